Source: an optimization exercise on an open RTL-to-GDS flow (aim: small area and a short achievable clock period). Production flows keep margins and buffers that such runs may drop.
RTL that was checked went through simulation tests only; none was proved equivalent to the original.
Order is by start time. A run may have started before the one above it ended, and the first run may already hold edits.
The series may have gaps, and a smaller design here may also do less where the tests do not look.
Only the layout flow was run in runs 1 to 3, 5 to 9, 15 and 16; the RTL was not checked for function there.

==> flow/design.v <==
module cic_rca #(
    parameter int W = 8
) (
    input  logic [W-1:0] a,
    input  logic [W-1:0] b,
    input  logic         ci,
    output logic [W-1:0] s,
    output logic         co
);
    logic [W:0] c;
    assign c[0] = ci;
    for (genvar i = 0; i < W; i++) begin : g_bit
        assign s[i]   = a[i] ^ b[i] ^ c[i];
        assign c[i+1] = (a[i] & b[i]) | (c[i] & (a[i] ^ b[i]));
    end
    assign co = c[W];
endmodule
module cic_lane #(
    parameter int SW    = 8,
    parameter int NSEG  = 8,
    parameter int ACC_W = 60
) (
    input  logic            dspclk,
    input  logic [11:0]     x,       
    input  logic [NSEG-1:0] en,      
    input  logic [NSEG-1:0] ce,      
    input  logic [NSEG-1:0] sh,      
    input  logic            jodd,    
    input  logic            jzero,   
    output logic [15:0]     dout
);
    logic [3:0]      xd1;
    logic [NSEG-1:2] sdr;
    logic [NSEG-1:0] sd;
    always_ff @(posedge dspclk) begin
        xd1 <= x[11:8];
        sdr <= sd[NSEG-2:1];
    end
    assign sd = {sdr, xd1[3], x[11]};
    logic [NSEG-1:0][3:0]    ico, bco;    
    logic [NSEG-1:0][SW-1:0] vseg;        
    logic [SW-1:0]           win_in;
    for (genvar k = 0; k < NSEG; k++) begin : g_seg
        localparam int LO = SW * k;
        localparam int WK = (ACC_W - LO < SW) ? ACC_W - LO : SW;
        logic [WK-1:0] xs;
        logic [3:0]    ici, bci;
        if (k == 0)      assign xs = x[WK-1:0];
        else if (k == 1) assign xs = {{(WK-4){xd1[3]}}, xd1};
        else             assign xs = {WK{sd[k]}};
        if (k == 0) begin : g_c0
            assign ici = 4'b0000;
            assign bci = 4'b1111;
        end else begin : g_cn
            logic [3:0] icr, bcr;
            always_ff @(posedge dspclk) begin
                icr <= ico[k-1];
                bcr <= bco[k-1];
            end
            assign ici = icr;
            assign bci = bcr;
        end
        for (genvar i = 0; i < 4; i++) begin : g_int
            logic [WK-1:0] acc, add, sum;
            if (i == 0) begin : g_first
                assign add = en[k] ? xs : '0;
            end else begin : g_next
                assign add = en[k] ? g_int[i-1].sum : '0;
            end
            cic_rca #(.W(WK)) u_add (
                .a(acc), .b(add), .ci(ici[i]), .s(sum), .co(ico[k][i])
            );
            always_ff @(posedge dspclk) acc <= sum;
        end
        for (genvar i = 0; i < 4; i++) begin : g_cmb
            logic [WK-1:0] cin, dly, dif;
            if (i == 0) begin : g_first
                assign cin = g_int[3].acc;
            end else begin : g_next
                assign cin = g_cmb[i-1].dif;
            end
            cic_rca #(.W(WK)) u_sub (
                .a(cin), .b(~dly), .ci(bci[i]), .s(dif), .co(bco[k][i])
            );
            always_ff @(posedge dspclk) begin
                if (ce[k]) dly <= cin;
            end
        end
        if (WK == SW) begin : g_full
            assign vseg[k] = g_cmb[3].dif;
        end else begin : g_part
            assign vseg[k] = {{(SW-WK){1'b0}}, g_cmb[3].dif};
        end
    end
    always_comb begin
        win_in = '0;
        for (int k = 0; k < NSEG; k++)
            win_in = win_in | (vseg[k] & {SW{sh[k]}});
    end
    logic [3*SW-1:0] sr;
    logic [16:0]     win;
    always_ff @(posedge dspclk) begin
        if (|sh) sr <= {win_in, sr[3*SW-1:SW]};
    end
    assign win  = jodd ? sr[19:3] : sr[23:7];
    assign dout = win[16:1] + {15'd0, win[0] & ~jzero};
endmodule
module cic_decim_mc #(
    parameter int CHANNELS     = 2,
    parameter int DIN_W        = 12,
    parameter int DOUT_W       = 16,
    parameter int STAGES       = 4,
    parameter int RATE_W       = 13,
    parameter int MAX_RATE     = 4096,
    parameter int DEFAULT_RATE = 4
) (
    input  logic                       dspclk,
    input  logic                       reset,
    input  logic                       sclr,
    input  logic                       rate_we,
    input  logic [RATE_W-1:0]          rate,
    input  logic                       nd,
    input  logic [CHANNELS*DIN_W-1:0]  din,
    output logic                       rfd,
    output logic                       rdy,
    output logic [CHANNELS*DOUT_W-1:0] dout
);
    localparam int SW   = 8;
    localparam int NSEG = 8;
    logic clr, clr_q;
    assign clr = reset | sclr | rate_we;
    assign rfd = ~(clr | clr_q);
    always_ff @(posedge dspclk) clr_q <= clr;
    logic                      a_q;
    logic [CHANNELS*DIN_W-1:0] din_q;
    always_ff @(posedge dspclk) begin
        a_q   <= nd & rfd;
        din_q <= din;
    end
    logic [RATE_W-1:0] rate_raw, rate_cl;
    logic [11:0]       rm1, rm1_q;
    logic [3:0]        j;
    logic [NSEG-1:0]   mask, mask_q, k2sel, k2sel_q;
    logic              jodd_q, jzero_q;
    always_ff @(posedge dspclk) begin
        if (reset)        rate_raw <= RATE_W'(DEFAULT_RATE);
        else if (rate_we) rate_raw <= rate;
    end
    always_comb begin
        rate_cl = (rate_raw < RATE_W'(2))        ? RATE_W'(2) :
                  (rate_raw > RATE_W'(MAX_RATE)) ? RATE_W'(MAX_RATE) : rate_raw;
        rm1 = 12'(rate_cl - RATE_W'(1));
        j   = '0;
        for (int b = 1; b < 12; b++)
            if (rm1[b]) j = 4'(b);
        mask  = '0;
        k2sel = '0;
        for (int k = 0; k < NSEG; k++) begin
            if (k <= ((32'(j) * 4 + 15) >> 3)) mask[k] = 1'b1;
            if (k == ((32'(j) * 4 + 15) >> 3)) k2sel[k] = 1'b1;
        end
    end
    always_ff @(posedge dspclk) begin
        rm1_q   <= rm1;
        mask_q  <= mask;
        k2sel_q <= k2sel;
        jodd_q  <= j[0];
        jzero_q <= (j == 4'd0);
    end
    logic [11:0] ph;
    logic [2:0]  warm;
    logic        last, blk, keep;
    assign last = (ph == rm1_q);
    assign blk  = a_q & last;
    assign keep = blk & warm[2];
    always_ff @(posedge dspclk) begin
        if (clr_q) begin
            ph   <= '0;
            warm <= '0;
        end else begin
            if (a_q) ph <= last ? '0 : ph + 12'd1;
            if (blk && !warm[2]) warm <= warm + 3'd1;
        end
    end
    logic [NSEG-1:0] en, ce, kp;
    logic [NSEG-1:1] en_r;
    assign en = {en_r, a_q};
    always_ff @(posedge dspclk) begin
        en_r         <= en[NSEG-2:0];
        ce           <= {ce[NSEG-2:0], blk};
        kp           <= {kp[NSEG-2:0] & {(NSEG-1){~clr_q}}, keep};
        rdy          <= (|(kp & k2sel_q)) & ~clr & ~clr_q;
    end
    for (genvar c = 0; c < CHANNELS; c++) begin : g_lane
        cic_lane #(.SW(SW), .NSEG(NSEG), .ACC_W(60)) u_lane (
            .dspclk (dspclk),
            .x      (din_q[c*DIN_W +: DIN_W]),
            .en     (en),
            .ce     (ce),
            .sh     (ce & mask_q),
            .jodd   (jodd_q),
            .jzero  (jzero_q),
            .dout   (dout[c*DOUT_W +: DOUT_W])
        );
    end
endmodule
==> flow/run.sh <==
#!/bin/bash
# synth_recipe.tcl (not shown) runs the flow's synth.tcl, then flattens the netlist and writes it again
# the make line also repeats each setting of config.mk as NAME=value (left out here)
make -C /OpenROAD-flow-scripts/flow DESIGN_CONFIG=/design/flow/config.mk WORK_HOME=/design/flow/orfs CLKGATE_MAP_FILE= SYNTH_SCRIPT=/design/flow/synth_recipe.tcl finish
==> flow/config.mk <==
export PLATFORM = sky130hd
export DESIGN_NAME = cic_decim_mc
export DESIGN_NICKNAME = cic_decim_mc
export VERILOG_FILES = /design/flow/design.v
export SDC_FILE = /design/flow/constraint.sdc
export NUM_CORES = 4
export LEC_CHECK = 0
export CAP_MARGIN = 20
export CORE_MARGIN = 2
export CORE_UTILIZATION = 40
export SETUP_SLACK_MARGIN = 0.3
export SLEW_MARGIN = 20
==> flow/constraint.sdc <==
create_clock -name core_clock -period 11.0 [get_ports {dspclk}]
set_input_delay 2.2000 -clock core_clock [delete_from_list [all_inputs] [get_ports {dspclk}]]
set_output_delay 2.2000 -clock core_clock [all_outputs]
set_load 0.01 [all_outputs]
==> out/results.ini, run 1 <==
[logic_synthesis]
seq_area_frac_synth = 0.504
synth-edff-count = 522
avgSynthCellArea_um2 = 13.3
synth_top_area_frac = 0.311
synthTopCellsByArea = fa_1 (31%), edfxtp_1 (26%), dfxtp_1 (24%), inv_1 (8.4%), and2_1 (1.7%)
ys_ff_latch = 1242
yosysTopAreaCell = fa_1
syn_area_um2 = 59700
synth.distinct_cells = 62
async_flop_share = 0
ys.flop_type = dfxtp_1
syn_inst = 4505
synth_warnings = 2

[global_route]
antenna_found_initial = 1
grt_overflow = 0
grt_pass1_wl_um = 161000
grt_usage = 0.132
grt_max_degree = 81
grt_pass1_vias = 31300

[worst_setup_path]
r2r_slack_ns = 4.18
cp_top_family = adder cells
cp-start-kind = flop
cp_cell_sequence = buf_4, nand2_1, fa_1, fa_1, fa_1, fa_1, fa_1, inv_1, fa_1, and2_1, fa_1, and2_1, fa_1, inv_1, fa_1, inv_1, fa_1, nand2_1, fa_1, inv_1
path_class = flop to flop
crit_top_cell = fa_1
path_buf_inv = 5
slowest_stage = fa_1
worst-endpoint-arrival_ns = 7.46
crit_required_ns = 11.64
worst_setup_path_end_kind = flop
slowest_delay_ns = 0.57
cp_max_fo = 51

[detailed_routing]
wire_per_inst_um = 14.0
drtIter0Drc = 1510
drt-total-wl_um = 94000
dr_total_vias = 28600
drc = 0
first_pass_iters = 5
vias_per_cell = 4.27
final_antenna_net_count = 0

[clock_tree]
cts_htree_levels = 4
clock-sinks = 1242
cts_setup_buffers = 0
cts_buffers = 134
cts_root_buffer = clkbuf_16
clockBufferDepth = 3
clkTransAtPathRegs_ns = 0.06
cts_resized = 0
cts_tree = done
hold_buffers = 0
clk_latency_ns = 0.75

[run]
drv_cap = 0

[place]
place_congestion = 0.853
port_buffers = 75
dp_hpwl_um = 69800

[floorplan]
core_um2 = 148000
ios = 76
die_x_um = 390
rows = 141
fp.dieH_um = 390
die-area_um2 = 152000
initial_utilization = 0.404

[min_path]
hp-class = flop to flop

[sta]
finalCritPeriodShare = 0.620
rsz0062_at_grt = no
finalHoldWorstSlack_ns = 0.325
drv_slew = 0
final.setup.tns_ns = 0
period_needed_ns = 6.82
slew_headroom = 0.339
hold_viol = 0
setup_viol = 0
fin_skew_ns = 0.0281
fmax_mhz = 147
worst_pin_slew_ns = 0.991

[cells_and_area]
final_nets = 5653
n_fill_cell = 13200
drive_gt1_frac = 0.0516
syn_to_final_growth_pct = 12.4

[run_status]
outcome = no timing/DRC/antenna violations

sequential cells by signal, summed over array words and instances (netlist names), 3 cells and up:
signal                         cells
g_lane.u_lane.g_seg.g_cmb.dly    480
g_lane.u_lane.g_seg.g_cn.icr      56
rate_raw                          13
rm1_q                             12
ce                                 8
din_q                             24
kp                                 8
g_lane.u_lane.g_seg.g_cn.bcr      56
g_lane.u_lane.sdr                 12
k2sel_q                            8
g_lane.u_lane.xd1                  8
warm                               3
g_lane.u_lane.g_seg.g_int.acc    480
mask_q                             8
ph                                12
g_lane.u_lane.sr                  42
en_r                               7
final timing paths:
| path | depth (start not counted) | to | startpoint |
|---|---|---|---|
| max | 20 | g_lane[1].u_lane.g_seg[6].g_int[3].acc[7]$_DFF_P_ | en_r[6]$_DFF_P_ |
| min | 0 | g_lane[0].u_lane.xd1[2]$_DFF_P_ | din_q[10]$_DFF_P_ |
| max reg2reg | 20 | g_lane[1].u_lane.g_seg[6].g_int[3].acc[7]$_DFF_P_ | en_r[6]$_DFF_P_ |
| min reg2reg | 0 | g_lane[0].u_lane.xd1[2]$_DFF_P_ | din_q[10]$_DFF_P_ |
through the flow:
stage	setup slack, ns	instance area, µm²	instances	utilization
finish	4.18	67100	6700	0.454
global route	3.71	67100	6699	0.453
CTS	4.06	67100	6699	0.453
detailed placement	4.13	62700	6453	0.424
global placement	4.19	62700	6453	0.424
floorplan	4.59	59700	4505	-
worst reg2reg max path, cell delays in order (launching register included):
cell and delay (ns):
dfxtp_1 0.31, buf_4 0.37, nand2_1 0.43, fa_1 0.58, fa_1 0.44, fa_1 0.44
fa_1 0.44, fa_1 0.42, inv_1 0.09, fa_1 0.42, and2_1 0.19, fa_1 0.48
and2_1 0.19, fa_1 0.42, inv_1 0.09, fa_1 0.17, inv_1 0.05, fa_1 0.52
nand2_1 0.08, fa_1 0.55, inv_1 0.04
cell usage after synthesis, types with 2 or more instances:
| cell | count |
|---|---|
| or3_1 | 2 |
| inv_1 | 1336 |
| nor3b_1 | 3 |
| clkbuf_1 | 67 |
| and3_1 | 2 |
| o21ai_0 | 28 |
| nand2b_1 | 3 |
| nor4_1 | 5 |
| o21bai_1 | 2 |
| nand3_1 | 40 |
| o211ai_1 | 4 |
| xnor2_1 | 49 |
| nor2_1 | 53 |
| a22oi_1 | 6 |
| nor3_1 | 10 |
| ha_1 | 24 |
| xor2_1 | 43 |
| a21oi_1 | 17 |
| a32oi_1 | 16 |
| a311oi_1 | 2 |
| edfxtp_1 | 522 |
| nor2b_1 | 97 |
| dfxtp_1 | 720 |
| mux2i_1 | 42 |
| nand4_1 | 17 |
| or4_1 | 12 |
| o221ai_1 | 2 |
| and2_1 | 160 |
| or2_2 | 3 |
| nand2_1 | 210 |
| fa_1 | 928 |
| buf_1 | 3 |
| o22ai_1 | 42 |
| buf_2 | 2 |
| buf_6 | 2 |
| mux2_2 | 5 |
cells by family after synthesis:
kind of cell	synth area share
adders and majority gates	0.316
xor gates and xnor gates	0.0135
buffers and inverters	0.0889
DFF	0.504
muxes	0.00798
and+or+nand+nor	0.0543
other	0.0000628
AOI/OAI and AO/OA	0.0154
layout by cell type (no fill, tap or decap), drive strengths merged, types with 10 or more instances in the layout:
master            n
a21oi            17
a32oi            16
and2            161
buf              17
bufinv           10
clkbuf          189
clkdlybuf4s50    75
clkinv           34
dfxtp           720
edfxtp          522
fa              928
ha               24
inv            1348
mux2i            42
nand2           211
nand3            40
nand4            17
nor2             53
nor2b            97
nor3             11
o21ai            28
o22ai            42
or4              13
xnor2            49
xor2             43
layer usage:
metal	GRT usage	wire length, µm
met1	0.182	43400
met2	0.211	44700
met3	0.0244	3680
met5	0	0
met4	0.0426	2250
final cells by class:
type	instances	area, µm²	area share
sequential	1242	30100	0.448
timing repair buffer	92	878	0.0131
antenna	1	2.50	0.0000373
clock buffer	189	3790	0.0564
clock inverter	57	597	0.00889
inverter	1336	5010	0.0747
multi-input combinational	1853	24300	0.362
tap	1930	2410	0.0360
Power of run 1 is not shown: the default activity estimate is doubtful for this run.
==> run 2, diff against run 1 <==
--- a/flow/design.v
+++ b/flow/design.v
@@ -12,5 +12,5 @@
     for (genvar i = 0; i < W; i++) begin : g_bit
         assign s[i]   = a[i] ^ b[i] ^ c[i];
-        assign c[i+1] = (a[i] & b[i]) | (c[i] & (a[i] ^ b[i]));
+        assign c[i+1] = (a[i] & b[i]) | (a[i] & c[i]) | (b[i] & c[i]);
     end
     assign co = c[W];
@@ -21,12 +21,12 @@
     parameter int ACC_W = 60
 ) (
-    input  logic            dspclk,
-    input  logic [11:0]     x,       
-    input  logic [NSEG-1:0] en,      
-    input  logic [NSEG-1:0] ce,      
-    input  logic [NSEG-1:0] sh,      
-    input  logic            jodd,    
-    input  logic            jzero,   
-    output logic [15:0]     dout
+    input  logic             dspclk,
+    input  logic [11:0]      x,       
+    input  logic [NSEG+2:0]  e,       
+    input  logic [NSEG-1:0]  ce,      
+    input  logic [NSEG-1:0]  sh,      
+    input  logic             jodd,    
+    input  logic             jzero,   
+    output logic [15:0]      dout
 );
     logic [3:0]      xd1;
@@ -38,12 +38,16 @@
     end
     assign sd = {sdr, xd1[3], x[11]};
-    logic [NSEG-1:0][3:0]    ico, bco;    
-    logic [NSEG-1:0][SW-1:0] vseg;        
-    logic [SW-1:0]           win_in;
+    logic [NSEG-1:0][3:0]    ico;     
+    logic [NSEG-1:0][3:0]    cco;     
+    logic [NSEG-1:0]         gco;     
+    logic [NSEG-1:0][1:0]    uco;     
+    logic [NSEG-1:0][SW-1:0] vseg;    
     for (genvar k = 0; k < NSEG; k++) begin : g_seg
         localparam int LO = SW * k;
         localparam int WK = (ACC_W - LO < SW) ? ACC_W - LO : SW;
         logic [WK-1:0] xs;
-        logic [3:0]    ici, bci;
+        logic [3:0]    ici, cci;
+        logic          gci;
+        logic [1:0]    uci;
         if (k == 0)      assign xs = x[WK-1:0];
         else if (k == 1) assign xs = {{(WK-4){xd1[3]}}, xd1};
@@ -51,20 +55,28 @@
         if (k == 0) begin : g_c0
             assign ici = 4'b0000;
-            assign bci = 4'b1111;
+            assign cci = 4'b1010;       
+            assign gci = 1'b0;
+            assign uci = 2'b00;
         end else begin : g_cn
-            logic [3:0] icr, bcr;
+            logic [3:0] icr, ccr;
+            logic       gcr;
+            logic [1:0] ucr;
             always_ff @(posedge dspclk) begin
                 icr <= ico[k-1];
-                bcr <= bco[k-1];
+                ccr <= cco[k-1];
+                gcr <= gco[k-1];
+                ucr <= uco[k-1];
             end
             assign ici = icr;
-            assign bci = bcr;
+            assign cci = ccr;
+            assign gci = gcr;
+            assign uci = ucr;
         end
         for (genvar i = 0; i < 4; i++) begin : g_int
             logic [WK-1:0] acc, add, sum;
             if (i == 0) begin : g_first
-                assign add = en[k] ? xs : '0;
+                assign add = e[i+k] ? xs : '0;
             end else begin : g_next
-                assign add = en[k] ? g_int[i-1].sum : '0;
+                assign add = e[i+k] ? g_int[i-1].acc : '0;
             end
             cic_rca #(.W(WK)) u_add (
@@ -73,24 +85,33 @@
             always_ff @(posedge dspclk) acc <= sum;
         end
-        for (genvar i = 0; i < 4; i++) begin : g_cmb
-            logic [WK-1:0] cin, dly, dif;
-            if (i == 0) begin : g_first
-                assign cin = g_int[3].acc;
-            end else begin : g_next
-                assign cin = g_cmb[i-1].dif;
+        logic [WK-1:0] u, u4, u2, t1, t2, t3, t4;
+        logic [WK-1:0] v, t1n, t2n, t3n, cp, cg, cgs;
+        assign u  = g_int[3].acc;
+        assign u4 = {u[WK-3:0], uci};
+        assign u2 = {u[WK-2:0], uci[1]};
+        assign uco[k] = u[WK-1:WK-2];
+        assign cp  = t3 ^ u4 ^ u2;
+        assign cg  = (t3 & u4) | (t3 & u2) | (u4 & u2);
+        assign cgs = {cg[WK-2:0], gci};
+        assign gco[k] = cg[WK-1];
+        cic_rca #(.W(WK)) u_v  (.a(u),  .b(t1),  .ci(cci[0]), .s(v),   .co(cco[k][0]));
+        cic_rca #(.W(WK)) u_t1 (.a(t2), .b(~u4), .ci(cci[1]), .s(t1n), .co(cco[k][1]));
+        cic_rca #(.W(WK)) u_t2 (.a(cp), .b(cgs), .ci(cci[2]), .s(t2n), .co(cco[k][2]));
+        cic_rca #(.W(WK)) u_t3 (.a(t4), .b(~u4), .ci(cci[3]), .s(t3n), .co(cco[k][3]));
+        always_ff @(posedge dspclk) begin
+            if (ce[k]) begin
+                t1 <= t1n;
+                t2 <= t2n;
+                t3 <= t3n;
+                t4 <= u;
             end
-            cic_rca #(.W(WK)) u_sub (
-                .a(cin), .b(~dly), .ci(bci[i]), .s(dif), .co(bco[k][i])
-            );
-            always_ff @(posedge dspclk) begin
-                if (ce[k]) dly <= cin;
-            end
         end
         if (WK == SW) begin : g_full
-            assign vseg[k] = g_cmb[3].dif;
+            assign vseg[k] = v;
         end else begin : g_part
-            assign vseg[k] = {{(SW-WK){1'b0}}, g_cmb[3].dif};
-        end
-    end
+            assign vseg[k] = {{(SW-WK){1'b0}}, v};
+        end
+    end
+    logic [SW-1:0] win_in;
     always_comb begin
         win_in = '0;
@@ -103,6 +124,6 @@
         if (|sh) sr <= {win_in, sr[3*SW-1:SW]};
     end
-    assign win  = jodd ? sr[19:3] : sr[23:7];
-    assign dout = win[16:1] + {15'd0, win[0] & ~jzero};
+    assign win = jodd ? sr[19:3] : sr[23:7];
+    always_ff @(posedge dspclk) dout <= win[16:1] + {15'd0, win[0] & ~jzero};
 endmodule
 module cic_decim_mc #(
@@ -157,6 +178,6 @@
         k2sel = '0;
         for (int k = 0; k < NSEG; k++) begin
-            if (k <= ((32'(j) * 4 + 15) >> 3)) mask[k] = 1'b1;
-            if (k == ((32'(j) * 4 + 15) >> 3)) k2sel[k] = 1'b1;
+            if (k <= ((32'(j) * 4 + 15) / SW)) mask[k] = 1'b1;
+            if (k == ((32'(j) * 4 + 15) / SW)) k2sel[k] = 1'b1;
         end
     end
@@ -183,12 +204,14 @@
         end
     end
-    logic [NSEG-1:0] en, ce, kp;
-    logic [NSEG-1:1] en_r;
-    assign en = {en_r, a_q};
-    always_ff @(posedge dspclk) begin
-        en_r         <= en[NSEG-2:0];
-        ce           <= {ce[NSEG-2:0], blk};
-        kp           <= {kp[NSEG-2:0] & {(NSEG-1){~clr_q}}, keep};
-        rdy          <= (|(kp & k2sel_q)) & ~clr & ~clr_q;
+    logic [NSEG+2:0] e;
+    logic [NSEG+2:1] e_r;
+    logic [NSEG+3:1] bp;
+    logic [NSEG+4:1] kp;
+    assign e = {e_r, a_q};
+    always_ff @(posedge dspclk) begin
+        e_r <= e[NSEG+1:0];
+        bp  <= {bp[NSEG+2:1], blk};
+        kp  <= {kp[NSEG+3:1] & {(NSEG+3){~clr_q}}, keep};
+        rdy <= (|(kp[NSEG+4:5] & k2sel_q)) & ~clr & ~clr_q;
     end
     for (genvar c = 0; c < CHANNELS; c++) begin : g_lane
@@ -196,7 +219,7 @@
             .dspclk (dspclk),
             .x      (din_q[c*DIN_W +: DIN_W]),
-            .en     (en),
-            .ce     (ce),
-            .sh     (ce & mask_q),
+            .e      (e),
+            .ce     (bp[NSEG+3:4]),
+            .sh     (bp[NSEG+3:4] & mask_q),
             .jodd   (jodd_q),
             .jzero  (jzero_q),
==> run 2 against run 1 <==
Still clean. Final cell count increased by 0.49%. Routed wire length increased by 3.7%. Register-to-register slack improved by 1.9 ns. Non-clock buffer count increased by 2. Count of clock-buffer cells in the layout increased by 23. Clock skew increased by 0.0027 ns. First-iteration DRC count decreased by 14%. Die area increased by 5.1%. Core utilization about the same. Largest cell class unchanged.
==> out/results.ini, run 2 <==
[detailed_routing]
drtIter0Drc = 1300
final_antenna_net_count = 0
drc = 0
dr_total_vias = 28900
vias_per_cell = 4.29
wire_per_inst_um = 14.5
first_pass_iters = 5
drt-total-wl_um = 97500

[cells_and_area]
regMostFlops = g_lane.u_lane.g_seg.g_int.acc
fin_area_um2 = 70700
layout_commonest_cell = fa_1
antennaDiodeCount = 0
largest_register_ffs = 480
syn_to_final_growth_pct = 12.6
final_cell_mix = fa_1 (1030), inv_1 (996), dfxtp_1 (796)
utilization = 0.453
final_nets = 5651
instances_no_fill = 6733
drive_gt1_frac = 0.0599

[global_route]
grt_pass1_vias = 31800
grt_usage = 0.132
grt_util_met2 = 0.223
use_met1 = 0.163
grt_busiest_layer = met2
grt_max_degree = 82
grt_overflow = 0
antenna_found_initial = 4
grtUsageMet3 = 0.0262
grt_pass1_wl_um = 164000

[worst_setup_path]
cp_top_family = buffers and inverters
r2r_cells = 11
path_class = input port to output pin
slowest_delay_ns = 0.78
worst-endpoint-arrival_ns = 4.27
slowest_stage = clkdlybuf4s50_1
path_buf_inv = 2
cp-start-kind = input port
crit_required_ns = 8.80
cp_max_fo = 15
worst_setup_path_end_kind = output pin
cp_num_cells = 4
cp_cell_sequence = clkdlybuf4s50_1, or3_1, nor2_1, clkdlybuf4s50_1
crit_top_cell = clkdlybuf4s50_1

[sta]
fmax_mhz = 155
setup_viol = 0
fin_skew_ns = 0.0309
slew_headroom = 0.366
finalCritPeriodShare = 0.588
rsz0062_at_grt = no
worst_pin_slew_ns = 0.951
hold_viol = 0
final.setup.tns_ns = 0
period_needed_ns = 6.47
drv_slew = 0

[place]
place_congestion = 0.962
port_buffers = 75
dp.cells = 6465
placed_area_um2 = 66000
dp_hpwl_um = 73400

[floorplan]
die-area_um2 = 160000
fp.dieH_um = 400
ios = 76
rows = 145
initial_utilization = 0.402
die_x_um = 400
core_um2 = 156000

[logic_synthesis]
synth_warnings = 2
synthMostInstantiatedCell = fa_1
synth_comb_area_leader = adder cells
muxShareOfSynthArea = 0.00747
synthTopCellsByCount = fa_1 (1030), inv_1 (996), dfxtp_1 (804)
synth-compound-area-share = 0.0164
synthTopCellsByArea = fa_1 (33%), dfxtp_1 (26%), edfxtp_1 (25%), inv_1 (6.0%), and2_1 (3.5%)
synthSimpleGateAreaFrac = 0.0586
synthAdderAreaFrac = 0.334
avgSynthCellArea_um2 = 14.3
async_flop_share = 0
synth_top_area_frac = 0.328
synth.distinct_cells = 72
syn_inst = 4388
synth-edff-count = 522
ys_ff_latch = 1326
synth-xor-area-share = 0.0133
syn_area_um2 = 62800
seq_area_frac_synth = 0.506
yosysTopAreaCell = fa_1
ys.flop_type = dfxtp_1

[clock_tree]
clk_latency_ns = 0.76
clock-sinks = 1326
cts_setup_buffers = 0
cts_buffers = 144
clockBufferDepth = 3
cts_htree_levels = 4
cts_tree = done
cts_root_buffer = clkbuf_16
hold_buffers = 0
clkTransAtPathRegs_ns = 0.06
cts_resized = 0

[run]
drv_cap = 0

[min_path]
hold_depth = 0
hp-class = flop to flop

[run_status]
outcome = no timing/DRC/antenna violations

run 2: cell types whose count changed in the layout (fill, tap and decap cells not counted), moves of 11 or more:
cell and change:
and2_1 +187, fa_1 +102, nor2b_1 -75, clkbuf_16 +16, nor2_1 +11, nand2_1 -103, inv_1 -340, dfxtp_1 +86
nand3_1 -12
run 2: through the flow:
stage | hold WS, ns | setup WS (ns)
2_1_floorplan | 0.310 | 5.84
3_3_place_gp | 0.313 | 4.50
3_5_place_dp | 0.313 | 4.52
4_1_cts | 0.324 | 4.51
5_1_grt | 0.331 | 4.43
6_report | 0.320 | 4.53
run 2: kinds of logic after synthesis:
family / after synthesis
AO/OA/AOI/OAI: 140
XOR/XNOR: 95
adder cells (fa/ha/maj): 1056
buffers and inverters: 1073
flip-flops: 1326
multiplexers: 45
other: 1
AND/OR/NAND/NOR: 652
run 2: worst paths after layout:
check / start / to / slack [ns]
worst max-delay path: rate_we / rfd / 4.53
worst min-delay path: din_q[22]$_DFF_P_ / g_lane[1].u_lane.xd1[2]$_DFF_P_ / 0.32
worst max register to register: e_r[6]$_DFF_P_ / g_lane[1].u_lane.g_seg[6].g_int[0].acc[7]$_DFF_P_ / 6.09
worst min register to register: din_q[22]$_DFF_P_ / g_lane[1].u_lane.xd1[2]$_DFF_P_ / 0.32
run 2: final cells by class:
class / count / area (µm²)
clock buffer: 212 / 4250
clock inverter: 56 / 504
fill: 13700 / 85300
inverter: 998 / 3750
multi-input combinational: 1989 / 27000
sequential: 1326 / 31800
tap: 2058 / 2570
timing repair buffer: 94 / 893
run 2: metal layers:
| metal | share of wire | wire [µm] | vias to the layer above |
|---|---|---|---|
| li1 | - | - | 13700 |
| met1 | 0.43 | 42000 | 14600 |
| met2 | 0.49 | 47500 | 407 |
| met3 | 0.039 | 3810 | 212 |
| met4 | 0.043 | 4230 | 0 |
| met5 | 0 | 0 | - |
run 2: worst reg2reg max path, cell delays in order, from the launching register on:
cell and delay (ns):
dfxtp_1 0.77, buf_4 0.38, and2_1 0.32, inv_1 0.24
fa_1 0.50, fa_1 0.44, fa_1 0.43, fa_1 0.42
fa_1 0.42, fa_1 0.39, inv_1 0.08, fa_1 0.42
Power of run 2 is not shown: the default activity estimate is doubtful for this run.
==> run 3, diff against run 2 <==
--- a/flow/design.v
+++ b/flow/design.v
@@ -39,7 +39,6 @@
     assign sd = {sdr, xd1[3], x[11]};
     logic [NSEG-1:0][3:0]    ico;     
-    logic [NSEG-1:0][3:0]    cco;     
-    logic [NSEG-1:0]         gco;     
-    logic [NSEG-1:0][1:0]    uco;     
+    logic [NSEG-1:0][4:0]    cco;     
+    logic [NSEG-1:0]         wco;     
     logic [NSEG-1:0][SW-1:0] vseg;    
     for (genvar k = 0; k < NSEG; k++) begin : g_seg
@@ -47,7 +46,7 @@
         localparam int WK = (ACC_W - LO < SW) ? ACC_W - LO : SW;
         logic [WK-1:0] xs;
-        logic [3:0]    ici, cci;
-        logic          gci;
-        logic [1:0]    uci;
+        logic [3:0]    ici;
+        logic [4:0]    cci;
+        logic          wci;
         if (k == 0)      assign xs = x[WK-1:0];
         else if (k == 1) assign xs = {{(WK-4){xd1[3]}}, xd1};
@@ -55,54 +54,61 @@
         if (k == 0) begin : g_c0
             assign ici = 4'b0000;
-            assign cci = 4'b1010;       
-            assign gci = 1'b0;
-            assign uci = 2'b00;
+            assign cci = 5'b01110;      
+            assign wci = 1'b0;
         end else begin : g_cn
-            logic [3:0] icr, ccr;
-            logic       gcr;
-            logic [1:0] ucr;
+            logic [3:0] icr;
+            logic [4:0] ccr;
+            logic       wcr;
             always_ff @(posedge dspclk) begin
                 icr <= ico[k-1];
                 ccr <= cco[k-1];
-                gcr <= gco[k-1];
-                ucr <= uco[k-1];
+                wcr <= wco[k-1];
             end
             assign ici = icr;
             assign cci = ccr;
-            assign gci = gcr;
-            assign uci = ucr;
+            assign wci = wcr;
         end
         for (genvar i = 0; i < 4; i++) begin : g_int
-            logic [WK-1:0] acc, add, sum;
+            logic [WK-1:0] acc, hold, add, sum;
             if (i == 0) begin : g_first
-                assign add = e[i+k] ? xs : '0;
+                assign add = xs;
             end else begin : g_next
                 assign add = e[i+k] ? g_int[i-1].acc : '0;
             end
+            if (i == 3) begin : g_dump
+                assign hold = ce[k] ? '0 : acc;
+            end else begin : g_keep
+                assign hold = acc;
+            end
             cic_rca #(.W(WK)) u_add (
-                .a(acc), .b(add), .ci(ici[i]), .s(sum), .co(ico[k][i])
+                .a(hold), .b(add), .ci(ici[i]), .s(sum), .co(ico[k][i])
             );
             always_ff @(posedge dspclk) acc <= sum;
         end
-        logic [WK-1:0] u, u4, u2, t1, t2, t3, t4;
-        logic [WK-1:0] v, t1n, t2n, t3n, cp, cg, cgs;
-        assign u  = g_int[3].acc;
-        assign u4 = {u[WK-3:0], uci};
-        assign u2 = {u[WK-2:0], uci[1]};
-        assign uco[k] = u[WK-1:WK-2];
-        assign cp  = t3 ^ u4 ^ u2;
-        assign cg  = (t3 & u4) | (t3 & u2) | (u4 & u2);
-        assign cgs = {cg[WK-2:0], gci};
-        assign gco[k] = cg[WK-1];
-        cic_rca #(.W(WK)) u_v  (.a(u),  .b(t1),  .ci(cci[0]), .s(v),   .co(cco[k][0]));
-        cic_rca #(.W(WK)) u_t1 (.a(t2), .b(~u4), .ci(cci[1]), .s(t1n), .co(cco[k][1]));
-        cic_rca #(.W(WK)) u_t2 (.a(cp), .b(cgs), .ci(cci[2]), .s(t2n), .co(cco[k][2]));
-        cic_rca #(.W(WK)) u_t3 (.a(t4), .b(~u4), .ci(cci[3]), .s(t3n), .co(cco[k][3]));
+        logic [WK-1:0] w, wn, w2, wn2, t1, t2, pw;
+        logic [WK-1:0] v, t1n, t2n, p1, g1, p2, g2;
+        assign w   = g_int[3].acc;
+        assign wn  = ~w;
+        assign w2  = {w[WK-2:0], wci};
+        assign wn2 = ~w2;
+        assign wco[k] = w[WK-1];
+        assign p1 = t2 ^ wn2 ^ wn;
+        assign g1 = (t2 & wn2) | (t2 & wn) | (wn2 & wn);
+        assign p2 = w2 ^ w ^ pw;
+        assign g2 = (w2 & w) | (w2 & pw) | (w & pw);
+        assign cco[k][1] = g1[WK-1];
+        assign cco[k][3] = g2[WK-1];
+        cic_rca #(.W(WK)) u_v  (.a(w),  .b(t1), .ci(cci[0]), .s(v), .co(cco[k][0]));
+        cic_rca #(.W(WK)) u_t1 (
+            .a(p1), .b({g1[WK-2:0], cci[1]}), .ci(cci[2]), .s(t1n), .co(cco[k][2])
+        );
+        cic_rca #(.W(WK)) u_t2 (
+            .a(p2), .b({g2[WK-2:0], cci[3]}), .ci(cci[4]), .s(t2n), .co(cco[k][4])
+        );
         always_ff @(posedge dspclk) begin
             if (ce[k]) begin
                 t1 <= t1n;
                 t2 <= t2n;
-                t3 <= t3n;
-                t4 <= u;
+                pw <= wn;
             end
         end
@@ -157,5 +163,5 @@
     always_ff @(posedge dspclk) begin
         a_q   <= nd & rfd;
-        din_q <= din;
+        din_q <= (nd & rfd) ? din : '0;
     end
     logic [RATE_W-1:0] rate_raw, rate_cl;
--- a/flow/config.mk
+++ b/flow/config.mk
@@ -9,4 +9,4 @@
 export CORE_MARGIN = 2
 export CORE_UTILIZATION = 40
-export SETUP_SLACK_MARGIN = 0.3
+export SETUP_SLACK_MARGIN = 5
 export SLEW_MARGIN = 20
==> run 3 against run 2 <==
Sequential cell count down 134. Maximum frequency increased by 9.8%. Register-to-register slack improved by 0.14 ns. Final cell count down 9.0%. Critical path type unchanged. Highest routed layer is now met5.
==> out/results.ini, run 3 <==
[floorplan]
initial_utilization = 0.403
die-area_um2 = 148000
fp.dieH_um = 384
core_um2 = 143000
rows = 139
die_x_um = 384
ios = 76

[clock_tree]
clockBufferDepth = 3
cts_tree = done
cts_htree_levels = 4
cts_root_buffer = clkbuf_16
clk_latency_ns = 0.71
cts_buffers = 132
clkTransAtPathRegs_ns = 0.06
clock-sinks = 1192

[detailed_routing]
dr_wl_met2_um = 44100
vias_per_cell = 4.41
first_pass_iters = 6
dr_total_vias = 27000
drtIter0Drc = 1237
final_antenna_net_count = 0
drt-total-wl_um = 93700
wl_met3_um = 3920
wire_per_inst_um = 15.3
m1WireLength_um = 43600
topRoutingLayerUsed = met5
drc = 0

[sta]
period_needed_ns = 5.89
slew_headroom = 0.366
rsz0062_at_grt = no
final.setup.tns_ns = 0
setup_viol = 0
drv_slew = 0
worst_pin_slew_ns = 0.951
fin_skew_ns = 0.0234
finalCritPeriodShare = 0.535
fmax_mhz = 170
hold_viol = 0

[worst_setup_path]
worstReg2RegStart = bp[10]$_DFF_P_
path_buf_inv = 3
cp_max_fo = 13
crit_required_ns = 8.80
worst-endpoint-arrival_ns = 3.69
cp_cell_sequence = clkdlybuf4s50_1, or3_4, nor2_4, buf_12, dlygate4sd2_1
startpoint = sclr
cp_num_cells = 5
critPathCapture = rfd
reg2reg_to = g_lane[0].u_lane.g_seg[6].g_int[3].acc[7]$_DFF_P_
worst_setup_path_end_kind = output pin
slowest_stage = clkdlybuf4s50_1
r2r_cells = 13
path_class = input port to output pin
r2r_slack_ns = 6.23
cp-start-kind = input port
slowest_delay_ns = 0.40
cp_top_family = buffers and inverters

[logic_synthesis]
synth.distinct_cells = 60
ys.flop_type = dfxtp_1
async_flop_share = 0
yosysTopAreaCell = fa_1
syn_area_um2 = 57800
avgSynthCellArea_um2 = 14.6
synth-edff-count = 402
synthMostInstantiatedCell = fa_1
ys_ff_latch = 1192
synthTopCellsByArea = fa_1 (36%), dfxtp_1 (27%), edfxtp_1 (21%), inv_1 (4.0%), and2_1 (3.3%)
seq_area_frac_synth = 0.482
synth_warnings = 2
syn_inst = 3960
synth_top_area_frac = 0.361
synthTopCellsByCount = fa_1 (1042), dfxtp_1 (790), inv_1 (612)

[run]
drv_cap = 0

[cells_and_area]
final_cell_mix = fa_1 (1042), dfxtp_1 (782), inv_1 (612)
utilization = 0.455
n_fill_cell = 12700
largest_register_ffs = 480
multiInputGateArea_um2 = 27300
syn_to_final_growth_pct = 13.0
drive_gt1_frac = 0.0598
final_nets = 5216
regMostFlops = g_lane.u_lane.g_seg.g_int.acc
seqCellArea_um2 = 27900
layout_commonest_cell = fa_1

[global_route]
grt_usage = 0.137
grt_pass1_wl_um = 160000
grt_pass1_vias = 30300
antenna_found_initial = 4
grt_overflow = 0
grt_max_degree = 84

[place]
place_congestion = 0.841
port_buffers = 75
dp_hpwl_um = 72100

[min_path]
hp-class = flop to flop
min_from = din_q[20]$_SDFF_PN0_

[run_status]
outcome = no timing/DRC/antenna violations

==> run 3: cell types whose count changed in the layout (fill, tap and decap cells not counted), moves of 9 or more <==
cell	before	now
a31oi_1	1	10
and2_1	347	306
and3_1	5	29
clkinv_2	27	18
dfxtp_1	796	782
edfxtp_1	522	402
fa_1	1030	1042
inv_1	996	612
nand2b_1	6	37
nor2_1	64	154
==> run 3: kinds of logic after synthesis <==
group                      Yosys count  synth area share
AOI/OAI and AO/OA                  126            0.0148
xor gates and xnor gates            91            0.0139
adders and majority gates         1065             0.366
other                                2          0.000130
buffers and inverters              696            0.0455
DFF                               1192             0.482
muxes                               45           0.00787
and+or+nand+nor                    743            0.0699
==> run 3: what timing repair did <==
item	4_1_cts	5_1_grt
gates resized for setup	14	0
setup buffers	1	0
setup endpoints to repair	1	0
hold buffers	0	0
==> run 3: worst min-delay path by stage <==
stage	end	slack [ns]	cells past startpoint
2_1_floorplan	bp[2]$_DFF_P_	0.31	0
3_3_place_gp	g_lane[1].u_lane.xd1[1]$_DFF_P_	0.32	0
3_5_place_dp	bp[4]$_DFF_P_	0.31	0
4_1_cts	g_lane[1].u_lane.xd1[1]$_DFF_P_	0.33	0
5_1_grt	g_lane[1].u_lane.xd1[0]$_DFF_P_	0.33	0
6_report	g_lane[1].u_lane.xd1[0]$_DFF_P_	0.32	0
==> run 3: per-stage QoR <==
step	setup slack, ns	hold WS [ns]	cells	cell area, µm²
floorplan	5.52	0.310	3961	57800
global placement	4.09	0.316	5876	60800
detailed placement	4.06	0.314	5876	60800
CTS	5.11	0.328	6120	65300
global route	5.07	0.330	6120	65300
finish	5.11	0.325	6124	65300
==> run 3: layout make-up <==
class / count / area share
Antenna cell: 4 / 0.000153
Clock buffer: 209 / 0.0631
Timing Repair Buffer: 98 / 0.0146
Sequential cell: 1192 / 0.427
Tap cell: 1903 / 0.0364
Clock inverter: 33 / 0.00508
Inverter: 612 / 0.0352
Multi-Input combinational cell: 2073 / 0.418
==> run 3: routing by layer <==
layer	global-route usage	vias up
met5	0	-
met4	0.0411	2
met3	0.0242	145
met2	0.222	382
met1	0.189	13900
li1	-	12600
Power of run 3 is not shown: the default activity estimate is doubtful for this run.
==> run 4, diff against run 3 <==
--- a/flow/design.v
+++ b/flow/design.v
@@ -163,5 +163,5 @@
     always_ff @(posedge dspclk) begin
         a_q   <= nd & rfd;
-        din_q <= (nd & rfd) ? din : '0;
+        din_q <= nd ? din : '0;
     end
     logic [RATE_W-1:0] rate_raw, rate_cl;
==> flow/flow/run.sh (new file) <==
#!/bin/bash
set -euo pipefail
bash standard.sh SETUP_SLACK_MARGIN=6.1 finish > flow_make.log 2>&1
==> flow/standard.sh (new file) <==
#!/bin/bash
# synth_recipe.tcl (not shown) runs the flow's synth.tcl, then flattens the netlist and writes it again
# the make line also repeats each setting of config.mk as NAME=value (left out here)
make -C /OpenROAD-flow-scripts/flow DESIGN_CONFIG=/design/flow/config.mk WORK_HOME=/design/flow/orfs CLKGATE_MAP_FILE= SYNTH_SCRIPT=/design/flow/synth_recipe.tcl "${@:-finish}"
--- a/flow/config.mk
+++ b/flow/config.mk
@@ -9,4 +9,3 @@
 export CORE_MARGIN = 2
 export CORE_UTILIZATION = 40
-export SETUP_SLACK_MARGIN = 5
 export SLEW_MARGIN = 20
removed: flow/run.sh
==> run 4 against run 3 <==
Still clean. Sequential cell count unchanged. Core utilization decreased by 0.10 points. Register-to-register slack gained 0.04 ns. Global-route usage rose by 0.68 points. First-iteration DRC count rose by 30%. Clock skew rose by 0.0055 ns. Via count up 0.96%. Synthesized area about the same. Maximum frequency is 15% higher. Worst setup slack better by 0.79 ns. Largest cell class unchanged.
==> out/results.ini, run 4 <==
[global_route]
grt_pass1_vias = 30400
grt_usage = 0.144
grt_overflow = 0
antenna_found_initial = 0
grt_max_degree = 79
grt_pass1_wl_um = 166000

[run_status]
outcome = no timing/DRC/antenna violations

[clock_tree]
hold_buffers = 0
clockBufferDepth = 3
clkTransAtPathRegs_ns = 0.05
cts_htree_levels = 4
cts_root_buffer = clkbuf_16
cts_buffers = 133
clock-sinks = 1192
cts_tree = done
clk_latency_ns = 0.75

[sta]
worst_pin_slew_ns = 0.964
period_needed_ns = 5.10
rsz0062_at_grt = yes
setup_viol = 0
fin_skew_ns = 0.0288
final.setup.tns_ns = 0
drv_slew = 0
hold_viol = 0
fmax_mhz = 196
slew_headroom = 0.357
finalCritPeriodShare = 0.464

[logic_synthesis]
synth_warnings = 2
synthMostInstantiatedCell = fa_1
seq_area_frac_synth = 0.482
ys.flop_type = dfxtp_1
syn_inst = 3954
synth.distinct_cells = 69
syn_area_um2 = 57800
yosysTopAreaCell = fa_1
synthTopCellsByCount = fa_1 (1042), dfxtp_1 (790), inv_1 (617)
avgSynthCellArea_um2 = 14.6
ys_ff_latch = 1192
async_flop_share = 0
synthTopCellsByArea = fa_1 (36%), dfxtp_1 (27%), edfxtp_1 (21%), inv_1 (4.0%), and2_1 (3.5%)
synth_top_area_frac = 0.361
synth-edff-count = 402

[floorplan]
initial_utilization = 0.403
fp.dieH_um = 384
die-area_um2 = 148000
core_um2 = 143000
ios = 76
die_x_um = 384
rows = 139

[place]
dp_hpwl_um = 74400
place_congestion = 0.837
placed_area_um2 = 60800
port_buffers = 75

[cells_and_area]
final_nets = 5212
largest_register_ffs = 480
fin_area_um2 = 65200
antennaDiodeCount = 0
drive_gt1_frac = 0.0638
regMostFlops = g_lane.u_lane.g_seg.g_int.acc
syn_to_final_growth_pct = 12.7
final_cell_mix = fa_1 (1042), dfxtp_1 (779), inv_1 (617)
layout_commonest_cell = fa_1

[detailed_routing]
drc = 0
wire_per_inst_um = 16.0
first_pass_iters = 6
drt-total-wl_um = 97700
dr_total_vias = 27300
final_antenna_net_count = 0
vias_per_cell = 4.45
drtIter0Drc = 1611

[worst_setup_path]
worst-endpoint-arrival_ns = 2.90
cp-start-kind = input port
crit_required_ns = 8.80
cp_max_fo = 2
path_class = input port to output pin
worst_setup_path_end_kind = output pin

[run]
drv_cap = 0

[min_path]
hp-class = flop to flop

run 4: changes by cell type after synthesis, sizes merged, moves of 7 or more:
cell / before / now
nand2: 108 / 115
and2: 306 / 328
inv: 612 / 619
and3: 29 / 2
nand2b: 37 / 30
run 4: per-stage QoR:
step                hold WS [ns]  std cells  utilization  worst slack [ns]
CTS                        0.321       6118        0.454              5.89
floorplan                  0.310       3955            -              5.99
global route               0.322       6118        0.454              5.87
detailed placement         0.312       5870        0.424              4.55
finish                     0.318       6118        0.454              5.90
global placement           0.313       5870        0.424              4.59
run 4: final timing paths:
kind	startpoint	endpoint	slack (ns)	cells after the start
min reg2reg	din_q[23]$_SDFF_PN0_	g_lane[1].u_lane.xd1[3]$_DFF_P_	0.32	0
max reg2reg	g_lane[1].u_lane.g_seg[5].g_int[3].acc[0]$_DFF_P_	g_lane[1].u_lane.g_seg[5].t1[7]$_DFFE_PP_	6.27	10
min	din_q[23]$_SDFF_PN0_	g_lane[1].u_lane.xd1[3]$_DFF_P_	0.32	0
max	sclr	rfd	5.90	4
run 4: worst max-delay path, stage by stage:
cell and delay, ns:
buf_6 0.09, or3_4 0.39, nor2_4 0.10, buf_6 0.11
run 4: cells by family after synthesis:
logic type,count (synthesis),synth area share
xor gates and xnor gates,89,0.0135
other,2,0.000130
adders and majority gates,1065,0.366
and+or+nand+nor,730,0.0680
muxes,47,0.00837
AOI/OAI and AO/OA,128,0.0159
DFF,1192,0.482
buffers and inverters,701,0.0460
run 4: area by class of cell:
type | instances | area, µm²
inverters | 619 | 2320
fillers | 12600 | 78300
flip-flops and latches | 1192 | 27900
clock buffers | 201 | 3940
repair buffers | 97 | 950
well taps | 1903 | 2380
multi-input cells | 2062 | 27300
clock inverters | 44 | 397
run 4: metal layers:
layer | track usage | vias up | routed length [µm]
met3 | 0.0315 | 162 | 5110
met1 | 0.202 | 14100 | 45200
met4 | 0.0437 | 0 | 2250
li1 | - | 12500 | -
met5 | 0 | - | 0
met2 | 0.224 | 470 | 45200
run 4: repair_timing:
action	CTS	global route
setup endpoints to repair	1	7
resized for setup	27	6
setup buffers	3	0
hold endpoints to repair	0	0
pin swaps	2	0
Power of run 4 is not shown: the default activity estimate is doubtful for this run.
==> run 5, diff against run 4 <==
--- a/flow/design.v
+++ b/flow/design.v
@@ -16,17 +16,14 @@
     assign co = c[W];
 endmodule
-module cic_lane #(
+module cic_int #(
     parameter int SW    = 8,
     parameter int NSEG  = 8,
     parameter int ACC_W = 60
 ) (
-    input  logic             dspclk,
-    input  logic [11:0]      x,       
-    input  logic [NSEG+2:0]  e,       
-    input  logic [NSEG-1:0]  ce,      
-    input  logic [NSEG-1:0]  sh,      
-    input  logic             jodd,    
-    input  logic             jzero,   
-    output logic [15:0]      dout
+    input  logic                    dspclk,
+    input  logic [11:0]             x,
+    input  logic [NSEG+2:0]         e,
+    input  logic [NSEG-1:0]         dump,
+    output logic [NSEG-1:0][SW-1:0] w
 );
     logic [3:0]      xd1;
@@ -38,8 +35,5 @@
     end
     assign sd = {sdr, xd1[3], x[11]};
-    logic [NSEG-1:0][3:0]    ico;     
-    logic [NSEG-1:0][4:0]    cco;     
-    logic [NSEG-1:0]         wco;     
-    logic [NSEG-1:0][SW-1:0] vseg;    
+    logic [NSEG-1:0][3:0] ico;
     for (genvar k = 0; k < NSEG; k++) begin : g_seg
         localparam int LO = SW * k;
@@ -47,6 +41,4 @@
         logic [WK-1:0] xs;
         logic [3:0]    ici;
-        logic [4:0]    cci;
-        logic          wci;
         if (k == 0)      assign xs = x[WK-1:0];
         else if (k == 1) assign xs = {{(WK-4){xd1[3]}}, xd1};
@@ -54,18 +46,8 @@
         if (k == 0) begin : g_c0
             assign ici = 4'b0000;
-            assign cci = 5'b01110;      
-            assign wci = 1'b0;
         end else begin : g_cn
             logic [3:0] icr;
-            logic [4:0] ccr;
-            logic       wcr;
-            always_ff @(posedge dspclk) begin
-                icr <= ico[k-1];
-                ccr <= cco[k-1];
-                wcr <= wco[k-1];
-            end
+            always_ff @(posedge dspclk) icr <= ico[k-1];
             assign ici = icr;
-            assign cci = ccr;
-            assign wci = wcr;
         end
         for (genvar i = 0; i < 4; i++) begin : g_int
@@ -77,5 +59,5 @@
             end
             if (i == 3) begin : g_dump
-                assign hold = ce[k] ? '0 : acc;
+                assign hold = dump[k] ? '0 : acc;
             end else begin : g_keep
                 assign hold = acc;
@@ -86,7 +68,50 @@
             always_ff @(posedge dspclk) acc <= sum;
         end
+        if (WK == SW) begin : g_full
+            assign w[k] = g_int[3].acc;
+        end else begin : g_part
+            assign w[k] = {{(SW-WK){1'b0}}, g_int[3].acc};
+        end
+    end
+endmodule
+module cic_comb #(
+    parameter int SW    = 8,
+    parameter int NSEG  = 8,
+    parameter int ACC_W = 60
+) (
+    input  logic                    dspclk,
+    input  logic [NSEG-1:0][SW-1:0] w0,
+    input  logic [NSEG-1:0][SW-1:0] w1,
+    input  logic [NSEG-1:0]         ce0,
+    input  logic [NSEG-1:0]         ce1,
+    output logic [NSEG-1:0][SW-1:0] vseg
+);
+    logic [NSEG-1:0][4:0] cco;     
+    logic [NSEG-1:0]      wco;     
+    for (genvar k = 0; k < NSEG; k++) begin : g_seg
+        localparam int LO = SW * k;
+        localparam int WK = (ACC_W - LO < SW) ? ACC_W - LO : SW;
+        logic [4:0] cci;
+        logic       wci;
+        if (k == 0) begin : g_c0
+            assign cci = 5'b01110;      
+            assign wci = 1'b0;
+        end else begin : g_cn
+            logic [4:0] ccr;
+            logic       wcr;
+            always_ff @(posedge dspclk) begin
+                ccr <= cco[k-1];
+                wcr <= wco[k-1];
+            end
+            assign cci = ccr;
+            assign wci = wcr;
+        end
+        logic [WK-1:0] t1_0, t2_0, pw_0, t1_1, t2_1, pw_1;
         logic [WK-1:0] w, wn, w2, wn2, t1, t2, pw;
         logic [WK-1:0] v, t1n, t2n, p1, g1, p2, g2;
-        assign w   = g_int[3].acc;
+        assign w  = ce1[k] ? w1[k][WK-1:0] : w0[k][WK-1:0];
+        assign t1 = ce1[k] ? t1_1 : t1_0;
+        assign t2 = ce1[k] ? t2_1 : t2_0;
+        assign pw = ce1[k] ? pw_1 : pw_0;
         assign wn  = ~w;
         assign w2  = {w[WK-2:0], wci};
@@ -107,8 +132,13 @@
         );
         always_ff @(posedge dspclk) begin
-            if (ce[k]) begin
-                t1 <= t1n;
-                t2 <= t2n;
-                pw <= wn;
+            if (ce0[k]) begin
+                t1_0 <= t1n;
+                t2_0 <= t2n;
+                pw_0 <= wn;
+            end
+            if (ce1[k]) begin
+                t1_1 <= t1n;
+                t2_1 <= t2n;
+                pw_1 <= wn;
             end
         end
@@ -119,4 +149,17 @@
         end
     end
+endmodule
+module cic_out #(
+    parameter int SW   = 8,
+    parameter int NSEG = 8
+) (
+    input  logic                    dspclk,
+    input  logic [NSEG-1:0][SW-1:0] vseg,
+    input  logic [NSEG-1:0]         sh,      
+    input  logic                    ld,      
+    input  logic                    jodd,    
+    input  logic                    jzero,   
+    output logic [15:0]             dout
+);
     logic [SW-1:0] win_in;
     always_comb begin
@@ -131,5 +174,7 @@
     end
     assign win = jodd ? sr[19:3] : sr[23:7];
-    always_ff @(posedge dspclk) dout <= win[16:1] + {15'd0, win[0] & ~jzero};
+    always_ff @(posedge dspclk) begin
+        if (ld) dout <= win[16:1] + {15'd0, win[0] & ~jzero};
+    end
 endmodule
 module cic_decim_mc #(
@@ -155,13 +200,19 @@
     localparam int SW   = 8;
     localparam int NSEG = 8;
-    logic clr, clr_q;
-    assign clr = reset | sclr | rate_we;
-    assign rfd = ~(clr | clr_q);
-    always_ff @(posedge dspclk) clr_q <= clr;
+    logic rst_q, sclr_q, rwe_q, clr_q;
+    always_ff @(posedge dspclk) begin
+        rst_q  <= reset;
+        sclr_q <= sclr;
+        rwe_q  <= rate_we;
+    end
+    assign clr_q = rst_q | sclr_q | rwe_q;
+    assign rfd   = ~(reset | sclr | rate_we | clr_q);
     logic                      a_q;
     logic [CHANNELS*DIN_W-1:0] din_q;
-    always_ff @(posedge dspclk) begin
-        a_q   <= nd & rfd;
-        din_q <= nd ? din : '0;
+    logic [DIN_W-1:0]          din1_q;
+    always_ff @(posedge dspclk) begin
+        a_q    <= nd & rfd;
+        din_q  <= nd ? din : '0;
+        din1_q <= din_q[2*DIN_W-1:DIN_W];
     end
     logic [RATE_W-1:0] rate_raw, rate_cl;
@@ -210,26 +261,58 @@
         end
     end
-    logic [NSEG+2:0] e;
-    logic [NSEG+2:1] e_r;
-    logic [NSEG+3:1] bp;
-    logic [NSEG+4:1] kp;
+    logic [NSEG+3:0] e;
+    logic [NSEG+3:1] e_r;
+    logic [NSEG+4:1] bp;
+    logic [NSEG+5:1] kp;
     assign e = {e_r, a_q};
     always_ff @(posedge dspclk) begin
-        e_r <= e[NSEG+1:0];
-        bp  <= {bp[NSEG+2:1], blk};
-        kp  <= {kp[NSEG+3:1] & {(NSEG+3){~clr_q}}, keep};
-        rdy <= (|(kp[NSEG+4:5] & k2sel_q)) & ~clr & ~clr_q;
-    end
-    for (genvar c = 0; c < CHANNELS; c++) begin : g_lane
-        cic_lane #(.SW(SW), .NSEG(NSEG), .ACC_W(60)) u_lane (
-            .dspclk (dspclk),
-            .x      (din_q[c*DIN_W +: DIN_W]),
-            .e      (e),
-            .ce     (bp[NSEG+3:4]),
-            .sh     (bp[NSEG+3:4] & mask_q),
-            .jodd   (jodd_q),
-            .jzero  (jzero_q),
-            .dout   (dout[c*DOUT_W +: DOUT_W])
-        );
-    end
-endmodule
+        e_r <= e[NSEG+2:0];
+        bp  <= {bp[NSEG+3:1], blk};
+        kp  <= {kp[NSEG+4:1] & {(NSEG+4){~clr_q}}, keep};
+        rdy <= (|(kp[NSEG+5:6] & k2sel_q)) & rfd;
+    end
+    logic [NSEG-1:0][SW-1:0] w0, w1, vseg;
+    logic [NSEG-1:0]         ce0, ce1;
+    assign ce0 = bp[NSEG+3:4];
+    assign ce1 = bp[NSEG+4:5];
+    cic_int #(.SW(SW), .NSEG(NSEG), .ACC_W(60)) u_int0 (
+        .dspclk (dspclk),
+        .x      (din_q[DIN_W-1:0]),
+        .e      (e[NSEG+2:0]),
+        .dump   (ce0),
+        .w      (w0)
+    );
+    cic_int #(.SW(SW), .NSEG(NSEG), .ACC_W(60)) u_int1 (
+        .dspclk (dspclk),
+        .x      (din1_q),
+        .e      (e[NSEG+3:1]),
+        .dump   (ce1),
+        .w      (w1)
+    );
+    cic_comb #(.SW(SW), .NSEG(NSEG), .ACC_W(60)) u_comb (
+        .dspclk (dspclk),
+        .w0     (w0),
+        .w1     (w1),
+        .ce0    (ce0),
+        .ce1    (ce1),
+        .vseg   (vseg)
+    );
+    cic_out #(.SW(SW), .NSEG(NSEG)) u_out0 (
+        .dspclk (dspclk),
+        .vseg   (vseg),
+        .sh     (ce0 & mask_q),
+        .ld     (|(bp[NSEG+4:5] & k2sel_q)),
+        .jodd   (jodd_q),
+        .jzero  (jzero_q),
+        .dout   (dout[DOUT_W-1:0])
+    );
+    cic_out #(.SW(SW), .NSEG(NSEG)) u_out1 (
+        .dspclk (dspclk),
+        .vseg   (vseg),
+        .sh     (ce1 & mask_q),
+        .ld     (1'b1),
+        .jodd   (jodd_q),
+        .jzero  (jzero_q),
+        .dout   (dout[2*DOUT_W-1:DOUT_W])
+    );
+endmodule
==> flow/flow/run.sh (replaced) <==
#!/bin/bash
set -euo pipefail
bash standard.sh SETUP_SLACK_MARGIN=6.1 "BUFFER_PORTS_ARGS=-buffer_cell sky130_fd_sc_hd__buf_1" finish > flow_make.log 2>&1
--- a/flow/config.mk
+++ b/flow/config.mk
@@ -8,4 +8,7 @@
 export CAP_MARGIN = 20
 export CORE_MARGIN = 2
-export CORE_UTILIZATION = 40
+export CORE_UTILIZATION = 55
+export CTS_BUF_LIST = sky130_fd_sc_hd__clkbuf_16
+export CTS_CLUSTER_DIAMETER = 150
+export CTS_CLUSTER_SIZE = 25
 export SLEW_MARGIN = 20
==> run 5 against run 4 <==
Hold slack improved by 0.0033 ns. First-iteration DRC count fell by 16%. Synthesized area shrank 6.5%. Worst setup slack better by 0.17 ns. Critical path depth decreased by 1. Non-clock buffer count grew 67. Sequential share of layout area grew 4.3 points.
==> out/results.ini, run 5 <==
[sta]
period_needed_ns = 4.93
final.setup.tns_ns = 0
drv_slew = 0
fmax_mhz = 203
fin_skew_ns = 0.0288
hold_viol = 0
slew_headroom = 0.336
finalCritPeriodShare = 0.448
rsz0062_at_grt = yes
worst_pin_slew_ns = 0.995
setup_viol = 0

[logic_synthesis]
ys_ff_latch = 1167
seq_area_frac_synth = 0.510
synthTopCellsByArea = fa_1 (28%), dfxtp_1 (28%), edfxtp_1 (23%), and2_1 (3.8%), inv_1 (3.4%)
syn_area_um2 = 54000
synthMostInstantiatedCell = fa_1
ys.flop_type = dfxtp_1
async_flop_share = 0
syn_inst = 3796
avgSynthCellArea_um2 = 14.2
synth.distinct_cells = 59
synth-edff-count = 418
yosysTopAreaCell = fa_1
synthTopCellsByCount = fa_1 (753), dfxtp_1 (749), inv_1 (496)
synth_warnings = 4
synth_top_area_frac = 0.279

[detailed_routing]
drtIter0Drc = 1348
dr_wl_met2_um = 43900
dr_total_vias = 26200
first_pass_iters = 7
drc = 0
m1WireLength_um = 44500
topRoutingLayerUsed = met4
wire_per_inst_um = 17.8
wl_met3_um = 2570
drt-total-wl_um = 92800
vias_per_cell = 5.02
final_antenna_net_count = 0

[floorplan]
fp.dieH_um = 317
ios = 76
initial_utilization = 0.557
core_um2 = 97000
die_x_um = 317
rows = 114
die-area_um2 = 101000

[min_path]
min_from = din_q[21]$_SDFF_PN0_
hp-class = flop to flop

[place]
place_congestion = 0.825
dp_hpwl_um = 68000
placed_area_um2 = 56300
port_buffers = 75

[run_status]
outcome = no timing/DRC/antenna violations

[clock_tree]
cts_root_buffer = clkbuf_16
cts_tree = done
hold_buffers = 0
clkTransAtPathRegs_ns = 0.09
cts_buffers = 52
clk_latency_ns = 0.69
clockBufferDepth = 3
cts_htree_levels = 2
clock-sinks = 1167

[global_route]
grt_pass1_wl_um = 156000
grt_max_degree = 82
grt_overflow = 0
grt_pass1_vias = 29000
grt_usage = 0.192
antenna_found_initial = 1

[worst_setup_path]
cp_cell_sequence = buf_6, nor4_4, buf_2
cp_max_fo = 2
path_class = input port to output pin
slowest_stage = nor4_4
worstReg2RegStart = bp[6]$_DFF_P_
cp-start-kind = input port
worst-endpoint-arrival_ns = 2.73
startpoint = sclr
slowest_delay_ns = 0.26
crit_required_ns = 8.80
worst_setup_path_end_kind = output pin

[cells_and_area]
layout_commonest_cell = dfxtp_1
final_cell_mix = dfxtp_1 (741), fa_1 (655), inv_1 (519)
reg_top3 = u_int0.g_seg.g_int.acc: 240 flops, u_int1.g_seg.g_int.acc: 240 flops
final_nets = 4727
drive_gt1_frac = 0.110
multiInputGateArea_um2 = 24700
seqCellArea_um2 = 27600
syn_to_final_growth_pct = 8.43
n_fill_cell = 7552
fin_area_um2 = 58600

[run]
drv_cap = 0

[run 5: critical path: cells and delay by family]
| family | cells | cell delay (ns) |
|---|---|---|
| simple gates | 1 | 0.26 |
| buf+inv | 2 | 0.27 |
[run 5: repair_timing]
action,CTS,global route
gates cloned,1,5
endpoints found under the setup margin,57,23
setup buffers,19,22
gates resized for setup,36,18
pin swaps,1,5
[run 5: worst paths after layout]
path | to | slack [ns] | cells after the start
worst max-delay path | rfd | 6.07 | 3
worst max register to register | u_comb.g_seg[1].t2_0[7]$_DFFE_PP_ | 6.19 | 13
worst min register to register | din1_q[9]$_DFF_P_ | 0.32 | 0
worst min-delay path | din1_q[9]$_DFF_P_ | 0.32 | 0
[run 5: final cells by class]
type / count / share of cell area
Antenna cell: 1 / 0.0000427
Clock buffer: 54 / 0.0231
Clock inverter: 32 / 0.00235
Inverter: 497 / 0.0319
Multi-Input combinational cell: 2030 / 0.421
Sequential cell: 1167 / 0.471
Tap cell: 1276 / 0.0273
Timing Repair Buffer: 164 / 0.0233
[run 5: layer usage]
| layer | global-route usage | vias to the layer above |
|---|---|---|
| met5 | 0 | - |
| met4 | 0.0456 | 0 |
| met3 | 0.0200 | 99 |
| met2 | 0.310 | 313 |
| met1 | 0.284 | 13500 |
| li1 | - | 12300 |
[run 5: cells by family (layout without fill, tap and decap cells)]
kind of cell,Yosys count,count (layout),share of synthesized area
buffers and inverters,599,747,0.0416
xor gates and xnor gates,85,85,0.0141
adders and majority gates,773,773,0.284
and+or+nand+nor,757,757,0.0788
DFF,1167,1167,0.510
other,1,2,0.0000694
AOI/OAI and AO/OA,132,132,0.0166
muxes,282,282,0.0553
[run 5: stage by stage]
stage	setup slack [ns]	hold slack, ns	util	cells
finish	6.07	0.321	0.604	5221
global route	6.00	0.322	0.604	5220
CTS	6.06	0.326	0.600	5193
detailed placement	5.19	0.312	0.580	5087
global placement	5.26	0.310	0.580	5087
floorplan	5.96	0.310	-	3796
Power of run 5 is not shown: the default activity estimate is doubtful for this run.
==> run 6, diff against run 5 <==
==> flow/flow/run.sh (replaced) <==
#!/bin/bash
set -euo pipefail
bash standard.sh SETUP_SLACK_MARGIN=6.1 finish > flow_make.log 2>&1
--- a/flow/config.mk
+++ b/flow/config.mk
@@ -8,5 +8,5 @@
 export CAP_MARGIN = 20
 export CORE_MARGIN = 2
-export CORE_UTILIZATION = 55
+export CORE_UTILIZATION = 40
 export CTS_BUF_LIST = sky130_fd_sc_hd__clkbuf_16
 export CTS_CLUSTER_DIAMETER = 150
==> run 6 against run 5 <==
Global-route usage is 5.8 points lower. Critical path depth stayed put. Core utilization is 16 points lower. Clock skew is 0.0019 ns lower. Worst setup slack worse by 0.032 ns. Synthesized area stayed put. Non-clock buffer count is 5 higher. Hold slack better by 0.010 ns. Largest cell class unchanged.
==> out/results.ini, run 6 <==
[run]
drv_cap = 0

[global_route]
grt_pass1_wl_um = 148000
grt_overflow = 0
antenna_found_initial = 1
grt_usage = 0.134
grt_pass1_vias = 27600
grt_max_degree = 64

[detailed_routing]
wire_per_inst_um = 15.8
drc = 0
vias_per_cell = 4.55
drtIter0Drc = 1305
dr_total_vias = 26000
final_antenna_net_count = 0
drt-total-wl_um = 90200
first_pass_iters = 5

[logic_synthesis]
synth.distinct_cells = 59
syn_area_um2 = 54000
yosysTopAreaCell = fa_1
seq_area_frac_synth = 0.510
ys_ff_latch = 1167
async_flop_share = 0
synthTopCellsByArea = fa_1 (28%), dfxtp_1 (28%), edfxtp_1 (23%), and2_1 (3.8%), inv_1 (3.4%)
synth_warnings = 4
ys.flop_type = dfxtp_1
synth-edff-count = 418
synth_top_area_frac = 0.279
syn_inst = 3796
synthMostInstantiatedCell = fa_1
avgSynthCellArea_um2 = 14.2
synthTopCellsByCount = fa_1 (753), dfxtp_1 (749), inv_1 (496)

[sta]
hold_viol = 0
final.setup.tns_ns = 0
drv_slew = 0
finalCritPeriodShare = 0.451
setup_viol = 0
fmax_mhz = 202
fin_skew_ns = 0.0268
rsz0062_at_grt = yes
slew_headroom = 0.304
period_needed_ns = 4.96
worst_pin_slew_ns = 1.04

[clock_tree]
hold_buffers = 0
cts_htree_levels = 2
cts_root_buffer = clkbuf_16
clk_latency_ns = 0.68
cts_buffers = 52
clock-sinks = 1167
clockBufferDepth = 3
clkTransAtPathRegs_ns = 0.08
cts_tree = done

[cells_and_area]
reg_top3 = u_int0.g_seg.g_int.acc: 240 flops, u_int1.g_seg.g_int.acc: 240 flops
drive_gt1_frac = 0.110
final_cell_mix = dfxtp_1 (741), fa_1 (659), inv_1 (518)
n_fill_cell = 12000
layout_commonest_cell = dfxtp_1
final_nets = 4732
syn_to_final_growth_pct = 10.2
fin_area_um2 = 59600
antennaDiodeCount = 0

[floorplan]
fp.dieH_um = 372
core_um2 = 134000
rows = 134
die-area_um2 = 138000
die_x_um = 372
initial_utilization = 0.404
ios = 76

[place]
placed_area_um2 = 57300
port_buffers = 75
place_congestion = 0.831
dp_hpwl_um = 66200

[min_path]
min_from = din_q[14]$_SDFF_PN0_
hp-class = flop to flop

[worst_setup_path]
crit_required_ns = 8.80
cp-start-kind = input port
worst_setup_path_end_kind = output pin
worst-endpoint-arrival_ns = 2.76
path_class = input port to output pin
worstReg2RegStart = bp[10]$_DFF_P_
startpoint = rate_we
cp_max_fo = 3

[run_status]
outcome = no timing/DRC/antenna violations

run 6: cell counts after synthesis:
No cell type changed its count.
run 6: final cells by class:
type                    instances  area [µm²]  area share
flip-flops and latches       1167       27600       0.463
multi-input cells            2030       24700       0.414
well taps                    1768        2210      0.0371
inverters                     497        1870      0.0313
repair buffers                169        1780      0.0298
clock buffers                  52        1300      0.0218
clock inverters                33         166     0.00279
run 6: final timing paths:
path | end | slack, ns | cells after the start
max | rfd | 6.04 | 3
min | din1_q[2]$_DFF_P_ | 0.33 | 0
max reg2reg | u_comb.g_seg[5].t1_1[7]$_DFFE_PP_ | 6.21 | 11
min reg2reg | din1_q[2]$_DFF_P_ | 0.33 | 0
run 6: stage by stage:
| step | setup slack, ns | hold slack [ns] | std cells | util |
|---|---|---|---|---|
| after detailed placement | 4.65 | 0.312 | 5576 | 0.428 |
| after floorplan | 5.96 | 0.310 | 3796 | - |
| final | 6.04 | 0.331 | 5716 | 0.445 |
| after CTS | 6.02 | 0.333 | 5675 | 0.442 |
| after global placement | 4.73 | 0.310 | 5576 | 0.428 |
| after global routing | 6.01 | 0.338 | 5716 | 0.445 |
run 6: cells by family after synthesis:
| kind of cell | share of synthesized area |
|---|---|
| xor gates and xnor gates | 0.0141 |
| and+or+nand+nor | 0.0788 |
| buffers and inverters | 0.0416 |
| muxes | 0.0553 |
| DFF | 0.510 |
| adders and majority gates | 0.284 |
| AOI/OAI and AO/OA | 0.0166 |
| other | 0.0000694 |
run 6: worst max-delay path, cell delays in order:
cell and delay, ns:
buf_16 0.11, nor4_4 0.28, buf_2 0.17
run 6: what timing repair did:
action,in CTS,in global routing
gates cloned,1,3
endpoints found under the setup margin,48,32
resized for setup,42,13
setup buffers,13,38
pin swaps,1,1
run 6: layer usage:
layer	vias up	wire [µm]	GRT usage
li1	12300	-	-
met1	13300	43900	0.193
met2	333	41900	0.218
met3	93	2680	0.0153
met4	0	1760	0.0312
met5	-	0	0
Power of run 6 is not shown: the default activity estimate is doubtful for this run.
==> run 7, diff against run 6 <==
--- a/flow/design.v
+++ b/flow/design.v
@@ -107,11 +107,8 @@
             assign wci = wcr;
         end
-        logic [WK-1:0] t1_0, t2_0, pw_0, t1_1, t2_1, pw_1;
-        logic [WK-1:0] w, wn, w2, wn2, t1, t2, pw;
+        logic [WK-1:0] t1, t2, pw, t1_b, t2_b, pw_b;
+        logic [WK-1:0] w, wn, w2, wn2;
         logic [WK-1:0] v, t1n, t2n, p1, g1, p2, g2;
-        assign w  = ce1[k] ? w1[k][WK-1:0] : w0[k][WK-1:0];
-        assign t1 = ce1[k] ? t1_1 : t1_0;
-        assign t2 = ce1[k] ? t2_1 : t2_0;
-        assign pw = ce1[k] ? pw_1 : pw_0;
+        assign w = ce1[k] ? w1[k][WK-1:0] : w0[k][WK-1:0];
         assign wn  = ~w;
         assign w2  = {w[WK-2:0], wci};
@@ -132,13 +129,11 @@
         );
         always_ff @(posedge dspclk) begin
-            if (ce0[k]) begin
-                t1_0 <= t1n;
-                t2_0 <= t2n;
-                pw_0 <= wn;
-            end
-            if (ce1[k]) begin
-                t1_1 <= t1n;
-                t2_1 <= t2n;
-                pw_1 <= wn;
+            if (ce0[k] | ce1[k]) begin
+                t1   <= t1_b;
+                t2   <= t2_b;
+                pw   <= pw_b;
+                t1_b <= t1n;
+                t2_b <= t2n;
+                pw_b <= wn;
             end
         end
==> run 7 against run 6 <==
Global-route usage is 0.21 points higher. Synthesized cell count is 3.0% lower. Die area is 2.9% lower. Synthesized area is 2.9% lower. Count of clock-buffer cells in the layout stayed put. First-iteration DRC count is 2.5% lower. Clock skew is 0.0070 ns higher.
==> out/results.ini, run 7 <==
[run]
drv_cap = 0

[detailed_routing]
first_pass_iters = 5
vias_per_cell = 4.46
drc = 0
final_antenna_net_count = 0
drtIter0Drc = 1272
drt-total-wl_um = 87600
dr_total_vias = 24900
wire_per_inst_um = 15.7

[sta]
hold_viol = 0
worst_pin_slew_ns = 0.898
final.setup.tns_ns = 0
rsz0062_at_grt = yes
slew_headroom = 0.384
fin_skew_ns = 0.0338
finalCritPeriodShare = 0.449
fmax_mhz = 203
period_needed_ns = 4.94
setup_viol = 0
drv_slew = 0

[clock_tree]
cts_tree = done
clock-sinks = 1167
cts_buffers = 52
hold_buffers = 0
cts_root_buffer = clkbuf_16
clk_latency_ns = 0.69
clkTransAtPathRegs_ns = 0.10
clockBufferDepth = 3
cts_htree_levels = 2

[global_route]
grt_overflow = 0
grt_max_degree = 81
grt_pass1_vias = 26700
grt_usage = 0.136
grt_pass1_wl_um = 146000
antenna_found_initial = 0

[cells_and_area]
layout_commonest_cell = dfxtp_1
final_cell_mix = dfxtp_1 (741), fa_1 (686), inv_1 (594)
final_nets = 4617
n_fill_cell = 11700
syn_to_final_growth_pct = 10.2
reg_top3 = u_int0.g_seg.g_int.acc: 240 flops, u_int1.g_seg.g_int.acc: 240 flops
drive_gt1_frac = 0.0712

[place]
place_congestion = 0.863
port_buffers = 75
dp_hpwl_um = 65200

[logic_synthesis]
seq_area_frac_synth = 0.525
synthTopCellsByCount = fa_1 (753), dfxtp_1 (749), inv_1 (570)
ys.flop_type = dfxtp_1
synthTopCellsByArea = fa_1 (29%), dfxtp_1 (29%), edfxtp_1 (24%), inv_1 (4.1%), and2_1 (3.9%)
avgSynthCellArea_um2 = 14.2
ys_ff_latch = 1167
synth-edff-count = 418
syn_area_um2 = 52500
synth_top_area_frac = 0.287
synthMostInstantiatedCell = fa_1
syn_inst = 3682
synth.distinct_cells = 70
synth_warnings = 4
async_flop_share = 0
yosysTopAreaCell = fa_1

[floorplan]
rows = 132
die-area_um2 = 134000
initial_utilization = 0.404
fp.dieH_um = 366
ios = 76
die_x_um = 366
core_um2 = 130000

[worst_setup_path]
startpoint = sclr
cp_max_fo = 2
path_class = input port to output pin
worstReg2RegStart = bp[11]$_DFF_P_
path_buf_inv = 2
worst_setup_path_end_kind = output pin
slowest_delay_ns = 0.26
slowest_stage = nor4_4
cp_top_family = buffers and inverters
worst-endpoint-arrival_ns = 2.74
crit_required_ns = 8.80
cp-start-kind = input port
cp_cell_sequence = buf_8, nor4_4, buf_2

[min_path]
hp-class = flop to flop
min_from = din_q[13]$_SDFF_PN0_

[run_status]
outcome = no timing/DRC/antenna violations

run 7: final cells by class:
cell class / count / area (µm²) / area share
Clock buffer: 52 / 1300 / 0.0225
Clock inverter: 35 / 174 / 0.00301
Sequential cell: 1167 / 27600 / 0.477
Multi-Input combinational cell: 1861 / 22800 / 0.395
Inverter: 570 / 2140 / 0.0370
Antenna cell: 1 / 2.50 / 0.0000433
Timing Repair Buffer: 150 / 1610 / 0.0278
Tap cell: 1742 / 2180 / 0.0377
run 7: layer usage:
metal  GRT usage  routed length [µm]  vias up
met5           0                   0        -
met4      0.0419                3250        0
met3      0.0179                2630      125
met2       0.220               40000      326
met1       0.192               41700    12700
li1            -                   -    11800
run 7: path summary, 6_finish.rpt:
path                                             to  slack (ns)  depth (start not counted)
setup / recovery                                rfd        6.06                          3
hold / removal                    din1_q[1]$_DFF_P_        0.32                          0
setup reg to reg  u_comb.g_seg[6].t1_b[7]$_DFFE_PP_        6.16                         12
hold reg to reg                   din1_q[1]$_DFF_P_        0.32                          0
run 7: cells by family after synthesis:
group,Yosys count,share of synthesized area
AOI/OAI and AO/OA,146,0.0197
and+or+nand+nor,758,0.0830
buffers and inverters,654,0.0471
DFF,1167,0.525
other,1,0.0000715
xor gates and xnor gates,84,0.0140
muxes,99,0.0190
adders and majority gates,773,0.292
run 7: timing repair:
action,CTS,global route
setup buffers,27,12
resized for setup,88,71
setup endpoints to repair,38,25
cloned,7,0
pin swaps,10,12
run 7: per-stage QoR:
step	hold WS (ns)	setup WS [ns]	utilization	std cells	instance area, µm²
finish	0.320	6.06	0.445	5578	57800
global route	0.325	6.05	0.445	5577	57800
CTS	0.324	6.06	0.443	5564	57500
detailed placement	0.312	4.68	0.427	5443	55400
global placement	0.312	4.73	0.427	5443	55400
floorplan	0.310	6.07	-	3682	52600
Power of run 7 is not shown: the default activity estimate is doubtful for this run.
==> run 8, diff against run 7 <==
==> flow/flow/run.sh (replaced) <==
#!/bin/bash
set -euo pipefail
bash standard.sh SETUP_SLACK_MARGIN=6.25 "BUFFER_PORTS_ARGS=-buffer_cell sky130_fd_sc_hd__buf_1" finish > flow_make.log 2>&1
--- a/flow/config.mk
+++ b/flow/config.mk
@@ -8,5 +8,5 @@
 export CAP_MARGIN = 20
 export CORE_MARGIN = 2
-export CORE_UTILIZATION = 40
+export CORE_UTILIZATION = 65
 export CTS_BUF_LIST = sky130_fd_sc_hd__clkbuf_16
 export CTS_CLUSTER_DIAMETER = 150
==> run 8 against run 7 <==
Still clean. Die area is 38% lower. Count of clock-buffer cells in the layout is 1 higher. Clock skew is 0.012 ns lower. Global-route usage is 8.9 points higher. Worst setup slack better by 0.00094 ns. Final cell count is 12% lower. Via count is 2.0% higher. Synthesized area stayed put. Hold slack hardly changed. Maximum frequency hardly changed. Final area is 2.4% lower. Non-clock buffer count is 2 lower. Critical path type unchanged. Critical endpoint unchanged. Largest cell class unchanged.
==> out/results.ini, run 8 <==
[clock_tree]
clkTransAtPathRegs_ns = 0.09
cts_tree = done
cts_buffers = 52
cts_root_buffer = clkbuf_16
clk_latency_ns = 0.65
cts_htree_levels = 2
clockBufferDepth = 3
clock-sinks = 1167

[global_route]
grt_max_degree = 81
grt_overflow = 0
grt_usage = 0.225
grt_pass1_wl_um = 147000
antenna_found_initial = 0
grt_pass1_vias = 27900

[detailed_routing]
wire_per_inst_um = 18.0
first_pass_iters = 5
vias_per_cell = 5.19
drc = 0
drt-total-wl_um = 88200
dr_total_vias = 25400
drtIter0Drc = 1263
final_antenna_net_count = 0

[floorplan]
die_x_um = 288
initial_utilization = 0.655
rows = 104
fp.dieH_um = 288
core_um2 = 80200
ios = 76
die-area_um2 = 83000

[sta]
drv_slew = 0
slew_headroom = 0.329
fmax_mhz = 203
worst_pin_slew_ns = 0.978
rsz0062_at_grt = yes
hold_viol = 0
finalCritPeriodShare = 0.449
fin_skew_ns = 0.0216
final.setup.tns_ns = 0
setup_viol = 0
period_needed_ns = 4.94

[cells_and_area]
seqCellArea_um2 = 27600
multiInputGateArea_um2 = 22900
drive_gt1_frac = 0.0744
final_nets = 4615
syn_to_final_growth_pct = 7.61
n_fill_cell = 5430
final_cell_mix = dfxtp_1 (741), fa_1 (674), inv_1 (591)
reg_top3 = u_int0.g_seg.g_int.acc: 240 flops, u_int1.g_seg.g_int.acc: 240 flops
antennaDiodeCount = 0
layout_commonest_cell = dfxtp_1

[worst_setup_path]
r2r_cells = 15
path_buf_inv = 2
cp_num_cells = 3
cp-start-kind = input port
cp_max_fo = 2
worst-endpoint-arrival_ns = 2.74
slowest_delay_ns = 0.26
slowest_stage = nor4_4
cp_top_family = buffers and inverters
path_class = input port to output pin
crit_required_ns = 8.80
cp_cell_sequence = buf_6, nor4_4, buf_2
worst_setup_path_end_kind = output pin

[logic_synthesis]
syn_inst = 3682
ys_ff_latch = 1167
synth_top_area_frac = 0.287
yosysTopAreaCell = fa_1
seq_area_frac_synth = 0.525
ys.flop_type = dfxtp_1
synth_warnings = 4
synth-edff-count = 418
async_flop_share = 0
avgSynthCellArea_um2 = 14.2
synthMostInstantiatedCell = fa_1
syn_area_um2 = 52500
synth.distinct_cells = 70
synthTopCellsByArea = fa_1 (29%), dfxtp_1 (29%), edfxtp_1 (24%), inv_1 (4.1%), and2_1 (3.9%)
synthTopCellsByCount = fa_1 (753), dfxtp_1 (749), inv_1 (570)

[place]
dp_hpwl_um = 65800
place_congestion = 0.858
port_buffers = 75

[run]
drv_cap = 0

[min_path]
hold_depth = 0
hp-class = flop to flop

[run_status]
outcome = no timing/DRC/antenna violations

run 8: cell counts after synthesis:
Identical to the previous run, type by type.
run 8: repair_timing:
action,4_1_cts,5_1_grt
pin swaps,11,23
cloned,3,0
endpoints found under the hold margin,0,0
endpoints found under the setup margin,40,27
gates resized for setup,82,51
hold buffers,0,0
setup buffers,34,9
run 8: worst paths after layout:
path,end,slack [ns],from
worst min-delay path,din1_q[2]$_DFF_P_,0.32,din_q[14]$_SDFF_PN0_
worst min register to register,din1_q[2]$_DFF_P_,0.32,din_q[14]$_SDFF_PN0_
worst max-delay path,rfd,6.06,sclr
worst max register to register,u_out1.sr[23]$_DFFE_PP_,6.30,bp[7]$_DFF_P_
run 8: layer usage:
layer  routed length [µm]  track usage  vias to the layer above
met1                41200        0.336                    13200
met2                43000        0.372                      362
li1                     -            -                    11700
met4                 1300       0.0376                        0
met3                 2670       0.0213                       78
met5                    0            0                        -
run 8: area by class of cell:
class | instances | share of cell area
Timing Repair Buffer | 148 | 0.0182
Clock buffer | 53 | 0.0235
Multi-Input combinational cell | 1861 | 0.406
Sequential cell | 1167 | 0.488
Inverter | 570 | 0.0379
Tap cell | 1060 | 0.0235
Clock inverter | 32 | 0.00290
run 8: worst register-to-register path: cells and delay by family (launching register included):
family / cells / cell delay (ns)
DFF: 1 / 0.39
adders and majority gates: 8 / 3.07
buffers and inverters: 3 / 0.29
muxes: 1 / 0.20
AOI/OAI and AO/OA: 3 / 0.48
run 8: logic make-up (layout without fill, tap and decap cells):
| logic type | after synthesis | after routing | synth area share |
|---|---|---|---|
| other cells | 1 | 1 | 0.0000715 |
| compound gates | 146 | 146 | 0.0197 |
| buf+inv | 654 | 803 | 0.0471 |
| simple gates | 758 | 758 | 0.0830 |
| fa+ha+maj | 773 | 773 | 0.292 |
| mux | 99 | 99 | 0.0190 |
| xor+xnor | 84 | 84 | 0.0140 |
| flops | 1167 | 1167 | 0.525 |
run 8: metrics by stage:
step           std cells   util  area, µm²  worst slack [ns]  hold WS, ns
3_3_place_gp        4759  0.674      54100              5.65        0.312
2_1_floorplan       3682      -      52700              6.19        0.310
4_1_cts             4881  0.701      56200              6.06        0.326
5_1_grt             4891  0.704      56500              6.02        0.332
3_5_place_dp        4759  0.674      54100              5.42        0.312
6_report            4891  0.704      56500              6.06        0.320
Power of run 8 is not shown: the default activity estimate is doubtful for this run.
==> run 9, diff against run 8 <==
==> flow/flow/run.sh (replaced) <==
#!/bin/bash
set -euo pipefail
bash standard.sh SETUP_SLACK_MARGIN=6.1 "BUFFER_PORTS_ARGS=-buffer_cell sky130_fd_sc_hd__buf_1" finish > flow_make.log 2>&1
--- a/flow/config.mk
+++ b/flow/config.mk
@@ -8,5 +8,5 @@
 export CAP_MARGIN = 20
 export CORE_MARGIN = 2
-export CORE_UTILIZATION = 65
+export CORE_UTILIZATION = 55
 export CTS_BUF_LIST = sky130_fd_sc_hd__clkbuf_16
 export CTS_CLUSTER_DIAMETER = 150
==> run 9 against run 8 <==
Synthesized cell count is the same. Die area up 18%. Non-clock buffer count fell by 9. Critical path depth is the same. Final area increased by 0.15%. Global-route usage shrank 3.5 points. Final cell count grew 4.0%. Sequential cell count unchanged. Routed wire length fell by 1.7%. Hold slack worse by 0.0013 ns. Core utilization fell by 11 points. Maximum frequency shrank 0.14%. Critical endpoint unchanged.
==> out/results.ini, run 9 <==
[run_status]
outcome = no timing/DRC/antenna violations

[place]
dp_hpwl_um = 64900
port_buffers = 75
dp.cells = 4968
place_congestion = 0.832

[cells_and_area]
reg_top3 = u_int0.g_seg.g_int.acc: 240 flops, u_int1.g_seg.g_int.acc: 240 flops
layout_commonest_cell = dfxtp_1
n_fill_cell = 7499
multiInputGateArea_um2 = 22800
final_nets = 4606
seqCellArea_um2 = 27600
final_cell_mix = dfxtp_1 (741), fa_1 (709), inv_1 (592)
instances_no_fill = 5088
drive_gt1_frac = 0.0620
syn_to_final_growth_pct = 7.77

[worst_setup_path]
worst-endpoint-arrival_ns = 2.74
path_class = input port to output pin
crit_required_ns = 8.80
cp_max_fo = 2
r2r_slack_ns = 6.10
worst_setup_path_end_kind = output pin
cp-start-kind = input port

[sta]
worst_pin_slew_ns = 0.985
slew_headroom = 0.343
finalHoldWorstSlack_ns = 0.319
fin_skew_ns = 0.0361
period_needed_ns = 4.94
hold_viol = 0
setup_viol = 0
final.setup.tns_ns = 0
finalCritPeriodShare = 0.449
drv_slew = 0
rsz0062_at_grt = yes
fmax_mhz = 202

[global_route]
grt_pass1_vias = 28000
antenna_found_initial = 0
grt_usage = 0.190
use_met1 = 0.283
grt_overflow = 0
grt_pass1_wl_um = 148000
grt_busiest_layer = met2
grtUsageMet3 = 0.0221
grt_util_met2 = 0.301
grt_max_degree = 81

[floorplan]
ios = 76
die_x_um = 313
initial_utilization = 0.554
die-area_um2 = 97900
fp.dieH_um = 313
rows = 113
core_um2 = 94700

[clock_tree]
clockBufferDepth = 3
hold_buffers = 0
cts_tree = done
clk_latency_ns = 0.69
cts_buffers = 52
clock-sinks = 1167
cts_htree_levels = 2
clkTransAtPathRegs_ns = 0.09
cts_root_buffer = clkbuf_16

[run]
drv_cap = 0

[logic_synthesis]
synthTopCellsByCount = fa_1 (753), dfxtp_1 (749), inv_1 (570)
synth_top_area_frac = 0.287
synth.distinct_cells = 70
ys_ff_latch = 1167
synth-edff-count = 418
synth_warnings = 4
async_flop_share = 0
ys.flop_type = dfxtp_1
synthMostInstantiatedCell = fa_1
synthTopCellsByArea = fa_1 (29%), dfxtp_1 (29%), edfxtp_1 (24%), inv_1 (4.1%), and2_1 (3.9%)
seq_area_frac_synth = 0.525
yosysTopAreaCell = fa_1
syn_area_um2 = 52500
syn_inst = 3682
avgSynthCellArea_um2 = 14.2

[detailed_routing]
dr_total_vias = 25000
vias_per_cell = 4.92
drc = 0
drtIter0Drc = 1400
final_antenna_net_count = 0
first_pass_iters = 5
wire_per_inst_um = 17.0
drt-total-wl_um = 86700

[min_path]
hp-class = flop to flop

==> run 9: cell counts after synthesis <==
Identical to the previous run, type by type.
==> run 9: cell families after synthesis <==
family | share of synthesized area
simple gates | 0.0830
other cells | 0.0000715
compound gates | 0.0197
buf+inv | 0.0471
mux | 0.0190
fa+ha+maj | 0.292
xor+xnor | 0.0140
flops | 0.525
==> run 9: what timing repair did <==
item | 4_1_cts | 5_1_grt
setup endpoints to repair | 33 | 26
setup buffers | 19 | 10
gates cloned | 5 | 0
pin swaps | 4 | 11
gates resized for setup | 67 | 50
==> run 9: worst max-delay path, stage by stage <==
cell and delay [ns]:
buf_16 0.11, nor4_4 0.26, buf_2 0.17
==> run 9: layer usage <==
metal,vias to the layer above,wire length [µm]
met3,112,2700
met4,0,1870
li1,11700,-
met2,366,40400
met5,-,0
met1,12800,41800
==> run 9: per-stage QoR <==
step                worst slack, ns  utilization  instance area, µm²
floorplan                      6.07            -               52600
global placement               5.51        0.573               54300
detailed placement             5.39        0.573               54300
CTS                            6.06        0.594               56300
global route                   6.02        0.597               56500
finish                         6.06        0.597               56500
==> run 9: final timing paths <==
kind                           from                       to  cells past startpoint
hold reg to reg   din1_q[8]$_DFF_P_    u_int1.xd1[0]$_DFF_P_                      0
hold / removal    din1_q[8]$_DFF_P_    u_int1.xd1[0]$_DFF_P_                      0
setup / recovery            rate_we                      rfd                      3
setup reg to reg      bp[7]$_DFF_P_  u_out1.sr[23]$_DFFE_PP_                     16
==> run 9: area by class of cell <==
| class | instances | share of cell area |
|---|---|---|
| multi-input cells | 1861 | 0.403 |
| clock inverters | 33 | 0.00294 |
| inverters | 570 | 0.0379 |
| flip-flops and latches | 1167 | 0.488 |
| clock buffers | 52 | 0.0230 |
| repair buffers | 139 | 0.0176 |
| diodes | 1 | 0.0000443 |
| well taps | 1265 | 0.0280 |
Power of run 9 is not shown: the default activity estimate is doubtful for this run.
==> run 10, diff against run 9 <==
--- a/flow/design.v
+++ b/flow/design.v
@@ -87,16 +87,16 @@
     output logic [NSEG-1:0][SW-1:0] vseg
 );
-    logic [NSEG-1:0][4:0] cco;     
+    logic [NSEG-1:0][3:0] cco;     
     logic [NSEG-1:0]      wco;     
     for (genvar k = 0; k < NSEG; k++) begin : g_seg
         localparam int LO = SW * k;
         localparam int WK = (ACC_W - LO < SW) ? ACC_W - LO : SW;
-        logic [4:0] cci;
+        logic [3:0] cci;
         logic       wci;
         if (k == 0) begin : g_c0
-            assign cci = 5'b01110;      
+            assign cci = 4'b1100;       
             assign wci = 1'b0;
         end else begin : g_cn
-            logic [4:0] ccr;
+            logic [3:0] ccr;
             logic       wcr;
             always_ff @(posedge dspclk) begin
@@ -108,24 +108,13 @@
         end
         logic [WK-1:0] t1, t2, pw, t1_b, t2_b, pw_b;
-        logic [WK-1:0] w, wn, w2, wn2;
-        logic [WK-1:0] v, t1n, t2n, p1, g1, p2, g2;
-        assign w = ce1[k] ? w1[k][WK-1:0] : w0[k][WK-1:0];
-        assign wn  = ~w;
-        assign w2  = {w[WK-2:0], wci};
-        assign wn2 = ~w2;
+        logic [WK-1:0] w, w2, m;
+        logic [WK-1:0] v, t1n, t2n;
+        assign w  = ce1[k] ? w1[k][WK-1:0] : w0[k][WK-1:0];
+        assign w2 = {w[WK-2:0], wci};
         assign wco[k] = w[WK-1];
-        assign p1 = t2 ^ wn2 ^ wn;
-        assign g1 = (t2 & wn2) | (t2 & wn) | (wn2 & wn);
-        assign p2 = w2 ^ w ^ pw;
-        assign g2 = (w2 & w) | (w2 & pw) | (w & pw);
-        assign cco[k][1] = g1[WK-1];
-        assign cco[k][3] = g2[WK-1];
-        cic_rca #(.W(WK)) u_v  (.a(w),  .b(t1), .ci(cci[0]), .s(v), .co(cco[k][0]));
-        cic_rca #(.W(WK)) u_t1 (
-            .a(p1), .b({g1[WK-2:0], cci[1]}), .ci(cci[2]), .s(t1n), .co(cco[k][2])
-        );
-        cic_rca #(.W(WK)) u_t2 (
-            .a(p2), .b({g2[WK-2:0], cci[3]}), .ci(cci[4]), .s(t2n), .co(cco[k][4])
-        );
+        cic_rca #(.W(WK)) u_m  (.a(w),  .b(w2), .ci(cci[1]), .s(m),   .co(cco[k][1]));
+        cic_rca #(.W(WK)) u_v  (.a(w),  .b(t1), .ci(cci[0]), .s(v),   .co(cco[k][0]));
+        cic_rca #(.W(WK)) u_t1 (.a(t2), .b(~m), .ci(cci[2]), .s(t1n), .co(cco[k][2]));
+        cic_rca #(.W(WK)) u_t2 (.a(m),  .b(pw), .ci(cci[3]), .s(t2n), .co(cco[k][3]));
         always_ff @(posedge dspclk) begin
             if (ce0[k] | ce1[k]) begin
@@ -135,5 +124,5 @@
                 t1_b <= t1n;
                 t2_b <= t2n;
-                pw_b <= wn;
+                pw_b <= ~w;
             end
         end
--- a/flow/config.mk
+++ b/flow/config.mk
@@ -11,4 +11,4 @@
 export CTS_BUF_LIST = sky130_fd_sc_hd__clkbuf_16
 export CTS_CLUSTER_DIAMETER = 150
-export CTS_CLUSTER_SIZE = 25
+export CTS_CLUSTER_SIZE = 22
 export SLEW_MARGIN = 20
==> run 10 against run 9 <==
Final cell count up 0.51%. Maximum frequency about the same. Routed wire length down 1.0%. Die area down 1.8%. Non-clock buffer count down 27. Sequential cell count down 7. Global-route usage up 0.15 points. Synthesized cell count up 1.4%. Register-to-register slack better by 0.12 ns.
==> out/results.ini, run 10 <==
[run_status]
outcome = no timing/DRC/antenna violations

[sta]
fin_skew_ns = 0.0232
drv_slew = 0
worst_pin_slew_ns = 1.04
finalCritPeriodShare = 0.450
fmax_mhz = 202
rsz0062_at_grt = yes
period_needed_ns = 4.95
setup_slack_ns = 6.05
hold_viol = 0
setup_viol = 0
finalHoldWorstSlack_ns = 0.319
final.setup.tns_ns = 0
slew_headroom = 0.306

[detailed_routing]
drc = 0
dr_total_vias = 24900
drt-total-wl_um = 85800
final_antenna_net_count = 0
first_pass_iters = 7
wire_per_inst_um = 16.8
drtIter0Drc = 1596
vias_per_cell = 4.88

[clock_tree]
cts_root_buffer = clkbuf_16
cts_htree_levels = 2
clockBufferDepth = 3
clk_latency_ns = 0.69
cts_tree = done
clock-sinks = 1160
cts_buffers = 58
clkTransAtPathRegs_ns = 0.09

[place]
place_congestion = 0.866
dp_hpwl_um = 63900
port_buffers = 75
pre_cts_slack_ns = 5.31

[logic_synthesis]
synth-edff-count = 418
synthMostInstantiatedCell = dfxtp_1
syn_area_um2 = 51500
ys_ff_latch = 1160
yosysTopAreaCell = dfxtp_1
synth.distinct_cells = 68
async_flop_share = 0
syn_inst = 3732
avgSynthCellArea_um2 = 13.8
synth_warnings = 4
seq_area_frac_synth = 0.532
ys.flop_type = dfxtp_1
synthTopCellsByArea = dfxtp_1 (29%), fa_1 (27%), edfxtp_1 (24%), inv_1 (4.9%), and2_1 (3.9%)
synthTopCellsByCount = dfxtp_1 (742), fa_1 (693), inv_1 (678)
synth_top_area_frac = 0.288

[cells_and_area]
layout_commonest_cell = dfxtp_1
final_cell_mix = dfxtp_1 (734), inv_1 (700), fa_1 (594)
drive_gt1_frac = 0.0692
syn_to_final_growth_pct = 7.83
final_nets = 4582
reg_top3 = u_int0.g_seg.g_int.acc: 240 flops, u_int1.g_seg.g_int.acc: 240 flops

[global_route]
grt_max_degree = 81
antenna_found_initial = 1
grt_usage = 0.191
grt_pass1_wl_um = 145000
grt_pass1_vias = 27400
grt_overflow = 0
use_met1 = 0.285
grt_util_met2 = 0.299
grtUsageMet3 = 0.0217
grt_busiest_layer = met2

[floorplan]
ios = 76
initial_utilization = 0.554
rows = 112
die-area_um2 = 96200
core_um2 = 93000
die_x_um = 310
fp.dieH_um = 310

[min_path]
hold-path-endpoint = u_int1.xd1[2]$_DFF_P_
hold_depth = 0
hp-class = flop to flop
min_from = din1_q[10]$_DFF_P_

[worst_setup_path]
reg2reg_to = u_out1.sr[23]$_DFFE_PP_
crit_required_ns = 8.80
worstReg2RegStart = bp[8]$_DFF_P_
cp_max_fo = 3
worst_setup_path_end_kind = output pin
r2r_cells = 13
path_class = input port to output pin
cp-start-kind = input port
worst-endpoint-arrival_ns = 2.75
r2r_slack_ns = 6.22

[run]
drv_cap = 0

## run 10: cell types whose count changed after synthesis, moves of 4 or more
cell     previous run  this run
and3_1             16        12
and3b_1             5         1
dfxtp_1           749       742
fa_1              753       693
inv_1             570       678
mux2i_1            95       100
nand3_1            24        29
nor2_1             53        57
o21ai_0            24        30
## run 10: worst max-delay path by stage
| stage | startpoint | end | slack, ns | cells past startpoint |
|---|---|---|---|---|
| floorplan | bp[10]$_DFF_P_ | u_comb.g_seg[5].t2_b[7]$_DFFE_PP_ | 6.03 | 14 |
| finish | sclr | rfd | 6.05 | 3 |
| global route | sclr | rfd | 6.00 | 3 |
| detailed placement | bp[10]$_DFF_P_ | u_comb.g_seg[5].t2_b[7]$_DFFE_PP_ | 5.31 | 13 |
| global placement | bp[9]$_DFF_P_ | u_comb.g_seg[4].t1_b[7]$_DFFE_PP_ | 5.43 | 14 |
| CTS | sclr | rfd | 6.03 | 3 |
## run 10: cell families after synthesis
family,share of synthesized area
other,0.0000728
flip-flops,0.532
AO/OA/AOI/OAI,0.0186
adder cells (fa/ha/maj),0.275
multiplexers,0.0203
XOR/XNOR,0.0139
buffers and inverters,0.0555
AND/OR/NAND/NOR,0.0850
## run 10: repair_timing
action	4_1_cts	5_1_grt
setup buffers	19	1
endpoints found under the setup margin	37	18
resized for setup	63	55
gates cloned	1	1
hold buffers	0	0
pin swaps	9	21
## run 10: per-stage QoR
step | area (µm²) | util | std cells
CTS | 55400 | 0.595 | 5110
floorplan | 51800 | - | 3732
global placement | 53400 | 0.574 | 4995
detailed placement | 53400 | 0.574 | 4995
global route | 55600 | 0.597 | 5113
finish | 55600 | 0.597 | 5114
## run 10: metal layers
layer	up-vias	part of all wire
met5	-	0
met4	0	0.025
met1	12700	0.48
li1	11700	-
met3	122	0.034
met2	369	0.46
## run 10: critical path: stages
cell	delay (ns)
buf_8	0.10
nor4_4	0.27
buf_2	0.18
## run 10: final cells by class
cell class              count  area (µm²)
repair buffers            112         704
flip-flops and latches   1160       27400
clock buffers              58        1450
clock inverters            37         166
inverters                 679        2550
well taps                1254        1570
fillers                  7484       37500
diodes                      1        2.50
multi-input cells        1813       21700
Power of run 10 is not shown: the default activity estimate is doubtful for this run.
==> run 11, diff against run 10 <==
==> flow/flow/run.sh (replaced) <==
#!/bin/bash
set -euo pipefail
NETLIST="$PWD/orfs/results/sky130hd/cic_decim_mc/base/1_2_yosys.v"
bash standard.sh "$NETLIST" > flow_synth.log 2>&1
cp "$NETLIST" "$PWD/orfs/results/sky130hd/cic_decim_mc/base/1_2_yosys_standard.v"
python3 flow/polarity.py "$NETLIST" > flow_polarity.log 2>&1
bash standard.sh SETUP_SLACK_MARGIN=6.1 "BUFFER_PORTS_ARGS=-buffer_cell sky130_fd_sc_hd__buf_1" finish > flow_make.log 2>&1
==> flow/flow/polarity.py (new file) <==
#!/usr/bin/env python3
"""Remove inverters around full-adder cells in a flat Yosys netlist.

A full adder is self-dual: FA(~a, ~b, ~c) gives ~sum and ~carry. Synthesis
often leaves a full adder with inverted inputs and inverted outputs. This
script flips such adders (inputs and outputs complemented) whenever that
leaves fewer inverter cells, and repeats until no flip helps. Only
combinational cells change: every flip-flop, port and the logic function of
the netlist stay the same.

usage: polarity.py NETLIST.v  (rewrites the file in place)
"""
import re
import sys

INV = "sky130_fd_sc_hd__inv_1"
FA_RE = re.compile(r"sky130_fd_sc_hd__fa_\d+$")
INV_RE = re.compile(r"sky130_fd_sc_hd__(inv|clkinv)_\d+$")
OUT_PINS = {"X", "Y", "Q", "Q_N", "SUM", "COUT", "HI", "LO"}


def main(path):
    text = open(path).read()
    m = re.search(r"^\s*sky130_fd_sc_hd__\w+\s+\S+\s*\(", text, re.M)
    end = text.rindex("endmodule")
    head, body = text[: m.start()], text[m.start():end]

    # Ports and their nets (a port net keeps its name and value).
    ports = set()
    for d, rng, names in re.findall(r"^\s*(input|output)\s*(\[[^\]]*\])?\s*([^;]*);", head, re.M):
        for n in names.split(","):
            n = n.strip()
            if rng:
                hi, lo = [int(x) for x in rng[1:-1].split(":")]
                for i in range(min(hi, lo), max(hi, lo) + 1):
                    ports.add(f"{n}[{i}]")
            ports.add(n)

    cells = {}  # name -> [type, {pin: net}, order]
    order = []
    for typ, name, pins in re.findall(r"(sky130_fd_sc_hd__\w+)\s+(\S+)\s*\((.*?)\);", body, re.S):
        conns = {}
        for p, n in re.findall(r"\.(\w+)\(\s*(.*?)\s*\)\s*(?:,|$)", pins, re.S):
            conns[p] = n.strip()
        cells[name] = [typ, conns]
        order.append(name)

    driver = {}
    loads = {}

    def add_pin(c, p, n):
        if p in OUT_PINS:
            driver[n] = (c, p)
        else:
            loads.setdefault(n, set()).add((c, p))

    def del_pin(c, p, n):
        if p in OUT_PINS:
            if driver.get(n) == (c, p):
                del driver[n]
        else:
            loads.get(n, set()).discard((c, p))

    for c in order:
        for p, n in cells[c][1].items():
            add_pin(c, p, n)

    counter = [0]

    def new_net():
        counter[0] += 1
        return f"_pol{counter[0]}_"

    def is_inv(c):
        return c in cells and INV_RE.match(cells[c][0])

    def inv_driving(n):
        """The inverter cell driving net n, if any."""
        d = driver.get(n)
        if d and is_inv(d[0]):
            return d[0]
        return None

    def inv_of(n):
        """An inverter whose input is n and whose output is not a port."""
        for c, p in loads.get(n, ()):
            if is_inv(c) and cells[c][1]["Y"] not in ports:
                return c
        return None

    def connect(c, p, n):
        old = cells[c][1][p]
        del_pin(c, p, old)
        cells[c][1][p] = n
        add_pin(c, p, n)

    def add_inv(a, y):
        counter[0] += 1
        name = f"_polinv{counter[0]}_"
        cells[name] = [INV, {"A": a, "Y": y}]
        order.append(name)
        add_pin(name, "A", a)
        add_pin(name, "Y", y)
        return name

    def remove_cell(c):
        for p, n in cells[c][1].items():
            del_pin(c, p, n)
        del cells[c]

    def gain(fa):
        conns = cells[fa][1]
        g = 0
        seen_inv = {}
        for p in ("A", "B", "CIN"):
            n = conns[p]
            i = inv_driving(n)
            if i is not None:
                # The inverter goes if this adder is its only load (count pins).
                seen_inv[i] = seen_inv.get(i, 0) + 1
            elif inv_of(n) is None:
                g -= 1
        for i, k in seen_inv.items():
            out = cells[i][1]["Y"]
            if out not in ports and len(loads.get(out, ())) == k:
                g += 1
        for p in ("SUM", "COUT"):
            o = conns[p]
            ls = loads.get(o, set())
            keep = o in ports
            for c, q in ls:
                if is_inv(c) and cells[c][1]["Y"] not in ports:
                    g += 1
                else:
                    keep = True
            if keep:
                g -= 1
        return g

    def flip(fa):
        conns = cells[fa][1]
        for p in ("A", "B", "CIN"):
            n = conns[p]
            i = inv_driving(n)
            if i is not None:
                connect(fa, p, cells[i][1]["A"])
                if not loads.get(n) and n not in ports:
                    remove_cell(i)
            else:
                j = inv_of(n)
                if j is None:
                    y = new_net()
                    add_inv(n, y)
                    connect(fa, p, y)
                else:
                    connect(fa, p, cells[j][1]["Y"])
        for p in ("SUM", "COUT"):
            o = conns[p]
            o2 = new_net()
            connect(fa, p, o2)
            for c, q in list(loads.get(o, set())):
                if is_inv(c) and cells[c][1]["Y"] not in ports:
                    y = cells[c][1]["Y"]
                    for c2, q2 in list(loads.get(y, set())):
                        connect(c2, q2, o2)
                    remove_cell(c)
            if loads.get(o) or o in ports:
                add_inv(o2, o)

    def count_inv():
        return sum(1 for c in cells if is_inv(c))

    before = count_inv()
    changed = True
    rounds = 0
    while changed and rounds < 20:
        changed = False
        rounds += 1
        for fa in [c for c in order if c in cells and FA_RE.match(cells[c][0])]:
            if fa in cells and gain(fa) > 0:
                flip(fa)
                changed = True
    after = count_inv()

    # Every net must have exactly one driver or be a port input.
    used = set()
    for c in cells:
        used.update(cells[c][1].values())
    for n in used:
        if n not in driver and n not in ports and n not in ("1'b0", "1'b1"):
            raise SystemExit(f"polarity.py: net {n} has no driver")

    declared = set()
    for rng, n in re.findall(r"^\s*wire\s+(\[[^\]]*\])?\s*(\S+?)\s*;", head, re.M):
        declared.add(n)
        if rng:
            hi, lo = [int(x) for x in rng[1:-1].split(":")]
            for i in range(min(hi, lo), max(hi, lo) + 1):
                declared.add(f"{n}[{i}]")
    extra = sorted(n for n in used if n not in declared and n not in ports and not n.startswith("1'"))
    out = [head]
    # Wire declarations go just before the cells.
    for n in extra:
        out.append(f"  wire {n}{' ' if n.startswith(chr(92)) else ''};\n")
    for c in order:
        if c not in cells:
            continue
        typ, conns = cells[c]
        pins = ",\n".join(f"    .{p}({n}{' ' if n.startswith(chr(92)) else ''})" for p, n in conns.items())
        out.append(f"  {typ} {c} (\n{pins}\n  );\n")
    out.append(text[end:])
    open(path, "w").write("".join(out))
    print(f"polarity.py: inverters {before} -> {after} in {rounds} rounds")


if __name__ == "__main__":
    main(sys.argv[1])
==> run 11 against run 10 <==
Die area shrank 3.0%. Highest routed layer unchanged. Synthesized cell count shrank 11%. Critical endpoint unchanged. Worst setup slack gained 0.0074 ns. Via count shrank 6.1%. Clock skew shrank 0.0037 ns. Hold slack gained 0.011 ns. Final cell count shrank 9.8%. Largest cell class unchanged. Count of clock-buffer cells in the layout is the same. Non-clock buffer count is the same. Core utilization grew 0.14 points. Sequential share of layout area grew 1.5 points.
==> out/results.ini, run 11 <==
[floorplan]
fp.dieH_um = 305
rows = 110
die_x_um = 305
initial_utilization = 0.555
ios = 76
die-area_um2 = 93300
core_um2 = 90000

[sta]
final.setup.tns_ns = 0
finalHoldWorstSlack_ns = 0.330
finalCritPeriodShare = 0.449
hold_viol = 0
rsz0062_at_grt = yes
setup_viol = 0
setup_slack_ns = 6.06
drv_slew = 0
fin_skew_ns = 0.0195
worst_pin_slew_ns = 1.04
fmax_mhz = 202
period_needed_ns = 4.94
slew_headroom = 0.290

[detailed_routing]
drtIter0Drc = 1442
vias_per_cell = 5.08
wire_per_inst_um = 18.1
first_pass_iters = 5
final_antenna_net_count = 0
dr_total_vias = 23400
drc = 0
drt-total-wl_um = 83600

[run]
drv_cap = 0

[cells_and_area]
seqCellArea_um2 = 27400
final_nets = 4164
syn_to_final_growth_pct = 7.83
instances_no_fill = 4615
final_cell_mix = dfxtp_1 (733), fa_1 (599), edfxtp_1 (418)
multiInputGateArea_um2 = 21700
drive_gt1_frac = 0.0750
layout_commonest_cell = dfxtp_1
n_fill_cell = 7099
antennaDiodeCount = 0
reg_top3 = u_int0.g_seg.g_int.acc: 240 flops, u_int1.g_seg.g_int.acc: 240 flops

[worst_setup_path]
worst-endpoint-arrival_ns = 2.74
r2r_cells = 15
path_class = input port to output pin
cp_max_fo = 3
r2r_slack_ns = 6.17
worst_setup_path_end_kind = output pin
cp-start-kind = input port
crit_required_ns = 8.80

[place]
place_congestion = 0.845
port_buffers = 75
dp.cells = 4503
dp_hpwl_um = 62200
pre_cts_slack_ns = 5.45

[global_route]
grt_pass1_vias = 25800
grt_max_degree = 81
grt_pass1_wl_um = 141000
antenna_found_initial = 0
grt_overflow = 0
grt_usage = 0.191

[clock_tree]
clk_latency_ns = 0.69
clockBufferDepth = 3
cts_buffers = 58
cts_root_buffer = clkbuf_16
clock-sinks = 1160
hold_buffers = 0
cts_htree_levels = 2
cts_tree = done
clkTransAtPathRegs_ns = 0.08

[min_path]
hold_depth = 0
hp-class = flop to flop

[logic_synthesis]
avgSynthCellArea_um2 = 15.1
syn_area_um2 = 50000
syn_inst = 3314
synth_warnings = 4

[run_status]
outcome = no timing/DRC/antenna violations

[run 11: area by class of cell]
cell class                      instances  share of cell area
Clock inverter                         35             0.00295
Inverter                              261              0.0182
Tap cell                             1176              0.0273
Clock buffer                           58              0.0269
Timing Repair Buffer                  112              0.0134
Sequential cell                      1160               0.509
Multi-Input combinational cell       1813               0.402
[run 11: repair_timing]
action | in CTS | in global routing
setup buffers | 15 | 2
pin swaps | 10 | 20
endpoints found under the setup margin | 32 | 17
resized for setup | 58 | 42
gates cloned | 2 | 0
[run 11: worst paths after layout]
path | startpoint | end
setup / recovery | sclr | rfd
hold / removal | din_q[22]$_SDFF_PN0_ | din1_q[10]$_DFF_P_
setup reg to reg | bp[7]$_DFF_P_ | u_out0.sr[23]$_DFFE_PP_
hold reg to reg | din_q[22]$_SDFF_PN0_ | din1_q[10]$_DFF_P_
[run 11: per-layer routing]
layer  vias to the layer above  wire length (µm)  GRT usage
met4                         0              2010     0.0503
met5                         -                 0          0
li1                      10900                 -          -
met3                       109              2980     0.0243
met2                       392             37500      0.291
met1                     12000             41000      0.293
[run 11: per-stage QoR]
stage                      util  area (µm²)
after floorplan               -       50200
after global placement    0.575       51800
after detailed placement  0.575       51800
after CTS                 0.597       53700
after global routing      0.599       53900
final                     0.599       53900
[run 11: worst max-delay path, stage by stage]
cell,delay [ns]
buf_6,0.10
nor4_4,0.26
buf_2,0.18
Power of run 11 is not shown: the default activity estimate is doubtful for this run.
==> run 12, diff against run 11 <==
--- a/flow/design.v
+++ b/flow/design.v
@@ -200,34 +200,31 @@
         din1_q <= din_q[2*DIN_W-1:DIN_W];
     end
-    logic [RATE_W-1:0] rate_raw, rate_cl;
+    logic [RATE_W-1:0] rate_src, rate_cl;
     logic [11:0]       rm1, rm1_q;
-    logic [3:0]        j;
-    logic [NSEG-1:0]   mask, mask_q, k2sel, k2sel_q;
-    logic              jodd_q, jzero_q;
-    always_ff @(posedge dspclk) begin
-        if (reset)        rate_raw <= RATE_W'(DEFAULT_RATE);
-        else if (rate_we) rate_raw <= rate;
-    end
+    logic [3:0]        j, j_q;
+    logic [NSEG-1:0]   mask, k2sel;
     always_comb begin
-        rate_cl = (rate_raw < RATE_W'(2))        ? RATE_W'(2) :
-                  (rate_raw > RATE_W'(MAX_RATE)) ? RATE_W'(MAX_RATE) : rate_raw;
+        rate_src = reset ? RATE_W'(DEFAULT_RATE) : rate;
+        rate_cl  = (rate_src < RATE_W'(2))        ? RATE_W'(2) :
+                   (rate_src > RATE_W'(MAX_RATE)) ? RATE_W'(MAX_RATE) : rate_src;
         rm1 = 12'(rate_cl - RATE_W'(1));
         j   = '0;
         for (int b = 1; b < 12; b++)
             if (rm1[b]) j = 4'(b);
+    end
+    always_ff @(posedge dspclk) begin
+        if (reset || rate_we) begin
+            rm1_q <= rm1;
+            j_q   <= j;
+        end
+    end
+    always_comb begin
         mask  = '0;
         k2sel = '0;
         for (int k = 0; k < NSEG; k++) begin
-            if (k <= ((32'(j) * 4 + 15) / SW)) mask[k] = 1'b1;
-            if (k == ((32'(j) * 4 + 15) / SW)) k2sel[k] = 1'b1;
+            if (k <= ((32'(j_q) * 4 + 15) / SW)) mask[k] = 1'b1;
+            if (k == ((32'(j_q) * 4 + 15) / SW)) k2sel[k] = 1'b1;
         end
     end
-    always_ff @(posedge dspclk) begin
-        rm1_q   <= rm1;
-        mask_q  <= mask;
-        k2sel_q <= k2sel;
-        jodd_q  <= j[0];
-        jzero_q <= (j == 4'd0);
-    end
     logic [11:0] ph;
     logic [2:0]  warm;
@@ -254,5 +251,5 @@
         bp  <= {bp[NSEG+3:1], blk};
         kp  <= {kp[NSEG+4:1] & {(NSEG+4){~clr_q}}, keep};
-        rdy <= (|(kp[NSEG+5:6] & k2sel_q)) & rfd;
+        rdy <= (|(kp[NSEG+5:6] & k2sel)) & rfd;
     end
     logic [NSEG-1:0][SW-1:0] w0, w1, vseg;
@@ -285,8 +282,8 @@
         .dspclk (dspclk),
         .vseg   (vseg),
-        .sh     (ce0 & mask_q),
-        .ld     (|(bp[NSEG+4:5] & k2sel_q)),
-        .jodd   (jodd_q),
-        .jzero  (jzero_q),
+        .sh     (ce0 & mask),
+        .ld     (|(bp[NSEG+4:5] & k2sel)),
+        .jodd   (j_q[0]),
+        .jzero  ((j_q == 4'd0)),
         .dout   (dout[DOUT_W-1:0])
     );
@@ -294,8 +291,8 @@
         .dspclk (dspclk),
         .vseg   (vseg),
-        .sh     (ce1 & mask_q),
+        .sh     (ce1 & mask),
         .ld     (1'b1),
-        .jodd   (jodd_q),
-        .jzero  (jzero_q),
+        .jodd   (j_q[0]),
+        .jzero  ((j_q == 4'd0)),
         .dout   (dout[2*DOUT_W-1:DOUT_W])
     );
==> run 12 against run 11 <==
Count of clock-buffer cells in the layout is the same. Die area decreased by 1.1%. Hold slack got worse by 0.012 ns. Sequential share of layout area fell by 0.31 points. Synthesized area down 1.1%. Register-to-register slack improved by 0.07 ns. First-iteration DRC count is 4.0% lower. Maximum frequency decreased by 2.9%. Non-clock buffer count up 8. Critical endpoint unchanged. Largest cell class unchanged.
==> out/results.ini, run 12 <==
[floorplan]
initial_utilization = 0.557
rows = 109
ios = 76
core_um2 = 88600
fp.dieH_um = 304
die_x_um = 304
die-area_um2 = 92300

[global_route]
antenna_found_initial = 0
grt_max_degree = 73
grt_pass1_wl_um = 138000
grt_overflow = 0
grt_pass1_vias = 25400
grt_usage = 0.186

[detailed_routing]
drt-total-wl_um = 81200
final_antenna_net_count = 0
drtIter0Drc = 1385
first_pass_iters = 5
drc = 0
dr_total_vias = 23000
wire_per_inst_um = 17.8
vias_per_cell = 5.06

[clock_tree]
clock-sinks = 1133
cts_root_buffer = clkbuf_16
cts_buffers = 57
clkTransAtPathRegs_ns = 0.08
clockBufferDepth = 3
hold_buffers = 0
cts_htree_levels = 2
clk_latency_ns = 0.68
cts_tree = done

[min_path]
hp-class = flop to flop

[worst_setup_path]
slowest_delay_ns = 0.25
cp-start-kind = input port
cp_cell_sequence = buf_6, or2_4, nor3_4, buf_2
cp_top_family = simple AND/OR/NAND/NOR gates
slowest_stage = or2_4
crit_required_ns = 8.80
path_buf_inv = 2
worst-endpoint-arrival_ns = 2.89
worst_setup_path_end_kind = output pin
path_class = input port to output pin
cp_max_fo = 2

[place]
port_buffers = 75
place_congestion = 0.832
dp.cells = 4428
dp_hpwl_um = 61000

[sta]
hold_viol = 0
fin_skew_ns = 0.0461
rsz0062_at_grt = yes
setup_viol = 0
fmax_mhz = 197
drv_slew = 0
period_needed_ns = 5.09
final.setup.tns_ns = 0
worst_pin_slew_ns = 0.989
slew_headroom = 0.322
finalCritPeriodShare = 0.463

[cells_and_area]
n_fill_cell = 6807
reg_top3 = u_int0.g_seg.g_int.acc: 240 flops, u_int1.g_seg.g_int.acc: 240 flops
final_cell_mix = dfxtp_1 (688), fa_1 (589), edfxtp_1 (434)
layout_commonest_cell = dfxtp_1
drive_gt1_frac = 0.0865
antennaDiodeCount = 0
instances_no_fill = 4551
syn_to_final_growth_pct = 8.22
final_nets = 4112

[logic_synthesis]
synth_warnings = 4
avgSynthCellArea_um2 = 15.2
syn_inst = 3250
syn_area_um2 = 49400

[run_status]
outcome = no timing/DRC/antenna violations

[run]
drv_cap = 0

## run 12: path summary, 6_finish.rpt
path	startpoint	to	slack, ns	cells after the start
worst max-delay path	rate_we	rfd	5.91	4
worst min register to register	din_q[18]$_SDFF_PN0_	din1_q[6]$_DFF_P_	0.32	0
worst max register to register	bp[9]$_DFF_P_	u_comb.g_seg[4].t1_b[7]$_DFFE_PP_	6.24	12
worst min-delay path	din_q[18]$_SDFF_PN0_	din1_q[6]$_DFF_P_	0.32	0
## run 12: routing by layer
metal	vias to the layer above	global-route usage	wire length [µm]
li1	10700	-	-
met3	77	0.0218	2710
met4	0	0.0373	1360
met5	-	0	0
met1	11900	0.287	39900
met2	326	0.291	37300
## run 12: final cells by class
cell class                      count  area (µm²)  share of cell area
Clock inverter                     33         149             0.00278
Clock buffer                       58        1450              0.0271
Timing Repair Buffer              120         800              0.0150
Multi-Input combinational cell   1773       21600               0.403
Inverter                          269        1010              0.0189
Tap cell                         1165        1460              0.0273
Sequential cell                  1133       27100               0.506
## run 12: per-stage QoR
| stage | hold slack, ns | cell area [µm²] | worst slack, ns | utilization |
|---|---|---|---|---|
| 6_report | 0.319 | 53500 | 5.91 | 0.603 |
| 3_5_place_dp | 0.312 | 51200 | 5.26 | 0.577 |
| 3_3_place_gp | 0.310 | 51200 | 5.30 | 0.577 |
| 5_1_grt | 0.328 | 53500 | 5.87 | 0.603 |
| 2_1_floorplan | 0.310 | 49700 | 5.82 | - |
| 4_1_cts | 0.321 | 53100 | 5.88 | 0.599 |
## run 12: repair_timing
item / CTS / global route
setup endpoints to repair: 38 / 32
setup buffers: 17 / 11
gates resized for setup: 57 / 60
pin swaps: 8 / 17
gates cloned: 2 / 2
Power of run 12 is not shown: the default activity estimate is doubtful for this run.
==> run 13, diff against run 12 <==
--- a/flow/config.mk
+++ b/flow/config.mk
@@ -6,4 +6,5 @@
 export NUM_CORES = 4
 export LEC_CHECK = 0
+export ABC_AREA = 1
 export CAP_MARGIN = 20
 export CORE_MARGIN = 2
==> run 13 against run 12 <==
Non-clock buffer count up 6. Final cell count up 14%. Sequential share of layout area down 0.21 points. Critical path depth unchanged. Via count up 5.7%. Final area up 0.40%. Clock skew down 0.018 ns. Die area up 0.70%. Maximum frequency up 1.3%. Hold slack better by 0.0013 ns. Register-to-register slack worse by 0.06 ns. Global-route usage up 0.058 points. Critical path type unchanged.
==> out/results.ini, run 13 <==
[cells_and_area]
instances_no_fill = 5168
drive_gt1_frac = 0.0676
antennaDiodeCount = 0
layout_commonest_cell = inv_1
final_nets = 4718
syn_to_final_growth_pct = 7.90
final_cell_mix = inv_1 (788), dfxtp_1 (690), fa_1 (627)
reg_top3 = u_int0.g_seg.g_int.acc: 240 flops, u_int1.g_seg.g_int.acc: 240 flops
n_fill_cell = 7224

[min_path]
hp-class = flop to flop

[global_route]
grt_max_degree = 50
grt_pass1_wl_um = 138000
grt_usage = 0.187
antenna_found_initial = 0
grt_overflow = 0
grt_pass1_vias = 25700

[floorplan]
rows = 110
core_um2 = 89900
die-area_um2 = 92900
fp.dieH_um = 305
initial_utilization = 0.554
ios = 76
die_x_um = 305

[clock_tree]
cts_root_buffer = clkbuf_16
cts_tree = done
hold_buffers = 0
clkTransAtPathRegs_ns = 0.08
cts_htree_levels = 2
clk_latency_ns = 0.65
clockBufferDepth = 3
clock-sinks = 1133
cts_buffers = 57

[detailed_routing]
wire_per_inst_um = 15.6
drtIter0Drc = 1305
drc = 0
first_pass_iters = 7
dr_total_vias = 24400
vias_per_cell = 4.71
final_antenna_net_count = 0
drt-total-wl_um = 80700

[sta]
drv_slew = 0
worst_pin_slew_ns = 1.01
final.setup.tns_ns = 0
slew_headroom = 0.321
hold_viol = 0
finalCritPeriodShare = 0.456
fmax_mhz = 199
fin_skew_ns = 0.0280
setup_viol = 0
period_needed_ns = 5.02
rsz0062_at_grt = yes

[place]
dp.cells = 5061
dp_hpwl_um = 61900
place_congestion = 0.882
port_buffers = 75

[logic_synthesis]
syn_area_um2 = 49800
syn_inst = 3847
avgSynthCellArea_um2 = 12.9
synth_warnings = 4

[worst_setup_path]
cp_max_fo = 2
path_class = input port to output pin
slowest_delay_ns = 0.25
worst-endpoint-arrival_ns = 2.82
worst_setup_path_end_kind = output pin
cp-start-kind = input port
slowest_stage = or2_4
crit_required_ns = 8.80
cp_cell_sequence = buf_12, or2_4, nor3_4, buf_2

[run]
drv_cap = 0

[run_status]
outcome = no timing/DRC/antenna violations

==> run 13: cell count changes in the layout (fill, tap and decap cells not counted), sizes merged, moves of 26 or more <==
cell   change
xnor2     -26
nor2     +143
mux2i     -76
nand2    +499
o21ai     +66
and2     -323
nor2b    -111
inv      +503
==> run 13: final timing paths <==
kind / from / endpoint / slack (ns) / cells past startpoint
hold / removal: din_q[19]$_SDFF_PN0_ / din1_q[7]$_DFF_P_ / 0.32 / 0
hold reg to reg: din_q[19]$_SDFF_PN0_ / din1_q[7]$_DFF_P_ / 0.32 / 0
setup reg to reg: bp[11]$_DFF_P_ / u_comb.g_seg[6].t1_b[7]$_DFFE_PP_ / 6.18 / 13
setup / recovery: reset / rfd / 5.98 / 4
==> run 13: area by class of cell <==
cell class                      instances  area, µm²  area share
Sequential cell                      1133      27100       0.504
Multi-Input combinational cell       1871      19900       0.370
Inverter                              771       2900      0.0539
Clock buffer                           59       1480      0.0275
Tap cell                             1176       1470      0.0274
Timing Repair Buffer                  126        772      0.0144
Clock inverter                         32        138     0.00256
==> run 13: worst max-delay path, delay by kind of cell <==
family                 cells  cell delay, ns
buffers and inverters      2            0.25
and+or+nand+nor            2            0.36
==> run 13: routing by layer <==
layer / wire length [µm] / track usage / part of all wire
met5: 0 / 0 / 0
met4: 1620 / 0.0419 / 0.020
met3: 2720 / 0.0204 / 0.034
met2: 34900 / 0.277 / 0.43
met1: 41400 / 0.300 / 0.51
==> run 13: what timing repair did <==
action	in CTS	in global routing
gates resized for setup	56	33
pin swaps	10	13
setup buffers	13	2
setup endpoints to repair	41	19
cloned	1	0
==> run 13: through the flow <==
stage               utilization  worst slack [ns]  hold WS, ns  area [µm²]
global placement          0.575              5.43        0.310       51600
CTS                       0.596              5.98        0.318       53500
finish                    0.597              5.98        0.320       53700
floorplan                     -              6.05        0.310       49900
global route              0.597              5.93        0.322       53700
detailed placement        0.575              5.33        0.312       51600
Power of run 13 is not shown: the default activity estimate is doubtful for this run.
==> run 14, diff against run 13 <==
--- a/flow/flow/polarity.py
+++ b/flow/flow/polarity.py
@@ -15,4 +15,5 @@
 
 INV = "sky130_fd_sc_hd__inv_1"
+LIB = "/OpenROAD-flow-scripts/flow/platforms/sky130hd/lib/sky130_fd_sc_hd__tt_025C_1v80.lib"
 FA_RE = re.compile(r"sky130_fd_sc_hd__fa_\d+$")
 INV_RE = re.compile(r"sky130_fd_sc_hd__(inv|clkinv)_\d+$")
@@ -171,4 +172,51 @@
         return sum(1 for c in cells if is_inv(c))
 
+    # A gate whose output only feeds an inverter becomes its complementary
+    # gate (same inputs), driving the inverter's output net.
+    COMPLEMENT = {
+        "nand2": "and2", "and2": "nand2", "nor2": "or2", "or2": "nor2",
+        "nand3": "and3", "and3": "nand3", "nor3": "or3", "or3": "nor3",
+        "nand4": "and4", "and4": "nand4", "nor4": "or4", "or4": "nor4",
+        "nand2b": "and2b", "and2b": "nand2b", "nor2b": "or2b", "or2b": "nor2b",
+        "xor2": "xnor2", "xnor2": "xor2",
+        "a21oi": "a21o", "a21o": "a21oi", "o21ai": "o21a", "o21a": "o21ai",
+        "a22oi": "a22o", "a22o": "a22oi", "o22ai": "o22a", "o22a": "o22ai",
+        "a211oi": "a211o", "a211o": "a211oi", "o211ai": "o211a", "o211a": "o211ai",
+        "a31oi": "a31o", "a31o": "a31oi", "o31ai": "o31a", "o31a": "o31ai",
+        "a32oi": "a32o", "a32o": "a32oi", "mux2i": "mux2", "mux2": "mux2i",
+    }
+    NONINV = {"and2", "or2", "and3", "or3", "and4", "or4", "and2b", "or2b", "xnor2",
+              "a21o", "o21a", "a22o", "o22a", "a211o", "o211a", "a31o", "o31a", "a32o", "mux2"}
+    lib = open(LIB).read() if LIB else ""
+
+    def merge_gates():
+        merged = 0
+        for c in list(order):
+            if c not in cells or not is_inv(c):
+                continue
+            a = cells[c][1]["A"]
+            d = driver.get(a)
+            if not d or a in ports or len(loads.get(a, ())) != 1:
+                continue
+            g = d[0]
+            mm = re.match(r"sky130_fd_sc_hd__(\w+?)_(\d+)$", cells[g][0])
+            if not mm or mm.group(1) not in COMPLEMENT:
+                continue
+            comp = COMPLEMENT[mm.group(1)]
+            newtyp = f"sky130_fd_sc_hd__{comp}_1"
+            if f'cell ("{newtyp}")' not in lib:
+                continue
+            outpin = "X" if comp in NONINV else "Y"
+            y = cells[c][1]["Y"]
+            remove_cell(c)
+            conns = {p: n for p, n in cells[g][1].items() if p not in OUT_PINS}
+            remove_cell(g)
+            conns[outpin] = y
+            cells[g] = [newtyp, conns]
+            for p, n in conns.items():
+                add_pin(g, p, n)
+            merged += 1
+        return merged
+
     before = count_inv()
     changed = True
@@ -181,4 +229,5 @@
                 flip(fa)
                 changed = True
+    merged = merge_gates()
     after = count_inv()
 
@@ -211,5 +260,5 @@
     out.append(text[end:])
     open(path, "w").write("".join(out))
-    print(f"polarity.py: inverters {before} -> {after} in {rounds} rounds")
+    print(f"polarity.py: inverters {before} -> {after} in {rounds} rounds, {merged} gates merged with their inverter")
 
 
--- a/flow/config.mk
+++ b/flow/config.mk
@@ -6,5 +6,4 @@
 export NUM_CORES = 4
 export LEC_CHECK = 0
-export ABC_AREA = 1
 export CAP_MARGIN = 20
 export CORE_MARGIN = 2
==> run 14 against run 13 <==
Clock skew grew 0.0058 ns. Synthesized cell count shrank 18%. Core utilization grew 0.54 points. Routed wire length grew 0.74%. Sequential share of layout area grew 0.24 points. First-iteration DRC count shrank 8.4%.
==> out/results.ini, run 14 <==
[run_status]
outcome = no timing/DRC/antenna violations

[sta]
finalCritPeriodShare = 0.456
worst_pin_slew_ns = 1.01
hold_viol = 0
drv_slew = 0
slew_headroom = 0.329
fmax_mhz = 199
setup_viol = 0
fin_skew_ns = 0.0338
rsz0062_at_grt = yes
period_needed_ns = 5.02
final.setup.tns_ns = 0

[cells_and_area]
multiInputGateArea_um2 = 21700
n_fill_cell = 6728
drive_gt1_frac = 0.0882
syn_to_final_growth_pct = 8.40
final_nets = 4034
final_cell_mix = dfxtp_1 (690), fa_1 (595), edfxtp_1 (434)
reg_top3 = u_int0.g_seg.g_int.acc: 240 flops, u_int1.g_seg.g_int.acc: 240 flops
layout_commonest_cell = dfxtp_1
antennaDiodeCount = 0
seqCellArea_um2 = 27100

[detailed_routing]
wl_met3_um = 2540
dr_total_vias = 22800
wire_per_inst_um = 18.2
dr_wl_met2_um = 37500
first_pass_iters = 7
drtIter0Drc = 1196
drt-total-wl_um = 81300
drc = 0
vias_per_cell = 5.11
topRoutingLayerUsed = met4
m1WireLength_um = 39600
final_antenna_net_count = 0

[global_route]
antenna_found_initial = 0
grt_pass1_wl_um = 137000
grt_pass1_vias = 25300
grt_overflow = 0
grt_max_degree = 73
grt_usage = 0.188

[worst_setup_path]
slowest_delay_ns = 0.26
slowest_stage = or2_4
cp_top_family = simple AND/OR/NAND/NOR gates
path_buf_inv = 2
worst_setup_path_end_kind = output pin
cp_cell_sequence = buf_1, or2_4, nor3_4, buf_2
cp-start-kind = input port
crit_required_ns = 8.80
path_class = input port to output pin
cp_max_fo = 2
worst-endpoint-arrival_ns = 2.82

[floorplan]
fp.dieH_um = 303
initial_utilization = 0.556
core_um2 = 88600
rows = 109
ios = 76
die_x_um = 303
die-area_um2 = 92000

[logic_synthesis]
avgSynthCellArea_um2 = 15.6
syn_area_um2 = 49300
synth_warnings = 4
syn_inst = 3166

[clock_tree]
cts_buffers = 57
cts_tree = done
clock-sinks = 1133
clockBufferDepth = 3
cts_root_buffer = clkbuf_16
cts_htree_levels = 2
clkTransAtPathRegs_ns = 0.08
clk_latency_ns = 0.68

[place]
port_buffers = 75
dp_hpwl_um = 60600
place_congestion = 0.842

[run]
drv_cap = 0

[min_path]
hp-class = flop to flop

## run 14: layer usage
metal | GRT usage | vias to the layer above
met5 | 0 | -
met4 | 0.0407 | 0
met3 | 0.0183 | 90
met2 | 0.295 | 350
met1 | 0.291 | 11800
li1 | - | 10600
## run 14: final timing paths
path | slack (ns) | cells past startpoint | start | to
worst max-delay path | 5.98 | 4 | rate_we | rfd
worst min-delay path | 0.32 | 0 | din1_q[11]$_DFF_P_ | u_int1.xd1[3]$_DFF_P_
worst max register to register | 6.21 | 13 | bp[5]$_DFF_P_ | u_out1.sr[23]$_DFFE_PP_
worst min register to register | 0.32 | 0 | din1_q[11]$_DFF_P_ | u_int1.xd1[3]$_DFF_P_
## run 14: repair_timing
item / 4_1_cts / 5_1_grt
pin swaps: 11 / 27
setup buffers: 19 / 11
setup endpoints to repair: 44 / 25
cloned: 5 / 1
resized for setup: 59 / 47
hold buffers: 0 / 0
## run 14: final cells by class
class,count,area share
tap,1165,0.0273
clock inverter,35,0.00318
multi-input combinational,1773,0.407
timing repair buffer,126,0.0166
inverter,185,0.0130
sequential,1133,0.506
clock buffer,57,0.0267
## run 14: metrics by stage
step | utilization | instances | hold slack [ns] | setup slack, ns | area (µm²)
global placement | 0.576 | 4346 | 0.311 | 5.33 | 51100
finish | 0.603 | 4474 | 0.319 | 5.98 | 53400
floorplan | - | 3166 | 0.310 | 5.82 | 49600
global route | 0.603 | 4474 | 0.322 | 5.96 | 53400
CTS | 0.599 | 4462 | 0.322 | 5.90 | 53100
detailed placement | 0.576 | 4346 | 0.312 | 5.26 | 51100
Power of run 14 is not shown: the default activity estimate is doubtful for this run.
==> run 15, diff against run 14 <==
--- a/flow/design.v
+++ b/flow/design.v
@@ -200,10 +200,11 @@
         din1_q <= din_q[2*DIN_W-1:DIN_W];
     end
-    logic [RATE_W-1:0] rate_src, rate_cl;
+    logic [RATE_W-1:0] rate_d, rate_src, rate_cl;
     logic [11:0]       rm1, rm1_q;
     logic [3:0]        j, j_q;
     logic [NSEG-1:0]   mask, k2sel;
+    always_ff @(posedge dspclk) rate_d <= rate;
     always_comb begin
-        rate_src = reset ? RATE_W'(DEFAULT_RATE) : rate;
+        rate_src = rst_q ? RATE_W'(DEFAULT_RATE) : rate_d;
         rate_cl  = (rate_src < RATE_W'(2))        ? RATE_W'(2) :
                    (rate_src > RATE_W'(MAX_RATE)) ? RATE_W'(MAX_RATE) : rate_src;
@@ -214,5 +215,5 @@
     end
     always_ff @(posedge dspclk) begin
-        if (reset || rate_we) begin
+        if (rst_q || rwe_q) begin
             rm1_q <= rm1;
             j_q   <= j;
==> run 15 against run 14 <==
Worst setup slack better by 0.027 ns. Non-clock buffer count down 11. Die area up 0.28%. Routed wire length down 0.68%. Global-route usage down 0.36 points. Hold slack worse by 0.011 ns. Final cell count about the same. Sequential share of layout area up 0.48 points. Still clean.
==> out/results.ini, run 15 <==
[clock_tree]
cts_htree_levels = 2
clkTransAtPathRegs_ns = 0.08
clock-sinks = 1146
cts_tree = done
clockBufferDepth = 3
clk_latency_ns = 0.65
cts_root_buffer = clkbuf_16
cts_buffers = 58

[place]
port_buffers = 75
dp_hpwl_um = 59900
place_congestion = 0.887
placed_area_um2 = 51200

[cells_and_area]
reg_top3 = u_int0.g_seg.g_int.acc: 240 flops, u_int1.g_seg.g_int.acc: 240 flops
drive_gt1_frac = 0.0768
fin_area_um2 = 53400
syn_to_final_growth_pct = 8.09
antennaDiodeCount = 0
layout_commonest_cell = dfxtp_1
final_nets = 4032
n_fill_cell = 6744
utilization = 0.602
final_cell_mix = dfxtp_1 (705), fa_1 (602), edfxtp_1 (434)

[floorplan]
core_um2 = 88800
ios = 76
die-area_um2 = 92300
initial_utilization = 0.557
rows = 109
fp.dieH_um = 304
die_x_um = 304

[detailed_routing]
drt-total-wl_um = 80700
vias_per_cell = 5.11
final_antenna_net_count = 0
dr_total_vias = 22800
first_pass_iters = 9
drtIter0Drc = 1596
wire_per_inst_um = 18.1
drc = 0

[sta]
period_needed_ns = 4.99
worst_pin_slew_ns = 0.982
slew_headroom = 0.345
fmax_mhz = 200
finalHoldWorstSlack_ns = 0.308
final.setup.tns_ns = 0
finalCritPeriodShare = 0.454
fin_skew_ns = 0.0197
drv_slew = 0
hold_viol = 0
rsz0062_at_grt = yes
setup_viol = 0

[logic_synthesis]
avgSynthCellArea_um2 = 15.6
syn_area_um2 = 49400
synth_warnings = 4
syn_inst = 3175

[global_route]
grt_overflow = 0
grt_pass1_vias = 25300
grt_pass1_wl_um = 137000
grt_max_degree = 70
antenna_found_initial = 0
grt_usage = 0.185

[worst_setup_path]
cp-start-kind = input port
worst_setup_path_end_kind = output pin
worst-endpoint-arrival_ns = 2.79
path_class = input port to output pin
cp_max_fo = 3
crit_required_ns = 8.80

[min_path]
hp-class = flop to flop

[run]
drv_cap = 0

[run_status]
outcome = no timing/DRC/antenna violations

## run 15: cell types whose count changed in the layout (fill, tap and decap cells not counted), sizes merged, moves of 6 or more
cell | previous run | this run
o22ai | 36 | 26
inv | 218 | 204
buf | 121 | 111
nor3 | 17 | 9
nand2 | 48 | 56
dfxtp | 699 | 712
a21oi | 12 | 18
o21ai | 25 | 36
## run 15: final timing paths
check | slack [ns] | to | cells after the start | start
setup / recovery | 6.01 | rfd | 3 | sclr
hold / removal | 0.31 | u_int1.xd1[2]$_DFF_P_ | 0 | din1_q[10]$_DFF_P_
setup reg to reg | 6.15 | u_out0.sr[23]$_DFFE_PP_ | 15 | bp[9]$_DFF_P_
hold reg to reg | 0.31 | u_int1.xd1[2]$_DFF_P_ | 0 | din1_q[10]$_DFF_P_
## run 15: repair_timing
action | 4_1_cts | 5_1_grt
setup buffers | 11 | 6
endpoints found under the setup margin | 29 | 38
pin swaps | 11 | 20
cloned | 4 | 0
hold buffers | 0 | 0
resized for setup | 61 | 32
## run 15: through the flow
step / setup WS [ns] / cells
floorplan: 6.09 / 3175
CTS: 6.02 / 4465
global placement: 5.74 / 4358
finish: 6.01 / 4471
detailed placement: 5.67 / 4358
global route: 5.96 / 4471
## run 15: worst max-delay path, cell delays in order
cell and delay, ns:
buf_6 0.10, nor4_4 0.31, buf_2 0.19
## run 15: layer usage
layer | track usage | vias to the layer above | wire [µm]
li1 | - | 10600 | -
met1 | 0.283 | 11800 | 39300
met2 | 0.290 | 372 | 37100
met3 | 0.0216 | 107 | 2770
met4 | 0.0381 | 0 | 1550
met5 | 0 | - | 0
## run 15: final cells by class
| cell class | instances | area (µm²) | area share |
|---|---|---|---|
| clock inverters | 33 | 165 | 0.00309 |
| well taps | 1165 | 1460 | 0.0273 |
| flip-flops and latches | 1146 | 27300 | 0.511 |
| clock buffers | 59 | 1480 | 0.0276 |
| inverters | 173 | 649 | 0.0122 |
| multi-input cells | 1780 | 21600 | 0.404 |
| repair buffers | 115 | 776 | 0.0145 |
Power of run 15 is not shown: the default activity estimate is doubtful for this run.
==> run 16, diff against run 15 <==
--- a/flow/design.v
+++ b/flow/design.v
@@ -136,15 +136,16 @@
 module cic_out #(
     parameter int SW   = 8,
-    parameter int NSEG = 8
+    parameter int NSEG = 8,
+    parameter bit DLY  = 0
 ) (
     input  logic                    dspclk,
     input  logic [NSEG-1:0][SW-1:0] vseg,
     input  logic [NSEG-1:0]         sh,      
-    input  logic                    ld,      
+    input  logic                    ins,     
     input  logic                    jodd,    
     input  logic                    jzero,   
     output logic [15:0]             dout
 );
-    logic [SW-1:0] win_in;
+    logic [SW-1:0] win_in, win_seg;
     always_comb begin
         win_in = '0;
@@ -152,13 +153,18 @@
             win_in = win_in | (vseg[k] & {SW{sh[k]}});
     end
+    if (DLY) begin : g_dly
+        logic [SW-1:0] win_q;
+        always_ff @(posedge dspclk) win_q <= win_in;
+        assign win_seg = win_q;
+    end else begin : g_now
+        assign win_seg = win_in;
+    end
     logic [3*SW-1:0] sr;
     logic [16:0]     win;
     always_ff @(posedge dspclk) begin
-        if (|sh) sr <= {win_in, sr[3*SW-1:SW]};
-    end
-    assign win = jodd ? sr[19:3] : sr[23:7];
-    always_ff @(posedge dspclk) begin
-        if (ld) dout <= win[16:1] + {15'd0, win[0] & ~jzero};
+        if (ins) sr <= {win_seg, sr[3*SW-1:SW]};
     end
+    assign win  = jodd ? sr[19:3] : sr[23:7];
+    assign dout = win[16:1] + {15'd0, win[0] & ~jzero};
 endmodule
 module cic_decim_mc #(
@@ -246,11 +252,11 @@
     logic [NSEG+3:1] e_r;
     logic [NSEG+4:1] bp;
-    logic [NSEG+5:1] kp;
+    logic [NSEG+4:1] kp;
     assign e = {e_r, a_q};
     always_ff @(posedge dspclk) begin
         e_r <= e[NSEG+2:0];
         bp  <= {bp[NSEG+3:1], blk};
-        kp  <= {kp[NSEG+4:1] & {(NSEG+4){~clr_q}}, keep};
-        rdy <= (|(kp[NSEG+5:6] & k2sel)) & rfd;
+        kp  <= {kp[NSEG+3:1] & {(NSEG+3){~clr_q}}, keep};
+        rdy <= (|(kp[NSEG+4:5] & k2sel)) & rfd;
     end
     logic [NSEG-1:0][SW-1:0] w0, w1, vseg;
@@ -280,18 +286,18 @@
         .vseg   (vseg)
     );
-    cic_out #(.SW(SW), .NSEG(NSEG)) u_out0 (
+    cic_out #(.SW(SW), .NSEG(NSEG), .DLY(1'b1)) u_out0 (
         .dspclk (dspclk),
         .vseg   (vseg),
         .sh     (ce0 & mask),
-        .ld     (|(bp[NSEG+4:5] & k2sel)),
+        .ins    (|(ce1 & mask)),
         .jodd   (j_q[0]),
         .jzero  ((j_q == 4'd0)),
         .dout   (dout[DOUT_W-1:0])
     );
-    cic_out #(.SW(SW), .NSEG(NSEG)) u_out1 (
+    cic_out #(.SW(SW), .NSEG(NSEG), .DLY(1'b0)) u_out1 (
         .dspclk (dspclk),
         .vseg   (vseg),
         .sh     (ce1 & mask),
-        .ld     (1'b1),
+        .ins    (|(ce1 & mask)),
         .jodd   (j_q[0]),
         .jzero  ((j_q == 4'd0)),
==> run 16 against run 15 <==
Clock skew increased by 0.017 ns. Final area fell by 0.55%. Via count is 0.35% lower. Sequential share of layout area decreased by 0.96 points. Final cell count decreased by 0.22%. Core utilization about the same. Critical endpoint is now dout[14].
==> out/results.ini, run 16 <==
[run_status]
outcome = no timing/DRC/antenna violations

[detailed_routing]
drc = 0
vias_per_cell = 5.10
final_antenna_net_count = 0
wire_per_inst_um = 18.4
drt-total-wl_um = 82200
dr_total_vias = 22800
drtIter0Drc = 1355
first_pass_iters = 6

[place]
place_congestion = 0.830
dp_hpwl_um = 60400
placed_area_um2 = 50600
pre_cts_slack_ns = 4.92
port_buffers = 75

[cells_and_area]
drive_gt1_frac = 0.0962
final_cell_mix = dfxtp_1 (696), fa_1 (596), edfxtp_1 (418)
n_fill_cell = 6766
final_nets = 4023
syn_to_final_growth_pct = 8.85
antennaDiodeCount = 0
reg_top3 = u_int0.g_seg.g_int.acc: 240 flops, u_int1.g_seg.g_int.acc: 240 flops
fin_area_um2 = 53100
layout_commonest_cell = dfxtp_1

[clock_tree]
cts_tree = done
clkTransAtPathRegs_ns = 0.09
clockBufferDepth = 3
cts_buffers = 56
hold_buffers = 0
cts_root_buffer = clkbuf_16
cts_htree_levels = 2
clk_latency_ns = 0.66
clock-sinks = 1121

[floorplan]
ios = 76
core_um2 = 88200
rows = 109
die_x_um = 302
die-area_um2 = 91200
initial_utilization = 0.553
fp.dieH_um = 302

[worst_setup_path]
worst-endpoint-arrival_ns = 2.99
cp-start-kind = flop
path_buf_inv = 3
slowest_delay_ns = 0.40
worstReg2RegStart = bp[9]$_DFF_P_
crit_required_ns = 8.80
path_class = flop to output pin
r2r_cells = 12
cp_top_family = simple AND/OR/NAND/NOR gates
cp_cell_sequence = buf_12, clkinvlp_4, ha_4, nand2b_4, nor2_4, nor2_2, ha_2, ha_4, nand4_1, nand2b_4, or2_1, nor2_1, xnor2_1, buf_2
r2r_slack_ns = 6.19
cp_max_fo = 2
slowest_stage = edfxtp_1
reg2reg_to = u_comb.g_seg[4].t2_b[7]$_DFFE_PP_
worst_setup_path_end_kind = output pin

[logic_synthesis]
synth_warnings = 5
syn_area_um2 = 48800
avgSynthCellArea_um2 = 15.5
syn_inst = 3156

[global_route]
grt_pass1_wl_um = 138000
grt_pass1_vias = 25300
grt_max_degree = 50
grt_overflow = 0
grt_usage = 0.191
antenna_found_initial = 0

[min_path]
hold-path-endpoint = u_int0.xd1[0]$_DFF_P_
hp-class = flop to flop
min_from = din_q[8]$_SDFF_PN0_
hold_depth = 0

[sta]
final.setup.tns_ns = 0
finalCritPeriodShare = 0.472
fin_skew_ns = 0.0369
finalHoldWorstSlack_ns = 0.326
worst_pin_slew_ns = 1.00
setup_slack_ns = 5.81
setup_viol = 0
drv_slew = 0
hold_viol = 0
fmax_mhz = 193
period_needed_ns = 5.19
rsz0062_at_grt = yes
slew_headroom = 0.311

[run]
drv_cap = 0

[run 16: cell types whose count changed in the layout (fill, tap and decap cells not counted), sizes merged, moves of 5 or more]
cell / previous run / this run
edfxtp: 434 / 418
buf: 111 / 125
o21ai: 36 / 25
a211o: 3 / 13
dfxtp: 712 / 703
o22ai: 26 / 33
o31ai: 1 / 6
[run 16: per-layer routing]
| metal | vias to the layer above | track usage | part of all wire |
|---|---|---|---|
| met3 | 103 | 0.0220 | 0.031 |
| met2 | 331 | 0.302 | 0.47 |
| met5 | - | 0 | 0 |
| met4 | 0 | 0.0374 | 0.018 |
| li1 | 10500 | - | - |
| met1 | 11800 | 0.292 | 0.48 |
[run 16: layout make-up]
cell class	count	area (µm²)	area share
flip-flops and latches	1121	26600	0.501
well taps	1165	1460	0.0274
clock buffers	58	1450	0.0273
inverters	177	668	0.0126
repair buffers	131	952	0.0179
clock inverters	31	129	0.00243
multi-input cells	1778	21800	0.411
[run 16: worst max-delay path by stage]
| stage | from | endpoint | slack [ns] | cells past startpoint |
|---|---|---|---|---|
| after detailed placement | j_q[0]$_SDFFCE_PP1P_ | dout[30] | 4.92 | 14 |
| after floorplan | bp[11]$_DFF_P_ | u_comb.g_seg[6].t1_b[7]$_DFFE_PP_ | 6.05 | 14 |
| after global routing | j_q[0]$_SDFFCE_PP1P_ | dout[30] | 5.66 | 14 |
| after global placement | j_q[0]$_SDFFCE_PP1P_ | dout[30] | 5.05 | 14 |
| after CTS | j_q[0]$_SDFFCE_PP1P_ | dout[30] | 5.78 | 14 |
| final | j_q[0]$_SDFFCE_PP1P_ | dout[14] | 5.81 | 14 |
[run 16: what timing repair did]
item                                    CTS  global route
endpoints found under the setup margin   59            47
pin swaps                                19            23
gates resized for setup                  99            86
hold endpoints to repair                  0             0
setup buffers                            30             4
gates cloned                              4             0
[run 16: metrics by stage]
stage | utilization | instances
4_1_cts | 0.599 | 4457
3_5_place_dp | 0.573 | 4334
5_1_grt | 0.602 | 4461
2_1_floorplan | - | 3156
3_3_place_gp | 0.573 | 4333
6_report | 0.602 | 4461
Power of run 16 is not shown: the default activity estimate is doubtful for this run.
==> run 17, diff against run 16 <==
--- a/flow/design.v
+++ b/flow/design.v
@@ -136,16 +136,15 @@
 module cic_out #(
     parameter int SW   = 8,
-    parameter int NSEG = 8,
-    parameter bit DLY  = 0
+    parameter int NSEG = 8
 ) (
     input  logic                    dspclk,
     input  logic [NSEG-1:0][SW-1:0] vseg,
     input  logic [NSEG-1:0]         sh,      
-    input  logic                    ins,     
+    input  logic                    ld,      
     input  logic                    jodd,    
     input  logic                    jzero,   
     output logic [15:0]             dout
 );
-    logic [SW-1:0] win_in, win_seg;
+    logic [SW-1:0] win_in;
     always_comb begin
         win_in = '0;
@@ -153,18 +152,13 @@
             win_in = win_in | (vseg[k] & {SW{sh[k]}});
     end
-    if (DLY) begin : g_dly
-        logic [SW-1:0] win_q;
-        always_ff @(posedge dspclk) win_q <= win_in;
-        assign win_seg = win_q;
-    end else begin : g_now
-        assign win_seg = win_in;
-    end
     logic [3*SW-1:0] sr;
     logic [16:0]     win;
     always_ff @(posedge dspclk) begin
-        if (ins) sr <= {win_seg, sr[3*SW-1:SW]};
+        if (|sh) sr <= {win_in, sr[3*SW-1:SW]};
+    end
+    assign win = jodd ? sr[19:3] : sr[23:7];
+    always_ff @(posedge dspclk) begin
+        if (ld) dout <= win[16:1] + {15'd0, win[0] & ~jzero};
     end
-    assign win  = jodd ? sr[19:3] : sr[23:7];
-    assign dout = win[16:1] + {15'd0, win[0] & ~jzero};
 endmodule
 module cic_decim_mc #(
@@ -202,5 +196,5 @@
     logic [DIN_W-1:0]          din1_q;
     always_ff @(posedge dspclk) begin
-        a_q    <= nd & rfd;
+        a_q    <= nd & ~clr_q;
         din_q  <= nd ? din : '0;
         din1_q <= din_q[2*DIN_W-1:DIN_W];
@@ -252,12 +246,14 @@
     logic [NSEG+3:1] e_r;
     logic [NSEG+4:1] bp;
-    logic [NSEG+4:1] kp;
+    logic [NSEG+5:1] kp;
+    logic            rdy_q;
     assign e = {e_r, a_q};
     always_ff @(posedge dspclk) begin
         e_r <= e[NSEG+2:0];
         bp  <= {bp[NSEG+3:1], blk};
-        kp  <= {kp[NSEG+3:1] & {(NSEG+3){~clr_q}}, keep};
-        rdy <= (|(kp[NSEG+4:5] & k2sel)) & rfd;
+        kp    <= {kp[NSEG+4:1], keep} & {(NSEG+5){~clr_q}};
+        rdy_q <= (|(kp[NSEG+5:6] & k2sel)) & ~clr_q;
     end
+    assign rdy = rdy_q & ~clr_q;
     logic [NSEG-1:0][SW-1:0] w0, w1, vseg;
     logic [NSEG-1:0]         ce0, ce1;
@@ -286,18 +282,18 @@
         .vseg   (vseg)
     );
-    cic_out #(.SW(SW), .NSEG(NSEG), .DLY(1'b1)) u_out0 (
+    cic_out #(.SW(SW), .NSEG(NSEG)) u_out0 (
         .dspclk (dspclk),
         .vseg   (vseg),
         .sh     (ce0 & mask),
-        .ins    (|(ce1 & mask)),
+        .ld     (|(bp[NSEG+4:5] & k2sel)),
         .jodd   (j_q[0]),
         .jzero  ((j_q == 4'd0)),
         .dout   (dout[DOUT_W-1:0])
     );
-    cic_out #(.SW(SW), .NSEG(NSEG), .DLY(1'b0)) u_out1 (
+    cic_out #(.SW(SW), .NSEG(NSEG)) u_out1 (
         .dspclk (dspclk),
         .vseg   (vseg),
         .sh     (ce1 & mask),
-        .ins    (|(ce1 & mask)),
+        .ld     (1'b1),
         .jodd   (j_q[0]),
         .jzero  ((j_q == 4'd0)),
==> flow/flow/run.sh (replaced) <==
#!/bin/bash
set -euo pipefail
NETLIST="$PWD/orfs/results/sky130hd/cic_decim_mc/base/1_2_yosys.v"
bash standard.sh "$NETLIST" > flow_synth.log 2>&1
cp "$NETLIST" "$PWD/orfs/results/sky130hd/cic_decim_mc/base/1_2_yosys_standard.v"
python3 flow/polarity.py "$NETLIST" > flow_polarity.log 2>&1
bash standard.sh SETUP_SLACK_MARGIN=6.25 "BUFFER_PORTS_ARGS=-buffer_cell sky130_fd_sc_hd__buf_1" finish > flow_make.log 2>&1
==> run 17 against run 16 <==
Critical path depth shrank 11. Routed wire length increased by 1.6%. Final cell count rose by 1.8%. Critical endpoint is now rfd. Worst setup slack gained 0.28 ns. Global-route usage decreased by 0.052 points. Critical path type is now input port to output pin.
==> out/results.ini, run 17 <==
[detailed_routing]
dr_total_vias = 23100
vias_per_cell = 5.10
drt-total-wl_um = 83600
drtIter0Drc = 1415
drc = 0
wire_per_inst_um = 18.4
first_pass_iters = 7
final_antenna_net_count = 0

[worst_setup_path]
cp_top_family = buffers and inverters
cp_cell_sequence = buf_8, nor4_4, buf_2
worst-endpoint-arrival_ns = 2.71
path_buf_inv = 2
slowest_stage = nor4_4
slowest_delay_ns = 0.24
path_class = input port to output pin
crit_required_ns = 8.80
cp_max_fo = 2
worst_setup_path_end_kind = output pin
cp-start-kind = input port

[sta]
hold_viol = 0
finalCritPeriodShare = 0.446
final.setup.tns_ns = 0
period_needed_ns = 4.91
rsz0062_at_grt = yes
slew_headroom = 0.317
fin_skew_ns = 0.0286
setup_viol = 0
fmax_mhz = 204
worst_pin_slew_ns = 0.996
drv_slew = 0

[logic_synthesis]
syn_area_um2 = 49800
avgSynthCellArea_um2 = 15.5
syn_inst = 3207
synth_warnings = 4

[clock_tree]
cts_htree_levels = 2
clkTransAtPathRegs_ns = 0.08
clock-sinks = 1146
hold_buffers = 0
cts_buffers = 58
cts_tree = done
clk_latency_ns = 0.69
clockBufferDepth = 3
cts_root_buffer = clkbuf_16

[floorplan]
initial_utilization = 0.554
core_um2 = 89900
rows = 110
ios = 76
die_x_um = 305
die-area_um2 = 92900
fp.dieH_um = 305

[place]
place_congestion = 0.867
dp_hpwl_um = 61100
placed_area_um2 = 51600
port_buffers = 75

[global_route]
grt_max_degree = 79
antenna_found_initial = 0
grt_usage = 0.191
grt_overflow = 0
grt_pass1_vias = 25800
grt_pass1_wl_um = 141000

[cells_and_area]
utilization = 0.603
final_nets = 4089
reg_top3 = u_int0.g_seg.g_int.acc: 240 flops, u_int1.g_seg.g_int.acc: 240 flops
layout_commonest_cell = dfxtp_1
antennaDiodeCount = 0
fin_area_um2 = 54200
final_cell_mix = dfxtp_1 (699), fa_1 (539), edfxtp_1 (434)
drive_gt1_frac = 0.110
syn_to_final_growth_pct = 8.96

[min_path]
hp-class = flop to flop

[run]
drv_cap = 0

[run_status]
outcome = no timing/DRC/antenna violations

run 17: cell count changes in the layout (fill, tap and decap cells not counted), moves of 16 or more:
cell	change
fa_1	-57
fa_2	+57
buf_1	+18
buf_2	-18
buf_4	+18
edfxtp_1	+16
run 17: what timing repair did:
action,4_1_cts,5_1_grt
setup endpoints to repair,42,78
gates resized for setup,72,67
setup buffers,34,10
cloned,6,0
pin swaps,34,59
run 17: path summary, 6_finish.rpt:
path / startpoint / end / slack [ns] / depth (start not counted)
worst max-delay path: rate_we / rfd / 6.09 / 3
worst min-delay path: din_q[14]$_SDFF_PN0_ / din1_q[2]$_DFF_P_ / 0.33 / 0
worst min register to register: din_q[14]$_SDFF_PN0_ / din1_q[2]$_DFF_P_ / 0.33 / 0
worst max register to register: bp[10]$_DFF_P_ / u_comb.g_seg[5].t1_b[7]$_DFFE_PP_ / 6.32 / 13
run 17: metal layers:
layer | track usage | routed length [µm] | up-vias
met1 | 0.291 | 40400 | 11900
li1 | - | - | 10700
met3 | 0.0232 | 2980 | 113
met5 | 0 | 0 | -
met2 | 0.299 | 38700 | 370
met4 | 0.0395 | 1510 | 0
run 17: cell type report:
type                    instances  area, µm²
flip-flops and latches       1146      27300
fillers                      6881      35700
well taps                    1176       1470
multi-input cells            1803      22100
clock buffers                  58       1450
repair buffers                142       1040
inverters                     180        676
clock inverters                35        199
run 17: worst register-to-register path: cells and delay by family (launching register included):
kind                     cells  cell delay, ns
flip-flops                   1            0.37
multiplexers                 1            0.23
adder cells (fa/ha/maj)      9            3.56
buffers and inverters        3            0.28
run 17: through the flow:
stage                     setup WS (ns)  hold WS [ns]  cells
final                              6.09         0.327   4540
after global routing               6.04         0.336   4540
after CTS                          6.08         0.330   4530
after detailed placement           5.61         0.312   4397
after global placement             5.71         0.311   4397
after floorplan                    6.16         0.310   3207
Power of run 17 is not shown: the default activity estimate is doubtful for this run.
==> run 18, diff against run 17 <==
==> flow/flow/run.sh (replaced) <==
#!/bin/bash
set -euo pipefail
NETLIST="$PWD/orfs/results/sky130hd/cic_decim_mc/base/1_2_yosys.v"
bash standard.sh "$NETLIST" > flow_synth.log 2>&1
cp "$NETLIST" "$PWD/orfs/results/sky130hd/cic_decim_mc/base/1_2_yosys_standard.v"
python3 flow/polarity.py "$NETLIST" > flow_polarity.log 2>&1
bash standard.sh SETUP_SLACK_MARGIN=6.1 "BUFFER_PORTS_ARGS=-buffer_cell sky130_fd_sc_hd__buf_1" finish > flow_make.log 2>&1
==> run 18 against run 17 <==
Critical path depth unchanged. Count of clock-buffer cells in the layout grew 1. Still clean on timing, DRC and antenna. Critical endpoint unchanged. Final cell count shrank 0.68%. Synthesized cell count unchanged.
==> out/results.ini, run 18 <==
[run_status]
outcome = no timing/DRC/antenna violations

[global_route]
grt_pass1_vias = 25800
grt_overflow = 0
grt_busiest_layer = met2
grt_usage = 0.188
grtUsageMet3 = 0.0272
grt_max_degree = 79
grt_util_met2 = 0.298
grt_pass1_wl_um = 139000
antenna_found_initial = 0
use_met1 = 0.282

[clock_tree]
cts_root_buffer = clkbuf_16
cts_htree_levels = 2
hold_buffers = 0
clkTransAtPathRegs_ns = 0.08
cts_tree = done
cts_buffers = 58
clockBufferDepth = 3
clock-sinks = 1146
clk_latency_ns = 0.65

[floorplan]
die_x_um = 305
ios = 76
die-area_um2 = 92900
fp.dieH_um = 305
rows = 110
core_um2 = 89900
initial_utilization = 0.554

[worst_setup_path]
slowest_delay_ns = 0.26
cp_top_family = buffers and inverters
cp_cell_sequence = buf_6, nor4_4, buf_2
path_class = input port to output pin
crit_required_ns = 8.80
worst-endpoint-arrival_ns = 2.73
slowest_stage = nor4_4
worst_setup_path_end_kind = output pin
cp-start-kind = input port
reg2reg_to = u_comb.g_seg[3].t2_b[7]$_DFFE_PP_
path_buf_inv = 2
worstReg2RegStart = bp[8]$_DFF_P_
r2r_cells = 13
r2r_slack_ns = 6.16
cp_max_fo = 2

[sta]
final.setup.tns_ns = 0
rsz0062_at_grt = yes
fin_skew_ns = 0.0177
drv_slew = 0
finalCritPeriodShare = 0.449
worst_pin_slew_ns = 0.994
setup_slack_ns = 6.07
fmax_mhz = 203
slew_headroom = 0.338
setup_viol = 0
period_needed_ns = 4.93
hold_viol = 0

[cells_and_area]
final_cell_mix = dfxtp_1 (705), fa_1 (597), edfxtp_1 (434)
final_nets = 4057
antennaDiodeCount = 0
drive_gt1_frac = 0.0798
layout_commonest_cell = dfxtp_1
syn_to_final_growth_pct = 7.91
reg_top3 = u_int0.g_seg.g_int.acc: 240 flops, u_int1.g_seg.g_int.acc: 240 flops
n_fill_cell = 6988
fin_area_um2 = 53700

[min_path]
hold-path-endpoint = din1_q[3]$_DFF_P_
hp-class = flop to flop
hold_depth = 0
min_from = din_q[15]$_SDFF_PN0_

[detailed_routing]
first_pass_iters = 8
final_antenna_net_count = 0
vias_per_cell = 5.12
drc = 0
drtIter0Drc = 1483
drt-total-wl_um = 82900
dr_total_vias = 23100
wire_per_inst_um = 18.4

[place]
pre_cts_slack_ns = 5.62
dp_hpwl_um = 61500
place_congestion = 0.858
placed_area_um2 = 51500
port_buffers = 75

[logic_synthesis]
syn_area_um2 = 49800
syn_inst = 3207
synth_warnings = 4
avgSynthCellArea_um2 = 15.5

[run]
drv_cap = 0

==> run 18: cell type report <==
cell class	count	area [µm²]	area share
sequential	1146	27300	0.509
multi-input combinational	1803	21900	0.407
clock buffer	59	1480	0.0275
tap	1176	1470	0.0274
timing repair buffer	110	719	0.0134
inverter	180	676	0.0126
clock inverter	35	169	0.00315
==> run 18: timing repair <==
item | in CTS | in global routing
pin swaps | 9 | 21
setup endpoints to repair | 29 | 59
resized for setup | 59 | 39
endpoints found under the hold margin | 0 | 0
cloned | 3 | 0
setup buffers | 12 | 2
==> run 18: worst max-delay path by stage <==
| stage | start | slack, ns | to | cells past startpoint |
|---|---|---|---|---|
| after global routing | bp[5]$_DFF_P_ | 5.97 | u_comb.g_seg[0].t1_b[7]$_DFFE_PP_ | 12 |
| after floorplan | bp[11]$_DFF_P_ | 6.11 | u_comb.g_seg[6].t1_b[7]$_DFFE_PP_ | 14 |
| final | rate_we | 6.07 | rfd | 3 |
| after CTS | rate_we | 6.06 | rfd | 3 |
| after detailed placement | bp[9]$_DFF_P_ | 5.62 | u_comb.g_seg[4].t1_b[7]$_DFFE_PP_ | 13 |
| after global placement | bp[9]$_DFF_P_ | 5.74 | u_comb.g_seg[4].t1_b[7]$_DFFE_PP_ | 13 |
==> run 18: per-layer routing <==
| layer | vias to the layer above | routed length [µm] | share of wire |
|---|---|---|---|
| met2 | 353 | 38400 | 0.46 |
| met4 | 0 | 1540 | 0.019 |
| met3 | 94 | 3170 | 0.038 |
| li1 | 10600 | - | - |
| met1 | 12000 | 39700 | 0.48 |
| met5 | - | 0 | 0 |
==> run 18: worst reg2reg max path, stage by stage, from the launching register on <==
cell	delay, ns
dfxtp_4	0.39
buf_12	0.11
mux2i_4	0.23
inv_2	0.08
fa_1	0.47
buf_4	0.16
fa_2	0.39
fa_2	0.38
fa_2	0.38
fa_1	0.42
fa_2	0.38
fa_2	0.38
fa_2	0.37
fa_1	0.45
==> run 18: metrics by stage <==
step / std cells / utilization / hold WS [ns]
CTS: 4507 / 0.596 / 0.308
finish: 4509 / 0.598 / 0.311
detailed placement: 4398 / 0.573 / 0.312
global placement: 4398 / 0.573 / 0.311
floorplan: 3207 / - / 0.310
global route: 4509 / 0.598 / 0.307
Power of run 18 is not shown: the default activity estimate is doubtful for this run.
==> run 19, diff against run 18 <==
--- a/flow/config.mk
+++ b/flow/config.mk
@@ -11,4 +11,4 @@
 export CTS_BUF_LIST = sky130_fd_sc_hd__clkbuf_16
 export CTS_CLUSTER_DIAMETER = 150
-export CTS_CLUSTER_SIZE = 22
+export CTS_CLUSTER_SIZE = 25
 export SLEW_MARGIN = 20
==> run 19 against run 18 <==
Worst setup slack gained 0.011 ns. Via count down 0.38%. First-iteration DRC count fell by 5.6%. Die area did not move. Hold slack better by 0.015 ns. Synthesized cell count is the same. Highest routed layer unchanged.
==> out/results.ini, run 19 <==
[logic_synthesis]
syn_inst = 3207
syn_area_um2 = 49800
avgSynthCellArea_um2 = 15.5
synth_warnings = 4

[worst_setup_path]
cp-start-kind = input port
crit_required_ns = 8.80
worstReg2RegStart = bp[6]$_DFF_P_
startpoint = reset
path_class = input port to output pin
worst_setup_path_end_kind = output pin
cp_max_fo = 2
worst-endpoint-arrival_ns = 2.72

[floorplan]
die-area_um2 = 92900
ios = 76
core_um2 = 89900
initial_utilization = 0.554
rows = 110
fp.dieH_um = 305
die_x_um = 305

[sta]
worst_pin_slew_ns = 0.995
rsz0062_at_grt = yes
period_needed_ns = 4.92
final.setup.tns_ns = 0
finalCritPeriodShare = 0.448
setup_viol = 0
hold_viol = 0
fmax_mhz = 203
drv_slew = 0
slew_headroom = 0.337
fin_skew_ns = 0.0317
setup_slack_ns = 6.08

[detailed_routing]
drc = 0
dr_wl_met2_um = 38300
m1WireLength_um = 39500
wl_met3_um = 3700
wire_per_inst_um = 18.4
dr_total_vias = 23000
drt-total-wl_um = 82900
topRoutingLayerUsed = met4
final_antenna_net_count = 0
first_pass_iters = 8
drtIter0Drc = 1400
vias_per_cell = 5.10

[clock_tree]
clkTransAtPathRegs_ns = 0.09
cts_tree = done
cts_buffers = 51
clk_latency_ns = 0.66
cts_root_buffer = clkbuf_16
cts_htree_levels = 2
clockBufferDepth = 3
hold_buffers = 0
clock-sinks = 1146

[global_route]
grt_usage = 0.189
grt_max_degree = 79
grt_overflow = 0
antenna_found_initial = 0
grt_pass1_vias = 25800
grt_pass1_wl_um = 140000

[min_path]
min_from = din_q[22]$_SDFF_PN0_
hp-class = flop to flop

[place]
port_buffers = 75
place_congestion = 0.858
pre_cts_slack_ns = 5.62
dp_hpwl_um = 61500

[cells_and_area]
syn_to_final_growth_pct = 7.68
layout_commonest_cell = dfxtp_1
final_cell_mix = dfxtp_1 (705), fa_1 (595), edfxtp_1 (434)
utilization = 0.596
reg_top3 = u_int0.g_seg.g_int.acc: 240 flops, u_int1.g_seg.g_int.acc: 240 flops
n_fill_cell = 6998
antennaDiodeCount = 0
final_nets = 4052
drive_gt1_frac = 0.0800

[run]
drv_cap = 0

[run_status]
outcome = no timing/DRC/antenna violations

[run 19: path summary, 6_finish.rpt]
kind	endpoint	slack, ns	cells past startpoint
worst max register to register	u_comb.g_seg[1].t1_b[7]$_DFFE_PP_	6.18	12
worst max-delay path	rfd	6.08	3
worst min-delay path	din1_q[10]$_DFF_P_	0.33	0
worst min register to register	din1_q[10]$_DFF_P_	0.33	0
[run 19: worst max-delay path: stages]
cell	delay (ns)
buf_8	0.10
nor4_4	0.25
buf_2	0.17
[run 19: final cells by class]
| class | count | area (µm²) | share of cell area |
|---|---|---|---|
| sequential | 1146 | 27300 | 0.510 |
| multi-input combinational | 1803 | 21900 | 0.409 |
| tap | 1176 | 1470 | 0.0275 |
| clock buffer | 52 | 1300 | 0.0243 |
| timing repair buffer | 112 | 758 | 0.0141 |
| inverter | 180 | 676 | 0.0126 |
| clock inverter | 32 | 164 | 0.00306 |
[run 19: repair_timing]
action	in CTS	in global routing
setup buffers	13	2
gates resized for setup	59	46
setup endpoints to repair	29	60
cloned	4	0
endpoints found under the hold margin	0	0
pin swaps	9	20
[run 19: routing by layer]
layer | global-route usage | up-vias
met4 | 0.0383 | 0
met5 | 0 | -
li1 | - | 10600
met3 | 0.0319 | 100
met1 | 0.282 | 11900
met2 | 0.298 | 338
[run 19: metrics by stage]
stage	std cells	hold slack (ns)	instance area, µm²
after floorplan	3207	0.310	50000
after global placement	4398	0.311	51500
after detailed placement	4398	0.312	51500
after CTS	4499	0.327	53400
after global routing	4501	0.338	53600
final	4501	0.325	53600
Power of run 19 is not shown: the default activity estimate is doubtful for this run.
==> run 20, diff against run 19 <==
==> flow/flow/run.sh (replaced) <==
#!/bin/bash
set -euo pipefail
NETLIST="$PWD/orfs/results/sky130hd/cic_decim_mc/base/1_2_yosys.v"
bash standard.sh "$NETLIST" > flow_synth.log 2>&1
cp "$NETLIST" "$PWD/orfs/results/sky130hd/cic_decim_mc/base/1_2_yosys_standard.v"
python3 flow/polarity.py "$NETLIST" > flow_polarity.log 2>&1
bash standard.sh SETUP_SLACK_MARGIN=6.05 "BUFFER_PORTS_ARGS=-buffer_cell sky130_fd_sc_hd__buf_1" finish > flow_make.log 2>&1
--- a/flow/config.mk
+++ b/flow/config.mk
@@ -11,4 +11,4 @@
 export CTS_BUF_LIST = sky130_fd_sc_hd__clkbuf_16
 export CTS_CLUSTER_DIAMETER = 150
-export CTS_CLUSTER_SIZE = 25
+export CTS_CLUSTER_SIZE = 22
 export SLEW_MARGIN = 20
==> run 20 against run 19 <==
Still clean. Maximum frequency rose by 0.21%. Sequential share of layout area barely moved. Final area barely moved. Sequential cell count did not move. Critical path depth did not move. Die area did not move. Non-clock buffer count fell by 1. Global-route usage fell by 0.43 points. Routed wire length fell by 1.9%. Worst setup slack improved by 0.010 ns. Core utilization rose by 0.053 points. Critical path type unchanged. Critical endpoint unchanged. Highest routed layer unchanged.
==> out/results.ini, run 20 <==
[worst_setup_path]
cp_max_fo = 2
slowest_stage = nor4_2
cp-start-kind = input port
crit_required_ns = 8.80
worst_setup_path_end_kind = output pin
cp_cell_sequence = clkbuf_2, nor4_2, buf_2
path_class = input port to output pin
slowest_delay_ns = 0.25
worst-endpoint-arrival_ns = 2.71

[floorplan]
fp.dieH_um = 305
die_x_um = 305
rows = 110
initial_utilization = 0.554
die-area_um2 = 92900
core_um2 = 89900
ios = 76

[place]
dp_hpwl_um = 60400
pre_cts_slack_ns = 5.18
place_congestion = 0.846
placed_area_um2 = 51500
port_buffers = 75

[clock_tree]
clkTransAtPathRegs_ns = 0.08
cts_root_buffer = clkbuf_16
cts_htree_levels = 2
clockBufferDepth = 3
cts_buffers = 58
clock-sinks = 1146
cts_tree = done
clk_latency_ns = 0.65

[detailed_routing]
dr_total_vias = 23000
drt-total-wl_um = 81300
drc = 0
drtIter0Drc = 1309
wire_per_inst_um = 18.0
first_pass_iters = 5
vias_per_cell = 5.10
final_antenna_net_count = 0

[run_status]
outcome = no timing/DRC/antenna violations

[cells_and_area]
layout_commonest_cell = dfxtp_1
syn_to_final_growth_pct = 7.78
fin_area_um2 = 53600
antennaDiodeCount = 0
reg_top3 = u_int0.g_seg.g_int.acc: 240 flops, u_int1.g_seg.g_int.acc: 240 flops
final_cell_mix = dfxtp_1 (704), fa_1 (611), edfxtp_1 (434)
utilization = 0.597
final_nets = 4058
drive_gt1_frac = 0.0759

[sta]
drv_slew = 0
fin_skew_ns = 0.0186
setup_slack_ns = 6.09
finalCritPeriodShare = 0.447
slew_headroom = 0.315
period_needed_ns = 4.91
setup_viol = 0
fmax_mhz = 204
rsz0062_at_grt = yes
worst_pin_slew_ns = 0.999
final.setup.tns_ns = 0
hold_viol = 0

[logic_synthesis]
syn_inst = 3207
syn_area_um2 = 49800
avgSynthCellArea_um2 = 15.5
synth_warnings = 4

[global_route]
grt_max_degree = 79
antenna_found_initial = 1
grt_overflow = 0
grt_pass1_vias = 25400
grt_usage = 0.185
grt_pass1_wl_um = 138000

[run]
drv_cap = 0

[min_path]
hp-class = flop to flop

==> run 20: cell types whose count changed in the layout (fill, tap and decap cells not counted), sizes merged <==
cell	before	now
clkbuf	53	61
inv	209	212
bufbuf	4	2
bufinv	1	0
clkinv	2	1
==> run 20: timing repair <==
item,4_1_cts,5_1_grt
hold buffers,0,0
gates resized for setup,42,51
pin swaps,5,6
gates cloned,2,1
setup buffers,11,4
endpoints found under the setup margin,32,39
==> run 20: routing by layer <==
metal  global-route usage  up-vias  wire [µm]
met5                    0        -          0
met4               0.0352        0       1290
met3               0.0202       86       2280
met2                0.293      312      38400
met1                0.283    11900      39400
li1                     -    10700          -
==> run 20: final timing paths <==
| path | slack [ns] | end | cells past startpoint | startpoint |
|---|---|---|---|---|
| setup / recovery | 6.09 | rfd | 3 | rate_we |
| setup reg to reg | 6.15 | u_comb.g_seg[6].t1_b[7]$_DFFE_PP_ | 12 | bp[11]$_DFF_P_ |
| hold reg to reg | 0.32 | u_int1.xd1[2]$_DFF_P_ | 0 | din1_q[10]$_DFF_P_ |
| hold / removal | 0.32 | u_int1.xd1[2]$_DFF_P_ | 0 | din1_q[10]$_DFF_P_ |
==> run 20: final cells by class <==
class                      count  area, µm²
clock buffer                  59       1480
clock inverter                33        161
fill                        6944      36200
inverter                     180        676
multi-input combinational   1803      21800
sequential                  1146      27300
tap                         1176       1470
timing repair buffer         111        687
==> run 20: metrics by stage <==
stage | std cells | hold WS, ns
after floorplan | 3207 | 0.310
after global placement | 4397 | 0.311
after detailed placement | 4397 | 0.312
after CTS | 4502 | 0.314
after global routing | 4508 | 0.314
final | 4508 | 0.316
==> run 20: critical path: cells and delay by family <==
kind          cells  cell delay, ns
buf+inv           2            0.27
simple gates      1            0.25
Power of run 20 is not shown: the default activity estimate is doubtful for this run.
==> run 21, diff against run 20 <==
--- a/flow/design.v
+++ b/flow/design.v
@@ -154,7 +154,5 @@
     logic [3*SW-1:0] sr;
     logic [16:0]     win;
-    always_ff @(posedge dspclk) begin
-        if (|sh) sr <= {win_in, sr[3*SW-1:SW]};
-    end
+    always_ff @(posedge dspclk) sr <= {win_in, sr[3*SW-1:SW]};
     assign win = jodd ? sr[19:3] : sr[23:7];
     always_ff @(posedge dspclk) begin
==> run 21 against run 20 <==
Synthesized cell count is 0.44% lower. Final cell count decreased by 0.69%. First-iteration DRC count is 9.0% higher. Count of clock-buffer cells in the layout decreased by 1. Routed wire length decreased by 2.2%. Sequential cell count stayed put. Final area decreased by 1.4%. Hold slack worse by 0.0095 ns. Core utilization rose by 0.071 points. Worst setup slack got worse by 0.0045 ns. Critical path depth is the same. Sequential share of layout area is 0.084 points lower.
==> out/results.ini, run 21 <==
[global_route]
grt_pass1_vias = 25100
antenna_found_initial = 2
grt_max_degree = 70
grt_usage = 0.187
grt_pass1_wl_um = 135000
grt_overflow = 0

[worst_setup_path]
crit_required_ns = 8.80
slowest_stage = nor4_1
path_buf_inv = 2
crit_top_cell = buf_1
r2r_slack_ns = 6.13
slowest_delay_ns = 0.25
cp-start-kind = input port
cp_top_family = buffers and inverters
worst-endpoint-arrival_ns = 2.72
worst_setup_path_end_kind = output pin
cp_max_fo = 2
path_class = input port to output pin
cp_cell_sequence = buf_1, nor4_1, buf_1

[detailed_routing]
vias_per_cell = 5.03
dr_total_vias = 22500
drtIter0Drc = 1427
drt-total-wl_um = 79600
first_pass_iters = 21
wire_per_inst_um = 17.8
final_antenna_net_count = 0
drc = 0

[sta]
fin_skew_ns = 0.0205
drv_slew = 0
slew_headroom = 0.284
final.setup.tns_ns = 0
period_needed_ns = 4.92
hold_viol = 0
worst_pin_slew_ns = 1.07
setup_viol = 0
fmax_mhz = 203
rsz0062_at_grt = yes
finalCritPeriodShare = 0.447
finalHoldWorstSlack_ns = 0.306

[cells_and_area]
utilization = 0.597
final_cell_mix = dfxtp_1 (747), fa_1 (624), and2_1 (397)
layout_commonest_cell = dfxtp_1
antennaDiodeCount = 0
reg_top3 = u_int0.g_seg.g_int.acc: 240 flops, u_int1.g_seg.g_int.acc: 240 flops
syn_to_final_growth_pct = 7.62
final_nets = 4037
drive_gt1_frac = 0.0670

[logic_synthesis]
syn_inst = 3193
synth_warnings = 4
avgSynthCellArea_um2 = 15.4
syn_area_um2 = 49100

[clock_tree]
cts_buffers = 58
cts_root_buffer = clkbuf_16
clkTransAtPathRegs_ns = 0.08
cts_htree_levels = 2
clk_latency_ns = 0.66
cts_tree = done
clockBufferDepth = 3
clock-sinks = 1146
hold_buffers = 0

[floorplan]
initial_utilization = 0.555
core_um2 = 88500
fp.dieH_um = 303
ios = 76
rows = 109
die_x_um = 303
die-area_um2 = 91700

[place]
dp_hpwl_um = 59600
port_buffers = 75
place_congestion = 0.858

[run_status]
outcome = no timing/DRC/antenna violations

[min_path]
hp-class = flop to flop

[run]
drv_cap = 0

run 21: layout make-up:
type,instances,area [µm²]
Fill cell,6916,35600
Sequential cell,1146,26900
Multi-Input combinational cell,1784,21600
Tap cell,1165,1460
Clock buffer,58,1450
Inverter,183,687
Timing Repair Buffer,106,639
Clock inverter,35,170
run 21: per-stage QoR:
step | std cells | instance area, µm² | setup slack [ns]
5_1_grt | 4477 | 52900 | 5.98
6_report | 4477 | 52900 | 6.08
3_3_place_gp | 4370 | 50900 | 5.67
2_1_floorplan | 3193 | 49400 | 6.02
4_1_cts | 4477 | 52800 | 6.02
3_5_place_dp | 4370 | 50900 | 5.57
run 21: worst paths after layout:
check,from,endpoint,cells past startpoint
max,sclr,rfd,3
min reg2reg,din_q[19]$_SDFF_PN0_,din1_q[7]$_DFF_P_,0
max reg2reg,bp[10]$_DFF_P_,u_comb.g_seg[5].t1_b[7]$_DFFE_PP_,13
min,din_q[19]$_SDFF_PN0_,din1_q[7]$_DFF_P_,0
run 21: timing repair:
item	in CTS	in global routing
cloned	3	0
setup buffers	11	0
pin swaps	5	4
endpoints found under the setup margin	23	15
gates resized for setup	30	32
run 21: per-layer routing:
| metal | part of all wire | up-vias | wire length (µm) | GRT usage |
|---|---|---|---|---|
| met4 | 0.022 | 0 | 1780 | 0.0441 |
| met2 | 0.45 | 330 | 36200 | 0.288 |
| met1 | 0.48 | 11600 | 38500 | 0.285 |
| met5 | 0 | - | 0 | 0 |
| met3 | 0.039 | 116 | 3120 | 0.0268 |
| li1 | - | 10500 | - | - |
Power of run 21 is not shown: the default activity estimate is doubtful for this run.
==> run 22, diff against run 21 <==
--- a/flow/config.mk
+++ b/flow/config.mk
@@ -8,5 +8,5 @@
 export CAP_MARGIN = 20
 export CORE_MARGIN = 2
-export CORE_UTILIZATION = 55
+export CORE_UTILIZATION = 50
 export CTS_BUF_LIST = sky130_fd_sc_hd__clkbuf_16
 export CTS_CLUSTER_DIAMETER = 150
==> run 22 against run 21 <==
Register-to-register slack improved by 0.08 ns. Final cell count is 2.8% higher. Synthesized cell count stayed put. Clock skew rose by 0.0028 ns. Sequential cell count did not move. Non-clock buffer count grew 12. Final area is 0.46% higher. Core utilization decreased by 5.0 points. Global-route usage decreased by 1.8 points. Still clean on timing, DRC and antenna. First-iteration DRC count down 2.2%. Routed wire length increased by 1.4%.
==> out/results.ini, run 22 <==
[cells_and_area]
antennaDiodeCount = 0
n_fill_cell = 7837
fin_area_um2 = 53100
final_nets = 4049
layout_commonest_cell = dfxtp_1
final_cell_mix = dfxtp_1 (746), fa_1 (618), and2_1 (397)
drive_gt1_frac = 0.0725
syn_to_final_growth_pct = 8.11
reg_top3 = u_int0.g_seg.g_int.acc: 240 flops, u_int1.g_seg.g_int.acc: 240 flops

[sta]
fin_skew_ns = 0.0233
finalCritPeriodShare = 0.446
hold_viol = 0
drv_slew = 0
final.setup.tns_ns = 0
setup_viol = 0
setup_slack_ns = 6.09
worst_pin_slew_ns = 0.974
slew_headroom = 0.350
finalHoldWorstSlack_ns = 0.325
fmax_mhz = 204
rsz0062_at_grt = yes
period_needed_ns = 4.91

[detailed_routing]
drc = 0
drtIter0Drc = 1396
vias_per_cell = 4.94
dr_total_vias = 22700
drt-total-wl_um = 80700
wire_per_inst_um = 17.5
final_antenna_net_count = 0
first_pass_iters = 7

[floorplan]
rows = 114
initial_utilization = 0.507
core_um2 = 97000
fp.dieH_um = 317
ios = 76
die_x_um = 317
die-area_um2 = 101000

[worst_setup_path]
worst-endpoint-arrival_ns = 2.71
cp_max_fo = 2
path_class = input port to output pin
worst_setup_path_end_kind = output pin
crit_required_ns = 8.80
cp-start-kind = input port

[clock_tree]
cts_htree_levels = 2
clk_latency_ns = 0.68
cts_buffers = 58
clock-sinks = 1146
clockBufferDepth = 3
cts_root_buffer = clkbuf_16
clkTransAtPathRegs_ns = 0.09
cts_tree = done
hold_buffers = 0

[global_route]
antenna_found_initial = 0
grt_usage = 0.169
grt_overflow = 0
grt_max_degree = 70
grt_pass1_wl_um = 137000
grt_pass1_vias = 25100

[min_path]
hp-class = flop to flop

[place]
pre_cts_slack_ns = 5.58
dp_hpwl_um = 60300
place_congestion = 0.841
port_buffers = 75
placed_area_um2 = 51100

[logic_synthesis]
synth_warnings = 4
syn_area_um2 = 49100
avgSynthCellArea_um2 = 15.4
syn_inst = 3193

[run_status]
outcome = no timing/DRC/antenna violations

[run]
drv_cap = 0

==> run 22: worst paths after layout <==
kind	from	to	slack [ns]	cells after the start
max	sclr	rfd	6.09	3
min	din_q[13]$_SDFF_PN0_	din1_q[1]$_DFF_P_	0.32	0
max reg2reg	bp[7]$_DFF_P_	u_comb.g_seg[2].t1_b[7]$_DFFE_PP_	6.21	13
min reg2reg	din_q[13]$_SDFF_PN0_	din1_q[1]$_DFF_P_	0.32	0
==> run 22: area by class of cell <==
class / count / area (µm²) / share of cell area
sequential: 1146 / 26900 / 0.506
multi-input combinational: 1784 / 21600 / 0.406
timing repair buffer: 118 / 733 / 0.0138
inverter: 183 / 687 / 0.0129
tap: 1276 / 1600 / 0.0301
clock inverter: 36 / 174 / 0.00327
clock buffer: 58 / 1450 / 0.0273
==> run 22: routing by layer <==
layer / track usage / wire length (µm) / vias to the layer above
met5: 0 / 0 / -
met3: 0.0269 / 3240 / 108
met1: 0.256 / 39100 / 11700
met4: 0.0357 / 1480 / 0
met2: 0.261 / 36800 / 373
li1: - / - / 10600
==> run 22: timing repair <==
item	4_1_cts	5_1_grt
gates cloned	3	0
pin swaps	4	6
endpoints found under the setup margin	23	16
resized for setup	36	35
setup buffers	9	5
==> run 22: metrics by stage <==
| step | utilization | cells |
|---|---|---|
| CTS | 0.546 | 4596 |
| detailed placement | 0.527 | 4490 |
| finish | 0.548 | 4601 |
| global placement | 0.527 | 4490 |
| global route | 0.548 | 4601 |
| floorplan | - | 3193 |
==> run 22: worst max-delay path, stage by stage <==
cell,delay [ns]
buf_1,0.09
nor4_1,0.25
buf_2,0.17
Power of run 22 is not shown: the default activity estimate is doubtful for this run.

## afterwards: timing with drivers on the ports
How much do the figures lean on ideal ports? The routed layouts below were timed once more, with nothing changed but the port constraints.
Step 1 sets driving cells, clkbuf_16 on the clock port and buf_2 on the other inputs (assumed; they add their load-dependent delay and slew).
Step 2 adds t to the input delays and takes it off the output delays; t is the mean of the earliest and latest rising clock arrival at the registers after step 1. Input paths then give back, and output paths get back, about the clock's delay inside the block.
a / b / c = no drivers / after step 1 / after step 2; a / b = the first two.
run	t (ns)	setup WS [ns]	hold slack, ns	worst slew at a driven data input, ns	pins driven straight from the clock port
run 1	0.807	4.180 / 4.180 / 4.180	0.325 / 0.325 / 0.325	0.04	1
run 2	0.817	4.534 / 4.505 / 4.505	0.320 / 0.320 / 0.320	0.05	1
run 3	0.774	5.114 / 5.092 / 5.092	0.325 / 0.325 / 0.325	0.06	1
run 4	0.808	5.899 / 5.859 / 5.859	0.318 / 0.318 / 0.318	0.07	1
run 5	0.752	6.073 / 6.023 / 6.023	0.321 / 0.321 / 0.321	0.08	1
run 6	0.738	6.040 / 5.979 / 5.979	0.331 / 0.331 / 0.331	0.08	1
run 7	0.736	6.063 / 6.024 / 6.024	0.320 / 0.320 / 0.320	0.07	1
run 8	0.710	6.064 / 6.027 / 6.027	0.320 / 0.320 / 0.320	0.10	1
run 9	0.746	6.057 / 5.989 / 5.989	0.319 / 0.319 / 0.319	0.09	1
run 10	0.748	6.054 / 6.013 / 6.013	0.319 / 0.319 / 0.319	0.10	1
run 11	0.746	6.061 / 6.026 / 6.026	0.330 / 0.330 / 0.330	0.09	1
run 12	0.716	5.912 / 5.822 / 5.435	0.319 / 0.319 / 0.319	0.14	1
run 13	0.706	5.979 / 5.931 / 5.931	0.320 / 0.320 / 0.320	0.06	1
run 14	0.726	5.980 / 5.922 / 5.468	0.319 / 0.319 / 0.319	0.09	1
run 15	0.708	6.008 / 5.971 / 5.971	0.308 / 0.308 / 0.308	0.05	1
run 16	0.705	5.812 / 5.746 / 6.039	0.326 / 0.326 / 0.326	0.05	1
run 17	0.736	6.094 / 6.042 / 6.042	0.327 / 0.327 / 0.327	0.07	1
run 18	0.708	6.065 / 6.032 / 6.032	0.311 / 0.311 / 0.311	0.04	1
run 19	0.707	6.076 / 6.035 / 6.035	0.325 / 0.325 / 0.325	0.05	1
run 20	0.710	6.086 / 6.059 / 6.059	0.316 / 0.316 / 0.316	0.04	1
run 21	0.713	6.082 / 6.057 / 6.057	0.306 / 0.306 / 0.306	0.04	1
run 22	0.732	6.091 / 6.069 / 6.069	0.325 / 0.325 / 0.325	0.03	1
After both steps setup and hold are still met in every run listed. The setup slack of run 14, which loses most, moves by -0.058 ns with the drivers and by -0.512 ns with both steps.
